This is an optimization exercise on Yosys and OpenROAD, whose aim is small area, a short achievable clock period and few clock cycles, not a production implementation. The RTL was checked by simulation tests, not by an equivalence proof against the original design. The runs stand in the order in which they began. Some may have run side by side, so a run need not build on the results above it, and the first need not be the original design. The series may have gaps, and a smaller design here may also do less where the tests do not look. Power is estimated from default activity; no workload was simulated.

`flow/run.sh`:
```
#!/bin/bash
# synth_recipe.tcl (not shown) runs the flow's synth.tcl, then flattens the netlist and writes it again
# the make line also repeats each setting of config.mk as NAME=value (left out here)
make -C /OpenROAD-flow-scripts/flow DESIGN_CONFIG=/design/flow/config.mk WORK_HOME=/design/flow/orfs CLKGATE_MAP_FILE= SYNTH_SCRIPT=/design/flow/synth_recipe.tcl finish
```
`flow/config.mk`:
```
export PLATFORM = sky130hd
export DESIGN_NAME = ccl_top
export DESIGN_NICKNAME = ccl_top
export VERILOG_FILES = /design/flow/design.v
export SDC_FILE = /design/flow/constraint.sdc
export NUM_CORES = 4
export LEC_CHECK = 0
export CAP_MARGIN = 20
export CORE_MARGIN = 2
export CORE_UTILIZATION = 40
export SLEW_MARGIN = 20
```
`flow/constraint.sdc`:
```
create_clock -name core_clock -period 10.0 [get_ports {clk}]
set_input_delay 2.0000 -clock core_clock [delete_from_list [all_inputs] [get_ports {clk}]]
set_output_delay 2.0000 -clock core_clock [all_outputs]
set_load 0.01 [all_outputs]
```
`flow/design.v`:
```
package ccl_pkg;
    typedef struct packed {
        logic [5-1:0] row;
        logic [5-1:0] col;
    } pixel_pos_t;
    typedef struct packed {
        logic [$clog2(128)-1:0] byte_addr;
        logic [2:0]                        bit_sel;
    } pixel_loc_t;
    typedef union packed {
        pixel_pos_t pos;
        pixel_loc_t loc;
    } pixel_index_t;
    typedef enum logic [2:0] {
        DIR_LEFT_UP    = 3'd0,
        DIR_UP         = 3'd1,
        DIR_RIGHT_UP   = 3'd2,
        DIR_LEFT       = 3'd3,
        DIR_RIGHT      = 3'd4,
        DIR_LEFT_DOWN  = 3'd5,
        DIR_DOWN       = 3'd6,
        DIR_RIGHT_DOWN = 3'd7
    } dir_t;
    typedef logic [5-1:0] label_t;
endpackage
`timescale 1ns/1ps
module ccl_visited_map (
    input  logic                              clk,
    input  logic                              reset,
    input  logic                              clear_en,
    input  logic [$clog2(128)-1:0] clear_addr,
    input  logic                              set_en,
    input  ccl_pkg::pixel_index_t             set_index,
    input  ccl_pkg::pixel_index_t             read_index,
    output logic                              visited_bit
);
    logic [1024-1:0] map;
    assign visited_bit = map[read_index];
    always_ff @(posedge clk or posedge reset) begin
        if (reset) begin
            map <= '0;
        end else begin
            if (clear_en) begin
                map[{clear_addr, 3'b000} +: 8] <= 8'h00;
            end
            if (set_en) begin
                map[set_index] <= 1'b1;
            end
        end
    end
endmodule
`timescale 1ns/1ps
module ccl_neighbor_gen (
    input  ccl_pkg::pixel_index_t cur_index,
    input  ccl_pkg::dir_t         dir,
    output ccl_pkg::pixel_index_t nbr_index,
    output logic                  in_image
);
    localparam logic [5-1:0] DIM_MAX = '1;
    logic row_dec;
    logic row_inc;
    logic col_dec;
    logic col_inc;
    always_comb begin
        row_dec = 1'b0;
        row_inc = 1'b0;
        col_dec = 1'b0;
        col_inc = 1'b0;
        case (dir)
            ccl_pkg::DIR_LEFT_UP: begin
                row_dec = 1'b1;
                col_dec = 1'b1;
            end
            ccl_pkg::DIR_UP:       row_dec = 1'b1;
            ccl_pkg::DIR_RIGHT_UP: begin
                row_dec = 1'b1;
                col_inc = 1'b1;
            end
            ccl_pkg::DIR_LEFT:     col_dec = 1'b1;
            ccl_pkg::DIR_RIGHT:    col_inc = 1'b1;
            ccl_pkg::DIR_LEFT_DOWN: begin
                row_inc = 1'b1;
                col_dec = 1'b1;
            end
            ccl_pkg::DIR_DOWN:     row_inc = 1'b1;
            default: begin
                row_inc = 1'b1;
                col_inc = 1'b1;
            end
        endcase
    end
    always_comb begin
        nbr_index.pos.row = cur_index.pos.row + {{(5-1){row_dec}}, row_dec | row_inc};
        nbr_index.pos.col = cur_index.pos.col + {{(5-1){col_dec}}, col_dec | col_inc};
    end
    assign in_image = !((row_dec && (cur_index.pos.row == '0))     ||
                        (row_inc && (cur_index.pos.row == DIM_MAX)) ||
                        (col_dec && (cur_index.pos.col == '0))     ||
                        (col_inc && (cur_index.pos.col == DIM_MAX)));
endmodule
`timescale 1ns/1ps
module ccl_sequencer (
    input  logic                              clk,
    input  logic                              reset,
    input  logic [7:0]                        rom_q,
    output logic [$clog2(128)-1:0] rom_a,
    output logic [$clog2(1024)-1:0]    sram_a,
    output logic [7:0]                        sram_d,
    output logic                              sram_wen,
    output logic                              finish,
    output ccl_pkg::pixel_index_t             cur_index,
    output ccl_pkg::dir_t                     dir,
    input  ccl_pkg::pixel_index_t             nbr_index,
    input  logic                              in_image,
    output ccl_pkg::pixel_index_t             map_index,
    input  logic                              visited_bit,
    output logic                              set_en,
    output logic                              clear_en,
    output logic [$clog2(128)-1:0] clear_addr
);
    localparam int PIX_BITS  = $clog2(1024);
    localparam int BYTE_BITS = $clog2(128);
    localparam logic [PIX_BITS-1:0] LAST_PIXEL = PIX_BITS'(1024 - 1);
    typedef enum logic [3:0] {
        S_IDLE,
        S_CLEAR,
        S_SEED_ADDR,
        S_SEED_READ,
        S_SEED_WRITE,
        S_GROW_ADDR,
        S_GROW_READ,
        S_NBR_ADDR,
        S_NBR_READ,
        S_NBR_WRITE,
        S_DONE
    } state_t;
    state_t        state;
    state_t        next_state;
    state_t        sweep_next;
    logic [PIX_BITS-1:0] clr_cnt;
    ccl_pkg::pixel_index_t  seed_idx;
    ccl_pkg::pixel_index_t  pix_idx;
    ccl_pkg::pixel_index_t  active_idx;
    ccl_pkg::label_t        label;
    logic          wrote;
    logic          sweep_dirty;
    logic          pixel_fg;
    logic          dir_last;
    logic          clr_step;
    logic          seed_step;
    logic          label_inc;
    logic          pix_step;
    logic          pix_clear;
    logic          dir_step;
    always_comb begin
        case (state)
            S_SEED_ADDR, S_SEED_READ, S_SEED_WRITE: active_idx = seed_idx;
            S_NBR_ADDR, S_NBR_READ, S_NBR_WRITE:    active_idx = nbr_index;
            default:                                active_idx = pix_idx;
        endcase
    end
    assign pixel_fg  = rom_q[3'd7 - active_idx.loc.bit_sel];
    assign map_index = active_idx;
    assign cur_index = pix_idx;
    assign dir_last  = (dir == ccl_pkg::DIR_RIGHT_DOWN);
    assign sweep_dirty = wrote || (state == S_NBR_WRITE);
    assign sweep_next  = ((pix_idx == LAST_PIXEL) && !sweep_dirty) ? S_SEED_ADDR : S_GROW_ADDR;
    always_comb begin
        next_state = state;
        clr_step   = 1'b0;
        seed_step  = 1'b0;
        label_inc  = 1'b0;
        pix_step   = 1'b0;
        pix_clear  = 1'b0;
        dir_step   = 1'b0;
        case (state)
            S_IDLE: next_state = S_CLEAR;
            S_CLEAR: begin
                clr_step = 1'b1;
                if (clr_cnt == LAST_PIXEL) begin
                    next_state = S_SEED_ADDR;
                end
            end
            S_SEED_ADDR: next_state = S_SEED_READ;
            S_SEED_READ: begin
                if (pixel_fg && !visited_bit) begin
                    label_inc  = 1'b1;
                    next_state = S_SEED_WRITE;
                end else if (seed_idx == LAST_PIXEL) begin
                    next_state = S_DONE;
                end else begin
                    seed_step  = 1'b1;
                    next_state = S_SEED_ADDR;
                end
            end
            S_SEED_WRITE: begin
                pix_clear  = 1'b1;
                next_state = S_GROW_ADDR;
            end
            S_GROW_ADDR: next_state = S_GROW_READ;
            S_GROW_READ: begin
                if (pixel_fg && visited_bit) begin
                    next_state = S_NBR_ADDR;
                end else begin
                    pix_step   = 1'b1;
                    next_state = sweep_next;
                end
            end
            S_NBR_ADDR: begin
                if (in_image) begin
                    next_state = S_NBR_READ;
                end else begin
                    dir_step   = 1'b1;
                    pix_step   = dir_last;
                    next_state = dir_last ? sweep_next : S_NBR_ADDR;
                end
            end
            S_NBR_READ: begin
                if (pixel_fg && !visited_bit) begin
                    next_state = S_NBR_WRITE;
                end else begin
                    dir_step   = 1'b1;
                    pix_step   = dir_last;
                    next_state = dir_last ? sweep_next : S_NBR_ADDR;
                end
            end
            S_NBR_WRITE: begin
                dir_step   = 1'b1;
                pix_step   = dir_last;
                next_state = dir_last ? sweep_next : S_NBR_ADDR;
            end
            S_DONE: next_state = S_DONE;
            default: next_state = S_IDLE;
        endcase
    end
    always_ff @(posedge clk or posedge reset) begin
        if (reset) begin
            state    <= S_IDLE;
            clr_cnt  <= '0;
            seed_idx <= '0;
            pix_idx  <= '0;
            dir      <= ccl_pkg::DIR_LEFT_UP;
            label    <= '0;
            wrote    <= 1'b0;
        end else begin
            state <= next_state;
            if (clr_step) begin
                clr_cnt <= clr_cnt + 1'b1;
            end
            if (seed_step) begin
                seed_idx <= ccl_pkg::pixel_index_t'(seed_idx + 1'b1);
            end
            if (label_inc) begin
                label <= label + 1'b1;
            end
            if (pix_clear) begin
                pix_idx <= '0;
            end else if (pix_step) begin
                pix_idx <= ccl_pkg::pixel_index_t'(pix_idx + 1'b1);
            end
            if (dir_step) begin
                dir <= ccl_pkg::dir_t'(dir + 3'd1);
            end
            if (pix_clear || (pix_step && (pix_idx == LAST_PIXEL))) begin
                wrote <= 1'b0;
            end else if (state == S_NBR_WRITE) begin
                wrote <= 1'b1;
            end
        end
    end
    always_comb begin
        rom_a    = '0;
        sram_a   = '0;
        sram_d   = 8'h00;
        sram_wen = 1'b1;
        set_en   = 1'b0;
        case (state)
            S_CLEAR: begin
                sram_a   = clr_cnt;
                sram_wen = 1'b0;
            end
            S_SEED_ADDR, S_GROW_ADDR, S_NBR_ADDR: begin
                rom_a = active_idx.loc.byte_addr;
            end
            S_SEED_WRITE, S_NBR_WRITE: begin
                sram_a   = active_idx;
                sram_d   = {{(8-5){1'b0}}, label};
                sram_wen = 1'b0;
                set_en   = 1'b1;
            end
            default: begin
                rom_a = '0;
            end
        endcase
    end
    assign clear_en   = (state == S_CLEAR) && (clr_cnt < 128);
    assign clear_addr = clr_cnt[BYTE_BITS-1:0];
    assign finish     = (state == S_DONE);
endmodule
`timescale 1ns/1ps
module ccl_top (
    input  logic                              clk,
    input  logic                              reset,
    input  logic [7:0]                        rom_q,
    output logic [$clog2(128)-1:0] rom_a,
    output logic [$clog2(1024)-1:0]    sram_a,
    output logic [7:0]                        sram_d,
    output logic                              sram_wen,
    output logic                              finish
);
    ccl_pkg::pixel_index_t cur_index;
    ccl_pkg::pixel_index_t nbr_index;
    ccl_pkg::pixel_index_t map_index;
    ccl_pkg::dir_t         dir;
    logic         in_image;
    logic         visited_bit;
    logic         set_en;
    logic         clear_en;
    logic [$clog2(128)-1:0] clear_addr;
    ccl_sequencer u_sequencer (
        .clk         (clk),
        .reset       (reset),
        .rom_q       (rom_q),
        .rom_a       (rom_a),
        .sram_a      (sram_a),
        .sram_d      (sram_d),
        .sram_wen    (sram_wen),
        .finish      (finish),
        .cur_index   (cur_index),
        .dir         (dir),
        .nbr_index   (nbr_index),
        .in_image    (in_image),
        .map_index   (map_index),
        .visited_bit (visited_bit),
        .set_en      (set_en),
        .clear_en    (clear_en),
        .clear_addr  (clear_addr)
    );
    ccl_neighbor_gen u_neighbor_gen (
        .cur_index (cur_index),
        .dir       (dir),
        .nbr_index (nbr_index),
        .in_image  (in_image)
    );
    ccl_visited_map u_visited_map (
        .clk         (clk),
        .reset       (reset),
        .clear_en    (clear_en),
        .clear_addr  (clear_addr),
        .set_en      (set_en),
        .set_index   (map_index),
        .read_index  (map_index),
        .visited_bit (visited_bit)
    );
endmodule
```
==> results of run 1 <==
final timing paths:
| path | to | slack (ns) | cells after the start |
|---|---|---|---|
| worst max-delay path | u_sequencer.pix_idx[7] | 1.95 | 22 |
| worst min-delay path | u_sequencer.label[4] | 0.47 | 1 |
| worst max register to register | u_sequencer.pix_idx[7] | 1.95 | 22 |
| worst min register to register | u_sequencer.label[4] | 0.47 | 1 |
| max in group asynchronous | u_visited_map.map[404] | 6.14 | 4 |
| min in group asynchronous | u_visited_map.map[107] | 1.69 | 2 |
routing by layer:
metal  vias to the layer above  routed length [um]  track usage [%]  part of all wire [%]
li1                      17756                   -                -                     -
met5                         -                  56                0                 0.027
met1                     22192               81400             42.0                    40
met2                      3054               86600             44.3                    42
met4                         8               12200             16.8                   5.9
met3                       688               25700             9.75                    12
worst max-delay path: stages (launching register included):
cell,delay [ns]
dfrtp_1,0.39
inv_1,0.11
ha_1,0.24
nor2b_1,0.16
a211oi_1,0.48
nand2_1,0.13
ha_1,0.25
fa_1,0.44
xor2_1,0.17
o21ai_1,0.37
nand3_4,0.59
nor2_4,0.82
buf_12,0.43
a221oi_1,0.15
a2111oi_1,0.64
a2111oi_1,0.23
a2111oi_0,0.56
a22oi_1,0.19
nand2_1,0.15
mux2i_1,0.32
o311ai_4,0.27
or4_1,0.60
mux2i_1,0.13
layout make-up:
| type | instances | area [um2] |
|---|---|---|
| fillers | 11653 | 69000 |
| multi-input cells | 3326 | 22500 |
| flip-flops and latches | 1067 | 26700 |
| well taps | 1650 | 2060 |
| inverters | 37 | 161 |
| diodes | 6 | 15.0 |
| repair buffers | 138 | 1340 |
| clock inverters | 37 | 372 |
| clock buffers | 172 | 3430 |
registers in the layout (all words and copies together) (netlist names):
name                  cells
u_visited_map.map      1024
u_sequencer.clr_cnt      10
u_sequencer.pix_idx      10
u_sequencer.seed_idx     10
u_sequencer.label         5
u_sequencer.state         4
u_sequencer.dir           3
u_sequencer.wrote         1
placed cells by master, fill, tap and decap left out, drive strengths merged, types with 10 or more instances in the layout:
| cell | count |
|---|---|
| a22o | 901 |
| nand2b | 10 |
| and2 | 17 |
| a311oi | 28 |
| mux4 | 14 |
| o211ai | 20 |
| inv | 42 |
| nor2b | 14 |
| a31oi | 49 |
| o22ai | 29 |
| dfrtp | 1067 |
| o2111ai | 17 |
| and3 | 19 |
| nand2 | 826 |
| nand3 | 149 |
| o31a | 16 |
| mux2i | 198 |
| xnor2 | 35 |
| and4 | 11 |
| buf | 105 |
| clkdlybuf4s50 | 33 |
| a221oi | 23 |
| a211oi | 41 |
| nand4 | 42 |
| clkbuf | 172 |
| o221ai | 11 |
| or3 | 10 |
| a32oi | 35 |
| o31ai | 18 |
| ha | 26 |
| o21ai | 195 |
| a21oi | 82 |
| nor3 | 27 |
| a2111oi | 21 |
| a22oi | 16 |
| clkinv | 21 |
| nor2 | 254 |
| mux2 | 32 |
| xor2 | 11 |
report_power, final:
group / leakage [nW] / internal, mW / switching [mW]
clock: 1.88 / 2.49 / 1.88
sequential: 14.9 / 4.72 / 0.316
combinational: 8.00 / 2.60 / 8.25
total: 24.7 / 9.82 / 10.4
per-stage QoR:
stage                     util, %  cells  hold WS (ns)  TNS (ns)  setup WS [ns]
after floorplan                 -   4768         0.434  -7165.33          -6.72
after global placement       42.0   6216         0.454         0           2.24
after detailed placement     42.0   6217         0.458         0           2.23
after CTS                    45.0   6426         0.470         0           2.20
after global routing         45.0   6427         0.479         0           1.80
final                        45.0   6433         0.468         0           1.95
logic make-up (layout without fill, tap and decap cells):
logic type	after synthesis	after routing	synth area share (%)
AOI/OAI and AO/OA	1587	1587	25.0
and+or+nand+nor	1417	1417	12.1
DFF	1067	1067	52.7
buffers and inverters	375	384	3.43
muxes	244	244	5.25
xor gates and xnor gates	47	47	0.840
adders and majority gates	28	28	0.721
other	1	9	0.00740
==> run notes, run 1 <==
die height=360 um; reg2reg start=u_sequencer.dir[0]; synthesized cell area=about 0.051 mm2; Root Buffer Master=clkbuf_16; Total GRT Usage=a little under a third; CP startpoint kind=flop; Die Wd=360 um; Critical Path AT=~8.7 ns; vias in the first global route=a little over 40000; clock transition at the registers of the reported paths=0.06 ns; 1st-pass router iterations=7; core area=~0.13 mm2; Critical Path RT=around 11 ns; Crit Path Class=reg -> reg; GRT overflow=0; cts hold-fix bufs=0; worst vdd ir=0.627 mV; DR vias=between 40000 and 50000; max-cap viol count=0; Syn Area/Cell=~11 um2; Final Hold Fails=0; Clock Tree Buf Depth=3; Synth async-reset ratio=100%; detail-routed via count per cell=6.79; CTS tree=built; Worst Max-Slew Pin Slew=roughly 1.3 ns; Commonest cells post-synth=dfrtp_1 (1067), a22o_1 (901), nand2_1 (825); most frequent cell after synthesis=dfrtp_1; share of layout cells above drive strength 1=under 10%; Final #Nets=4721; number of DRC markers in iteration 0=between 6000 and 7000; #FFs+latches synth=about 1100; Placed Area=0.0527 mm2; Hold Path Class=reg -> reg; PostCTS Resize Cnt=0; WL final=about 210000 um; PortBufs=33; total power=approximately 20 mW; post-synth top area share=between 50% and 60%; CTS sink count=~1100; initial antenna violation count=10; Die Area=around 0.13 mm2; Num CTS Buffers=around 110; first-pass GRT wire length=~300000 um; setup repair bufs after CTS=0; hold_sp=u_sequencer.label[4]; outcome=complete, no violations; Final Skew=about 0.035 ns; P per Cell Area=358 mW/mm2; crit path time final=~8.1 ns; Leak=between 20 and 25 nW; final slew viol count=0; final worst path period share=about four fifths; unrepaired setup endpoints after global routing=no; # DRC=0; Area Growth Syn to Fin=11.7%; GP Congestion=just under 1; CP Max Fanout=a little under 50; Slew HR=around 15%; Synth area leaders=dfrtp_1 (53%), a22o_1 (16%), nand2_1 (6.1%); Seq/Total Area, Yosys=approximately 53%; Synth Warn #=3; EDFF count, synth=0; Initial Util=40.3%; clock latency (worst-skew pair)=0.77 ns; Post-DRT Antenna Nets=0; fmax=about 0.12 GHz; Distinct cells, synth=about 110; ys flop type=dfrtp_1; final setup vio count=0; largest net degree at the start of global routing=170; Worst Setup SP=u_sequencer.dir[0]; dominant cell type by area after synthesis=dfrtp_1; Syn Inst Count=around 4800; I/O pin cnt=37; design area=~0.057 mm2; post-DP HPWL=127000 um; H-tree depth=3; std cell rows=130; crit end category=flop; WL/cell=between 30 and 40 um
Testbench counts, summed over its fixed seeds: cycles 10,856,331.
==> run 2: changes to the inputs <==
==> flow/design.v (replaced) <==
package ccl_pkg;
    typedef struct packed {
        logic [5-1:0] row;
        logic [5-1:0] col;
    } pixel_pos_t;
    typedef struct packed {
        logic [$clog2(128)-1:0] byte_addr;
        logic [2:0]                        bit_sel;
    } pixel_loc_t;
    typedef union packed {
        pixel_pos_t pos;
        pixel_loc_t loc;
    } pixel_index_t;
    typedef enum logic [2:0] {
        DIR_LEFT_UP    = 3'd0,
        DIR_UP         = 3'd1,
        DIR_RIGHT_UP   = 3'd2,
        DIR_LEFT       = 3'd3,
        DIR_RIGHT      = 3'd4,
        DIR_LEFT_DOWN  = 3'd5,
        DIR_DOWN       = 3'd6,
        DIR_RIGHT_DOWN = 3'd7
    } dir_t;
    typedef logic [5-1:0] label_t;
endpackage
`timescale 1ns/1ps
module ccl_top (
    input  logic                              clk,
    input  logic                              reset,
    input  logic [7:0]                        rom_q,
    output logic [$clog2(128)-1:0] rom_a,
    output logic [$clog2(1024)-1:0]    sram_a,
    output logic [7:0]                        sram_d,
    output logic                              sram_wen,
    output logic                              finish
);
    typedef enum logic [3:0] {
        M_P1,       
        M_UA,       
        M_UB,       
        M_P2I,      
        M_P2,       
        M_NR,       
        M_DONE,
        M_FCLR,     
        M_FA,       
        M_FW,       
        M_FC,       
        M_FD        
    } mode_t;
    mode_t mode;
    logic [7:0] tbl [0:127];
    logic [6:0] t_ra;
    logic [7:0] t_rd;
    logic       t_we;
    logic [6:0] t_wa;
    logic [7:0] t_wd;
    assign t_rd = tbl[t_ra];
    always_ff @(posedge clk) begin
        if (t_we) tbl[t_wa] <= t_wd;
    end
    logic [31:0] cur, prev, nxt;
    logic [3:0]  nv;
    logic [5:0]  frow;       
    logic [2:0]  fk;         
    logic        a2_v;
    logic [1:0]  a2_k;
    logic [5:0]  y;          
    logic        scan_mode;
    logic        nxt_ready;
    logic [6:0]  fb_a;
    assign nxt_ready = (frow[5] == 1'b1) || (nv == 4'hF);
    assign rom_a = scan_mode ? {frow[4:0], fk[1:0]} : fb_a;
    logic [4:0]  xr;         
    logic        xv;
    logic [4:0]  bx;         
    logic        bv;
    logic [6:0]  last;       
    logic [6:0]  lb [0:31];  
    logic [7:0]  ev;         
    logic [4:0]  rc;         
    logic [6:0]  ua, ub;
    logic [4:0]  ucol;       
    logic        ub_lb;      
    logic [6:0]  nr_p;
    logic        nL, nUL, nU, nUR;
    logic [4:0]  xm1, xp1;
    logic [4:0]  lb_ra;
    logic [6:0]  lb_rd;
    assign xm1 = xr - 5'd1;
    assign xp1 = xr + 5'd1;
    assign nL  = (xr != 5'd0)  && cur[xm1];
    assign nUL = (xr != 5'd0)  && prev[xm1];
    assign nU  = prev[xr];
    assign nUR = (xr != 5'd31) && prev[xp1];
    always_comb begin
        if (mode == M_UA)      lb_ra = ucol;
        else if (nU)           lb_ra = xr;
        else if (nUL)          lb_ra = xm1;
        else                   lb_ra = xp1;
    end
    assign lb_rd = lb[lb_ra];
    logic [31:0] fvec, bvec;
    logic [4:0]  fnx, bnx;
    logic        fany, bany;
    logic        advance;
    assign fvec = xv ? (cur & (32'hFFFF_FFFE << xr)) : nxt;
    assign bvec = bv ? (~prev & (32'hFFFF_FFFE << bx)) : ~cur;
    always_comb begin
        fnx = 5'd0; fany = 1'b0;
        for (int i = 31; i >= 0; i--) if (fvec[i]) begin fnx = 5'(i); fany = 1'b1; end
        bnx = 5'd0; bany = 1'b0;
        for (int i = 31; i >= 0; i--) if (bvec[i]) begin bnx = 5'(i); bany = 1'b1; end
    end
    typedef enum logic [1:0] {K_SEED, K_GROW, K_NBR} kind_t;
    kind_t       kind;
    logic [9:0]  clr;
    logic [9:0]  seed, pix, fb_idx;
    logic [2:0]  dir;
    logic [4:0]  flab;
    logic        wrote;
    logic        fgb, visb;
    logic [4:0]  prow, pcol;
    logic signed [2:0] drow, dcol;
    logic [4:0]  nrow, ncol;
    logic        nin;
    assign prow = pix[9:5];
    assign pcol = pix[4:0];
    always_comb begin
        case (dir)
            3'd0: begin drow = -3'sd1; dcol = -3'sd1; end
            3'd1: begin drow = -3'sd1; dcol =  3'sd0; end
            3'd2: begin drow = -3'sd1; dcol =  3'sd1; end
            3'd3: begin drow =  3'sd0; dcol = -3'sd1; end
            3'd4: begin drow =  3'sd0; dcol =  3'sd1; end
            3'd5: begin drow =  3'sd1; dcol = -3'sd1; end
            3'd6: begin drow =  3'sd1; dcol =  3'sd0; end
            default: begin drow = 3'sd1; dcol = 3'sd1; end
        endcase
    end
    assign nrow = prow + {{2{drow[2]}}, drow};
    assign ncol = pcol + {{2{dcol[2]}}, dcol};
    assign nin  = !((drow == -3'sd1 && prow == 5'd0) || (drow == 3'sd1 && prow == 5'd31) ||
                    (dcol == -3'sd1 && pcol == 5'd0) || (dcol == 3'sd1 && pcol == 5'd31));
    logic        p1, p2;
    logic        px_go;       
    logic [6:0]  lab;         
    logic        is_evt;
    logic        need_union;
    logic [6:0]  ua_n;
    logic        overflow;
    logic        root_evt;
    logic [4:0]  evlab;
    logic [9:0]  sa_n;
    logic [7:0]  sd_n;
    logic        swen_n;
    assign scan_mode = (mode == M_P1) || (mode == M_UA) || (mode == M_UB) ||
                       (mode == M_P2I) || (mode == M_P2) || (mode == M_NR);
    assign p1 = (mode == M_P1);
    assign p2 = (mode == M_P2) || (mode == M_NR);
    assign is_evt   = !(nL || nUL || nU || nUR);
    assign overflow = p1 && xv && is_evt && ev[7];
    assign root_evt = (t_rd[6:0] == ev[6:0]);
    assign evlab    = (mode == M_NR) ? t_rd[4:0] : rc;
    always_comb begin
        if (nL)       lab = last;
        else if (nU || nUL || nUR) lab = lb_rd;
        else if (p1)  lab = ev[6:0];
        else          lab = {2'b00, evlab};
    end
    assign ua_n       = nL ? last : lb_rd;
    assign need_union = nUR && !nU && (nL || nUL);
    assign px_go = xv && (p1 || (mode == M_NR) ||
                          (mode == M_P2 && !(is_evt && !root_evt)));
    logic adv_ok;
    logic p1fam;
    assign p1fam  = (mode == M_P1) || (mode == M_UA) || (mode == M_UB);
    assign adv_ok = !xv && nxt_ready && (y != 6'd32) && ((mode == M_P2) || (p1 && !bv));
    always_comb begin
        t_ra = ua;
        case (mode)
            M_UA:   t_ra = ua;
            M_UB:   t_ra = ub;
            M_P2:   t_ra = ev[6:0];
            M_NR:   t_ra = nr_p;
            M_FC, M_FD: t_ra = fb_idx[9:3];
            default: t_ra = ua;
        endcase
    end
    always_comb begin
        t_we = 1'b0;
        t_wa = ev[6:0];
        t_wd = {1'b0, ev[6:0]};
        case (mode)
            M_P1: begin
                t_we = xv && is_evt && !ev[7];
                t_wa = ev[6:0];
                t_wd = {1'b0, ev[6:0]};
            end
            M_UB: begin
                t_we = (t_rd[6:0] == ub) && (ua != ub);
                t_wa = (ua > ub) ? ua : ub;
                t_wd = {1'b0, (ua > ub) ? ub : ua};
            end
            M_P2, M_NR: begin
                t_we = px_go && is_evt;
                t_wa = ev[6:0];
                t_wd = {3'b000, evlab};
            end
            M_FCLR: begin
                t_we = (clr < 10'd128);
                t_wa = clr[6:0];
                t_wd = 8'h00;
            end
            M_FD: begin
                t_we = ((kind == K_SEED) || (kind == K_NBR)) && fgb && !visb;
                t_wa = fb_idx[9:3];
                t_wd = t_rd | (8'h01 << fb_idx[2:0]);
            end
            default: ;
        endcase
    end
    always_comb begin
        sa_n   = {y[4:0], xr};
        sd_n   = {3'b000, lab[4:0]};
        swen_n = 1'b1;
        if (p1fam && bv) begin
            sa_n   = {y[4:0] - 5'd1, bx};
            sd_n   = 8'h00;
            swen_n = 1'b0;
        end else if (p2 && px_go) begin
            swen_n = 1'b0;
        end else if (mode == M_FCLR) begin
            sa_n   = clr;
            sd_n   = 8'h00;
            swen_n = 1'b0;
        end else if (mode == M_FD) begin
            sa_n = fb_idx;
            if ((kind == K_SEED || kind == K_NBR) && fgb && !visb) begin
                sd_n   = {3'b000, (kind == K_SEED) ? flab + 5'd1 : flab};
                swen_n = 1'b0;
            end
        end
    end
    logic       f_write;
    assign f_write = (kind == K_NBR) && fgb && !visb;
    always_ff @(posedge clk) begin
        if (px_go) begin
            lb[xr] <= lab;
        end
    end
    always_ff @(posedge clk or posedge reset) begin
        if (reset) begin
            mode     <= M_P1;
            cur      <= '0;
            prev     <= '0;
            nxt      <= '0;
            nv       <= '0;
            frow     <= '0;
            fk       <= '0;
            a2_v     <= 1'b0;
            a2_k     <= '0;
            y        <= 6'd63;
            xr       <= '0;
            xv       <= 1'b0;
            bx       <= '0;
            bv       <= 1'b0;
            last     <= '0;
            ev       <= '0;
            rc       <= 5'd1;
            ua       <= '0;
            ub       <= '0;
            ucol     <= '0;
            ub_lb    <= 1'b0;
            nr_p     <= '0;
            sram_a   <= '0;
            sram_d   <= '0;
            sram_wen <= 1'b1;
            finish   <= 1'b0;
            fb_a     <= '0;
            kind     <= K_SEED;
            clr      <= '0;
            seed     <= '0;
            pix      <= '0;
            fb_idx   <= '0;
            dir      <= '0;
            flab     <= '0;
            wrote    <= 1'b0;
            fgb      <= 1'b0;
            visb     <= 1'b0;
        end else begin
            sram_a   <= sa_n;
            sram_d   <= sd_n;
            sram_wen <= swen_n;
            finish   <= (mode == M_DONE);
            a2_v <= 1'b0;
            if (scan_mode && !frow[5] && !fk[2]) begin
                fk   <= fk + 3'd1;
                a2_v <= 1'b1;
                a2_k <= fk[1:0];
            end
            if (a2_v) begin
                case (a2_k)
                    2'd0: nxt[7:0]   <= {rom_q[0], rom_q[1], rom_q[2], rom_q[3], rom_q[4], rom_q[5], rom_q[6], rom_q[7]};
                    2'd1: nxt[15:8]  <= {rom_q[0], rom_q[1], rom_q[2], rom_q[3], rom_q[4], rom_q[5], rom_q[6], rom_q[7]};
                    2'd2: nxt[23:16] <= {rom_q[0], rom_q[1], rom_q[2], rom_q[3], rom_q[4], rom_q[5], rom_q[6], rom_q[7]};
                    default: nxt[31:24] <= {rom_q[0], rom_q[1], rom_q[2], rom_q[3], rom_q[4], rom_q[5], rom_q[6], rom_q[7]};
                endcase
                nv[a2_k] <= 1'b1;
            end
            if ((p1 || mode == M_P2) && adv_ok) begin
                prev <= cur;
                cur  <= frow[5] ? 32'd0 : nxt;
                y    <= y + 6'd1;
                nv   <= '0;
                fk   <= '0;
                frow <= frow[5] ? frow : frow + 6'd1;
                xr   <= fnx;
                xv   <= fany && !frow[5];
                bx   <= bnx;
                bv   <= p1 && (y != 6'd63) && bany;
            end else begin
                if (px_go) begin
                    xr   <= fnx;
                    xv   <= fany;
                    last <= lab;
                end
                if (p1fam && bv) begin
                    bx <= bnx;
                    bv <= bany;
                end
            end
            case (mode)
                M_P1: begin
                    if (overflow) begin
                        mode <= M_FCLR;
                        clr  <= '0;
                    end else begin
                        if (xv && is_evt) ev <= ev + 8'd1;
                        if (xv && need_union) begin
                            ua    <= ua_n;
                            ucol  <= xp1;
                            mode  <= M_UA;
                            ub_lb <= 1'b1;
                        end else if (!xv && y == 6'd32 && !bv) begin
                            mode <= M_P2I;
                        end
                    end
                end
                M_UA: begin
                    if (ub_lb) begin
                        ub    <= lb_rd;
                        ub_lb <= 1'b0;
                    end
                    if (t_rd[6:0] == ua) begin
                        if (!ub_lb) mode <= M_UB;
                    end else begin
                        ua <= t_rd[6:0];
                    end
                end
                M_UB: begin
                    if (t_rd[6:0] == ub) mode <= M_P1;
                    else ub <= t_rd[6:0];
                end
                M_P2I: begin
                    mode <= M_P2;
                    cur  <= '0;
                    prev <= '0;
                    y    <= 6'd63;
                    nv   <= '0;
                    fk   <= '0;
                    frow <= '0;
                    xv   <= 1'b0;
                    bv   <= 1'b0;
                    ev   <= '0;
                    rc   <= 5'd1;
                end
                M_P2: begin
                    if (xv && is_evt) begin
                        if (root_evt) begin
                            ev <= ev + 8'd1;
                            rc <= rc + 5'd1;
                        end else begin
                            nr_p <= t_rd[6:0];
                            mode <= M_NR;
                        end
                    end else if (!xv && y == 6'd32) begin
                        mode <= M_DONE;
                    end
                end
                M_NR: begin
                    ev   <= ev + 8'd1;
                    mode <= M_P2;
                end
                M_DONE: ;
                M_FCLR: begin
                    clr <= clr + 10'd1;
                    if (clr == 10'd1023) begin
                        mode <= M_FA;
                        kind <= K_SEED;
                        seed <= '0;
                        flab <= '0;
                    end
                end
                M_FA: begin
                    if (kind == K_NBR && !nin) begin
                        if (dir == 3'd7) begin
                            dir  <= '0;
                            kind <= K_GROW;
                            if (pix == 10'd1023) begin
                                if (wrote) begin
                                    pix   <= '0;
                                    wrote <= 1'b0;
                                end else begin
                                    kind  <= K_SEED;
                                end
                            end else begin
                                pix <= pix + 10'd1;
                            end
                        end else begin
                            dir <= dir + 3'd1;
                        end
                    end else begin
                        case (kind)
                            K_SEED:  begin fb_idx <= seed; fb_a <= seed[9:3]; end
                            K_GROW:  begin fb_idx <= pix;  fb_a <= pix[9:3];  end
                            default: begin fb_idx <= {nrow, ncol}; fb_a <= {nrow, ncol[4:3]}; end
                        endcase
                        mode <= M_FW;
                    end
                end
                M_FW: mode <= M_FC;
                M_FC: begin
                    fgb  <= rom_q[3'd7 - fb_idx[2:0]];
                    visb <= t_rd[fb_idx[2:0]];
                    mode <= M_FD;
                end
                M_FD: begin
                    mode <= M_FA;
                    case (kind)
                        K_SEED: begin
                            if (fgb && !visb) begin
                                flab  <= flab + 5'd1;
                                kind  <= K_GROW;
                                pix   <= '0;
                                wrote <= 1'b0;
                            end else if (seed == 10'd1023) begin
                                mode <= M_DONE;
                            end else begin
                                seed <= seed + 10'd1;
                            end
                        end
                        K_GROW: begin
                            if (fgb && visb) begin
                                kind <= K_NBR;
                                dir  <= '0;
                            end else if (pix == 10'd1023) begin
                                if (wrote) begin
                                    pix   <= '0;
                                    wrote <= 1'b0;
                                end else begin
                                    kind  <= K_SEED;
                                end
                            end else begin
                                pix <= pix + 10'd1;
                            end
                        end
                        default: begin
                            if (f_write) wrote <= 1'b1;
                            if (dir == 3'd7) begin
                                dir  <= '0;
                                kind <= K_GROW;
                                if (pix == 10'd1023) begin
                                    if (wrote || f_write) begin
                                        pix   <= '0;
                                        wrote <= 1'b0;
                                    end else begin
                                        kind  <= K_SEED;
                                    end
                                end else begin
                                    pix <= pix + 10'd1;
                                end
                            end else begin
                                dir <= dir + 3'd1;
                            end
                        end
                    endcase
                end
                default: mode <= M_P1;
            endcase
        end
    end
endmodule
==> run notes, run 2 <==
outcome=complete, no violations; Total GRT Usage=about a quarter; EDFF count, synth=1248; #FFs+latches synth=roughly 1500; max-cap viol count=0; Synth area leaders=edfxtp_1 (56%), dfrtp_1 (9.0%), mux4_2 (6.2%); Leak=~26 nW; final worst path period share=90.3%; design area=~0.076 mm2; total power=27.5 mW; XOR/XNOR Fraction of Synth Area=less than 1%; worst vdd ir=a little over 0.4 mV; Syn Area/Cell=~14 um2; Commonest cells post-synth=edfxtp_1 (1248), nand2_1 (610), nor2_1 (387); Syn Inst Count=just under 5000; DR vias=44292; Seq/Total Area, Yosys=64.9%; Post-DRT Antenna Nets=0; Inst Count DP=~7000; Num CTS Buffers=approximately 160; Area Growth Syn to Fin=12.1%; total negative slack=0 ns; WL/cell=28.0 um; simple-gate share of the synthesized area=10.6%; number of DRC markers in iteration 0=about 5700; final setup vio count=0; most frequent cell after synthesis=edfxtp_1; core area=about 0.17 mm2; std cell rows=150; Synth Warn #=1; share of layout cells above drive strength 1=between 10% and 20%; unrepaired setup endpoints after global routing=no; Slew HR=roughly a fifth; Synth async-reset ratio=between 15 and 20%; detail-routed via count per cell=around 6; initial antenna violation count=3; Final Hold Fails=0; PostCTS Resize Cnt=0; synthesized cell area=0.0674 mm2; H-tree depth=4; clock latency (worst-skew pair)=a little over 0.8 ns; P per Cell Area=364 mW/mm2; Critical Path AT=9.45 ns; CTS tree=built; Crit Path Class=reg -> reg; Final Skew=0.0580 ns; Compound-Gate Fraction of Synth Area=under 10%; fmax=0.111 GHz; commonest non-fill, non-tap cell in the layout=edfxtp_1; I/O pin cnt=37; final slew viol count=0; clock transition at the registers of the reported paths=0.06 ns; CP Max Fanout=44; cts hold-fix bufs=0; Worst Max-Slew Pin Slew=~1.2 ns; Top Family by Delay on Critical Path=simple AND/OR/NAND/NOR gates; Hold Path Class=reg -> reg; PortBufs=33; Final Util=about 45%; Clock Tree Buf Depth=3; CP peak stage delay=approximately 0.95 ns; Final Instance Count excl. Fillers=about 7300; biggest regs=tbl (1024), lb (224); Top reg by flops=tbl; GP Congestion=a little over 0.9; first-pass GRT wire length=around 300000 um; setup repair bufs after CTS=0; GRT overflow=0; CTS sink count=1499; max FFs per register=about 1000; Root Buffer Master=clkbuf_16; crit path time final=roughly 9.0 ns; Die Wd=415 um; Critical Path Slowest Stage Cell=dfrtp_1; ys flop type=edfxtp_1; # DRC=0; WL final=around 210000 um; critical path cell sequence=inv_1 -> a32oi_1 -> o21a_4 -> buf_4 -> mux4_2 -> nand3_1 -> nand4_1 -> nor4_1 -> nand3_2 -> xor2_1 -> a221oi_2 -> a21oi_2 -> nor2_4 -> nand2_1 -> nor3_1; adder-cell share of the synthesized area=less than 1%; crit end category=flop; vias in the first global route=around 43000; largest family of logic cells by synthesized area=multiplexers; dominant cell type by area after synthesis=edfxtp_1; Die Area=0.172 mm2; sum of buffers and inverters on the critical path=2; Placed Area=0.0704 mm2; CP startpoint kind=flop; Distinct cells, synth=about 110; die height=415 um; commonest non-fill, non-tap cells in the layout=edfxtp_1 (1248), nand2_1 (610), nor2_1 (382), a21oi_1 (266), dfrtp_1 (242); 1st-pass router iterations=7; post-DP HPWL=around 130000 um; Final #Nets=slightly above 5000; largest net degree at the start of global routing=between 100 and 150; Critical Path RT=10.42 ns; mux cell area share after synthesis=between 10% and 20%; post-synth top area share=55.6%; Initial Util=between 40% and 50%
==> run 2: changes by cell type after synthesis, moves of 25 or more <==
cell	before	now
nor2_1	252	387
mux2_2	32	133
edfxtp_1	0	1248
buf_2	113	84
nand2_1	825	610
a22o_1	901	43
nor3_1	27	91
o211ai_1	20	45
a21oi_1	82	271
a32oi_1	35	10
inv_1	36	88
and3_1	19	81
mux4_2	13	185
dfrtp_1	1067	243
==> run 2: logic make-up (layout without fill, tap and decap cells) <==
group,count (synthesis),count (layout)
simple gates,1560,1560
flops,1499,1499
compound gates,923,923
mux,496,496
buf+inv,396,543
xor+xnor,55,55
fa+ha+maj,43,43
other cells,1,5
==> run 2: worst paths after layout <==
path,startpoint,endpoint,slack [ns],cells past startpoint
min in group asynchronous,reset,a2_v,1.91,2
worst min-delay path,ucol[4],ucol[4],0.50,2
worst min register to register,ucol[4],ucol[4],0.50,2
worst max-delay path,mode[1],lb[13][0],0.97,15
worst max register to register,mode[1],lb[13][0],0.97,15
max in group asynchronous,reset,ucol[0],6.77,3
==> run 2: metal layers <==
| layer | track usage [%] | vias to the layer above | share of wire [%] |
|---|---|---|---|
| met5 | 0 | - | 0.0068 |
| met4 | 9.54 | 2 | 4.2 |
| met3 | 4.86 | 424 | 8.7 |
| met2 | 36.9 | 2226 | 46 |
| met1 | 31.8 | 22522 | 41 |
| li1 | - | 19118 | - |
==> run 2: final cells by class <==
| class | instances | area, um2 |
|---|---|---|
| clock inverters | 80 | 788 |
| multi-input cells | 3080 | 22200 |
| flip-flops and latches | 1499 | 43800 |
| fillers | 14842 | 91600 |
| inverters | 91 | 349 |
| diodes | 2 | 5.00 |
| clock buffers | 206 | 4220 |
| repair buffers | 166 | 1510 |
| well taps | 2204 | 2760 |
==> run 2: worst reg2reg max path: stages, from the launching register on <==
cell and delay [ns]:
dfrtp_1 0.95, inv_1 0.42, a32oi_1 0.85, o21a_4 0.82, buf_4 0.57, mux4_2 0.40
nand3_1 0.12, nand4_1 0.43, nor4_1 0.91, nand3_2 0.50, xor2_1 0.29, a221oi_2 0.36
a21oi_2 0.17, nor2_4 0.50, nand2_1 0.45, nor3_1 0.92
==> run 2: per-stage QoR <==
step	hold slack, ns	setup slack [ns]
floorplan	0.446	1.11
CTS	0.487	1.06
detailed placement	0.472	1.07
global route	0.526	0.641
finish	0.495	0.970
global placement	0.465	1.29
==> run 2: report_power, final <==
| part | internal (mW) | leakage, nW | total (mW) | switching, mW |
|---|---|---|---|---|
| sequential | 8.42 | 14.6 | 8.70 | 0.280 |
| combinational | 3.92 | 8.92 | 13.0 | 9.13 |
| clock | 3.21 | 2.44 | 5.75 | 2.54 |
Testbench counts for the RTL of run 2, summed over its fixed seeds: cycles 37,890.
==> run 3: changes to the inputs <==
==> flow/design.v (replaced) <==
package ccl_pkg;
    typedef struct packed {
        logic [5-1:0] row;
        logic [5-1:0] col;
    } pixel_pos_t;
    typedef struct packed {
        logic [$clog2(128)-1:0] byte_addr;
        logic [2:0]                        bit_sel;
    } pixel_loc_t;
    typedef union packed {
        pixel_pos_t pos;
        pixel_loc_t loc;
    } pixel_index_t;
    typedef enum logic [2:0] {
        DIR_LEFT_UP    = 3'd0,
        DIR_UP         = 3'd1,
        DIR_RIGHT_UP   = 3'd2,
        DIR_LEFT       = 3'd3,
        DIR_RIGHT      = 3'd4,
        DIR_LEFT_DOWN  = 3'd5,
        DIR_DOWN       = 3'd6,
        DIR_RIGHT_DOWN = 3'd7
    } dir_t;
    typedef logic [5-1:0] label_t;
endpackage
`timescale 1ns/1ps
module ccl_top (
    input  logic                              clk,
    input  logic                              reset,
    input  logic [7:0]                        rom_q,
    output logic [$clog2(128)-1:0] rom_a,
    output logic [$clog2(1024)-1:0]    sram_a,
    output logic [7:0]                        sram_d,
    output logic                              sram_wen,
    output logic                              finish
);
    logic m_p1, m_p2, m_fb, m_done;
    logic [6:0] tbl [0:127];
    logic [6:0] t_ra;
    logic [6:0] t_rd;        
    logic       tw_en;       
    logic [6:0] tw_a;
    logic [6:0] tw_d;
    logic       tw_en_n;
    logic [6:0] tw_a_n;
    logic [6:0] tw_d_n;
    always_ff @(posedge clk) begin
        t_rd <= tbl[t_ra];
        if (tw_en) tbl[tw_a] <= tw_d;
    end
    logic [6:0] lb [0:31];
    logic [4:0] lba_ra, lbb_ra, lb_wa;
    logic [6:0] lba_rd, lbb_rd, lb_wd;
    logic       lb_we;
    assign lba_rd = lb[lba_ra];
    assign lbb_rd = lb[lbb_ra];
    always_ff @(posedge clk) begin
        if (lb_we) lb[lb_wa] <= lb_wd;
    end
    logic [7:0]  rq;         
    assign rq = {rom_q[0], rom_q[1], rom_q[2], rom_q[3], rom_q[4], rom_q[5], rom_q[6], rom_q[7]};
    logic [31:0] cur, prev, nxt;
    logic [3:0]  nv;
    logic [5:0]  frow;       
    logic [2:0]  fk;         
    logic [5:0]  y;          
    logic        nxt_ready;
    logic        f_req, b_req;
    logic        q1_f, q1_b, q2_f, q2_b;
    logic [1:0]  q1_k, q2_k;
    assign nxt_ready = frow[5] || (nv == 4'hF);
    logic [7:0]  bnext;      
    logic [7:0]  bm;         
    logic [6:0]  bcur;
    logic [7:0]  bq;         
    logic [6:0]  bqa;
    logic        bq_v;
    logic        b_done;
    logic        b_wr;
    logic [2:0]  bnx;
    logic        b_single;
    assign b_req  = (m_p1 || m_p2) && !bnext[7] && !bq_v && !q1_b && !q2_b;
    assign f_req  = (m_p1 || m_p2) && !frow[5] && !fk[2] && !b_req;
    assign b_done = bnext[7] && !bq_v && !q1_b && !q2_b && (bm == 8'd0);
    always_comb begin
        bnx = 3'd0;
        for (int i = 7; i >= 0; i--) if (bm[i]) bnx = 3'(i);
    end
    assign b_single = ((bm & (bm - 8'd1)) == 8'd0);
    logic        xv;         
    logic [4:0]  xr;         
    logic [4:0]  la_r;       
    logic [4:0]  lr_r;       
    logic        fL, fUL, fU, fUR, fEvt, fUn;
    logic [31:0] rem;        
    logic [31:0] ohr, ohn;
    logic [31:0] pr, pn;
    always_comb begin
        pr[0] = 1'b0;
        pn[0] = 1'b0;
        for (int i = 1; i < 32; i++) begin
            pr[i] = pr[i-1] | rem[i-1];
            pn[i] = pn[i-1] | nxt[i-1];
        end
        ohr = rem & ~pr;
        ohn = nxt & ~pn;
    end
    function automatic [4:0] enc32(input [31:0] oh);
        enc32 = 5'd0;
        for (int i = 0; i < 32; i++) if (oh[i]) enc32 = enc32 | 5'(i);
    endfunction
    logic [4:0] xr_r, xm_r, xp_r, xr_n, xm_n, xp_n;
    logic       rL, rUL, rU, rUR, nL_, nUL_, nU_, nUR_;
    assign xr_r = enc32(ohr);
    assign xm_r = enc32(ohr >> 1);
    assign xp_r = enc32(ohr << 1);
    assign rL   = |(cur  & (ohr >> 1));
    assign rUL  = |(prev & (ohr >> 1));
    assign rU   = |(prev & ohr);
    assign rUR  = |(prev & (ohr << 1));
    assign xr_n = enc32(ohn);
    assign xm_n = enc32(ohn >> 1);
    assign xp_n = enc32(ohn << 1);
    assign nL_  = |(nxt & (ohn >> 1));
    assign nUL_ = |(cur & (ohn >> 1));
    assign nU_  = |(cur & ohn);
    assign nUR_ = |(cur & (ohn << 1));
    logic [6:0]  last;       
    logic [7:0]  ev;         
    logic        px_go;
    logic [6:0]  lab;
    logic [6:0]  ua_n;
    logic        sel_en;
    logic        adv;
    logic        overflow;
    logic [4:0]  f0, f1;
    logic [1:0]  fcnt;
    logic        pf_push, pf_pop;
    logic [4:0]  pf_val;
    typedef enum logic [2:0] {U_IDLE, U_AI, U_AC, U_BI, U_BC, U_LINK} ust_t;
    ust_t        ust;
    logic [6:0]  ua, ub;
    logic        u_req;
    assign overflow = m_p1 && xv && fEvt && ev[7];
    assign px_go    = xv && ((m_p1 && !(fUn && (ust != U_IDLE)) && !overflow) ||
                             (m_p2 && (!fEvt || (fcnt != 2'd0))));
    assign pf_pop   = m_p2 && xv && fEvt && (fcnt != 2'd0);
    always_comb begin
        if (fL)             lab = last;
        else if (fU || fUL) lab = lba_rd;
        else if (fUR)       lab = lbb_rd;
        else if (m_p1)      lab = ev[6:0];
        else                lab = {2'b00, f0};
    end
    assign ua_n  = fL ? last : lba_rd;
    assign u_req = m_p1 && px_go && fUn && (ua_n != lbb_rd);
    assign sel_en = !xv || px_go;
    assign adv    = sel_en && (rem == 32'd0) && nxt_ready && (y != 6'd32) && (m_p1 || m_p2);
    assign lba_ra = m_fb ? 5'd0 : la_r;
    assign lbb_ra = m_fb ? 5'd0 : lr_r;
    typedef enum logic [1:0] {R_I, R_C, R_P} rst_t;
    rst_t        rst;
    logic [7:0]  pfe;        
    logic [7:0]  ntot;       
    logic [6:0]  pp;
    logic [4:0]  rc;         
    logic        pf_space;
    assign pf_space = (fcnt != 2'd2) || pf_pop;
    assign pf_push  = m_p2 && pf_space &&
                      (((rst == R_C) && (t_rd == pfe[6:0])) || (rst == R_P));
    assign pf_val   = (rst == R_P) ? t_rd[4:0] : rc;
    typedef enum logic [2:0] {F_CLR, F_A, F_W, F_C, F_D} fst_t;
    typedef enum logic [1:0] {K_SEED, K_GROW, K_NBR} kind_t;
    fst_t        fst;
    kind_t       kind;
    logic [9:0]  fb_idx, seed, pix;
    logic [2:0]  dir;
    logic [4:0]  flab;
    logic        wrote;
    logic        fgb, visb;
    logic [4:0]  prow, pcol;
    logic signed [2:0] drow, dcol;
    logic [4:0]  nrow, ncol;
    logic        nin;
    logic        f_set;
    logic [6:0]  fb_lb;      
    assign prow = pix[9:5];
    assign pcol = pix[4:0];
    always_comb begin
        case (dir)
            3'd0: begin drow = -3'sd1; dcol = -3'sd1; end
            3'd1: begin drow = -3'sd1; dcol =  3'sd0; end
            3'd2: begin drow = -3'sd1; dcol =  3'sd1; end
            3'd3: begin drow =  3'sd0; dcol = -3'sd1; end
            3'd4: begin drow =  3'sd0; dcol =  3'sd1; end
            3'd5: begin drow =  3'sd1; dcol = -3'sd1; end
            3'd6: begin drow =  3'sd1; dcol =  3'sd0; end
            default: begin drow = 3'sd1; dcol = 3'sd1; end
        endcase
    end
    assign nrow = prow + {{2{drow[2]}}, drow};
    assign ncol = pcol + {{2{dcol[2]}}, dcol};
    assign nin  = !((drow == -3'sd1 && prow == 5'd0) || (drow == 3'sd1 && prow == 5'd31) ||
                    (dcol == -3'sd1 && pcol == 5'd0) || (dcol == 3'sd1 && pcol == 5'd31));
    assign fb_lb = lb[fb_idx[9:5]];
    assign f_set = m_fb && (fst == F_D) && (kind != K_GROW) && fgb && !visb;
    always_comb begin
        t_ra = t_rd;
        if (m_fb) begin
            t_ra = fb_idx[9:3];
        end else if (m_p2) begin
            case (rst)
                R_I:     t_ra = pfe[6:0];
                R_C:     t_ra = t_rd;
                default: t_ra = pp;
            endcase
        end else begin
            case (ust)
                U_AI:    t_ra = ua;
                U_BI:    t_ra = ub;
                default: t_ra = t_rd;
            endcase
        end
    end
    logic p1_evt_wr;
    assign p1_evt_wr = m_p1 && px_go && fEvt;
    always_comb begin
        tw_en_n = 1'b0;
        tw_a_n  = ev[6:0];
        tw_d_n  = ev[6:0];
        if (m_fb) begin
            if (fst == F_CLR) begin
                tw_en_n = (fb_idx[9:7] == 3'd0);
                tw_a_n  = fb_idx[6:0];
                tw_d_n  = 7'd0;
            end else begin
                tw_en_n = f_set && (fb_idx[2:0] != 3'd7);
                tw_a_n  = fb_idx[9:3];
                tw_d_n  = t_rd | (7'd1 << fb_idx[2:0]);
            end
        end else if (m_p2) begin
            tw_en_n = pf_push;
            tw_a_n  = pfe[6:0];
            tw_d_n  = {2'b00, pf_val};
        end else if (p1_evt_wr) begin
            tw_en_n = 1'b1;
        end else begin
            tw_en_n = (ust == U_LINK) && (ua != ub);
            tw_a_n  = (ua > ub) ? ua : ub;
            tw_d_n  = (ua > ub) ? ub : ua;
        end
    end
    always_comb begin
        lb_we = px_go;
        lb_wa = xr;
        lb_wd = lab;
        if (m_fb) begin
            if (fst == F_CLR) begin
                lb_we = (fb_idx[9:5] == 5'd0);
                lb_wa = fb_idx[4:0];
                lb_wd = 7'd0;
            end else begin
                lb_we = f_set && (fb_idx[2:0] == 3'd7);
                lb_wa = fb_idx[9:5];
                lb_wd = fb_lb | (7'd1 << fb_idx[4:3]);
            end
        end
    end
    logic [9:0] sa_n;
    logic [7:0] sd_n;
    logic       swen_n;
    assign b_wr = (m_p1 || m_p2) && (bm != 8'd0) && !(m_p2 && px_go);
    always_comb begin
        sa_n   = {y[4:0], xr};
        sd_n   = {3'b000, lab[4:0]};
        swen_n = 1'b1;
        if (m_fb) begin
            sa_n = fb_idx;
            if (fst == F_CLR) begin
                sd_n   = 8'h00;
                swen_n = 1'b0;
            end else begin
                sd_n   = {3'b000, (kind == K_SEED) ? flab + 5'd1 : flab};
                swen_n = !f_set;
            end
        end else if (m_p2 && px_go) begin
            swen_n = 1'b0;
        end else if (b_wr) begin
            sa_n   = {bcur, bnx};
            sd_n   = 8'h00;
            swen_n = 1'b0;
        end
    end
    logic sc_done;
    assign sc_done = !xv && (rem == 32'd0) && ((y == 6'd31) || (y == 6'd32));
    logic [9:0] fa_idx;
    always_comb begin
        case (kind)
            K_SEED:  fa_idx = seed;
            K_GROW:  fa_idx = pix;
            default: fa_idx = {nrow, ncol};
        endcase
    end
    always_ff @(posedge clk) begin
        if (q2_f) begin
            case (q2_k)
                2'd0:    nxt[7:0]   <= rq;
                2'd1:    nxt[15:8]  <= rq;
                2'd2:    nxt[23:16] <= rq;
                default: nxt[31:24] <= rq;
            endcase
        end
        if (q2_b) begin
            bq  <= ~rq;
            bqa <= bnext[6:0] - 7'd1;
        end
        tw_a <= tw_a_n;
        tw_d <= tw_d_n;
        if (u_req) begin
            ua <= ua_n;
            ub <= lbb_rd;
        end else if (ust == U_AC && t_rd != ua) begin
            ua <= t_rd;
        end else if (ust == U_BC && t_rd != ub) begin
            ub <= t_rd;
        end
        if (m_p2 && rst == R_C) pp <= t_rd;
    end
    always_ff @(posedge clk or posedge reset) begin
        if (reset) begin
            m_p1     <= 1'b1;
            m_p2     <= 1'b0;
            m_fb     <= 1'b0;
            m_done   <= 1'b0;
            tw_en    <= 1'b0;
            rom_a    <= '0;
            sram_a   <= '0;
            sram_d   <= '0;
            sram_wen <= 1'b1;
            finish   <= 1'b0;
            cur      <= '0;
            prev     <= '0;
            rem      <= '0;
            nv       <= '0;
            frow     <= '0;
            fk       <= '0;
            y        <= 6'd63;
            q1_f     <= 1'b0;
            q1_b     <= 1'b0;
            q2_f     <= 1'b0;
            q2_b     <= 1'b0;
            q1_k     <= '0;
            q2_k     <= '0;
            bnext    <= '0;
            bm       <= '0;
            bcur     <= '0;
            bq_v     <= 1'b0;
            xv       <= 1'b0;
            xr       <= '0;
            la_r     <= '0;
            lr_r     <= '0;
            fL       <= 1'b0;
            fUL      <= 1'b0;
            fU       <= 1'b0;
            fUR      <= 1'b0;
            fEvt     <= 1'b0;
            fUn      <= 1'b0;
            last     <= '0;
            ev       <= '0;
            ust      <= U_IDLE;
            rst      <= R_I;
            pfe      <= '0;
            ntot     <= '0;
            rc       <= 5'd1;
            f0       <= '0;
            f1       <= '0;
            fcnt     <= '0;
            fst      <= F_CLR;
            kind     <= K_SEED;
            fb_idx   <= '0;
            seed     <= '0;
            pix      <= '0;
            dir      <= '0;
            flab     <= '0;
            wrote    <= 1'b0;
            fgb      <= 1'b0;
            visb     <= 1'b0;
        end else begin
            tw_en    <= tw_en_n;
            sram_a   <= sa_n;
            sram_d   <= sd_n;
            sram_wen <= swen_n;
            q1_f <= f_req;
            q1_b <= b_req;
            q1_k <= fk[1:0];
            q2_f <= q1_f;
            q2_b <= q1_b;
            q2_k <= q1_k;
            if (b_req)      rom_a <= bnext[6:0];
            else if (f_req) rom_a <= {frow[4:0], fk[1:0]};
            if (f_req) fk <= fk + 3'd1;
            if (b_req) bnext <= bnext + 8'd1;
            if (q2_f) nv[q2_k] <= 1'b1;
            if (q2_b) bq_v <= 1'b1;
            if (b_wr) bm <= bm & (bm - 8'd1);
            if (bq_v && ((bm == 8'd0) || (b_wr && b_single))) begin
                bm   <= bq;
                bcur <= bqa;
                bq_v <= 1'b0;
            end
            if (px_go) last <= lab;
            if (sel_en) begin
                if (rem != 32'd0) begin
                    xv   <= 1'b1;
                    xr   <= xr_r;
                    la_r <= rU ? xr_r : xm_r;
                    lr_r <= xp_r;
                    fL   <= rL;
                    fUL  <= rUL;
                    fU   <= rU;
                    fUR  <= rUR;
                    fEvt <= !(rL || rUL || rU || rUR);
                    fUn  <= rUR && !rU && (rL || rUL);
                    rem  <= rem & ~ohr;
                end else if (adv) begin
                    prev <= cur;
                    cur  <= frow[5] ? 32'd0 : nxt;
                    rem  <= frow[5] ? 32'd0 : (nxt & ~ohn);
                    y    <= y + 6'd1;
                    nv   <= '0;
                    fk   <= '0;
                    frow <= frow[5] ? frow : frow + 6'd1;
                    xv   <= !frow[5] && (nxt != 32'd0);
                    xr   <= xr_n;
                    la_r <= nU_ ? xr_n : xm_n;
                    lr_r <= xp_n;
                    fL   <= nL_;
                    fUL  <= nUL_;
                    fU   <= nU_;
                    fUR  <= nUR_;
                    fEvt <= !(nL_ || nUL_ || nU_ || nUR_);
                    fUn  <= nUR_ && !nU_ && (nL_ || nUL_);
                end else begin
                    xv   <= 1'b0;
                end
            end
            if (p1_evt_wr) ev <= ev + 8'd1;
            case (ust)
                U_IDLE: if (u_req) ust <= U_AI;
                U_AI:   ust <= U_AC;
                U_AC:   if (t_rd == ua) ust <= U_BI;
                U_BI:   ust <= U_BC;
                U_BC:   if (t_rd == ub) ust <= U_LINK;
                default: if (!p1_evt_wr) ust <= U_IDLE;
            endcase
            if (m_p2) begin
                case (rst)
                    R_I: if (pfe != ntot) rst <= R_C;
                    R_C: begin
                        if (t_rd != pfe[6:0]) rst <= R_P;
                        else if (pf_space) rst <= R_I;
                    end
                    default: if (pf_space) rst <= R_I;
                endcase
                if (pf_push) begin
                    pfe <= pfe + 8'd1;
                    if (rst == R_C) rc <= rc + 5'd1;
                end
            end
            case ({pf_push, pf_pop})
                2'b10: begin
                    if (fcnt == 2'd0) f0 <= pf_val; else f1 <= pf_val;
                    fcnt <= fcnt + 2'd1;
                end
                2'b01: begin
                    f0   <= f1;
                    fcnt <= fcnt - 2'd1;
                end
                2'b11: begin
                    if (fcnt == 2'd1) f0 <= pf_val;
                    else begin f0 <= f1; f1 <= pf_val; end
                end
                default: ;
            endcase
            if (overflow) begin
                m_p1   <= 1'b0;
                m_fb   <= 1'b1;
                fst    <= F_CLR;
                fb_idx <= '0;
                xv     <= 1'b0;
            end else if (m_p1 && !xv && (y == 6'd32) && (ust == U_IDLE) && !tw_en) begin
                m_p1 <= 1'b0;
                m_p2 <= 1'b1;
                ntot <= ev;
                cur  <= '0;
                prev <= '0;
                rem  <= '0;
                y    <= 6'd63;
                nv   <= '0;
                fk   <= '0;
                frow <= '0;
            end else if (m_p2 && sc_done && b_done) begin
                m_p2   <= 1'b0;
                m_done <= 1'b1;
                finish <= 1'b1;
            end
            if (m_fb) begin
                case (fst)
                    F_CLR: begin
                        fb_idx <= fb_idx + 10'd1;
                        if (fb_idx == 10'd1023) begin
                            fst  <= F_A;
                            kind <= K_SEED;
                            seed <= '0;
                            flab <= '0;
                        end
                    end
                    F_A: begin
                        if (kind == K_NBR && !nin) begin
                            if (dir == 3'd7) begin
                                dir  <= '0;
                                kind <= K_GROW;
                                if (pix == 10'd1023) begin
                                    if (wrote) begin
                                        pix   <= '0;
                                        wrote <= 1'b0;
                                    end else begin
                                        kind  <= K_SEED;
                                    end
                                end else begin
                                    pix <= pix + 10'd1;
                                end
                            end else begin
                                dir <= dir + 3'd1;
                            end
                        end else begin
                            fb_idx <= fa_idx;
                            rom_a  <= fa_idx[9:3];
                            fst    <= F_W;
                        end
                    end
                    F_W: fst <= F_C;
                    F_C: begin
                        fgb  <= rq[fb_idx[2:0]];
                        visb <= (fb_idx[2:0] == 3'd7) ? fb_lb[fb_idx[4:3]] : t_rd[fb_idx[2:0]];
                        fst  <= F_D;
                    end
                    default: begin
                        fst <= F_A;
                        case (kind)
                            K_SEED: begin
                                if (fgb && !visb) begin
                                    flab  <= flab + 5'd1;
                                    kind  <= K_GROW;
                                    pix   <= '0;
                                    wrote <= 1'b0;
                                end else if (seed == 10'd1023) begin
                                    m_fb   <= 1'b0;
                                    m_done <= 1'b1;
                                    finish <= 1'b1;
                                end else begin
                                    seed <= seed + 10'd1;
                                end
                            end
                            K_GROW: begin
                                if (fgb && visb) begin
                                    kind <= K_NBR;
                                    dir  <= '0;
                                end else if (pix == 10'd1023) begin
                                    if (wrote) begin
                                        pix   <= '0;
                                        wrote <= 1'b0;
                                    end else begin
                                        kind  <= K_SEED;
                                    end
                                end else begin
                                    pix <= pix + 10'd1;
                                end
                            end
                            default: begin
                                if (f_set) wrote <= 1'b1;
                                if (dir == 3'd7) begin
                                    dir  <= '0;
                                    kind <= K_GROW;
                                    if (pix == 10'd1023) begin
                                        if (wrote || f_set) begin
                                            pix   <= '0;
                                            wrote <= 1'b0;
                                        end else begin
                                            kind  <= K_SEED;
                                        end
                                    end else begin
                                        pix <= pix + 10'd1;
                                    end
                                end else begin
                                    dir <= dir + 3'd1;
                                end
                            end
                        endcase
                    end
                endcase
            end
        end
    end
endmodule
--- a/flow/config.mk
+++ b/flow/config.mk
@@ -8,4 +8,5 @@
 export CAP_MARGIN = 20
 export CORE_MARGIN = 2
 export CORE_UTILIZATION = 40
+export SETUP_SLACK_MARGIN = 5
 export SLEW_MARGIN = 20
==> run notes, run 3 <==
CP endpoint=t_rd[4]; I/O pin cnt=37; M1 WL=around 91000 um; Synth area leaders=edfxtp_1 (50%), dfrtp_1 (10%), mux4_2 (6.3%); R2R Path End=t_rd[4]; Worst Setup SP=m_fb; Reg2Reg Depth=11; Crit. path cell count=11; Die Area=roughly 0.18 mm2; Final Instance Count excl. Fillers=just under 8000; GP Congestion=roughly 0.96; Final Hold Fails=0; GRT overflow=0; 1st-pass router iterations=8; CP most frequent cell=buf_6; ys flop type=edfxtp_1; Total GRT Usage=23.8%; design area=between 0.07 and 0.08 mm2; Num CTS Buffers=approximately 160; Area Growth Syn to Fin=11.2%; commonest non-fill, non-tap cells in the layout=edfxtp_1 (1188), nand2_1 (748), nor2_1 (376), dfrtp_1 (281), a21oi_1 (236); Critical Path AT=between 5 and 6 ns; Placed Area=about 0.073 mm2; #FFs+latches synth=1505; Synth Warn #=1; CP startpoint kind=flop; Crit Path Class=reg -> reg; r2r setup slk=just over 5 ns; initial antenna violation count=1; share of layout cells above drive strength 1=12.0%; CP Max Fanout=about 130; fmax=approximately 0.21 GHz; total length of routed met3 wires=~19000 um; Root Buffer Master=clkbuf_16; post-synth top area share=50.3%; Worst Max-Slew Pin Slew=between 1 and 1.5 ns; CP peak stage delay=around 0.64 ns; Seq/Total Area, Yosys=a little over 60%; Inst Count DP=around 7600; Commonest cells post-synth=edfxtp_1 (1188), nand2_1 (748), nor2_1 (379); H-tree depth=4; most frequent cell after synthesis=edfxtp_1; number of DRC markers in iteration 0=between 5000 and 6000; post-DP HPWL=approximately 140000 um; commonest non-fill, non-tap cell in the layout=edfxtp_1; Post-DRT Antenna Nets=0; # DRC=0; Ant. Diodes=0; Clock Tree Buf Depth=3; Distinct cells, synth=109; Critical Path RT=roughly 11 ns; Synth async-reset ratio=between 10% and 20%; Initial Util=between 40% and 50%; clock latency (worst-skew pair)=about 0.83 ns; DR vias=around 49000; largest net degree at the start of global routing=between 150 and 200; pre-CTS WS=a little under 5 ns; outcome=complete, no violations; unrepaired setup endpoints after global routing=no; top layer in use=met5; Met2 Routed Length=99900 um; Top reg by flops=tbl; total negative slack=0 ns; crit end category=flop; Syn Inst Count=around 5600; max-cap viol count=0; EDFF count, synth=1188; core area=between 0.15 and 0.2 mm2; max FFs per register=around 900; first-pass GRT wire length=~320000 um; Hold Path Class=reg -> reg; sum of buffers and inverters on the critical path=3; reg2reg start=m_fb; PortBufs=33; Final #Nets=around 5500; crit path time final=slightly below 5 ns; synthesized cell area=roughly 0.07 mm2; Die Wd=between 400 and 500 um; biggest regs=tbl (896), lb (224); vias in the first global route=about 47000; final setup vio count=0; clock transition at the registers of the reported paths=~0.060 ns; detail-routed via count per cell=about 6; setup slack after layout=5.19 ns; die height=around 430 um; Syn Area/Cell=12.7 um2; final worst path period share=between 40% and 50%; final slew viol count=0; WL final=approximately 220000 um; std cell rows=154; Final Skew=roughly 0.044 ns; WL/cell=27.4 um; dominant cell type by area after synthesis=edfxtp_1; Top Family by Delay on Critical Path=buffers and inverters; Slew HR=between 20% and 30%; CTS sink count=approximately 1500; critical path cell sequence=buf_6 -> nor2_1 -> and3_1 -> o41ai_4 -> buf_6 -> buf_12 -> mux4_2 -> o2111ai_1 -> o211ai_1 -> nand2_1 -> a211oi_1; CTS tree=built; Critical Path Slowest Stage Cell=dfrtp_4
run 3: cells by family (layout without fill, tap and decap cells):
family	count (synthesis)	in the layout	synth area share, %
mux	440	440	9.85
buf+inv	483	525	3.06
other cells	1	3	0.00529
compound gates	1218	1218	12.0
flops	1505	1505	61.4
xor+xnor	98	98	1.21
fa+ha+maj	49	49	0.882
simple gates	1780	1780	11.6
run 3: what timing repair did:
| action | 4_1_cts | 5_1_grt |
|---|---|---|
| endpoints found under the setup margin | 57 | 97 |
| gates resized for setup | 4 | 8 |
| pin swaps | 0 | 1 |
| setup buffers | 0 | 8 |
| hold buffers | 0 | 0 |
run 3: per-layer routing:
layer  vias to the layer above  global-route usage (%)
met5                         -                       0
met4                         2                    8.42
met3                       454                    4.28
met2                      2557                    36.9
met1                     24910                    33.5
li1                      21297                       -
run 3: cell type report:
| cell class | count | area (um2) |
|---|---|---|
| multi-input cells | 3588 | 25500 |
| repair buffers | 131 | 1140 |
| fillers | 15891 | 97200 |
| flip-flops and latches | 1505 | 43600 |
| clock inverters | 99 | 1150 |
| well taps | 2340 | 2930 |
| inverters | 92 | 349 |
| clock buffers | 203 | 4300 |
run 3: worst min-delay path by stage:
stage / start / to / slack, ns / cells past startpoint
4_1_cts: q1_k[0] / q2_k[0] / 0.35 / 0
6_report: q1_k[0] / q2_k[0] / 0.35 / 0
2_1_floorplan: q1_f / q2_f / 0.33 / 0
3_5_place_dp: q1_k[1] / q2_k[1] / 0.34 / 0
3_3_place_gp: q1_k[0] / q2_k[0] / 0.34 / 0
5_1_grt: q1_k[0] / q2_k[0] / 0.35 / 0
run 3: through the flow:
| step | hold slack [ns] | utilization (%) |
|---|---|---|
| after floorplan | 0.331 | - |
| after global placement | 0.335 | 41.6 |
| after detailed placement | 0.343 | 41.6 |
| after CTS | 0.351 | 44.7 |
| after global routing | 0.354 | 44.8 |
| final | 0.348 | 44.8 |
Testbench counts for the RTL of run 3, summed over its fixed seeds: cycles 33,969.
Power of run 3 is not shown: the default activity estimate is doubtful for this run.
==> run 4: changes to the inputs <==
--- a/flow/design.v
+++ b/flow/design.v
@@ -35,28 +35,34 @@
     output logic                              finish
 );
     logic m_p1, m_p2, m_fb, m_done;
+    logic run;
+    logic p1_end;
+    assign run = m_p1 || m_p2;
     logic [6:0] tbl [0:127];
-    logic [6:0] t_ra;
-    logic [6:0] t_rd;        
-    logic       tw_en;       
-    logic [6:0] tw_a;
-    logic [6:0] tw_d;
+    logic [6:0] R, R_n, prv;
+    logic [6:0] t_q;
+    logic       tw_en;
+    logic [6:0] tw_a, tw_d;
     logic       tw_en_n;
-    logic [6:0] tw_a_n;
-    logic [6:0] tw_d_n;
+    logic [6:0] tw_a_n, tw_d_n;
+    assign t_q = tbl[R];
     always_ff @(posedge clk) begin
-        t_rd <= tbl[t_ra];
         if (tw_en) tbl[tw_a] <= tw_d;
     end
     logic [6:0] lb [0:31];
-    logic [4:0] lba_ra, lbb_ra, lb_wa;
-    logic [6:0] lba_rd, lbb_rd, lb_wd;
-    logic       lb_we;
-    assign lba_rd = lb[lba_ra];
-    assign lbb_rd = lb[lbb_ra];
+    logic       lbw_en;
+    logic [4:0] lbw_a;
+    logic [6:0] lbw_d;
+    logic       lbw_en_n;
+    logic [4:0] lbw_a_n;
+    logic [6:0] lbw_d_n;
+    logic [4:0] la_r, lr_r;      
+    logic [6:0] lba_rd, lbb_rd;
     always_ff @(posedge clk) begin
-        if (lb_we) lb[lb_wa] <= lb_wd;
+        if (lbw_en) lb[lbw_a] <= lbw_d;
     end
+    assign lba_rd = (lbw_en && lbw_a == la_r) ? lbw_d : lb[la_r];
+    assign lbb_rd = (lbw_en && lbw_a == lr_r) ? lbw_d : lb[lr_r];
     logic [7:0]  rq;         
     assign rq = {rom_q[0], rom_q[1], rom_q[2], rom_q[3], rom_q[4], rom_q[5], rom_q[6], rom_q[7]};
     logic [31:0] cur, prev, nxt;
@@ -70,18 +76,19 @@
     logic [1:0]  q1_k, q2_k;
     assign nxt_ready = frow[5] || (nv == 4'hF);
     logic [7:0]  bnext;      
-    logic [7:0]  bm;         
+    logic [6:0]  bcap;       
+    logic [7:0]  bm;
     logic [6:0]  bcur;
-    logic [7:0]  bq;         
-    logic [6:0]  bqa;
-    logic        bq_v;
-    logic        b_done;
-    logic        b_wr;
+    logic [7:0]  bq0, bq1;
+    logic [6:0]  bq0a, bq1a;
+    logic        bq0_v, bq1_v;
+    logic        b_done, b_wr, b_pop, b_single;
     logic [2:0]  bnx;
-    logic        b_single;
-    assign b_req  = (m_p1 || m_p2) && !bnext[7] && !bq_v && !q1_b && !q2_b;
-    assign f_req  = (m_p1 || m_p2) && !frow[5] && !fk[2] && !b_req;
-    assign b_done = bnext[7] && !bq_v && !q1_b && !q2_b && (bm == 8'd0);
+    logic [1:0]  b_occ;
+    assign b_occ  = 2'(bq0_v) + 2'(bq1_v) + 2'(q1_b) + 2'(q2_b);
+    assign b_req  = run && !bnext[7] && !b_occ[1];
+    assign f_req  = run && !frow[5] && !fk[2] && !b_req;
+    assign b_done = bnext[7] && (b_occ == 2'd0) && (bm == 8'd0);
     always_comb begin
         bnx = 3'd0;
         for (int i = 7; i >= 0; i--) if (bm[i]) bnx = 3'(i);
@@ -89,12 +96,10 @@
     assign b_single = ((bm & (bm - 8'd1)) == 8'd0);
     logic        xv;         
     logic [4:0]  xr;         
-    logic [4:0]  la_r;       
-    logic [4:0]  lr_r;       
     logic        fL, fUL, fU, fUR, fEvt, fUn;
     logic [31:0] rem;        
-    logic [31:0] ohr, ohn;
-    logic [31:0] pr, pn;
+    logic        rem_z;      
+    logic [31:0] ohr, ohn, pr, pn;
     always_comb begin
         pr[0] = 1'b0;
         pn[0] = 1'b0;
@@ -111,20 +116,23 @@
     endfunction
     logic [4:0] xr_r, xm_r, xp_r, xr_n, xm_n, xp_n;
     logic       rL, rUL, rU, rUR, nL_, nUL_, nU_, nUR_;
-    assign xr_r = enc32(ohr);
-    assign xm_r = enc32(ohr >> 1);
-    assign xp_r = enc32(ohr << 1);
-    assign rL   = |(cur  & (ohr >> 1));
-    assign rUL  = |(prev & (ohr >> 1));
-    assign rU   = |(prev & ohr);
-    assign rUR  = |(prev & (ohr << 1));
-    assign xr_n = enc32(ohn);
-    assign xm_n = enc32(ohn >> 1);
-    assign xp_n = enc32(ohn << 1);
-    assign nL_  = |(nxt & (ohn >> 1));
-    assign nUL_ = |(cur & (ohn >> 1));
-    assign nU_  = |(cur & ohn);
-    assign nUR_ = |(cur & (ohn << 1));
+    logic       r_last, n_last;   
+    assign xr_r   = enc32(ohr);
+    assign xm_r   = enc32(ohr >> 1);
+    assign xp_r   = enc32(ohr << 1);
+    assign rL     = |(cur  & (ohr >> 1));
+    assign rUL    = |(prev & (ohr >> 1));
+    assign rU     = |(prev & ohr);
+    assign rUR    = |(prev & (ohr << 1));
+    assign r_last = !(|(rem & pr));
+    assign xr_n   = enc32(ohn);
+    assign xm_n   = enc32(ohn >> 1);
+    assign xp_n   = enc32(ohn << 1);
+    assign nL_    = |(nxt & (ohn >> 1));
+    assign nUL_   = |(cur & (ohn >> 1));
+    assign nU_    = |(cur & ohn);
+    assign nUR_   = |(cur & (ohn << 1));
+    assign n_last = !(|(nxt & pn));
     logic [6:0]  last;       
     logic [7:0]  ev;         
     logic        px_go;
@@ -137,12 +145,15 @@
     logic [1:0]  fcnt;
     logic        pf_push, pf_pop;
     logic [4:0]  pf_val;
-    typedef enum logic [2:0] {U_IDLE, U_AI, U_AC, U_BI, U_BC, U_LINK} ust_t;
-    ust_t        ust;
+    logic        u_a1, u_a2, u_b1, u_b2, u_link;
+    logic        u_busy;
     logic [6:0]  ua, ub;
     logic        u_req;
+    logic        found;
+    assign u_busy   = u_a1 || u_a2 || u_b1 || u_b2 || u_link;
+    assign found    = (R == prv);
     assign overflow = m_p1 && xv && fEvt && ev[7];
-    assign px_go    = xv && ((m_p1 && !(fUn && (ust != U_IDLE)) && !overflow) ||
+    assign px_go    = xv && ((m_p1 && !(fUn && u_busy) && !(fEvt && ev[7])) ||
                              (m_p2 && (!fEvt || (fcnt != 2'd0))));
     assign pf_pop   = m_p2 && xv && fEvt && (fcnt != 2'd0);
     always_comb begin
@@ -153,22 +164,19 @@
         else                lab = {2'b00, f0};
     end
     assign ua_n  = fL ? last : lba_rd;
-    assign u_req = m_p1 && px_go && fUn && (ua_n != lbb_rd);
+    assign u_req = m_p1 && px_go && fUn;
     assign sel_en = !xv || px_go;
-    assign adv    = sel_en && (rem == 32'd0) && nxt_ready && (y != 6'd32) && (m_p1 || m_p2);
-    assign lba_ra = m_fb ? 5'd0 : la_r;
-    assign lbb_ra = m_fb ? 5'd0 : lr_r;
-    typedef enum logic [1:0] {R_I, R_C, R_P} rst_t;
-    rst_t        rst;
+    assign adv    = sel_en && rem_z && nxt_ready && (y != 6'd32) && run;
+    logic        r_r, r_c, r_p;
     logic [7:0]  pfe;        
     logic [7:0]  ntot;       
-    logic [6:0]  pp;
     logic [4:0]  rc;         
     logic        pf_space;
+    logic        r_root;
+    assign r_root   = (R == pfe[6:0]);
     assign pf_space = (fcnt != 2'd2) || pf_pop;
-    assign pf_push  = m_p2 && pf_space &&
-                      (((rst == R_C) && (t_rd == pfe[6:0])) || (rst == R_P));
-    assign pf_val   = (rst == R_P) ? t_rd[4:0] : rc;
+    assign pf_push  = pf_space && ((r_c && r_root) || r_p);
+    assign pf_val   = r_p ? R[4:0] : rc;
     typedef enum logic [2:0] {F_CLR, F_A, F_W, F_C, F_D} fst_t;
     typedef enum logic [1:0] {K_SEED, K_GROW, K_NBR} kind_t;
     fst_t        fst;
@@ -183,7 +191,7 @@
     logic [4:0]  nrow, ncol;
     logic        nin;
     logic        f_set;
-    logic [6:0]  fb_lb;      
+    logic [9:0]  fa_idx;
     assign prow = pix[9:5];
     assign pcol = pix[4:0];
     always_comb begin
@@ -202,27 +210,31 @@
     assign ncol = pcol + {{2{dcol[2]}}, dcol};
     assign nin  = !((drow == -3'sd1 && prow == 5'd0) || (drow == 3'sd1 && prow == 5'd31) ||
                     (dcol == -3'sd1 && pcol == 5'd0) || (dcol == 3'sd1 && pcol == 5'd31));
-    assign fb_lb = lb[fb_idx[9:5]];
+    always_comb begin
+        case (kind)
+            K_SEED:  fa_idx = seed;
+            K_GROW:  fa_idx = pix;
+            default: fa_idx = {nrow, ncol};
+        endcase
+    end
     assign f_set = m_fb && (fst == F_D) && (kind != K_GROW) && fgb && !visb;
     always_comb begin
-        t_ra = t_rd;
+        R_n = t_q;
         if (m_fb) begin
-            t_ra = fb_idx[9:3];
-        end else if (m_p2) begin
-            case (rst)
-                R_I:     t_ra = pfe[6:0];
-                R_C:     t_ra = t_rd;
-                default: t_ra = pp;
-            endcase
-        end else begin
-            case (ust)
-                U_AI:    t_ra = ua;
-                U_BI:    t_ra = ub;
-                default: t_ra = t_rd;
-            endcase
+            if (fst == F_A)      R_n = fa_idx[9:3];
+            else if (fst != F_W) R_n = R;
+        end else if (p1_end) begin
+            R_n = 7'd0;
+        end else if (u_req) begin
+            R_n = ua_n;
+        end else if (u_a2 && found) begin
+            R_n = ub;
+        end else if ((r_c && r_root) || r_p) begin
+            R_n = pf_space ? pfe[6:0] + 7'd1 : R;
         end
     end
     logic p1_evt_wr;
+    assign p1_end = m_p1 && !xv && (y == 6'd32) && !u_busy && !tw_en;
     assign p1_evt_wr = m_p1 && px_go && fEvt;
     always_comb begin
         tw_en_n = 1'b0;
@@ -236,7 +248,7 @@
             end else begin
                 tw_en_n = f_set && (fb_idx[2:0] != 3'd7);
                 tw_a_n  = fb_idx[9:3];
-                tw_d_n  = t_rd | (7'd1 << fb_idx[2:0]);
+                tw_d_n  = R | (7'd1 << fb_idx[2:0]);
             end
         end else if (m_p2) begin
             tw_en_n = pf_push;
@@ -245,31 +257,31 @@
         end else if (p1_evt_wr) begin
             tw_en_n = 1'b1;
         end else begin
-            tw_en_n = (ust == U_LINK) && (ua != ub);
+            tw_en_n = u_link && (ua != ub);
             tw_a_n  = (ua > ub) ? ua : ub;
             tw_d_n  = (ua > ub) ? ub : ua;
         end
     end
     always_comb begin
-        lb_we = px_go;
-        lb_wa = xr;
-        lb_wd = lab;
+        lbw_en_n = px_go;
+        lbw_a_n  = xr;
+        lbw_d_n  = lab;
         if (m_fb) begin
             if (fst == F_CLR) begin
-                lb_we = (fb_idx[9:5] == 5'd0);
-                lb_wa = fb_idx[4:0];
-                lb_wd = 7'd0;
+                lbw_en_n = (fb_idx[9:5] == 5'd0);
+                lbw_a_n  = fb_idx[4:0];
+                lbw_d_n  = 7'd0;
             end else begin
-                lb_we = f_set && (fb_idx[2:0] == 3'd7);
-                lb_wa = fb_idx[9:5];
-                lb_wd = fb_lb | (7'd1 << fb_idx[4:3]);
+                lbw_en_n = f_set && (fb_idx[2:0] == 3'd7);
+                lbw_a_n  = fb_idx[9:5];
+                lbw_d_n  = lbb_rd | (7'd1 << fb_idx[4:3]);
             end
         end
     end
     logic [9:0] sa_n;
     logic [7:0] sd_n;
     logic       swen_n;
-    assign b_wr = (m_p1 || m_p2) && (bm != 8'd0) && !(m_p2 && px_go);
+    assign b_wr = run && (bm != 8'd0) && !(m_p2 && px_go);
     always_comb begin
         sa_n   = {y[4:0], xr};
         sd_n   = {3'b000, lab[4:0]};
@@ -292,15 +304,8 @@
         end
     end
     logic sc_done;
-    assign sc_done = !xv && (rem == 32'd0) && ((y == 6'd31) || (y == 6'd32));
-    logic [9:0] fa_idx;
-    always_comb begin
-        case (kind)
-            K_SEED:  fa_idx = seed;
-            K_GROW:  fa_idx = pix;
-            default: fa_idx = {nrow, ncol};
-        endcase
-    end
+    assign sc_done = !xv && rem_z && ((y == 6'd31) || (y == 6'd32));
+    assign b_pop = bq0_v && ((bm == 8'd0) || (b_wr && b_single));
     always_ff @(posedge clk) begin
         if (q2_f) begin
             case (q2_k)
@@ -310,21 +315,62 @@
                 default: nxt[31:24] <= rq;
             endcase
         end
+        if (b_pop) begin
+            bq0  <= bq1;
+            bq0a <= bq1a;
+        end
         if (q2_b) begin
-            bq  <= ~rq;
-            bqa <= bnext[6:0] - 7'd1;
+            if (b_pop ? !bq1_v : !bq0_v) begin
+                bq0  <= ~rq;
+                bq0a <= bcap;
+            end else begin
+                bq1  <= ~rq;
+                bq1a <= bcap;
+            end
         end
-        tw_a <= tw_a_n;
-        tw_d <= tw_d_n;
+        tw_a  <= tw_a_n;
+        tw_d  <= tw_d_n;
+        lbw_a <= lbw_a_n;
+        lbw_d <= lbw_d_n;
         if (u_req) begin
             ua <= ua_n;
             ub <= lbb_rd;
-        end else if (ust == U_AC && t_rd != ua) begin
-            ua <= t_rd;
-        end else if (ust == U_BC && t_rd != ub) begin
-            ub <= t_rd;
+        end else if (u_a2 && found) begin
+            ua <= R;
+        end else if (u_b2 && found) begin
+            ub <= R;
         end
-        if (m_p2 && rst == R_C) pp <= t_rd;
+        R   <= R_n;
+        prv <= R;
+        if (sel_en && run) begin
+            if (!rem_z) begin
+                xr   <= xr_r;
+                la_r <= rU ? xr_r : xm_r;
+                lr_r <= xp_r;
+                fL   <= rL;
+                fUL  <= rUL;
+                fU   <= rU;
+                fUR  <= rUR;
+                fEvt <= !(rL || rUL || rU || rUR);
+                fUn  <= rUR && !rU && (rL || rUL);
+                rem  <= rem & ~ohr;
+            end else if (adv) begin
+                xr   <= xr_n;
+                la_r <= nU_ ? xr_n : xm_n;
+                lr_r <= xp_n;
+                fL   <= nL_;
+                fUL  <= nUL_;
+                fU   <= nU_;
+                fUR  <= nUR_;
+                fEvt <= !(nL_ || nUL_ || nU_ || nUR_);
+                fUn  <= nUR_ && !nU_ && (nL_ || nUL_);
+                rem  <= nxt & ~ohn;
+            end
+        end
+        if (m_fb && fst == F_A) lr_r <= fa_idx[9:5];
+        if (px_go) last <= lab;
+        sram_a <= sa_n;
+        sram_d <= sd_n;
     end
     always_ff @(posedge clk or posedge reset) begin
         if (reset) begin
@@ -333,42 +379,39 @@
             m_fb     <= 1'b0;
             m_done   <= 1'b0;
             tw_en    <= 1'b0;
+            lbw_en   <= 1'b0;
             rom_a    <= '0;
-            sram_a   <= '0;
-            sram_d   <= '0;
             sram_wen <= 1'b1;
             finish   <= 1'b0;
             cur      <= '0;
             prev     <= '0;
-            rem      <= '0;
+            rem_z    <= 1'b1;
             nv       <= '0;
             frow     <= '0;
             fk       <= '0;
             y        <= 6'd63;
             q1_f     <= 1'b0;
-            q1_b     <= 1'b0;
+            q1_b     <= 1'b1;
             q2_f     <= 1'b0;
             q2_b     <= 1'b0;
             q1_k     <= '0;
             q2_k     <= '0;
-            bnext    <= '0;
+            bnext    <= 8'd1;
+            bcap     <= '0;
             bm       <= '0;
             bcur     <= '0;
-            bq_v     <= 1'b0;
+            bq0_v    <= 1'b0;
+            bq1_v    <= 1'b0;
             xv       <= 1'b0;
-            xr       <= '0;
-            la_r     <= '0;
-            lr_r     <= '0;
-            fL       <= 1'b0;
-            fUL      <= 1'b0;
-            fU       <= 1'b0;
-            fUR      <= 1'b0;
-            fEvt     <= 1'b0;
-            fUn      <= 1'b0;
-            last     <= '0;
             ev       <= '0;
-            ust      <= U_IDLE;
-            rst      <= R_I;
+            u_a1     <= 1'b0;
+            u_a2     <= 1'b0;
+            u_b1     <= 1'b0;
+            u_b2     <= 1'b0;
+            u_link   <= 1'b0;
+            r_r      <= 1'b0;
+            r_c      <= 1'b0;
+            r_p      <= 1'b0;
             pfe      <= '0;
             ntot     <= '0;
             rc       <= 5'd1;
@@ -387,8 +430,7 @@
             visb     <= 1'b0;
         end else begin
             tw_en    <= tw_en_n;
-            sram_a   <= sa_n;
-            sram_d   <= sd_n;
+            lbw_en   <= lbw_en_n;
             sram_wen <= swen_n;
             q1_f <= f_req;
             q1_b <= b_req;
@@ -400,72 +442,55 @@
             else if (f_req) rom_a <= {frow[4:0], fk[1:0]};
             if (f_req) fk <= fk + 3'd1;
             if (b_req) bnext <= bnext + 8'd1;
+            if (q2_b) bcap <= bcap + 7'd1;
             if (q2_f) nv[q2_k] <= 1'b1;
-            if (q2_b) bq_v <= 1'b1;
             if (b_wr) bm <= bm & (bm - 8'd1);
-            if (bq_v && ((bm == 8'd0) || (b_wr && b_single))) begin
-                bm   <= bq;
-                bcur <= bqa;
-                bq_v <= 1'b0;
+            if (b_pop) begin
+                bm    <= bq0;
+                bcur  <= bq0a;
+                bq0_v <= bq1_v || (q2_b && bq1_v);
+                bq1_v <= 1'b0;
+                if (q2_b) begin
+                    if (bq1_v) bq1_v <= 1'b1;
+                    else       bq0_v <= 1'b1;
+                end
+            end else if (q2_b) begin
+                if (bq0_v) bq1_v <= 1'b1;
+                else       bq0_v <= 1'b1;
             end
-            if (px_go) last <= lab;
-            if (sel_en) begin
-                if (rem != 32'd0) begin
-                    xv   <= 1'b1;
-                    xr   <= xr_r;
-                    la_r <= rU ? xr_r : xm_r;
-                    lr_r <= xp_r;
-                    fL   <= rL;
-                    fUL  <= rUL;
-                    fU   <= rU;
-                    fUR  <= rUR;
-                    fEvt <= !(rL || rUL || rU || rUR);
-                    fUn  <= rUR && !rU && (rL || rUL);
-                    rem  <= rem & ~ohr;
+            if (sel_en && run) begin
+                if (!rem_z) begin
+                    xv    <= 1'b1;
+                    rem_z <= r_last;
                 end else if (adv) begin
-                    prev <= cur;
-                    cur  <= frow[5] ? 32'd0 : nxt;
-                    rem  <= frow[5] ? 32'd0 : (nxt & ~ohn);
-                    y    <= y + 6'd1;
-                    nv   <= '0;
-                    fk   <= '0;
-                    frow <= frow[5] ? frow : frow + 6'd1;
-                    xv   <= !frow[5] && (nxt != 32'd0);
-                    xr   <= xr_n;
-                    la_r <= nU_ ? xr_n : xm_n;
-                    lr_r <= xp_n;
-                    fL   <= nL_;
-                    fUL  <= nUL_;
-                    fU   <= nU_;
-                    fUR  <= nUR_;
-                    fEvt <= !(nL_ || nUL_ || nU_ || nUR_);
-                    fUn  <= nUR_ && !nU_ && (nL_ || nUL_);
+                    prev  <= cur;
+                    cur   <= frow[5] ? 32'd0 : nxt;
+                    rem_z <= frow[5] || n_last;
+                    y     <= y + 6'd1;
+                    nv    <= '0;
+                    fk    <= '0;
+                    frow  <= frow[5] ? frow : frow + 6'd1;
+                    xv    <= !frow[5] && (nxt != 32'd0);
                 end else begin
-                    xv   <= 1'b0;
+                    xv    <= 1'b0;
                 end
             end
             if (p1_evt_wr) ev <= ev + 8'd1;
-            case (ust)
-                U_IDLE: if (u_req) ust <= U_AI;
-                U_AI:   ust <= U_AC;
-                U_AC:   if (t_rd == ua) ust <= U_BI;
-                U_BI:   ust <= U_BC;
-                U_BC:   if (t_rd == ub) ust <= U_LINK;
-                default: if (!p1_evt_wr) ust <= U_IDLE;
-            endcase
-            if (m_p2) begin
-                case (rst)
-                    R_I: if (pfe != ntot) rst <= R_C;
-                    R_C: begin
-                        if (t_rd != pfe[6:0]) rst <= R_P;
-                        else if (pf_space) rst <= R_I;
-                    end
-                    default: if (pf_space) rst <= R_I;
-                endcase
-                if (pf_push) begin
-                    pfe <= pfe + 8'd1;
-                    if (rst == R_C) rc <= rc + 5'd1;
-                end
+            if (u_req) u_a1 <= 1'b1;
+            if (u_a1) begin u_a1 <= 1'b0; u_a2 <= (ua != ub); end
+            if (u_a2 && found) begin u_a2 <= 1'b0; u_b1 <= 1'b1; end
+            if (u_b1) begin u_b1 <= 1'b0; u_b2 <= 1'b1; end
+            if (u_b2 && found) begin u_b2 <= 1'b0; u_link <= 1'b1; end
+            if (u_link && !p1_evt_wr) u_link <= 1'b0;
+            if (r_r) begin r_r <= 1'b0; r_c <= 1'b1; end
+            if (r_c) begin
+                if (!r_root) begin r_c <= 1'b0; r_p <= 1'b1; end
+                else if (pf_space) begin r_c <= 1'b0; r_r <= (pfe + 8'd1 != ntot); end
+            end
+            if (r_p && pf_space) begin r_p <= 1'b0; r_r <= (pfe + 8'd1 != ntot); end
+            if (pf_push) begin
+                pfe <= pfe + 8'd1;
+                if (r_c) rc <= rc + 5'd1;
             end
             case ({pf_push, pf_pop})
                 2'b10: begin
@@ -488,21 +513,30 @@
                 fst    <= F_CLR;
                 fb_idx <= '0;
                 xv     <= 1'b0;
-            end else if (m_p1 && !xv && (y == 6'd32) && (ust == U_IDLE) && !tw_en) begin
-                m_p1 <= 1'b0;
-                m_p2 <= 1'b1;
-                ntot <= ev;
-                cur  <= '0;
-                prev <= '0;
-                rem  <= '0;
-                y    <= 6'd63;
-                nv   <= '0;
-                fk   <= '0;
-                frow <= '0;
+                u_a1   <= 1'b0;
+                u_a2   <= 1'b0;
+                u_b1   <= 1'b0;
+                u_b2   <= 1'b0;
+                u_link <= 1'b0;
+            end else if (p1_end) begin
+                m_p1  <= 1'b0;
+                m_p2  <= 1'b1;
+                r_r   <= (ev != 8'd0);
+                ntot  <= ev;
+                cur   <= '0;
+                prev  <= '0;
+                rem_z <= 1'b1;
+                y     <= 6'd63;
+                nv    <= '0;
+                fk    <= '0;
+                frow  <= '0;
             end else if (m_p2 && sc_done && b_done) begin
                 m_p2   <= 1'b0;
                 m_done <= 1'b1;
                 finish <= 1'b1;
+                r_r    <= 1'b0;
+                r_c    <= 1'b0;
+                r_p    <= 1'b0;
             end
             if (m_fb) begin
                 case (fst)
@@ -542,7 +576,7 @@
                     F_W: fst <= F_C;
                     F_C: begin
                         fgb  <= rq[fb_idx[2:0]];
-                        visb <= (fb_idx[2:0] == 3'd7) ? fb_lb[fb_idx[4:3]] : t_rd[fb_idx[2:0]];
+                        visb <= (fb_idx[2:0] == 3'd7) ? lbb_rd[fb_idx[4:3]] : R[fb_idx[2:0]];
                         fst  <= F_D;
                     end
                     default: begin
==> flow/flow/run.sh (new file) <==
#!/bin/bash
# The standard layout (standard.sh: standard synthesis, floorplan,
# placement, CTS, routing, finish), with the timing repair steps asked to
# leave 6.5 ns of setup slack at the design's 10 ns clock instead of 0.
# The constraints (constraint.sdc) are the design's, unchanged.
set -euo pipefail
export SETUP_SLACK_MARGIN=6.5
bash standard.sh synth > synth.log 2>&1
bash standard.sh finish > layout.log 2>&1
==> flow/standard.sh (new file) <==
#!/bin/bash
# synth_recipe.tcl (not shown) runs the flow's synth.tcl, then flattens the netlist and writes it again
# the make line also repeats each setting of config.mk as NAME=value (left out here)
make -C /OpenROAD-flow-scripts/flow DESIGN_CONFIG=/design/flow/config.mk WORK_HOME=/design/flow/orfs CLKGATE_MAP_FILE= SYNTH_SCRIPT=/design/flow/synth_recipe.tcl "${@:-finish}"
--- a/flow/config.mk
+++ b/flow/config.mk
@@ -8,5 +8,4 @@
 export CAP_MARGIN = 20
 export CORE_MARGIN = 2
 export CORE_UTILIZATION = 40
-export SETUP_SLACK_MARGIN = 5
 export SLEW_MARGIN = 20
removed: flow/run.sh
==> run notes, run 4 <==
Critical Path AT=roughly 4.3 ns; biggest regs=tbl (896), lb (224); fmax=0.284 GHz; #FFs+latches synth=between 1500 and 2000; Distinct cells, synth=86; cts hold-fix bufs=0; first-pass GRT wire length=305000 um; most frequent cell after synthesis=edfxtp_1; Worst Max-Slew Pin Slew=roughly 1.1 ns; Synth async-reset ratio=between 10 and 15%; vias in the first global route=44022; Hold Path Class=reg -> reg; total negative slack=0 ns; post-DP HPWL=roughly 130000 um; Top reg by flops=tbl; fillers=~15000; I/O pin cnt=37; Die Area=0.180 mm2; ys flop type=edfxtp_1; Commonest cells post-synth=edfxtp_1 (1247), nand2_1 (462), nor2_1 (416); H-tree depth=4; Slew HR=25.5%; max FFs per register=approximately 900; Syn Area/Cell=14.3 um2; max-cap viol count=0; CP Max Fanout=12; number of DRC markers in iteration 0=5515; largest net degree at the start of global routing=170; final setup vio count=0; clock transition at the registers of the reported paths=around 0.06 ns; Final #Nets=around 5100; Reg2Reg Depth=8; final worst path period share=a little over a third; synthesized cell area=0.0705 mm2; commonest non-fill, non-tap cells in the layout=edfxtp_1 (1247), nand2_1 (459), nor2_1 (405), mux4_2 (380), dfrtp_1 (214); Seq/Total Area, Yosys=a little under two thirds; area of the multi-input gates=about 0.024 mm2; final slew viol count=0; GRT overflow=0; EDFF count, synth=1247; outcome=complete, no violations; die height=424 um; crit end category=flop; WL/cell=approximately 28 um; Root Buffer Master=clkbuf_16; 1st-pass router iterations=8; Clock Tree Buf Depth=3; post-synth top area share=53.1%; crit path time final=3.52 ns; clock latency (worst-skew pair)=around 0.84 ns; dominant cell type by area after synthesis=edfxtp_1; core area=roughly 0.18 mm2; # DRC=0; total area of sequential cells=~0.045 mm2; Total GRT Usage=22.8%; Crit Path Class=reg -> reg; CTS tree=built; DR vias=between 40000 and 50000; Initial Util=40.1%; hold depth=0; Final Skew=approximately 0.065 ns; Syn Inst Count=4926; detail-routed via count per cell=6.07; Post-DRT Antenna Nets=0; Die Wd=424 um; Area Growth Syn to Fin=14.2%; Final Hold Fails=0; Synth Warn #=1; WL final=~210000 um; initial antenna violation count=5; Synth area leaders=edfxtp_1 (53%), mux4_2 (12%), dfrtp_1 (7.9%); share of layout cells above drive strength 1=~20%; Critical Path RT=between 10 and 15 ns; PortBufs=33; GP Congestion=about 0.95; Num CTS Buffers=roughly 170; unrepaired setup endpoints after global routing=yes; CTS sink count=roughly 1600; CP startpoint kind=flop; std cell rows=roughly 150; commonest non-fill, non-tap cell in the layout=edfxtp_1
-- run 4: worst paths after layout --
path,start,to,slack [ns]
min in group asynchronous,reset,bcur[3],1.73
worst min-delay path,q1_k[0],q2_k[0],0.37
worst max-delay path,flop,flop,6.48
worst max register to register,flop,flop,6.48
worst min register to register,q1_k[0],q2_k[0],0.37
max in group asynchronous,reset,rom_a[4],6.77
-- run 4: cell type report --
type                    count  area share, %
multi-input cells        2955           30.4
repair inverters            1        0.00621
inverters                  98          0.479
diodes                      2        0.00621
clock inverters            89           1.29
well taps                2340           3.64
flip-flops and latches   1561           55.9
clock buffers             217           5.54
repair buffers            221           2.76
-- run 4: through the flow --
step           instance area (um2)  worst slack, ns  util, %  std cells  hold WS [ns]
2_1_floorplan                70500             4.95        -       4928         0.331
4_1_cts                      79600             6.47     45.3       7418         0.371
3_3_place_gp                 73200             5.21     41.7       7064         0.342
6_report                     80500             6.48     45.8       7484         0.370
5_1_grt                      80500             6.40     45.8       7482         0.379
3_5_place_dp                 73200             5.17     41.7       7065         0.344
-- run 4: logic make-up (layout without fill, tap and decap cells) --
family                     after synthesis  count (layout)  synth area share [%]
buffers and inverters                  412             626                  2.33
muxes                                  525             525                  14.3
other                                    1               5               0.00532
and+or+nand+nor                       1387            1387                  9.11
xor gates and xnor gates               103             103                  1.28
DFF                                   1561            1561                  63.7
adders and majority gates               58              58                  1.04
AOI/OAI and AO/OA                      879             879                  8.25
-- run 4: routing by layer --
metal / global-route usage (%) / vias up / part of all wire [%]
met3: 4.14 / 400 / 8.1
met4: 8.24 / 2 / 3.7
met1: 33.0 / 23369 / 43
li1: - / 19428 / -
met5: 0 / - / 0.0063
met2: 34.7 / 2197 / 46
-- run 4: critical path, cell delays in order (launching register included) --
cell	delay, ns
dfxtp_4	0.37
buf_12	0.15
bufbuf_16	0.34
mux4_2	0.50
mux4_2	0.52
mux4_2	0.56
mux2_2	0.32
a221o_1	0.37
mux2_2	0.27
-- run 4: repair_timing --
item                       CTS  global route
cloned                       7             2
setup endpoints to repair  250           271
setup buffers               40            61
gates resized for setup    156            78
pin swaps                    7            16
Testbench counts for the RTL of run 4, summed over its fixed seeds: cycles 33,184.
Power of run 4 is not shown: the default activity estimate is doubtful for this run.
==> run 5: changes to the inputs <==
--- a/flow/design.v
+++ b/flow/design.v
@@ -56,13 +56,13 @@
     logic       lbw_en_n;
     logic [4:0] lbw_a_n;
     logic [6:0] lbw_d_n;
-    logic [4:0] la_r, lr_r;      
-    logic [6:0] lba_rd, lbb_rd;
+    logic [4:0] la_r;            
+    logic [4:0] lr_r;            
+    logic [6:0] lb_rd;
     always_ff @(posedge clk) begin
         if (lbw_en) lb[lbw_a] <= lbw_d;
     end
-    assign lba_rd = (lbw_en && lbw_a == la_r) ? lbw_d : lb[la_r];
-    assign lbb_rd = (lbw_en && lbw_a == lr_r) ? lbw_d : lb[lr_r];
+    assign lb_rd = (lbw_en && lbw_a == la_r) ? lbw_d : lb[la_r];
     logic [7:0]  rq;         
     assign rq = {rom_q[0], rom_q[1], rom_q[2], rom_q[3], rom_q[4], rom_q[5], rom_q[6], rom_q[7]};
     logic [31:0] cur, prev, nxt;
@@ -141,6 +141,7 @@
     logic        sel_en;
     logic        adv;
     logic        overflow;
+    logic        ph, ph1;
     logic [4:0]  f0, f1;
     logic [1:0]  fcnt;
     logic        pf_push, pf_pop;
@@ -153,18 +154,18 @@
     assign u_busy   = u_a1 || u_a2 || u_b1 || u_b2 || u_link;
     assign found    = (R == prv);
     assign overflow = m_p1 && xv && fEvt && ev[7];
-    assign px_go    = xv && ((m_p1 && !(fUn && u_busy) && !(fEvt && ev[7])) ||
+    assign px_go    = xv && ((m_p1 && !(fUn && u_busy) && !(fEvt && ev[7]) && !(fUn && !fL && !ph)) ||
                              (m_p2 && (!fEvt || (fcnt != 2'd0))));
     assign pf_pop   = m_p2 && xv && fEvt && (fcnt != 2'd0);
     always_comb begin
-        if (fL)             lab = last;
-        else if (fU || fUL) lab = lba_rd;
-        else if (fUR)       lab = lbb_rd;
+        if (fL)                    lab = last;
+        else if (fU || fUL || fUR) lab = lb_rd;
         else if (m_p1)      lab = ev[6:0];
         else                lab = {2'b00, f0};
     end
-    assign ua_n  = fL ? last : lba_rd;
+    assign ua_n  = fL ? last : ua;
     assign u_req = m_p1 && px_go && fUn;
+    assign ph1   = m_p1 && xv && fUn && !fL && !ph && !u_busy;
     assign sel_en = !xv || px_go;
     assign adv    = sel_en && rem_z && nxt_ready && (y != 6'd32) && run;
     logic        r_r, r_c, r_p;
@@ -274,7 +275,7 @@
             end else begin
                 lbw_en_n = f_set && (fb_idx[2:0] == 3'd7);
                 lbw_a_n  = fb_idx[9:5];
-                lbw_d_n  = lbb_rd | (7'd1 << fb_idx[4:3]);
+                lbw_d_n  = lb_rd | (7'd1 << fb_idx[4:3]);
             end
         end
     end
@@ -332,9 +333,11 @@
         tw_d  <= tw_d_n;
         lbw_a <= lbw_a_n;
         lbw_d <= lbw_d_n;
-        if (u_req) begin
+        if (ph1) begin
+            ua <= lb_rd;
+        end else if (u_req) begin
             ua <= ua_n;
-            ub <= lbb_rd;
+            ub <= lb_rd;
         end else if (u_a2 && found) begin
             ua <= R;
         end else if (u_b2 && found) begin
@@ -345,7 +348,7 @@
         if (sel_en && run) begin
             if (!rem_z) begin
                 xr   <= xr_r;
-                la_r <= rU ? xr_r : xm_r;
+                la_r <= rU ? xr_r : (rUL && !rL) ? xm_r : xp_r;
                 lr_r <= xp_r;
                 fL   <= rL;
                 fUL  <= rUL;
@@ -356,7 +359,7 @@
                 rem  <= rem & ~ohr;
             end else if (adv) begin
                 xr   <= xr_n;
-                la_r <= nU_ ? xr_n : xm_n;
+                la_r <= nU_ ? xr_n : (nUL_ && !nL_) ? xm_n : xp_n;
                 lr_r <= xp_n;
                 fL   <= nL_;
                 fUL  <= nUL_;
@@ -367,7 +370,8 @@
                 rem  <= nxt & ~ohn;
             end
         end
-        if (m_fb && fst == F_A) lr_r <= fa_idx[9:5];
+        if (ph1) la_r <= lr_r;
+        if (m_fb && fst == F_A) la_r <= fa_idx[9:5];
         if (px_go) last <= lab;
         sram_a <= sa_n;
         sram_d <= sd_n;
@@ -403,6 +407,7 @@
             bq0_v    <= 1'b0;
             bq1_v    <= 1'b0;
             xv       <= 1'b0;
+            ph       <= 1'b0;
             ev       <= '0;
             u_a1     <= 1'b0;
             u_a2     <= 1'b0;
@@ -476,6 +481,8 @@
                 end
             end
             if (p1_evt_wr) ev <= ev + 8'd1;
+            if (ph1) ph <= 1'b1;
+            else if (px_go) ph <= 1'b0;
             if (u_req) u_a1 <= 1'b1;
             if (u_a1) begin u_a1 <= 1'b0; u_a2 <= (ua != ub); end
             if (u_a2 && found) begin u_a2 <= 1'b0; u_b1 <= 1'b1; end
@@ -576,7 +583,7 @@
                     F_W: fst <= F_C;
                     F_C: begin
                         fgb  <= rq[fb_idx[2:0]];
-                        visb <= (fb_idx[2:0] == 3'd7) ? lbb_rd[fb_idx[4:3]] : R[fb_idx[2:0]];
+                        visb <= (fb_idx[2:0] == 3'd7) ? lb_rd[fb_idx[4:3]] : R[fb_idx[2:0]];
                         fst  <= F_D;
                     end
                     default: begin
--- a/flow/config.mk
+++ b/flow/config.mk
@@ -7,5 +7,5 @@
 export LEC_CHECK = 0
 export CAP_MARGIN = 20
 export CORE_MARGIN = 2
-export CORE_UTILIZATION = 40
+export CORE_UTILIZATION = 70
 export SLEW_MARGIN = 20
==> run notes, run 5 <==
GP Congestion=1.01; commonest non-fill, non-tap cells in the layout=edfxtp_1 (1247), nor2_1 (393), nand2_1 (336), mux4_2 (333), dfrtp_1 (214); biggest regs=tbl (896), lb (224); fillers=slightly above 5000; Initial Util=a little over two thirds; Top Family by Delay on Critical Path=multiplexers; crit end category=flop; share of layout cells above drive strength 1=roughly a fifth; CTS tree=built; clock transition at the registers of the reported paths=about 0.07 ns; #FFs+latches synth=roughly 1600; Final #Nets=around 5000; final worst path period share=a little under two fifths; ys flop type=edfxtp_1; 1st-pass router iterations=11; WL final=approximately 230000 um; Reg2Reg Depth=9; Synth async-reset ratio=between 10% and 20%; Top reg by flops=tbl; largest net degree at the start of global routing=roughly 180; Commonest cells post-synth=edfxtp_1 (1247), nor2_1 (401), nand2_1 (340); synthesized cell area=0.0695 mm2; Total GRT Usage=44.3%; post-synth top area share=approximately 54%; CP most frequent cell=mux4_2; GRT overflow=0; total negative slack=0 ns; Die Area=between 0.1 and 0.15 mm2; CP peak stage delay=approximately 0.61 ns; Clock Tree Buf Depth=3; Post-DRT Antenna Nets=0; Distinct cells, synth=110; Syn Area/Cell=14.5 um2; vias in the first global route=about 46000; Final Skew=0.0536 ns; Num CTS Buffers=152; PortBufs=33; Root Buffer Master=clkbuf_16; fmax=0.264 GHz; max-cap viol count=0; unrepaired setup endpoints after global routing=yes; final setup vio count=0; std cell rows=around 120; die height=approximately 320 um; first-pass GRT wire length=between 300000 and 400000 um; core area=between 0.09 and 0.1 mm2; Synth Warn #=1; initial antenna violation count=8; dominant cell type by area after synthesis=edfxtp_1; CP startpoint kind=flop; Crit Path Class=reg -> reg; H-tree depth=4; detail-routed via count per cell=a little under 8; # DRC=0; Crit. path cell count=9; hold depth=0; DR vias=a little under 50000; Hold Path Class=reg -> reg; crit path time final=between 3 and 4 ns; I/O pin cnt=37; commonest non-fill, non-tap cell in the layout=edfxtp_1; most frequent cell after synthesis=edfxtp_1; outcome=complete, no violations; sum of buffers and inverters on the critical path=1; Syn Inst Count=4794; Die Wd=approximately 320 um; clock latency (worst-skew pair)=a little over 0.8 ns; Area Growth Syn to Fin=11.6%; Critical Path RT=roughly 11 ns; EDFF count, synth=approximately 1200; number of DRC markers in iteration 0=9334; CTS sink count=~1600; max FFs per register=roughly 900; Critical Path AT=approximately 4.5 ns; Worst Max-Slew Pin Slew=1.29 ns; CP Max Fanout=21; post-DP HPWL=about 130000 um; Synth area leaders=edfxtp_1 (54%), mux4_2 (11%), dfrtp_1 (8.0%); Final Hold Fails=0; critical path cell sequence=buf_16 -> mux4_2 -> mux4_2 -> o22ai_1 -> a21oi_1 -> nand2_1 -> a221oi_1 -> a31o_2 -> mux2_2; WL/cell=roughly 37 um; Slew HR=a little over an eighth; final slew viol count=0; Critical Path Slowest Stage Cell=mux4_2; Seq/Total Area, Yosys=around 65%
==> run 5: layout make-up <==
type	count	area (um2)	area share, %
clock inverters	78	926	1.19
inverters	87	335	0.432
flip-flops and latches	1557	44900	57.9
multi-input cells	2838	23500	30.3
clock buffers	202	4150	5.34
repair buffers	216	2110	2.72
diodes	6	15.0	0.0194
well taps	1287	1610	2.08
==> run 5: cells by family (layout without fill, tap and decap cells) <==
| group | count (synthesis) | count (layout) | synth area share (%) |
|---|---|---|---|
| other | 1 | 9 | 0.00540 |
| AOI/OAI and AO/OA | 883 | 883 | 8.50 |
| adders and majority gates | 60 | 60 | 1.07 |
| muxes | 467 | 467 | 12.8 |
| and+or+nand+nor | 1327 | 1328 | 9.41 |
| buffers and inverters | 402 | 583 | 2.49 |
| DFF | 1557 | 1557 | 64.5 |
| xor gates and xnor gates | 97 | 97 | 1.22 |
==> run 5: through the flow <==
step	area [um2]	util, %	std cells	hold WS [ns]	worst slack (ns)
5_1_grt	77500	78.8	6265	0.365	6.24
3_5_place_dp	70600	71.8	5863	0.338	5.59
6_report	77600	78.8	6271	0.361	6.22
4_1_cts	76500	77.7	6190	0.360	6.49
2_1_floorplan	69500	-	4796	0.331	4.93
3_3_place_gp	70600	71.8	5863	0.340	5.74
==> run 5: per-layer routing <==
| layer | share of wire (%) | vias up | GRT usage [%] |
|---|---|---|---|
| met5 | 0.018 | - | 0 |
| met1 | 33 | 24145 | 58.6 |
| met4 | 7.3 | 6 | 24.0 |
| met3 | 13 | 1119 | 11.5 |
| li1 | - | 18879 | - |
| met2 | 46 | 4908 | 68.3 |
==> run 5: final timing paths <==
kind,from,to,slack [ns]
min in group asynchronous,reset,bcur[5],1.74
hold reg to reg,q1_k[1],q2_k[1],0.36
setup reg to reg,flop,flop,6.22
setup / recovery,flop,flop,6.22
max in group asynchronous,reset,u_b2,6.82
hold / removal,q1_k[1],q2_k[1],0.36
==> run 5: timing repair <==
action | CTS | global route
setup buffers | 42 | 66
hold buffers | 0 | 0
gates resized for setup | 123 | 79
setup endpoints to repair | 182 | 170
cloned | 5 | 6
pin swaps | 13 | 23
Testbench counts for the RTL of run 5, summed over its fixed seeds: cycles 33,226.
Power of run 5 is not shown: the default activity estimate is doubtful for this run.
==> run 6: changes to the inputs <==
--- a/flow/design.v
+++ b/flow/design.v
@@ -35,6 +35,8 @@
     output logic                              finish
 );
     logic m_p1, m_p2, m_fb, m_done;
+    logic swr;       
+    assign sram_wen = !swr;
     logic run;
     logic p1_end;
     assign run = m_p1 || m_p2;
@@ -57,7 +59,6 @@
     logic [4:0] lbw_a_n;
     logic [6:0] lbw_d_n;
     logic [4:0] la_r;            
-    logic [4:0] lr_r;            
     logic [6:0] lb_rd;
     always_ff @(posedge clk) begin
         if (lbw_en) lb[lbw_a] <= lbw_d;
@@ -169,12 +170,11 @@
     assign sel_en = !xv || px_go;
     assign adv    = sel_en && rem_z && nxt_ready && (y != 6'd32) && run;
     logic        r_r, r_c, r_p;
-    logic [7:0]  pfe;        
     logic [7:0]  ntot;       
     logic [4:0]  rc;         
     logic        pf_space;
     logic        r_root;
-    assign r_root   = (R == pfe[6:0]);
+    assign r_root   = (R == ev[6:0]);
     assign pf_space = (fcnt != 2'd2) || pf_pop;
     assign pf_push  = pf_space && ((r_c && r_root) || r_p);
     assign pf_val   = r_p ? R[4:0] : rc;
@@ -231,7 +231,7 @@
         end else if (u_a2 && found) begin
             R_n = ub;
         end else if ((r_c && r_root) || r_p) begin
-            R_n = pf_space ? pfe[6:0] + 7'd1 : R;
+            R_n = pf_space ? ev[6:0] + 7'd1 : R;
         end
     end
     logic p1_evt_wr;
@@ -253,7 +253,7 @@
             end
         end else if (m_p2) begin
             tw_en_n = pf_push;
-            tw_a_n  = pfe[6:0];
+            tw_a_n  = ev[6:0];
             tw_d_n  = {2'b00, pf_val};
         end else if (p1_evt_wr) begin
             tw_en_n = 1'b1;
@@ -306,7 +306,11 @@
     end
     logic sc_done;
     assign sc_done = !xv && rem_z && ((y == 6'd31) || (y == 6'd32));
-    assign b_pop = bq0_v && ((bm == 8'd0) || (b_wr && b_single));
+    logic bm_free, b_direct, b_push;
+    assign bm_free  = (bm == 8'd0) || (b_wr && b_single);
+    assign b_pop    = bq0_v && bm_free;
+    assign b_direct = q2_b && bm_free && !bq0_v;
+    assign b_push   = q2_b && !b_direct;
     always_ff @(posedge clk) begin
         if (q2_f) begin
             case (q2_k)
@@ -320,7 +324,7 @@
             bq0  <= bq1;
             bq0a <= bq1a;
         end
-        if (q2_b) begin
+        if (b_push) begin
             if (b_pop ? !bq1_v : !bq0_v) begin
                 bq0  <= ~rq;
                 bq0a <= bcap;
@@ -349,7 +353,6 @@
             if (!rem_z) begin
                 xr   <= xr_r;
                 la_r <= rU ? xr_r : (rUL && !rL) ? xm_r : xp_r;
-                lr_r <= xp_r;
                 fL   <= rL;
                 fUL  <= rUL;
                 fU   <= rU;
@@ -360,7 +363,6 @@
             end else if (adv) begin
                 xr   <= xr_n;
                 la_r <= nU_ ? xr_n : (nUL_ && !nL_) ? xm_n : xp_n;
-                lr_r <= xp_n;
                 fL   <= nL_;
                 fUL  <= nUL_;
                 fU   <= nU_;
@@ -370,7 +372,7 @@
                 rem  <= nxt & ~ohn;
             end
         end
-        if (ph1) la_r <= lr_r;
+        if (ph1) la_r <= la_r + 5'd2;
         if (m_fb && fst == F_A) la_r <= fa_idx[9:5];
         if (px_go) last <= lab;
         sram_a <= sa_n;
@@ -385,7 +387,7 @@
             tw_en    <= 1'b0;
             lbw_en   <= 1'b0;
             rom_a    <= '0;
-            sram_wen <= 1'b1;
+            swr      <= 1'b0;
             finish   <= 1'b0;
             cur      <= '0;
             prev     <= '0;
@@ -417,7 +419,6 @@
             r_r      <= 1'b0;
             r_c      <= 1'b0;
             r_p      <= 1'b0;
-            pfe      <= '0;
             ntot     <= '0;
             rc       <= 5'd1;
             f0       <= '0;
@@ -436,7 +437,7 @@
         end else begin
             tw_en    <= tw_en_n;
             lbw_en   <= lbw_en_n;
-            sram_wen <= swen_n;
+            swr      <= !swen_n;
             q1_f <= f_req;
             q1_b <= b_req;
             q1_k <= fk[1:0];
@@ -450,16 +451,20 @@
             if (q2_b) bcap <= bcap + 7'd1;
             if (q2_f) nv[q2_k] <= 1'b1;
             if (b_wr) bm <= bm & (bm - 8'd1);
+            if (b_direct) begin
+                bm    <= ~rq;
+                bcur  <= bcap;
+            end
             if (b_pop) begin
                 bm    <= bq0;
                 bcur  <= bq0a;
-                bq0_v <= bq1_v || (q2_b && bq1_v);
+                bq0_v <= bq1_v;
                 bq1_v <= 1'b0;
-                if (q2_b) begin
+                if (b_push) begin
                     if (bq1_v) bq1_v <= 1'b1;
                     else       bq0_v <= 1'b1;
                 end
-            end else if (q2_b) begin
+            end else if (b_push) begin
                 if (bq0_v) bq1_v <= 1'b1;
                 else       bq0_v <= 1'b1;
             end
@@ -492,11 +497,11 @@
             if (r_r) begin r_r <= 1'b0; r_c <= 1'b1; end
             if (r_c) begin
                 if (!r_root) begin r_c <= 1'b0; r_p <= 1'b1; end
-                else if (pf_space) begin r_c <= 1'b0; r_r <= (pfe + 8'd1 != ntot); end
+                else if (pf_space) begin r_c <= 1'b0; r_r <= (ev + 8'd1 != ntot); end
             end
-            if (r_p && pf_space) begin r_p <= 1'b0; r_r <= (pfe + 8'd1 != ntot); end
+            if (r_p && pf_space) begin r_p <= 1'b0; r_r <= (ev + 8'd1 != ntot); end
             if (pf_push) begin
-                pfe <= pfe + 8'd1;
+                ev <= ev + 8'd1;
                 if (r_c) rc <= rc + 5'd1;
             end
             case ({pf_push, pf_pop})
@@ -530,6 +535,7 @@
                 m_p2  <= 1'b1;
                 r_r   <= (ev != 8'd0);
                 ntot  <= ev;
+                ev    <= '0;
                 cur   <= '0;
                 prev  <= '0;
                 rem_z <= 1'b1;
==> flow/flow/run.sh (replaced) <==
#!/bin/bash
# The standard layout (standard.sh: standard synthesis, floorplan,
# placement, CTS, routing, finish), with the timing repair steps asked to
# leave 6.8 ns of setup slack at the design's 10 ns clock instead of 0.
# The constraints (constraint.sdc) are the design's, unchanged.
set -euo pipefail
export SETUP_SLACK_MARGIN=6.8
bash standard.sh synth > synth.log 2>&1
bash standard.sh finish > layout.log 2>&1
--- a/flow/config.mk
+++ b/flow/config.mk
@@ -7,5 +7,5 @@
 export LEC_CHECK = 0
 export CAP_MARGIN = 20
 export CORE_MARGIN = 2
-export CORE_UTILIZATION = 70
+export CORE_UTILIZATION = 45
 export SLEW_MARGIN = 20
==> run notes, run 6 <==
outcome=complete, no violations; CTS sink count=about 1500; hold_sp=q1_k[0]; Worst Setup SP=finish; number of DRC markers in iteration 0=5181; Met2 Routed Length=87900 um; clock transition at the registers of the reported paths=~0.060 ns; core area=0.152 mm2; Synth async-reset ratio=between 10% and 20%; std cell rows=143; Hold Path Class=reg -> reg; Top Family by Delay on Critical Path=flip-flops; # DRC=0; crit path time final=3.34 ns; reg2reg start=nxt[1]; Slew HR=23.5%; Final Skew=between 0.06 and 0.07 ns; Post-DRT Antenna Nets=0; XOR/XNOR Fraction of Synth Area=1.13%; Compound-Gate Fraction of Synth Area=7.76%; #FFs+latches synth=about 1500; most frequent cell after synthesis=edfxtp_1; Synth area leaders=edfxtp_1 (54%), mux4_2 (11%), dfrtp_1 (7.9%); biggest regs=tbl (896), lb (224); max-cap viol count=0; total negative slack=0 ns; GP Congestion=~0.93; dominant cell type by area after synthesis=edfxtp_1; largest net degree at the start of global routing=about 100; fillers=12376; Num CTS Buffers=164; Synth Warn #=1; final slew viol count=0; Final Hold Fails=0; Critical Path AT=~1.3 ns; PortBufs=33; Syn Area/Cell=roughly 15 um2; sum of buffers and inverters on the critical path=1; Commonest cells post-synth=edfxtp_1 (1242), nor2_1 (402), nand2_1 (352); CP Max Fanout=2; total length of routed met3 wires=roughly 16000 um; vias in the first global route=between 40000 and 50000; ys flop type=edfxtp_1; first-pass GRT wire length=between 200000 and 300000 um; Top reg by flops=tbl; area of the multi-input gates=approximately 0.024 mm2; Root Buffer Master=clkbuf_16; synthesized cell area=0.0687 mm2; GRT overflow=0; crit end category=output port; initial antenna violation count=7; cts hold-fix bufs=0; largest family of logic cells by synthesized area=multiplexers; Clock Tree Buf Depth=3; Total GRT Usage=approximately a quarter; mux cell area share after synthesis=between 10% and 20%; Initial Util=between 40% and 50%; critical path cell sequence=buf_6; Distinct cells, synth=113; detail-routed via count per cell=between 6 and 7; final setup vio count=0; Critical Path Slowest Stage Cell=dfrtp_1; Die Wd=between 300 and 400 um; Final #Nets=4975; Final Instance Count excl. Fillers=about 7000; WL final=just under 200000 um; Syn Inst Count=about 4700; Critical Path RT=8.00 ns; Inst Count DP=around 6500; Area Growth Syn to Fin=16.2%; adder-cell share of the synthesized area=under 10%; M1 WL=roughly 85000 um; Final Util=a little over half; commonest non-fill, non-tap cells in the layout=edfxtp_1 (1242), nor2_1 (395), nand2_1 (347), mux4_2 (325), buf_4 (257); total area of sequential cells=0.0446 mm2; Crit Path Class=reg -> out; max FFs per register=around 900; share of layout cells above drive strength 1=a little under a quarter; die height=a little under 400 um; EDFF count, synth=between 1000 and 1500; final worst path period share=about a third; CTS tree=built; unrepaired setup endpoints after global routing=yes; fmax=approximately 0.3 GHz; post-synth top area share=54.2%; clock latency (worst-skew pair)=0.81 ns; CP peak stage delay=0.42 ns; CP startpoint kind=flop; Seq/Total Area, Yosys=between 60% and 70%; 1st-pass router iterations=6; DR vias=~44000; Worst Max-Slew Pin Slew=about 1.1 ns; H-tree depth=4; WL/cell=27.5 um; I/O pin cnt=37; post-DP HPWL=122000 um; Die Area=around 0.16 mm2; top layer in use=met5; simple-gate share of the synthesized area=under 10%; commonest non-fill, non-tap cell in the layout=edfxtp_1; r2r setup slk=between 6 and 7 ns
## run 6: cell types whose count changed after synthesis, moves of 13 or more
cell and delta:
mux2_2 +13, o31ai_1 -13, a22oi_1 -20, buf_2 -14
a22o_1 -13, a21oi_1 -36, inv_1 +14, mux2i_1 +26
## run 6: path summary, 6_finish.rpt
check,end,cells after the start
worst min-delay path,q2_k[0],0
max in group asynchronous,ev[6],4
worst max-delay path,finish,1
min in group asynchronous,prev[22],2
worst max register to register,flop,13
worst min register to register,q2_k[0],0
## run 6: cell type report
| cell class | count | area share, % |
|---|---|---|
| inverter | 101 | 0.487 |
| clock inverter | 96 | 1.33 |
| timing repair buffer | 338 | 4.03 |
| multi-input combinational | 2764 | 29.5 |
| antenna | 1 | 0.00313 |
| timing repair inverter | 1 | 0.00627 |
| sequential | 1544 | 55.8 |
| clock buffer | 209 | 5.59 |
| tap | 2030 | 3.18 |
## run 6: stage by stage
step	hold slack (ns)	setup WS [ns]	area (um2)
after global routing	0.367	6.61	79900
after global placement	0.341	5.47	71000
after CTS	0.357	6.59	78500
final	0.356	6.66	79900
after detailed placement	0.336	5.48	71000
after floorplan	0.331	5.04	68800
## run 6: kinds of logic (layout without fill, tap and decap cells)
kind of cell / Yosys count / count (layout)
compound gates: 807 / 807
flops: 1544 / 1544
mux: 507 / 507
buf+inv: 393 / 745
simple gates: 1289 / 1293
other cells: 1 / 4
fa+ha+maj: 65 / 65
xor+xnor: 89 / 89
## run 6: layer usage
metal	vias up	global-route usage, %
li1	18877	-
met1	22494	36.9
met2	1975	36.9
met3	345	4.24
met4	2	6.58
met5	-	0
## run 6: repair_timing
| action | 4_1_cts | 5_1_grt |
|---|---|---|
| setup endpoints to repair | 352 | 247 |
| gates resized for setup | 270 | 116 |
| gates cloned | 10 | 4 |
| pin swaps | 33 | 38 |
| setup buffers | 130 | 97 |
Testbench counts for the RTL of run 6, summed over its fixed seeds: cycles 33,171.
Power of run 6 is not shown: the default activity estimate is doubtful for this run.
==> run 7: changes to the inputs <==
--- a/flow/config.mk
+++ b/flow/config.mk
@@ -7,5 +7,5 @@
 export LEC_CHECK = 0
 export CAP_MARGIN = 20
 export CORE_MARGIN = 2
-export CORE_UTILIZATION = 45
+export CORE_UTILIZATION = 40
 export SLEW_MARGIN = 20
==> run notes, run 7 <==
die height=around 420 um; fillers=14661; Synth area leaders=edfxtp_1 (54%), mux4_2 (11%), dfrtp_1 (7.9%); final setup vio count=0; Area Growth Syn to Fin=16.7%; #FFs+latches synth=about 1500; outcome=complete, no violations; Synth async-reset ratio=between 10 and 15%; synthesized cell area=roughly 0.069 mm2; Die Wd=between 400 and 500 um; Hold Path Class=reg -> reg; Seq/Total Area, Yosys=between 60% and 70%; first-pass GRT wire length=between 200000 and 300000 um; CTS tree=built; Initial Util=40.2%; Slew HR=a little under a quarter; PortBufs=33; crit end category=output port; Synth Warn #=1; Num CTS Buffers=approximately 160; Die Area=0.175 mm2; Final Util=46.9%; unrepaired setup endpoints after global routing=yes; Worst Max-Slew Pin Slew=1.16 ns; final slew viol count=0; share of layout cells above drive strength 1=roughly 24%; number of DRC markers in iteration 0=5260; 1st-pass router iterations=6; total negative slack=0 ns; Post-DRT Antenna Nets=0; Final Skew=0.0403 ns; CP endpoint=sram_wen; biggest regs=tbl (896), lb (224); WL/cell=about 27 um; Final Hold Fails=0; crit path time final=between 3 and 4 ns; post-synth top area share=54.2%; Critical Path AT=approximately 1.4 ns; GP Congestion=~0.95; fmax=between 0.2 and 0.3 GHz; clock transition at the registers of the reported paths=approximately 0.060 ns; DR vias=between 40000 and 50000; core area=~0.17 mm2; GRT overflow=0; Commonest cells post-synth=edfxtp_1 (1242), nor2_1 (402), nand2_1 (352); Distinct cells, synth=around 110; Critical Path RT=around 8 ns; Root Buffer Master=clkbuf_16; vias in the first global route=41962; max FFs per register=~900; commonest non-fill, non-tap cell in the layout=edfxtp_1; Worst Setup SP=swr; largest net degree at the start of global routing=between 150 and 200; reg2reg start=rem[1]; post-DP HPWL=roughly 120000 um; final worst path period share=roughly a third; detail-routed via count per cell=6.01; Top reg by flops=tbl; CP Max Fanout=1; ys flop type=edfxtp_1; Crit Path Class=reg -> out; cts hold-fix bufs=0; initial antenna violation count=3; most frequent cell after synthesis=edfxtp_1; r2r setup slk=6.73 ns; Clock Tree Buf Depth=3; Syn Area/Cell=roughly 15 um2; max-cap viol count=0; I/O pin cnt=37; # DRC=0; CP startpoint kind=flop; dominant cell type by area after synthesis=edfxtp_1; commonest non-fill, non-tap cells in the layout=edfxtp_1 (1242), nor2_1 (370), nand2_1 (343), mux4_2 (325), buf_4 (253); clock latency (worst-skew pair)=just over 0.8 ns; Final #Nets=roughly 5000; EDFF count, synth=1242; Syn Inst Count=roughly 4700; std cell rows=152; Reg2Reg Depth=11; Total GRT Usage=between 20% and 30%; CTS sink count=1544; WL final=slightly below 200000 um; H-tree depth=4
[run 7: how the worst min path moves through the flow]
stage	from	to	slack, ns	depth (start not counted)
after CTS	q1_f	q2_f	0.35	0
after global routing	q1_f	q2_f	0.36	0
after detailed placement	q1_f	q2_f	0.34	0
after global placement	q1_f	q2_f	0.34	0
after floorplan	q1_f	q2_f	0.33	0
final	q1_f	q2_f	0.35	0
[run 7: per-layer routing]
layer | part of all wire, % | up-vias | wire length (um) | global-route usage [%]
met5 | 0.012 | - | 23 | 0
met4 | 3.5 | 4 | 6900 | 7.54
met1 | 41 | 22465 | 80500 | 30.2
met3 | 7.3 | 391 | 14200 | 3.29
li1 | - | 18868 | - | -
met2 | 48 | 2009 | 93200 | 34.9
[run 7: layout make-up]
type                       instances  area (um2)  share of cell area [%]
inverter                         101         394                   0.491
antenna                            2        5.00                 0.00624
tap                             2233        2790                    3.48
sequential                      1544       44600                    55.6
clock buffer                     209        4350                    5.43
clock inverter                    92        1080                    1.35
timing repair buffer             337        3280                    4.09
multi-input combinational       2765       23700                    29.6
[run 7: critical path: stages (launching register included)]
cell     delay, ns
dfrtp_2       0.46
inv_2         0.07
buf_6         0.09
[run 7: cells by family after synthesis]
group	after synthesis	share of synthesized area (%)
mux	507	13.6
simple gates	1289	9.12
other cells	1	0.00545
flops	1544	64.7
buf+inv	393	2.52
xor+xnor	89	1.13
fa+ha+maj	65	1.17
compound gates	807	7.76
[run 7: per-stage QoR]
step | hold slack [ns] | cells | setup slack [ns] | instance area (um2)
6_report | 0.348 | 7283 | 6.57 | 80200
5_1_grt | 0.356 | 7281 | 6.52 | 80200
4_1_cts | 0.351 | 7175 | 6.50 | 78700
3_5_place_dp | 0.344 | 6726 | 5.51 | 71100
3_3_place_gp | 0.336 | 6726 | 5.50 | 71100
2_1_floorplan | 0.331 | 4697 | 5.04 | 68800
[run 7: timing repair]
item / in CTS / in global routing
endpoints found under the setup margin: 514 / 342
resized for setup: 295 / 142
gates cloned: 12 / 6
pin swaps: 24 / 44
setup buffers: 136 / 99
Power of run 7 is not shown: the default activity estimate is doubtful for this run.
==> run 8: changes to the inputs <==
==> flow/flow/run.sh (replaced) <==
#!/bin/bash
# The standard layout (standard.sh: standard synthesis, floorplan,
# placement, CTS, routing, finish), with the timing repair steps asked to
# leave 7.0 ns of setup slack at the design's 10 ns clock instead of 0.
# The constraints (constraint.sdc) are the design's, unchanged.
set -euo pipefail
export SETUP_SLACK_MARGIN=7.0
bash standard.sh synth > synth.log 2>&1
bash standard.sh finish > layout.log 2>&1
--- a/flow/config.mk
+++ b/flow/config.mk
@@ -7,5 +7,5 @@
 export LEC_CHECK = 0
 export CAP_MARGIN = 20
 export CORE_MARGIN = 2
-export CORE_UTILIZATION = 40
+export CORE_UTILIZATION = 45
 export SLEW_MARGIN = 20
==> run notes, run 8 <==
Post-DRT Antenna Nets=0; Crit. path cell count=1; sum of buffers and inverters on the critical path=1; largest net degree at the start of global routing=between 150 and 200; Worst Max-Slew Pin Slew=1.43 ns; final slew viol count=0; commonest non-fill, non-tap cells in the layout=edfxtp_1 (1242), buf_4 (376), nor2_1 (361), nand2_1 (338), mux4_2 (325); # DRC=0; Top reg by flops=tbl; CTS tree=built; Area Growth Syn to Fin=20.4%; EDFF count, synth=1242; 1st-pass router iterations=6; core area=about 0.15 mm2; Synth async-reset ratio=14.7%; Num CTS Buffers=around 160; share of layout cells above drive strength 1=between 20% and 30%; hold_sp=q1_k[0]; clock transition at the registers of the reported paths=roughly 0.06 ns; Root Buffer Master=clkbuf_16; Critical Path AT=about 1.4 ns; r2r setup slk=about 6.8 ns; Worst Setup SP=finish; #FFs+latches synth=between 1500 and 2000; GRT overflow=0; outcome=complete, no violations; Die Wd=395 um; Initial Util=a little under half; dominant cell type by area after synthesis=edfxtp_1; CP Max Fanout=2; detail-routed via count per cell=between 6 and 7; Syn Inst Count=about 4700; biggest regs=tbl (896), lb (224); CTS sink count=1544; adder-cell share of the synthesized area=under 10%; Slew HR=under 10%; initial antenna violation count=2; crit path time final=3.43 ns; Critical Path Slowest Stage Cell=dfrtp_1; cts hold-fix bufs=0; Crit Path Class=reg -> out; WL/cell=around 28 um; DR vias=45110; WL final=201000 um; Final #Nets=a little over 5000; CP startpoint kind=flop; final worst path period share=approximately a third; Clock Tree Buf Depth=3; Critical Path RT=about 8 ns; Compound-Gate Fraction of Synth Area=7.76%; Syn Area/Cell=approximately 15 um2; Placed Area=0.0710 mm2; fmax=between 0.2 and 0.3 GHz; critical path cell sequence=buf_6; final setup vio count=0; Commonest cells post-synth=edfxtp_1 (1242), nor2_1 (402), nand2_1 (352); H-tree depth=4; die height=395 um; XOR/XNOR Fraction of Synth Area=roughly 1.1%; total negative slack=0 ns; Hold Path Class=reg -> reg; unrepaired setup endpoints after global routing=yes; ys flop type=edfxtp_1; Reg2Reg Depth=10; Ant. Diodes=0; post-synth top area share=~54%; R2R Path End=la_r[3]; Seq/Total Area, Yosys=64.7%; post-DP HPWL=~120000 um; Synth Warn #=1; most frequent cell after synthesis=edfxtp_1; Die Area=around 0.16 mm2; simple-gate share of the synthesized area=a little over 9%; PortBufs=33; crit end category=output port; vias in the first global route=between 40000 and 50000; max-cap viol count=0; largest family of logic cells by synthesized area=multiplexers; synthesized cell area=~0.069 mm2; Synth area leaders=edfxtp_1 (54%), mux4_2 (11%), dfrtp_1 (7.9%); number of DRC markers in iteration 0=around 5600; I/O pin cnt=37; reg2reg start=rem[1]; max FFs per register=~900; GP Congestion=roughly 0.95; commonest non-fill, non-tap cell in the layout=edfxtp_1; first-pass GRT wire length=around 290000 um; Final Hold Fails=0; std cell rows=~140; CP endpoint=finish; clock latency (worst-skew pair)=around 0.84 ns; Final Skew=0.0678 ns; Distinct cells, synth=roughly 110; Total GRT Usage=roughly 25%; Top Family by Delay on Critical Path=flip-flops; CP peak stage delay=about 0.44 ns; design area=0.0828 mm2; mux cell area share after synthesis=a little over an eighth
-- run 8: cell counts after synthesis --
No cell type changed its count.
-- run 8: area by class of cell --
type	instances	area, um2
fill	12028	69100
sequential	1544	44600
multi-input combinational	2766	24500
timing repair buffer	510	5110
clock buffer	207	4290
tap	2030	2540
clock inverter	92	1300
inverter	101	397
-- run 8: worst min path at each step --
| stage | end | slack, ns | cells after the start |
|---|---|---|---|
| floorplan | q2_f | 0.33 | 0 |
| global placement | q2_k[1] | 0.33 | 0 |
| detailed placement | q2_k[0] | 0.34 | 0 |
| CTS | q2_k[0] | 0.36 | 0 |
| global route | q2_f | 0.37 | 0 |
| finish | q2_k[0] | 0.36 | 0 |
-- run 8: per-layer routing --
metal  global-route usage, %  up-vias  share of wire [%]  wire length (um)
met5                       0        -                  0                 0
met4                    7.08        0                2.9              5850
met3                    4.96      373                8.6             17200
met2                    37.7     2251                 46             91300
met1                    37.4    23260                 43             86300
li1                        -    19226                  -                 -
-- run 8: timing repair --
| item | CTS | global route |
|---|---|---|
| setup endpoints to repair | 385 | 377 |
| gates resized for setup | 424 | 227 |
| endpoints found under the hold margin | 0 | 0 |
| setup buffers | 240 | 151 |
| pin swaps | 72 | 89 |
| gates cloned | 22 | 8 |
-- run 8: kinds of logic after synthesis --
kind of cell    after synthesis
mux                         507
other cells                   1
compound gates              807
buf+inv                     393
simple gates               1289
xor+xnor                     89
flops                      1544
fa+ha+maj                    65
-- run 8: through the flow --
step,utilization [%],hold WS (ns),std cells,setup WS (ns)
2_1_floorplan,-,0.331,4697,5.04
3_3_place_gp,46.7,0.335,6528,5.63
3_5_place_dp,46.7,0.343,6529,5.63
4_1_cts,52.9,0.360,7090,6.50
5_1_grt,54.5,0.368,7250,6.52
6_report,54.5,0.356,7250,6.57
Power of run 8 is not shown: the default activity estimate is doubtful for this run.
==> run 9: changes to the inputs <==
--- a/flow/design.v
+++ b/flow/design.v
@@ -377,6 +377,22 @@
         if (px_go) last <= lab;
         sram_a <= sa_n;
         sram_d <= sd_n;
+        q1_k   <= fk[1:0];
+        q2_k   <= q1_k;
+        if (b_direct) bcur <= bcap;
+        if (b_pop)    bcur <= bq0a;
+        if (p1_end)   ntot <= ev;
+        case ({pf_push, pf_pop})
+            2'b10: begin
+                if (fcnt == 2'd0) f0 <= pf_val; else f1 <= pf_val;
+            end
+            2'b01: f0 <= f1;
+            2'b11: begin
+                if (fcnt == 2'd1) f0 <= pf_val;
+                else begin f0 <= f1; f1 <= pf_val; end
+            end
+            default: ;
+        endcase
     end
     always_ff @(posedge clk or posedge reset) begin
         if (reset) begin
@@ -400,12 +416,9 @@
             q1_b     <= 1'b1;
             q2_f     <= 1'b0;
             q2_b     <= 1'b0;
-            q1_k     <= '0;
-            q2_k     <= '0;
             bnext    <= 8'd1;
             bcap     <= '0;
             bm       <= '0;
-            bcur     <= '0;
             bq0_v    <= 1'b0;
             bq1_v    <= 1'b0;
             xv       <= 1'b0;
@@ -419,31 +432,16 @@
             r_r      <= 1'b0;
             r_c      <= 1'b0;
             r_p      <= 1'b0;
-            ntot     <= '0;
             rc       <= 5'd1;
-            f0       <= '0;
-            f1       <= '0;
             fcnt     <= '0;
-            fst      <= F_CLR;
-            kind     <= K_SEED;
-            fb_idx   <= '0;
-            seed     <= '0;
-            pix      <= '0;
-            dir      <= '0;
-            flab     <= '0;
-            wrote    <= 1'b0;
-            fgb      <= 1'b0;
-            visb     <= 1'b0;
         end else begin
             tw_en    <= tw_en_n;
             lbw_en   <= lbw_en_n;
             swr      <= !swen_n;
             q1_f <= f_req;
             q1_b <= b_req;
-            q1_k <= fk[1:0];
             q2_f <= q1_f;
             q2_b <= q1_b;
-            q2_k <= q1_k;
             if (b_req)      rom_a <= bnext[6:0];
             else if (f_req) rom_a <= {frow[4:0], fk[1:0]};
             if (f_req) fk <= fk + 3'd1;
@@ -451,13 +449,9 @@
             if (q2_b) bcap <= bcap + 7'd1;
             if (q2_f) nv[q2_k] <= 1'b1;
             if (b_wr) bm <= bm & (bm - 8'd1);
-            if (b_direct) begin
-                bm    <= ~rq;
-                bcur  <= bcap;
-            end
+            if (b_direct) bm <= ~rq;
             if (b_pop) begin
                 bm    <= bq0;
-                bcur  <= bq0a;
                 bq0_v <= bq1_v;
                 bq1_v <= 1'b0;
                 if (b_push) begin
@@ -505,25 +499,13 @@
                 if (r_c) rc <= rc + 5'd1;
             end
             case ({pf_push, pf_pop})
-                2'b10: begin
-                    if (fcnt == 2'd0) f0 <= pf_val; else f1 <= pf_val;
-                    fcnt <= fcnt + 2'd1;
-                end
-                2'b01: begin
-                    f0   <= f1;
-                    fcnt <= fcnt - 2'd1;
-                end
-                2'b11: begin
-                    if (fcnt == 2'd1) f0 <= pf_val;
-                    else begin f0 <= f1; f1 <= pf_val; end
-                end
+                2'b10:   fcnt <= fcnt + 2'd1;
+                2'b01:   fcnt <= fcnt - 2'd1;
                 default: ;
             endcase
             if (overflow) begin
                 m_p1   <= 1'b0;
                 m_fb   <= 1'b1;
-                fst    <= F_CLR;
-                fb_idx <= '0;
                 xv     <= 1'b0;
                 u_a1   <= 1'b0;
                 u_a2   <= 1'b0;
@@ -534,7 +516,6 @@
                 m_p1  <= 1'b0;
                 m_p2  <= 1'b1;
                 r_r   <= (ev != 8'd0);
-                ntot  <= ev;
                 ev    <= '0;
                 cur   <= '0;
                 prev  <= '0;
@@ -551,70 +532,94 @@
                 r_c    <= 1'b0;
                 r_p    <= 1'b0;
             end
-            if (m_fb) begin
-                case (fst)
-                    F_CLR: begin
-                        fb_idx <= fb_idx + 10'd1;
-                        if (fb_idx == 10'd1023) begin
-                            fst  <= F_A;
-                            kind <= K_SEED;
-                            seed <= '0;
-                            flab <= '0;
-                        end
+            if (m_fb && fst == F_A && !(kind == K_NBR && !nin)) rom_a <= fa_idx[9:3];
+            if (m_fb && fst == F_D && kind == K_SEED && !(fgb && !visb) && seed == 10'd1023) begin
+                m_fb   <= 1'b0;
+                m_done <= 1'b1;
+                finish <= 1'b1;
+            end
+        end
+    end
+    always_ff @(posedge clk) begin
+        if (overflow) begin
+            fst    <= F_CLR;
+            fb_idx <= '0;
+        end
+        else if (m_fb) begin
+            case (fst)
+                F_CLR: begin
+                    fb_idx <= fb_idx + 10'd1;
+                    if (fb_idx == 10'd1023) begin
+                        fst  <= F_A;
+                        kind <= K_SEED;
+                        seed <= '0;
+                        flab <= '0;
                     end
-                    F_A: begin
-                        if (kind == K_NBR && !nin) begin
-                            if (dir == 3'd7) begin
-                                dir  <= '0;
-                                kind <= K_GROW;
-                                if (pix == 10'd1023) begin
-                                    if (wrote) begin
-                                        pix   <= '0;
-                                        wrote <= 1'b0;
-                                    end else begin
-                                        kind  <= K_SEED;
-                                    end
+                end
+                F_A: begin
+                    if (kind == K_NBR && !nin) begin
+                        if (dir == 3'd7) begin
+                            dir  <= '0;
+                            kind <= K_GROW;
+                            if (pix == 10'd1023) begin
+                                if (wrote) begin
+                                    pix   <= '0;
+                                    wrote <= 1'b0;
                                 end else begin
-                                    pix <= pix + 10'd1;
+                                    kind  <= K_SEED;
                                 end
                             end else begin
-                                dir <= dir + 3'd1;
+                                pix <= pix + 10'd1;
                             end
                         end else begin
-                            fb_idx <= fa_idx;
-                            rom_a  <= fa_idx[9:3];
-                            fst    <= F_W;
+                            dir <= dir + 3'd1;
                         end
+                    end else begin
+                        fb_idx <= fa_idx;
+                        fst    <= F_W;
                     end
-                    F_W: fst <= F_C;
-                    F_C: begin
-                        fgb  <= rq[fb_idx[2:0]];
-                        visb <= (fb_idx[2:0] == 3'd7) ? lb_rd[fb_idx[4:3]] : R[fb_idx[2:0]];
-                        fst  <= F_D;
-                    end
-                    default: begin
-                        fst <= F_A;
-                        case (kind)
-                            K_SEED: begin
-                                if (fgb && !visb) begin
-                                    flab  <= flab + 5'd1;
-                                    kind  <= K_GROW;
+                end
+                F_W: fst <= F_C;
+                F_C: begin
+                    fgb  <= rq[fb_idx[2:0]];
+                    visb <= (fb_idx[2:0] == 3'd7) ? lb_rd[fb_idx[4:3]] : R[fb_idx[2:0]];
+                    fst  <= F_D;
+                end
+                default: begin
+                    fst <= F_A;
+                    case (kind)
+                        K_SEED: begin
+                            if (fgb && !visb) begin
+                                flab  <= flab + 5'd1;
+                                kind  <= K_GROW;
+                                pix   <= '0;
+                                wrote <= 1'b0;
+                            end else if (seed != 10'd1023) begin
+                                seed <= seed + 10'd1;
+                            end
+                        end
+                        K_GROW: begin
+                            if (fgb && visb) begin
+                                kind <= K_NBR;
+                                dir  <= '0;
+                            end else if (pix == 10'd1023) begin
+                                if (wrote) begin
                                     pix   <= '0;
                                     wrote <= 1'b0;
-                                end else if (seed == 10'd1023) begin
-                                    m_fb   <= 1'b0;
-                                    m_done <= 1'b1;
-                                    finish <= 1'b1;
                                 end else begin
-                                    seed <= seed + 10'd1;
+                                    kind  <= K_SEED;
                                 end
+                            end else begin
+                                pix <= pix + 10'd1;
                             end
-                            K_GROW: begin
-                                if (fgb && visb) begin
-                                    kind <= K_NBR;
-                                    dir  <= '0;
-                                end else if (pix == 10'd1023) begin
-                                    if (wrote) begin
+                        end
+                        default: begin
+                            if (f_set) wrote <= 1'b1;
+                            if (dir == 3'd7) begin
+                                dir  <= '0;
+                                kind <= K_GROW;
+                                if (pix == 10'd1023) begin
+                                    if (wrote || f_set) begin
                                         pix   <= '0;
                                         wrote <= 1'b0;
                                     end else begin
@@ -623,30 +628,13 @@
                                 end else begin
                                     pix <= pix + 10'd1;
                                 end
+                            end else begin
+                                dir <= dir + 3'd1;
                             end
-                            default: begin
-                                if (f_set) wrote <= 1'b1;
-                                if (dir == 3'd7) begin
-                                    dir  <= '0;
-                                    kind <= K_GROW;
-                                    if (pix == 10'd1023) begin
-                                        if (wrote || f_set) begin
-                                            pix   <= '0;
-                                            wrote <= 1'b0;
-                                        end else begin
-                                            kind  <= K_SEED;
-                                        end
-                                    end else begin
-                                        pix <= pix + 10'd1;
-                                    end
-                                end else begin
-                                    dir <= dir + 3'd1;
-                                end
-                            end
-                        endcase
-                    end
-                endcase
-            end
+                        end
+                    endcase
+                end
+            endcase
         end
     end
 endmodule
==> flow/flow/run.sh (replaced) <==
#!/bin/bash
# The standard layout (standard.sh: standard synthesis, floorplan,
# placement, CTS, routing, finish), with the timing repair steps asked to
# leave 6.8 ns of setup slack at the design's 10 ns clock instead of 0.
# The constraints (constraint.sdc) are the design's, unchanged.
set -euo pipefail
export SETUP_SLACK_MARGIN=6.8
bash standard.sh synth > synth.log 2>&1
bash standard.sh finish > layout.log 2>&1
==> run notes, run 9 <==
outcome=complete, no violations; first-pass GRT wire length=~290000 um; crit path time final=~3.4 ns; EDFF count, synth=1300; clock transition at the registers of the reported paths=about 0.060 ns; Total GRT Usage=25.5%; Clock Tree Buf Depth=3; Met2 Routed Length=93500 um; GP Congestion=0.973; final slew viol count=0; total negative slack=0 ns; Synth Warn #=1; r2r setup slk=approximately 6.6 ns; Distinct cells, synth=98; max FFs per register=896; synthesized cell area=between 0.06 and 0.07 mm2; dominant cell type by area after synthesis=edfxtp_1; largest net degree at the start of global routing=~130; WL/cell=between 20 and 30 um; WL final=between 150000 and 200000 um; # DRC=0; CTS tree=built; Worst Max-Slew Pin Slew=about 1.3 ns; Post-DRT Antenna Nets=0; fmax=roughly 0.29 GHz; CTS sink count=between 1500 and 2000; ys flop type=edfxtp_1; Top reg by flops=tbl; top layer in use=met4; Syn Area/Cell=between 10 and 15 um2; crit end category=flop; unrepaired setup endpoints after global routing=yes; Final Skew=about 0.044 ns; number of DRC markers in iteration 0=between 5000 and 6000; DR vias=42754; Syn Inst Count=between 4000 and 5000; die height=slightly below 400 um; Critical Path AT=between 4 and 5 ns; max-cap viol count=0; final setup vio count=0; Critical Path RT=~11 ns; detail-routed via count per cell=between 6 and 7; total length of routed met3 wires=around 14000 um; clock latency (worst-skew pair)=~0.80 ns; vias in the first global route=approximately 42000; post-DP HPWL=~120000 um; #FFs+latches synth=between 1500 and 2000; share of layout cells above drive strength 1=between 20% and 30%; CP startpoint kind=flop; commonest non-fill, non-tap cell in the layout=edfxtp_1; Final Hold Fails=0; Final Util=a little over half; CP Max Fanout=7; Crit Path Class=reg -> reg; core area=0.150 mm2; Seq/Total Area, Yosys=65.7%; biggest regs=tbl (896), lb (224); post-synth top area share=57.4%; std cell rows=142; final worst path period share=roughly a third; Die Area=0.154 mm2; Hold Path Class=reg -> reg; Synth async-reset ratio=around 9.8%; 1st-pass router iterations=6; Root Buffer Master=clkbuf_16; GRT overflow=0; Slew HR=around 14%; commonest non-fill, non-tap cells in the layout=edfxtp_1 (1300), nor2_1 (420), mux4_2 (368), nand2_1 (362), buf_4 (240); PortBufs=33; Commonest cells post-synth=edfxtp_1 (1300), nor2_1 (453), nand2_1 (372); cts hold-fix bufs=0; initial antenna violation count=2; Area Growth Syn to Fin=17.6%; Final #Nets=4861; H-tree depth=4; Initial Util=45.4%; M1 WL=slightly above 80000 um; most frequent cell after synthesis=edfxtp_1; Synth area leaders=edfxtp_1 (57%), mux4_2 (12%), dfrtp_1 (5.2%); Num CTS Buffers=163; Die Wd=393 um; I/O pin cnt=37
run 9: kinds of logic after synthesis:
| family | synth area share, % |
|---|---|
| AO/OA/AOI/OAI | 6.98 |
| XOR/XNOR | 1.22 |
| adder cells (fa/ha/maj) | 1.05 |
| buffers and inverters | 2.20 |
| flip-flops | 65.7 |
| multiplexers | 14.1 |
| other | 0.00551 |
| AND/OR/NAND/NOR | 8.69 |
run 9: path summary, 6_finish.rpt:
path                            to  depth (start not counted)     from
max in group asynchronous     q2_b                          3    reset
setup reg to reg              flop                         12     flop
hold / removal             q2_k[1]                          0  q1_k[1]
min in group asynchronous  bcap[0]                          2    reset
hold reg to reg            q2_k[1]                          0  q1_k[1]
setup / recovery              flop                         12     flop
run 9: area by class of cell:
| cell class | instances | area, um2 |
|---|---|---|
| Tap cell | 2016 | 2520 |
| Antenna cell | 1 | 2.50 |
| Clock inverter | 102 | 1110 |
| Timing Repair Buffer | 357 | 3940 |
| Clock buffer | 202 | 4380 |
| Fill cell | 12189 | 69900 |
| Inverter | 88 | 339 |
| Multi-Input combinational cell | 2649 | 22900 |
| Sequential cell | 1544 | 44800 |
run 9: per-layer routing:
layer | vias to the layer above | global-route usage [%]
met2 | 1894 | 40.3
met3 | 407 | 4.17
met4 | 0 | 10.2
met1 | 22091 | 35.4
met5 | - | 0
li1 | 18362 | -
run 9: worst max-delay path: stages (launching register included):
cell and delay, ns:
dfxtp_4 0.36, buf_12 0.15, buf_12 0.12, buf_16 0.12
mux4_2 0.49, mux4_2 0.50, mux4_2 0.58, mux2i_4 0.20
nor2_1 0.06, o211ai_1 0.15, o21ai_1 0.09, or2_1 0.23
mux2_2 0.26
run 9: per-stage QoR:
stage               std cells  instance area [um2]  setup slack (ns)  hold slack, ns
CTS                      6903                79100              6.52           0.343
detailed placement       6389                70400              5.03           0.317
global route             6958                80000              6.48           0.353
finish                   6959                80000              6.56           0.339
global placement         6389                70400              5.11           0.317
floorplan                4553                68000              6.09           0.310
run 9: repair_timing:
item,4_1_cts,5_1_grt
hold endpoints to repair,0,0
pin swaps,36,41
gates cloned,30,8
endpoints found under the setup margin,264,300
setup buffers,180,46
resized for setup,328,92
Testbench counts for the RTL of run 9, summed over its fixed seeds: cycles 33,171.
Power of run 9 is not shown: the default activity estimate is doubtful for this run.
==> run 10: changes to the inputs <==
--- a/flow/design.v
+++ b/flow/design.v
@@ -143,8 +143,8 @@
     logic        adv;
     logic        overflow;
     logic        ph, ph1;
-    logic [4:0]  f0, f1;
-    logic [1:0]  fcnt;
+    logic [4:0]  f0;         
+    logic        fv;         
     logic        pf_push, pf_pop;
     logic [4:0]  pf_val;
     logic        u_a1, u_a2, u_b1, u_b2, u_link;
@@ -156,8 +156,8 @@
     assign found    = (R == prv);
     assign overflow = m_p1 && xv && fEvt && ev[7];
     assign px_go    = xv && ((m_p1 && !(fUn && u_busy) && !(fEvt && ev[7]) && !(fUn && !fL && !ph)) ||
-                             (m_p2 && (!fEvt || (fcnt != 2'd0))));
-    assign pf_pop   = m_p2 && xv && fEvt && (fcnt != 2'd0);
+                             (m_p2 && (!fEvt || fv)));
+    assign pf_pop   = m_p2 && xv && fEvt && fv;
     always_comb begin
         if (fL)                    lab = last;
         else if (fU || fUL || fUR) lab = lb_rd;
@@ -175,7 +175,7 @@
     logic        pf_space;
     logic        r_root;
     assign r_root   = (R == ev[6:0]);
-    assign pf_space = (fcnt != 2'd2) || pf_pop;
+    assign pf_space = !fv || pf_pop;
     assign pf_push  = pf_space && ((r_c && r_root) || r_p);
     assign pf_val   = r_p ? R[4:0] : rc;
     typedef enum logic [2:0] {F_CLR, F_A, F_W, F_C, F_D} fst_t;
@@ -382,17 +382,7 @@
         if (b_direct) bcur <= bcap;
         if (b_pop)    bcur <= bq0a;
         if (p1_end)   ntot <= ev;
-        case ({pf_push, pf_pop})
-            2'b10: begin
-                if (fcnt == 2'd0) f0 <= pf_val; else f1 <= pf_val;
-            end
-            2'b01: f0 <= f1;
-            2'b11: begin
-                if (fcnt == 2'd1) f0 <= pf_val;
-                else begin f0 <= f1; f1 <= pf_val; end
-            end
-            default: ;
-        endcase
+        if (pf_push) f0 <= pf_val;
     end
     always_ff @(posedge clk or posedge reset) begin
         if (reset) begin
@@ -433,7 +423,7 @@
             r_c      <= 1'b0;
             r_p      <= 1'b0;
             rc       <= 5'd1;
-            fcnt     <= '0;
+            fv       <= 1'b0;
         end else begin
             tw_en    <= tw_en_n;
             lbw_en   <= lbw_en_n;
@@ -498,11 +488,8 @@
                 ev <= ev + 8'd1;
                 if (r_c) rc <= rc + 5'd1;
             end
-            case ({pf_push, pf_pop})
-                2'b10:   fcnt <= fcnt + 2'd1;
-                2'b01:   fcnt <= fcnt - 2'd1;
-                default: ;
-            endcase
+            if (pf_push)     fv <= 1'b1;
+            else if (pf_pop) fv <= 1'b0;
             if (overflow) begin
                 m_p1   <= 1'b0;
                 m_fb   <= 1'b1;
==> run notes, run 10 <==
outcome=complete, no violations; XOR/XNOR Fraction of Synth Area=around 1.1%; core area=around 0.15 mm2; Final #Nets=approximately 5000; GP Congestion=roughly 1; Top reg by flops=tbl; vias in the first global route=roughly 42000; CTS tree=built; max FFs per register=roughly 900; first-pass GRT wire length=286000 um; simple-gate share of the synthesized area=9.62%; fillers=between 10000 and 15000; hold worst-path end=q2_k[1]; critical path cell sequence=inv_2 -> buf_6; Synth Warn #=1; die height=~390 um; r2r setup slk=6.65 ns; CTS sink count=1538; 1st-pass router iterations=7; WL final=~200000 um; most frequent cell after synthesis=edfxtp_1; fmax=between 0.2 and 0.3 GHz; initial antenna violation count=2; Area Growth Syn to Fin=17.5%; cts hold-fix bufs=0; WL/cell=27.5 um; Final Hold Fails=0; met1 Track Usage GR=35.3%; # DRC=0; EDFF count, synth=approximately 1300; Critical Path RT=around 8.0 ns; Seq/Total Area, Yosys=approximately two thirds; GRT overflow=0; post-DP HPWL=between 100000 and 150000 um; Hold Path Class=reg -> reg; commonest non-fill, non-tap cells in the layout=edfxtp_1 (1295), nand2_1 (411), nor2_1 (390), mux4_2 (328), buf_4 (255); hold depth=0; Critical Path Slowest Stage Cell=dfrtp_1; Total GRT Usage=25.1%; Num CTS Buffers=161; Synth async-reset ratio=around a tenth; gr busiest metal=met2; Die Wd=roughly 400 um; Final Util=a little over half; crit path time final=approximately 3.4 ns; Post-DRT Antenna Nets=0; final slew viol count=0; Compound-Gate Fraction of Synth Area=under 10%; Syn Inst Count=roughly 4700; dominant cell type by area after synthesis=edfxtp_1; Crit. path cell count=2; Initial Util=roughly 45%; Slew HR=a little over a fifth; hold_sp=q1_k[1]; H-tree depth=4; detail-routed via count per cell=roughly 6; number of DRC markers in iteration 0=~4800; largest net degree at the start of global routing=128; M2 GR Usage=around two fifths; unrepaired setup endpoints after global routing=yes; Root Buffer Master=clkbuf_16; I/O pin cnt=37; Final Skew=about 0.031 ns; ys flop type=edfxtp_1; Worst Max-Slew Pin Slew=roughly 1.2 ns; mux cell area share after synthesis=12.4%; sum of buffers and inverters on the critical path=2; DR vias=43862; Reg2Reg Depth=14; max-cap viol count=0; clock latency (worst-skew pair)=0.79 ns; Die Area=~0.15 mm2; commonest non-fill, non-tap cell in the layout=edfxtp_1; clock transition at the registers of the reported paths=around 0.06 ns; crit end category=output port; CP Max Fanout=1; biggest regs=tbl (896), lb (224); synthesized cell area=just under 0.07 mm2; Top Family by Delay on Critical Path=flip-flops; Synth area leaders=edfxtp_1 (57%), mux4_2 (11%), dfrtp_1 (5.1%); post-synth top area share=between 50% and 60%; adder-cell share of the synthesized area=between 1 and 1.5%; Syn Area/Cell=approximately 14 um2; Crit Path Class=reg -> out; final setup vio count=0; std cell rows=approximately 140; CP startpoint kind=flop; #FFs+latches synth=approximately 1500; PortBufs=33; total negative slack=0 ns; Ant. Diodes=0; largest family of logic cells by synthesized area=multiplexers; CP peak stage delay=0.37 ns; Commonest cells post-synth=edfxtp_1 (1295), nand2_1 (427), nor2_1 (407); Distinct cells, synth=92; Clock Tree Buf Depth=3; met3 usage=under 10%; Critical Path AT=around 1.4 ns; share of layout cells above drive strength 1=between 20% and 30%; final worst path period share=about a third
run 10: cell types whose count changed after synthesis, sizes merged, moves of 12 or more:
cell and change:
nor2 -46, nand2 +54, or4 +16, nand3 +34, nand2b +12, or3 +12, a22oi +14, a21oi +42
clkbuf +15, mux4 -40, a22o +12, mux2i -22
run 10: through the flow:
step | instances | setup slack, ns | hold WS (ns) | instance area, um2
finish | 7093 | 6.59 | 0.329 | 80000
global route | 7093 | 6.57 | 0.349 | 80000
CTS | 7024 | 6.55 | 0.331 | 78700
detailed placement | 6532 | 5.61 | 0.325 | 70300
global placement | 6532 | 5.68 | 0.316 | 70300
floorplan | 4708 | 6.11 | 0.310 | 68100
run 10: routing by layer:
layer	vias up	routed length (um)
met2	2061	92000
li1	18921	-
met4	2	7520
met1	22490	81100
met3	388	14800
met5	-	13
run 10: worst max path at each step:
stage,from,end,slack [ns]
global route,swr,sram_wen,6.57
floorplan,reset,bcap[0],6.11
finish,swr,sram_wen,6.59
detailed placement,fL,bq0a[4],5.61
CTS,swr,sram_wen,6.55
global placement,flop,flop,5.68
run 10: logic make-up after synthesis:
logic type / after synthesis
and+or+nand+nor: 1385
other: 1
xor gates and xnor gates: 89
AOI/OAI and AO/OA: 824
adders and majority gates: 59
buffers and inverters: 382
DFF: 1538
muxes: 428
run 10: timing repair:
item | 4_1_cts | 5_1_grt
setup buffers | 175 | 65
gates cloned | 21 | 4
pin swaps | 39 | 50
setup endpoints to repair | 317 | 225
resized for setup | 327 | 140
run 10: cell type report:
class                   instances  area (um2)  area share (%)
clock buffers                 197        4340            5.43
clock inverters                99        1050            1.32
inverters                      92         362           0.452
multi-input cells            2790       23400            29.2
flip-flops and latches       1538       44600            55.8
well taps                    2016        2520            3.15
repair buffers                360        3730            4.67
repair inverters                1        7.51         0.00939
Testbench counts for the RTL of run 10, summed over its fixed seeds: cycles 33,179.
Power of run 10 is not shown: the default activity estimate is doubtful for this run.
==> run 11: changes to the inputs <==
--- a/flow/config.mk
+++ b/flow/config.mk
@@ -7,5 +7,5 @@
 export LEC_CHECK = 0
 export CAP_MARGIN = 20
 export CORE_MARGIN = 2
-export CORE_UTILIZATION = 45
+export CORE_UTILIZATION = 50
 export SLEW_MARGIN = 20
==> run notes, run 11 <==
final setup vio count=0; simple-gate share of the synthesized area=roughly a tenth; # DRC=0; Total GRT Usage=between 20 and 30%; Die Area=between 0.1 and 0.15 mm2; detail-routed via count per cell=roughly 6.4; fmax=a little under 0.3 GHz; share of layout cells above drive strength 1=25.4%; initial antenna violation count=1; CP peak stage delay=between 0.4 and 0.5 ns; CP Max Fanout=2; Seq/Total Area, Yosys=between 60 and 70%; Synth Warn #=1; Critical Path RT=approximately 8 ns; largest family of logic cells by synthesized area=multiplexers; Critical Path Slowest Stage Cell=dfrtp_1; unrepaired setup endpoints after global routing=yes; total negative slack=0 ns; Area Growth Syn to Fin=17.2%; EDFF count, synth=~1300; dominant cell type by area after synthesis=edfxtp_1; DR vias=around 44000; I/O pin cnt=37; XOR/XNOR Fraction of Synth Area=roughly 1.1%; die height=about 370 um; Synth async-reset ratio=under 10%; GP Congestion=0.973; post-synth top area share=57.1%; CTS tree=built; Final Skew=slightly above 0.04 ns; adder-cell share of the synthesized area=under 10%; Clock Tree Buf Depth=3; Hold Path Class=reg -> reg; Slew HR=26.1%; Crit Path Class=reg -> out; 1st-pass router iterations=6; first-pass GRT wire length=between 200000 and 300000 um; Compound-Gate Fraction of Synth Area=under 10%; post-DP HPWL=about 120000 um; Die Wd=between 300 and 400 um; core area=between 0.1 and 0.15 mm2; crit end category=output port; #FFs+latches synth=approximately 1500; cts hold-fix bufs=0; synthesized cell area=just under 0.07 mm2; number of DRC markers in iteration 0=5055; H-tree depth=4; Final Hold Fails=0; Num CTS Buffers=162; Synth area leaders=edfxtp_1 (57%), mux4_2 (11%), dfrtp_1 (5.1%); Placed Area=about 0.070 mm2; Post-DRT Antenna Nets=0; Syn Area/Cell=approximately 14 um2; commonest non-fill, non-tap cells in the layout=edfxtp_1 (1295), nand2_1 (411), nor2_1 (382), mux4_2 (328), buf_4 (288); Distinct cells, synth=92; critical path cell sequence=buf_6; Syn Inst Count=roughly 4700; CTS sink count=about 1500; Initial Util=about half; CP startpoint kind=flop; ys flop type=edfxtp_1; clock transition at the registers of the reported paths=approximately 0.060 ns; Critical Path AT=1.38 ns; GRT overflow=0; biggest regs=tbl (896), lb (224); WL final=~200000 um; mux cell area share after synthesis=12.4%; max-cap viol count=0; Commonest cells post-synth=edfxtp_1 (1295), nand2_1 (427), nor2_1 (407); final slew viol count=0; Top reg by flops=tbl; Final Util=between 50% and 60%; most frequent cell after synthesis=edfxtp_1; commonest non-fill, non-tap cell in the layout=edfxtp_1; Root Buffer Master=clkbuf_16; Worst Max-Slew Pin Slew=~1.1 ns; max FFs per register=approximately 900; PortBufs=33; final worst path period share=around 34%; design area=0.0798 mm2; largest net degree at the start of global routing=130; std cell rows=135; vias in the first global route=about 43000; crit path time final=approximately 3.4 ns; sum of buffers and inverters on the critical path=1; outcome=complete, no violations; clock latency (worst-skew pair)=0.81 ns; Final #Nets=between 5000 and 6000; Top Family by Delay on Critical Path=flip-flops; WL/cell=a little under 30 um
run 11: changes by cell type in the layout (fill, tap and decap cells not counted), sizes merged, moves of 2 or more:
cell | before | now
buf | 341 | 379
bufinv | 18 | 7
clkbuf | 202 | 206
clkinvlp | 10 | 8
inv | 95 | 97
run 11: routing by layer:
layer | global-route usage [%] | wire, um
met1 | 39.8 | 82300
met2 | 46.1 | 97400
met3 | 4.10 | 14500
met4 | 10.2 | 8300
met5 | 0 | 13
run 11: area by class of cell:
| class | count | area, um2 |
|---|---|---|
| fill | 10424 | 55500 |
| sequential | 1538 | 44600 |
| multi-input combinational | 2791 | 23500 |
| clock buffer | 202 | 4320 |
| timing repair buffer | 396 | 3970 |
| tap | 1781 | 2230 |
| clock inverter | 89 | 766 |
| inverter | 92 | 360 |
| timing repair inverter | 1 | 7.51 |
| antenna | 1 | 2.50 |
run 11: final timing paths:
kind | end | from | slack (ns) | depth (start not counted)
max | finish | finish | 6.62 | 1
min | q2_f | q1_f | 0.35 | 0
max reg2reg | flop | flop | 6.66 | 12
min reg2reg | q2_f | q1_f | 0.35 | 0
max in group asynchronous | m_fb | reset | 7.07 | 3
min in group asynchronous | cur[5] | reset | 1.63 | 2
run 11: logic make-up after synthesis:
logic type,Yosys count
AO/OA/AOI/OAI,824
adder cells (fa/ha/maj),59
buffers and inverters,382
AND/OR/NAND/NOR,1385
XOR/XNOR,89
flip-flops,1538
multiplexers,428
other,1
run 11: stage by stage:
stage / cells / setup slack (ns) / hold WS [ns]
finish: 6891 / 6.62 / 0.353
global route: 6890 / 6.55 / 0.356
global placement: 6311 / 5.42 / 0.335
CTS: 6783 / 6.56 / 0.356
detailed placement: 6311 / 5.37 / 0.344
floorplan: 4708 / 6.11 / 0.310
run 11: timing repair:
item | CTS | global route
setup endpoints to repair | 309 | 162
gates cloned | 15 | 6
endpoints found under the hold margin | 0 | 0
setup buffers | 166 | 101
pin swaps | 29 | 75
resized for setup | 331 | 178
Power of run 11 is not shown: the default activity estimate is doubtful for this run.

## separate check: timing with driven ports
No port has a modelled driver above. Below, the same layouts with a new extraction and two added sets of constraints. Step 1: set_driving_cell puts a clkbuf_16 on clk and a buf_2 on each other input, an assumption about the parent block. Step 2 moves the port delays by t, midway between the first and last clock arrival at a register: inputs arrive t later, outputs are due t later. That takes back most of the time a late clock gives input paths. Slacks: ideal ports / drivers / drivers and shift; pairs: ideal ports / drivers.
run	t, ns	slack for setup (ns)	worst setup path after step 2	latest minus earliest clock arrival (ns)	pins driven straight from the clock port
run 1	0.835	1.948 / 1.948 / 1.948	register to register	0.037 / 0.037	1
run 2	0.864	0.970 / 0.970 / 0.970	register to register	0.058 / 0.058	1
run 3	0.883	5.193 / 5.193 / 5.193	register to register	0.047 / 0.047	1
run 4	0.895	6.478 / 6.448 / 5.944	input, reset recovery	0.067 / 0.068	1
run 5	0.871	6.215 / 6.215 / 5.997	input, reset recovery	0.059 / 0.059	1
run 6	0.863	6.656 / 6.575 / 6.261	input, reset recovery	0.075 / 0.074	1
run 7	0.876	6.571 / 6.492 / 5.988	input to register	0.042 / 0.042	1
run 8	0.896	6.573 / 6.486 / 6.186	input to register	0.075 / 0.074	1
run 9	0.856	6.561 / 6.515 / 6.063	input to register	0.051 / 0.052	1
run 10	0.857	6.589 / 6.508 / 6.065	input to register	0.035 / 0.035	1
run 11	0.855	6.616 / 6.545 / 5.933	input to register	0.042 / 0.041	1
After both steps setup and hold are still met in every run listed. The setup slack of run 11, which loses most, moves by -0.071 ns with the drivers and by -0.683 ns with both steps. The worst setup slack also covers recovery checks on asynchronous resets.
